Source: an optimization exercise on an open RTL-to-GDS flow (aim: small area and a short achievable clock period). Production flows keep margins and buffers that such runs may drop.
RTL that was checked went through simulation tests only; none was proved equivalent to the original.
Order is by start time. A run may have started before the one above it ended, and the first run may already hold edits.
The series may have gaps, and a smaller design here may also do less where the tests do not look.
Function not checked in runs 3, 4, 9 and 11: the RTL went through the layout flow alone.

`flow/run.sh`:
```
#!/bin/bash
# synth_recipe.tcl (not shown) runs the flow's synth.tcl, then flattens the netlist and writes it again
# the make line also repeats each setting of config.mk as NAME=value (left out here)
make -C /OpenROAD-flow-scripts/flow DESIGN_CONFIG=/design/flow/config.mk WORK_HOME=/design/flow/orfs CLKGATE_MAP_FILE= SYNTH_SCRIPT=/design/flow/synth_recipe.tcl finish
```
`flow/config.mk`:
```
export PLATFORM = sky130hd
export DESIGN_NAME = md_seq
export DESIGN_NICKNAME = md_seq
export VERILOG_FILES = /design/flow/design.v
export SDC_FILE = /design/flow/constraint.sdc
export NUM_CORES = 4
export LEC_CHECK = 0
export CAP_MARGIN = 20
export CORE_MARGIN = 2
export CORE_UTILIZATION = 40
export SLEW_MARGIN = 20
```
`flow/constraint.sdc`:
```
create_clock -name core_clock -period 105.0 [get_ports {clk}]
set_input_delay 21.0000 -clock core_clock [delete_from_list [all_inputs] [get_ports {clk}]]
set_output_delay 21.0000 -clock core_clock [all_outputs]
set_load 0.01 [all_outputs]
```
`flow/design.v`:
```
module md_seq #(
    parameter int unsigned MUL_CYCLES = 5,
    parameter int unsigned DIV_CYCLES = 10
) (
    input  logic        clk,
    input  logic        rst_n,
    input  logic        start,
    input  logic [1:0]  op,
    input  logic [31:0] a,
    input  logic [31:0] b,
    input  logic        mthi,
    input  logic        mtlo,
    input  logic [31:0] wdata,
    input  logic        md_use_id,
    output logic        busy,
    output logic        stall_md,
    output logic [31:0] hi,
    output logic [31:0] lo
);
    localparam int unsigned MAX_CYC = (MUL_CYCLES > DIV_CYCLES) ? MUL_CYCLES : DIV_CYCLES;
    localparam int unsigned CNT_W   = ($clog2(MAX_CYC + 1) < 4) ? 4 : $clog2(MAX_CYC + 1);
    typedef enum logic {
        IDLE = 1'b0,
        BUSY = 1'b1
    } state_t;
    function automatic logic [63:0] mul64(input logic [31:0] x, input logic [31:0] y,
                                          input logic is_signed);
        logic [63:0] ex;
        logic [63:0] ey;
        ex = is_signed ? {{32{x[31]}}, x} : {32'd0, x};
        ey = is_signed ? {{32{y[31]}}, y} : {32'd0, y};
        mul64 = ex * ey;
    endfunction
    function automatic logic [63:0] div64(input logic [31:0] x, input logic [31:0] y,
                                          input logic is_signed);
        logic        x_neg;
        logic        y_neg;
        logic [31:0] x_mag;
        logic [31:0] y_mag;
        logic [31:0] q;
        logic [31:0] r;
        x_neg = is_signed & x[31];
        y_neg = is_signed & y[31];
        x_mag = x_neg ? (32'd0 - x) : x;
        y_mag = y_neg ? (32'd0 - y) : y;
        q = (y_mag == 32'd0) ? 32'd0 : (x_mag / y_mag);
        r = (y_mag == 32'd0) ? 32'd0 : (x_mag % y_mag);
        div64 = {(x_neg ? (32'd0 - r) : r), ((x_neg ^ y_neg) ? (32'd0 - q) : q)};
    endfunction
    state_t            state_r;
    state_t            state_s;
    logic [CNT_W-1:0]  cnt_r;
    logic [CNT_W-1:0]  cnt_s;
    logic [31:0]       a_r;
    logic [31:0]       a_s;
    logic [31:0]       b_r;
    logic [31:0]       b_s;
    logic [1:0]        op_r;
    logic [1:0]        op_s;
    logic [31:0]       hi_r;
    logic [31:0]       hi_s;
    logic [31:0]       lo_r;
    logic [31:0]       lo_s;
    logic [63:0]       mul_res_s;
    logic [63:0]       div_res_s;
    logic              div_zero_s;
    assign mul_res_s  = mul64(a_r, b_r, ~op_r[0]);
    assign div_res_s  = div64(a_r, b_r, ~op_r[0]);
    assign div_zero_s = (b_r == 32'd0);
    assign busy     = (state_r == BUSY);
    assign stall_md = md_use_id & (start | busy);
    assign hi       = hi_r;
    assign lo       = lo_r;
    always_comb begin
        state_s = state_r;
        cnt_s   = cnt_r;
        a_s     = a_r;
        b_s     = b_r;
        op_s    = op_r;
        hi_s    = hi_r;
        lo_s    = lo_r;
        case (state_r)
            IDLE: begin
                if (start) begin
                    a_s     = a;
                    b_s     = b;
                    op_s    = op;
                    cnt_s   = op[1] ? CNT_W'(DIV_CYCLES) : CNT_W'(MUL_CYCLES);
                    state_s = BUSY;
                end else begin
                    if (mthi) begin
                        hi_s = wdata;
                    end else begin
                        hi_s = hi_r;
                    end
                    if (mtlo) begin
                        lo_s = wdata;
                    end else begin
                        lo_s = lo_r;
                    end
                end
            end
            BUSY: begin
                if (cnt_r <= CNT_W'(1)) begin
                    cnt_s   = '0;
                    state_s = IDLE;
                    if (!op_r[1]) begin
                        hi_s = mul_res_s[63:32];
                        lo_s = mul_res_s[31:0];
                    end else if (!div_zero_s) begin
                        hi_s = div_res_s[63:32];
                        lo_s = div_res_s[31:0];
                    end else begin
                        hi_s = hi_r;
                        lo_s = lo_r;
                    end
                end else begin
                    cnt_s   = cnt_r - CNT_W'(1);
                    state_s = BUSY;
                end
            end
            default: begin
                state_s = IDLE;
                cnt_s   = '0;
            end
        endcase
    end
    always_ff @(posedge clk or negedge rst_n) begin
        if (!rst_n) begin
            state_r <= IDLE;
            cnt_r   <= '0;
            a_r     <= 32'd0;
            b_r     <= 32'd0;
            op_r    <= 2'd0;
            hi_r    <= 32'd0;
            lo_r    <= 32'd0;
        end else begin
            state_r <= state_s;
            cnt_r   <= cnt_s;
            a_r     <= a_s;
            b_r     <= b_s;
            op_r    <= op_s;
            hi_r    <= hi_s;
            lo_r    <= lo_s;
        end
    end
endmodule
```
==> flow_results.xml, run 1 <==
<?xml version="1.0" encoding="UTF-8"?>
<metrics>
  <group name="outcome">
    <metric name="outcome" unit="">finished clean</metric>
  </group>
  <group name="timing">
    <metric name="final_hold_violations" unit="">0</metric>
    <metric name="skew" unit="ns">0.0294</metric>
    <metric name="endpoints_failing_setup" unit="">0</metric>
    <metric name="finalMaxSlewViolations" unit="">0</metric>
    <metric name="timing_worst_slew_pin_value" unit="ns">1.34</metric>
    <metric name="timing.setup.tns" unit="ns">0</metric>
    <metric name="timing.max_slew.rel_slack" unit="">0.102</metric>
    <metric name="final.period_utilization" unit="">0.961</metric>
    <metric name="max_freq" unit="GHz">0.00991</metric>
    <metric name="unrepaired_setup_endpoints_after_global_routing" unit="">false</metric>
    <metric name="post-route-min-period" unit="ns">100.92</metric>
  </group>
  <group name="synthesis">
    <metric name="synth-seq-cells" unit="">135</metric>
    <metric name="yosys_most_used_dff" unit="">sky130_fd_sc_hd__dfrtp_1</metric>
    <metric name="unique_masters_post_synth" unit="">106</metric>
    <metric name="yosys_warnings" unit="">1</metric>
    <metric name="adder_cell_area_share_of_the_yosys_netlist" unit="">0.449</metric>
    <metric name="synthSimpleGateAreaFrac" unit="">0.190</metric>
    <metric name="muxShareOfSynthArea" unit="">0.0104</metric>
    <metric name="synth_cells" unit="">10841</metric>
    <metric name="synth_comb_area_leader" unit="">adder cells</metric>
    <metric name="synth.yosys.seq_area_share" unit="">0.0386</metric>
    <metric name="synth_edf_count" unit="">0</metric>
    <metric name="syn_area" unit="mm^2">0.0874</metric>
    <metric name="synthDominantAreaCellType" unit="">sky130_fd_sc_hd__fa_1</metric>
    <metric name="synth-compound-area-share" unit="">0.170</metric>
    <metric name="synthArstFlopShare" unit="">1.00</metric>
    <metric name="area_share_of_the_largest_cell_type_after_synthesis" unit="">0.330</metric>
    <metric name="syn_area_per_cell" unit="um^2">8.06</metric>
    <metric name="post_synth_xor_area_fraction" unit="">0.0554</metric>
    <metric name="mappedNetlistNets" unit="">13220</metric>
    <metric name="ys_top_cells_by_area" unit="">sky130_fd_sc_hd__fa_1 33%, sky130_fd_sc_hd__ha_1 12%, sky130_fd_sc_hd__nand2_1 6.9%</metric>
  </group>
  <group name="floorplanning">
    <metric name="ioPinCount" unit="">170</metric>
    <metric name="dieWidth" unit="um">472</metric>
    <metric name="fp.dieArea" unit="mm^2">0.222</metric>
    <metric name="initial_utilization" unit="">0.403</metric>
    <metric name="floorplan.rows" unit="">171</metric>
    <metric name="die_height" unit="um">472</metric>
    <metric name="floorplan.core_area" unit="mm^2">0.217</metric>
  </group>
  <group name="placement">
    <metric name="gpl.final_weighted_congestion" unit="">1.07</metric>
    <metric name="portBuffers" unit="">169</metric>
    <metric name="dp.final_hpwl" unit="mm">348</metric>
  </group>
  <group name="clock_network">
    <metric name="cts.root.buffer_cell" unit="">sky130_fd_sc_hd__clkbuf_16</metric>
    <metric name="worst_skew_late_latency" unit="ns">0.54</metric>
    <metric name="numCtsBuffers" unit="">17</metric>
    <metric name="clk_transition_reported_paths" unit="ns">0.08</metric>
    <metric name="cts.sinks" unit="">135</metric>
    <metric name="clk_path_buf_depth" unit="">2</metric>
    <metric name="htree_num_levels" unit="">4</metric>
    <metric name="cts_tree" unit="">built</metric>
  </group>
  <group name="grt">
    <metric name="grt_antenna_before_repair" unit="">34</metric>
    <metric name="grt_pass1_wl" unit="mm">617</metric>
    <metric name="grt_pass1_vias" unit="">84152</metric>
    <metric name="grt_usage" unit="">0.385</metric>
    <metric name="grt_max_degree" unit="">73</metric>
    <metric name="grt.overflow.total" unit="">0</metric>
  </group>
  <group name="drt">
    <metric name="drc" unit="">0</metric>
    <metric name="viasPerCell" unit="">6.12</metric>
    <metric name="wl" unit="mm">431</metric>
    <metric name="via_count" unit="">83663</metric>
    <metric name="detailedRoute.firstPassIterationCount" unit="">6</metric>
    <metric name="initialDrtViolationCount" unit="">9488</metric>
    <metric name="avgRoutedWirePerCell" unit="um">31.6</metric>
    <metric name="route.antenna.remaining_nets" unit="">0</metric>
  </group>
  <group name="cells_and_area">
    <metric name="num-fill-cells" unit="">21863</metric>
    <metric name="num-nets-final" unit="">13165</metric>
    <metric name="area_grow_syn2layout" unit="%">7.34</metric>
    <metric name="leading_cell_type_in_the_layout_fill_and_taps_excluded" unit="">sky130_fd_sc_hd__nand2_1</metric>
    <metric name="final_layout_size_suffix_gt1_frac" unit="">0.0514</metric>
    <metric name="most_frequent_cells_in_the_layout" unit="">1599 x sky130_fd_sc_hd__nand2_1, 1489 x sky130_fd_sc_hd__inv_1, 1441 x sky130_fd_sc_hd__fa_1, 833 x sky130_fd_sc_hd__ha_1, 651 x sky130_fd_sc_hd__nor2_1</metric>
  </group>
  <group name="worst_setup_path">
    <metric name="worst_path_dominant_cell_family" unit="">compound AO/OA/AOI/OAI gates</metric>
    <metric name="worstSetupStartpointType" unit="">flip-flop</metric>
    <metric name="critical-path-slowest-cell" unit="">sky130_fd_sc_hd__a2111oi_1</metric>
    <metric name="critical_path_buf_inv_count" unit="">32</metric>
    <metric name="worst_ep_required_time" unit="ns">105.43</metric>
    <metric name="critical_path_class" unit="">reg2reg</metric>
    <metric name="critPathCaptureType" unit="">flip-flop</metric>
    <metric name="critical_path.max_stage_delay" unit="ns">0.97</metric>
    <metric name="crit_top_cell" unit="">sky130_fd_sc_hd__ha_1</metric>
    <metric name="crit_fanout" unit="">43</metric>
    <metric name="critPathArrivalTime" unit="ns">101.35</metric>
  </group>
  <group name="min_path">
    <metric name="hp_class" unit="">reg2reg</metric>
  </group>
  <group name="run">
    <metric name="timing.max_cap.violations" unit="">0</metric>
  </group>
</metrics>
cell families (layout without fill, tap and decap cells):
family                     count (synthesis)  count (layout)
AOI/OAI and AO/OA                       2254            2254
xor gates and xnor gates                 553             553
adders and majority gates               2275            2275
buffers and inverters                   1991            1949
DFF                                      135             135
muxes                                     85              85
other                                      0              20
and+or+nand+nor                         3548            3548
state kept, by name (all words and copies together), names as in the netlist:
| name | cells |
|---|---|
| a_r | 32 |
| b_r | 32 |
| cnt_r | 4 |
| hi_r | 32 |
| lo_r | 32 |
| op_r | 2 |
| state_r | 1 |
through the flow:
step | std cells | area, um^2 | hold slack, ns | setup slack [ns] | utilization
after floorplan | 10841 | 87400 | 0.499 | 24.61 | -
after global placement | 13611 | 93000 | 0.458 | 6.19 | 0.428
after detailed placement | 13617 | 93100 | 0.471 | 7.25 | 0.429
after CTS | 13649 | 93700 | 0.488 | 6.90 | 0.432
after global routing | 13659 | 93800 | 0.512 | 0.340 | 0.432
final | 13673 | 93800 | 0.480 | 4.08 | 0.432
cells in the mapped netlist, types with 57 or more instances:
| master | number |
|---|---|
| sky130_fd_sc_hd__a211oi_1 | 82 |
| sky130_fd_sc_hd__a21o_1 | 210 |
| sky130_fd_sc_hd__a21oi_1 | 567 |
| sky130_fd_sc_hd__a31oi_1 | 125 |
| sky130_fd_sc_hd__and2_1 | 372 |
| sky130_fd_sc_hd__and3_1 | 68 |
| sky130_fd_sc_hd__buf_1 | 111 |
| sky130_fd_sc_hd__clkbuf_1 | 364 |
| sky130_fd_sc_hd__dfrtp_1 | 135 |
| sky130_fd_sc_hd__fa_1 | 1442 |
| sky130_fd_sc_hd__ha_1 | 833 |
| sky130_fd_sc_hd__inv_1 | 1492 |
| sky130_fd_sc_hd__nand2_1 | 1600 |
| sky130_fd_sc_hd__nand2b_1 | 69 |
| sky130_fd_sc_hd__nand3_1 | 158 |
| sky130_fd_sc_hd__nand4_1 | 84 |
| sky130_fd_sc_hd__nor2_1 | 655 |
| sky130_fd_sc_hd__nor2b_1 | 70 |
| sky130_fd_sc_hd__nor3_1 | 169 |
| sky130_fd_sc_hd__o211ai_1 | 86 |
| sky130_fd_sc_hd__o21a_1 | 152 |
| sky130_fd_sc_hd__o21ai_0 | 420 |
| sky130_fd_sc_hd__o21bai_1 | 57 |
| sky130_fd_sc_hd__o31ai_1 | 69 |
| sky130_fd_sc_hd__or3_1 | 65 |
| sky130_fd_sc_hd__xnor2_1 | 364 |
| sky130_fd_sc_hd__xor2_1 | 189 |
repair_timing:
| action | CTS | global route |
|---|---|---|
| gates resized for setup | 0 | 2 |
| hold buffers | 0 | 0 |
| endpoints found under the hold margin | 0 | 0 |
| setup endpoints to repair | 0 | 17 |
| setup buffers | 0 | 4 |
worst reg2reg max path, delay by kind of cell (launching register included):
kind / cells / cell delay (ns)
AOI/OAI and AO/OA: 155 / 47.77
xor gates and xnor gates: 2 / 0.58
adders and majority gates: 32 / 11.03
buffers and inverters: 32 / 8.30
DFF: 1 / 0.36
muxes: 4 / 1.11
and+or+nand+nor: 102 / 31.77
layout make-up:
cell class	instances	area [um^2]	area share
sequential	135	3420	0.0364
clock buffer	17	425	0.00453
tap	2854	3570	0.0381
clock inverter	15	176	0.00188
inverter	1493	5600	0.0597
multi-input combinational	8715	77000	0.820
timing repair buffer	424	3610	0.0385
antenna	20	50.0	0.000533
path summary, 6_finish.rpt:
kind / from / endpoint / slack, ns / cells past startpoint
setup / recovery: a_r[0]$_DFFE_PN0P_ / hi_r[31]$_DFFE_PN0P_ / 4.08 / 327
hold / removal: lo_r[2]$_DFFE_PN0P_ / lo_r[2]$_DFFE_PN0P_ / 0.48 / 2
setup reg to reg: a_r[0]$_DFFE_PN0P_ / hi_r[31]$_DFFE_PN0P_ / 4.08 / 327
hold reg to reg: lo_r[2]$_DFFE_PN0P_ / lo_r[2]$_DFFE_PN0P_ / 0.48 / 2
max in group asynchronous: rst_n / op_r[1]$_DFFE_PN0P_ / 82.82 / 2
min in group asynchronous: rst_n / a_r[8]$_DFFE_PN0P_ / 20.50 / 1
per-layer routing:
| layer | up-vias | share of wire | GRT usage |
|---|---|---|---|
| met5 | - | 0.00036 | 0 |
| met4 | 24 | 0.058 | 0.181 |
| met3 | 978 | 0.082 | 0.0623 |
| met2 | 4244 | 0.44 | 0.595 |
| met1 | 42491 | 0.42 | 0.524 |
| li1 | 35926 | - | - |
Power of run 1 is left out: the tool's default activity adds up to more than one toggle a clock period on the data nets, which glitch-free logic cannot reach.
==> run 2, diff against run 1 <==
==> flow/design.v (replaced) <==
module md_seq #(
    parameter int unsigned MUL_CYCLES = 5,
    parameter int unsigned DIV_CYCLES = 10
) (
    input  logic        clk,
    input  logic        rst_n,
    input  logic        start,
    input  logic [1:0]  op,
    input  logic [31:0] a,
    input  logic [31:0] b,
    input  logic        mthi,
    input  logic        mtlo,
    input  logic [31:0] wdata,
    input  logic        md_use_id,
    output logic        busy,
    output logic        stall_md,
    output logic [31:0] hi,
    output logic [31:0] lo
);
    localparam int W = 35;    
    localparam int L = 17;    
    function automatic logic [W-1:0] ripple(input logic [W-1:0] x, input logic [W-1:0] y,
                                            input logic ci, input int n);
        logic c;
        logic [W-1:0] s;
        c = ci;
        s = '0;
        for (int i = 0; i < W; i++) begin
            if (i < n) begin
                s[i] = x[i] ^ y[i] ^ c;
                c    = (x[i] & y[i]) | (c & (x[i] ^ y[i]));
            end
        end
        ripple = s;
    endfunction
    function automatic logic ripple_co(input logic [L-1:0] x, input logic [L-1:0] y,
                                       input logic ci);
        logic c;
        c = ci;
        for (int i = 0; i < L; i++) begin
            c = (x[i] & y[i]) | (c & (x[i] ^ y[i]));
        end
        ripple_co = c;
    endfunction
    function automatic logic [W-1:0] add_row(input logic [W-1:0] x, input logic [W-1:0] y,
                                             input logic ci);
        logic [W-1:0]   lo_s;
        logic [W-1:0]   hi_s;
        logic           c;
        logic           p;
        logic [W-1:0]   r;
        lo_s = ripple({{(W-L){1'b0}}, x[L-1:0]}, {{(W-L){1'b0}}, y[L-1:0]}, ci, L);
        c    = ripple_co(x[L-1:0], y[L-1:0], ci);
        hi_s = ripple({{L{1'b0}}, x[W-1:L]}, {{L{1'b0}}, y[W-1:L]}, 1'b0, W - L);
        r[L-1:0] = lo_s[L-1:0];
        p = 1'b1;
        for (int i = 0; i < W - L; i++) begin
            r[L+i] = hi_s[i] ^ (c & p);
            p      = p & hi_s[i];
        end
        add_row = r;
    endfunction
    function automatic logic [31:0] cneg(input logic [31:0] v, input logic n);
        logic any;
        logic [31:0] r;
        any = 1'b0;
        for (int i = 0; i < 32; i++) begin
            r[i] = v[i] ^ (n & any);
            any  = any | v[i];
        end
        cneg = r;
    endfunction
    logic        busy_r;
    logic [3:0]  cnt_r;
    logic        mul_r;      
    logic        sgn_r;      
    logic        xneg_r;     
    logic        qneg_r;     
    logic        pb_r;       
    logic [32:0] c_r;        
    logic [35:0] s_r;        
    logic [W-1:0] acc_r;     
    logic [31:0] hi_r;
    logic [31:0] lo_r;
    logic        fin;
    logic        y_neg;
    logic        dz;
    logic [W-1:0] mext;
    logic [W-1:0] m2;
    logic [W-1:0] prev [0:4];
    logic [W-1:0] ra   [0:3];
    logic [W-1:0] rb   [0:3];
    logic         one  [0:3];
    logic         two  [0:3];
    logic         ng   [0:3];
    assign fin   = busy_r & (cnt_r == 4'd1);
    assign y_neg = c_r[32];
    assign dz    = (c_r[31:0] == 32'd0);
    assign mext  = {{(W-33){c_r[32]}}, c_r};
    assign m2    = {{(W-34){c_r[32]}}, c_r, 1'b0};
    assign prev[0] = acc_r;
    always_comb begin
        for (int k = 0; k < 4; k++) begin
            logic [2:0] bb;
            logic       e;
            logic       sp;
            e  = sgn_r & pb_r;
            bb = {s_r[2*k+1], s_r[2*k], (k == 0) ? pb_r : s_r[2*k-1]};
            if (k == 0 && fin) bb = {e, e, pb_r};
            sp = prev[k][32];
            if (mul_r) begin
                ng[k]  = bb[2];
                one[k] = bb[1] ^ bb[0];
                two[k] = (bb[2] & ~bb[1] & ~bb[0]) | (~bb[2] & bb[1] & bb[0]);
                ra[k]  = {{2{prev[k][W-1]}}, prev[k][W-1:2]};
            end else begin
                if (k == 0 && fin) begin
                    one[k] = 1'b0;
                    two[k] = sp;
                    ng[k]  = sp & y_neg;
                end else begin
                    one[k] = 1'b1;
                    two[k] = 1'b0;
                    ng[k]  = ~sp ^ y_neg;
                end
                ra[k] = {prev[k][W-2:0], s_r[35-k]};
            end
            rb[k] = (({W{one[k]}} & mext) | ({W{two[k]}} & m2)) ^ {W{ng[k]}};
            prev[k+1] = add_row(ra[k], rb[k], ng[k]);
        end
    end
    assign busy     = busy_r;
    assign stall_md = md_use_id & (start | busy_r);
    assign hi       = hi_r;
    assign lo       = lo_r;
    always_ff @(posedge clk or negedge rst_n) begin
        if (!rst_n) begin
            busy_r <= 1'b0;
            cnt_r  <= 4'd0;
            hi_r   <= 32'd0;
            lo_r   <= 32'd0;
        end else begin
            if (busy_r) begin
                cnt_r  <= cnt_r - 4'd1;
                busy_r <= ~fin;
                if (fin && (mul_r || !dz)) begin
                    hi_r <= mul_r ? prev[1][31:0] : cneg(prev[1][32:1], xneg_r);
                    lo_r <= mul_r ? s_r[31:0] : cneg(s_r[31:0], qneg_r);
                end
            end else if (start) begin
                busy_r <= 1'b1;
                cnt_r  <= op[1] ? 4'(DIV_CYCLES) : 4'(MUL_CYCLES);
            end else begin
                if (mthi) hi_r <= wdata;
                if (mtlo) lo_r <= wdata;
            end
        end
    end
    always_ff @(posedge clk) begin
        if (!busy_r) begin
            mul_r  <= ~op[1];
            sgn_r  <= ~op[0];
            xneg_r <= (op == 2'b10) & a[31];
            qneg_r <= (op == 2'b10) & (a[31] ^ b[31]);
            pb_r   <= 1'b0;
            c_r    <= {~op[0] & b[31], b};
            s_r    <= {4'd0, cneg(a, (op == 2'b10) & a[31])};
            acc_r  <= '0;
        end else begin
            pb_r  <= s_r[7];
            acc_r <= prev[4];
            if (mul_r) begin
                s_r <= {s_r[35:32], prev[4][1:0], prev[3][1:0], prev[2][1:0], prev[1][1:0],
                        s_r[31:8]};
            end else begin
                s_r <= {s_r[31:0], ~prev[1][32], ~prev[2][32], ~prev[3][32], ~prev[4][32]};
            end
        end
    end
endmodule
==> run 2 against run 1 <==
Final area down 78%. Sequential share of layout area up 17 points. Via count down 82%. Synthesized cell count down 81%. Count of clock-buffer cells in the layout up 4. Core utilization up 3.0 points. Critical path type is now in2out. Highest routed layer is now met4.
==> flow_results.xml, run 2 <==
<?xml version="1.0" encoding="UTF-8"?>
<metrics>
  <group name="floorplanning">
    <metric name="dieWidth" unit="um">214</metric>
    <metric name="die_height" unit="um">214</metric>
    <metric name="initial_utilization" unit="">0.403</metric>
    <metric name="ioPinCount" unit="">170</metric>
    <metric name="floorplan.rows" unit="">77</metric>
    <metric name="floorplan.core_area" unit="mm^2">0.0439</metric>
    <metric name="fp.dieArea" unit="mm^2">0.0460</metric>
  </group>
  <group name="synthesis">
    <metric name="unique_masters_post_synth" unit="">81</metric>
    <metric name="synth-seq-cells" unit="">178</metric>
    <metric name="synth_edf_count" unit="">37</metric>
    <metric name="syn_area_per_cell" unit="um^2">8.74</metric>
    <metric name="mappedNetlistNets" unit="">2270</metric>
    <metric name="synthArstFlopShare" unit="">0.388</metric>
    <metric name="ys_top_cells_by_area" unit="">sky130_fd_sc_hd__fa_1 14%, sky130_fd_sc_hd__dfrtp_1 9.7%, sky130_fd_sc_hd__dfxtp_1 8.1%</metric>
    <metric name="syn_area" unit="mm^2">0.0177</metric>
    <metric name="synthDominantAreaCellType" unit="">sky130_fd_sc_hd__fa_1</metric>
    <metric name="post_synth_xor_area_fraction" unit="">0.146</metric>
    <metric name="synth_cells" unit="">2027</metric>
    <metric name="muxShareOfSynthArea" unit="">0.0720</metric>
    <metric name="synth_comb_area_leader" unit="">compound AO/OA/AOI/OAI gates</metric>
    <metric name="synth-compound-area-share" unit="">0.179</metric>
    <metric name="adder_cell_area_share_of_the_yosys_netlist" unit="">0.152</metric>
    <metric name="most_common_cell_in_the_synthesized_netlist" unit="">sky130_fd_sc_hd__nand2_1</metric>
    <metric name="synth.yosys.seq_area_share" unit="">0.242</metric>
    <metric name="synthSimpleGateAreaFrac" unit="">0.160</metric>
    <metric name="yosys_warnings" unit="">7</metric>
    <metric name="area_share_of_the_largest_cell_type_after_synthesis" unit="">0.145</metric>
    <metric name="synth_common_cells" unit="">179 x sky130_fd_sc_hd__nand2_1, 165 x sky130_fd_sc_hd__nor2_1, 163 x sky130_fd_sc_hd__xor2_1</metric>
    <metric name="yosys_most_used_dff" unit="">sky130_fd_sc_hd__dfxtp_1</metric>
  </group>
  <group name="drt">
    <metric name="route.antenna.remaining_nets" unit="">0</metric>
    <metric name="wl" unit="mm">56.1</metric>
    <metric name="initialDrtViolationCount" unit="">1516</metric>
    <metric name="via_count" unit="">15264</metric>
    <metric name="viasPerCell" unit="">5.71</metric>
    <metric name="avgRoutedWirePerCell" unit="um">21.0</metric>
    <metric name="drc" unit="">0</metric>
    <metric name="detailedRoute.firstPassIterationCount" unit="">5</metric>
  </group>
  <group name="timing">
    <metric name="timing_worst_slew_pin_value" unit="ns">1.09</metric>
    <metric name="timing.max_slew.rel_slack" unit="">0.269</metric>
    <metric name="max_freq" unit="GHz">0.0231</metric>
    <metric name="timing.setup.tns" unit="ns">0</metric>
    <metric name="final_hold_violations" unit="">0</metric>
    <metric name="finalMaxSlewViolations" unit="">0</metric>
    <metric name="post-route-min-period" unit="ns">43.31</metric>
    <metric name="endpoints_failing_setup" unit="">0</metric>
    <metric name="final.period_utilization" unit="">0.413</metric>
    <metric name="skew" unit="ns">0.0178</metric>
    <metric name="fin_hold_ws" unit="ns">0.479</metric>
    <metric name="unrepaired_setup_endpoints_after_global_routing" unit="">false</metric>
  </group>
  <group name="cells_and_area">
    <metric name="leading_cell_type_in_the_layout_fill_and_taps_excluded" unit="">sky130_fd_sc_hd__nand2_1</metric>
    <metric name="most_frequent_cells_in_the_layout" unit="">179 x sky130_fd_sc_hd__nand2_1, 168 x sky130_fd_sc_hd__clkdlybuf4s50_1, 163 x sky130_fd_sc_hd__xor2_1, 163 x sky130_fd_sc_hd__nor2_1, 136 x sky130_fd_sc_hd__o21ai_0</metric>
    <metric name="largest_register_ffs" unit="">36</metric>
    <metric name="max_flop_register" unit="">s_r</metric>
    <metric name="final_layout_size_suffix_gt1_frac" unit="">0.0673</metric>
    <metric name="multiInputGateArea" unit="mm^2">0.0126</metric>
    <metric name="seqCellArea" unit="mm^2">0.00428</metric>
    <metric name="antenna_cells" unit="">0</metric>
    <metric name="utilization" unit="">0.462</metric>
    <metric name="reg.largest.list" unit="">s_r: 36 flops, acc_r: 35 flops, c_r: 33 flops</metric>
    <metric name="area_grow_syn2layout" unit="%">14.6</metric>
    <metric name="num-fill-cells" unit="">4348</metric>
    <metric name="num-nets-final" unit="">2309</metric>
  </group>
  <group name="placement">
    <metric name="portBuffers" unit="">169</metric>
    <metric name="gpl.final_weighted_congestion" unit="">0.924</metric>
    <metric name="dp.final_hpwl" unit="mm">42.3</metric>
  </group>
  <group name="clock_network">
    <metric name="postCtsResizedCells" unit="">0</metric>
    <metric name="cts.sinks" unit="">178</metric>
    <metric name="cts_tree" unit="">built</metric>
    <metric name="clk_path_buf_depth" unit="">2</metric>
    <metric name="cts_hold_buf" unit="">0</metric>
    <metric name="numCtsBuffers" unit="">17</metric>
    <metric name="cts.root.buffer_cell" unit="">sky130_fd_sc_hd__clkbuf_16</metric>
    <metric name="htree_num_levels" unit="">4</metric>
    <metric name="cts_post_setup_buffers_inserted" unit="">0</metric>
    <metric name="clk_transition_reported_paths" unit="ns">0.08</metric>
    <metric name="worst_skew_late_latency" unit="ns">0.50</metric>
  </group>
  <group name="grt">
    <metric name="grt_pass1_wl" unit="mm">87.7</metric>
    <metric name="grt_antenna_before_repair" unit="">0</metric>
    <metric name="grt_usage" unit="">0.246</metric>
    <metric name="grt.overflow.total" unit="">0</metric>
    <metric name="grt_pass1_vias" unit="">14917</metric>
    <metric name="grt_max_degree" unit="">127</metric>
  </group>
  <group name="worst_setup_path">
    <metric name="r2r_start" unit="">mul_r$_DFFE_PN_</metric>
    <metric name="critical-path-slowest-cell" unit="">sky130_fd_sc_hd__clkdlybuf4s50_1</metric>
    <metric name="crit_top_cell" unit="">sky130_fd_sc_hd__clkdlybuf4s50_1</metric>
    <metric name="crit_fanout" unit="">8</metric>
    <metric name="critical_path_class" unit="">in2out</metric>
    <metric name="critPathCaptureType" unit="">primary output</metric>
    <metric name="critical_path.max_stage_delay" unit="ns">0.58</metric>
    <metric name="path_cells" unit="">clkdlybuf4s50_1 -&gt; nor2_1 -&gt; nor2b_1 -&gt; clkdlybuf4s50_1</metric>
    <metric name="r2r_setup_slack" unit="ns">68.96</metric>
    <metric name="rr_endpoint" unit="">s_r[0]$_DFF_P_</metric>
    <metric name="worst_ep_required_time" unit="ns">84.00</metric>
    <metric name="worstSetupStartpointType" unit="">primary input</metric>
    <metric name="timing.reg2reg.worst_path_depth" unit="">108</metric>
    <metric name="critPathArrivalTime" unit="ns">22.31</metric>
  </group>
  <group name="min_path">
    <metric name="worstHoldEndpoint" unit="">lo_r[20]$_DFFE_PN0P_</metric>
    <metric name="hp_class" unit="">reg2reg</metric>
    <metric name="hold_path_startpoint" unit="">lo_r[20]$_DFFE_PN0P_</metric>
    <metric name="hold_path_depth" unit="">2</metric>
  </group>
  <group name="run">
    <metric name="timing.max_cap.violations" unit="">0</metric>
  </group>
  <group name="outcome">
    <metric name="outcome" unit="">finished clean</metric>
  </group>
</metrics>
## run 2: cell count changes after synthesis, sizes merged, moves of 456 or more
cell	previous run	this run
fa	1442	128
nor2	657	165
inv	1493	43
ha	833	11
a21oi	568	112
nand2	1600	179
## run 2: cell families after synthesis
logic type | count (synthesis)
AOI/OAI and AO/OA | 508
muxes | 118
and+or+nand+nor | 577
xor gates and xnor gates | 287
buffers and inverters | 220
DFF | 178
adders and majority gates | 139
## run 2: worst max path at each step
stage	start	end	slack, ns	depth (start not counted)
after detailed placement	start	stall_md	61.66	4
after global routing	start	stall_md	61.60	4
final	start	stall_md	61.69	4
after global placement	start	stall_md	61.67	4
after floorplan	start	stall_md	62.77	2
after CTS	start	stall_md	61.66	4
## run 2: critical path: cells and delay by family
| kind | cells | cell delay, ns |
|---|---|---|
| AND/OR/NAND/NOR | 2 | 0.19 |
| buffers and inverters | 2 | 1.12 |
## run 2: final cells by class
type,instances,share of cell area
sequential,178,0.211
timing repair buffer,195,0.0943
multi-input combinational,1629,0.622
clock inverter,11,0.00487
clock buffer,21,0.0228
tap,592,0.0365
inverter,45,0.00839
## run 2: per-layer routing
layer,part of all wire,track usage,vias up
met3,0.060,0.0426,74
met1,0.45,0.339,7462
met5,0,0,-
li1,-,-,7186
met4,0.032,0.0898,0
met2,0.45,0.389,542
## run 2: through the flow
step / setup slack, ns / instances / cell area [um^2]
after floorplan: 62.77 / 2027 / 17700
after global placement: 61.67 / 2638 / 19700
after detailed placement: 61.66 / 2638 / 19700
after CTS: 61.66 / 2670 / 20300
after global routing: 61.60 / 2671 / 20300
final: 61.69 / 2671 / 20300
Power of run 2 is left out for the same reason.
==> run 3, diff against run 2 <==
==> flow/design.v (replaced) <==
module md_seq #(
    parameter int unsigned MUL_CYCLES = 5,
    parameter int unsigned DIV_CYCLES = 10
) (
    input  logic        clk,
    input  logic        rst_n,
    input  logic        start,
    input  logic [1:0]  op,
    input  logic [31:0] a,
    input  logic [31:0] b,
    input  logic        mthi,
    input  logic        mtlo,
    input  logic [31:0] wdata,
    input  logic        md_use_id,
    output logic        busy,
    output logic        stall_md,
    output logic [31:0] hi,
    output logic [31:0] lo
);
    localparam int W  = 41;   
    localparam int AW = 37;   
    function automatic logic [W-1:0] add_row(input logic [W-1:0] x, input logic [W-1:0] y,
                                             input logic ci, input int s, input int m,
                                             input int t);
        logic         c;
        logic         cl;
        logic         p;
        logic [W-1:0] h;
        logic [W-1:0] r;
        r = x;
        h = '0;
        c = ci;
        for (int i = 0; i < W; i++) begin
            if (i >= s && i <= m) begin
                r[i] = x[i] ^ y[i] ^ c;
                c    = (x[i] & y[i]) | (c & (x[i] ^ y[i]));
            end
        end
        cl = c;
        c  = 1'b0;
        for (int i = 0; i < W; i++) begin
            if (i > m && i <= t) begin
                h[i] = x[i] ^ y[i] ^ c;
                c    = (x[i] & y[i]) | (c & (x[i] ^ y[i]));
            end
        end
        p = 1'b1;
        for (int i = 0; i < W; i++) begin
            if (i > m && i <= t) begin
                r[i] = h[i] ^ (cl & p);
                p    = p & h[i];
            end
        end
        add_row = r;
    endfunction
    function automatic logic [31:0] cneg(input logic [31:0] v, input logic n);
        logic any;
        logic [31:0] r;
        any = 1'b0;
        for (int i = 0; i < 32; i++) begin
            r[i] = v[i] ^ (n & any);
            any  = any | v[i];
        end
        cneg = r;
    endfunction
    function automatic logic [W-1:0] place(input logic [32:0] m, input int off);
        logic [W-1:0] r;
        for (int i = 0; i < W; i++) begin
            if (i < off)            r[i] = 1'b0;
            else if (i - off > 32)  r[i] = m[32];
            else                    r[i] = m[i-off];
        end
        place = r;
    endfunction
    logic        busy_r;
    logic [3:0]  cnt_r;
    logic        mul_r;      
    logic        sgn_r;      
    logic        xneg_r;     
    logic        qneg_r;     
    logic        pb_r;       
    logic [32:0] c_r;        
    logic [35:0] s_r;        
    logic [AW-1:0] acc_r;    
    logic [31:0] hi_r;
    logic [31:0] lo_r;
    logic        fin;
    logic        y_neg;
    logic        dz;
    logic [W-1:0] v   [0:4];    
    logic [W-1:0] pp  [0:3];
    logic         om  [0:3];    
    logic         tm  [0:3];    
    logic         dv  [0:3];    
    logic         ng  [0:3];    
    logic         sp  [0:3];    
    logic [31:0]  hi_res;
    logic [31:0]  lo_res;
    localparam int S0 = 0, M0 = 17, T0 = 35;
    localparam int S1 = 2, M1 = 18, T1 = 36;
    localparam int S2 = 1, M2 = 17, T2 = 38;
    localparam int S3 = 0, M3 = 16, T3 = 40;
    assign fin   = busy_r & (cnt_r == 4'd1);
    assign y_neg = c_r[32];
    assign dz    = (c_r[31:0] == 32'd0);
    assign v[0] = {{(W-AW){acc_r[AW-1]}}, acc_r};
    always_comb begin
        for (int k = 0; k < 4; k++) begin
            logic [2:0] bb;
            bb    = {s_r[2*k+1], s_r[2*k], (k == 0) ? pb_r : s_r[2*k-1]};
            sp[k] = (k == 0) ? acc_r[36] : v[k][36-k];
            om[k] = 1'b0;
            tm[k] = 1'b0;
            dv[k] = 1'b0;
            ng[k] = 1'b0;
            if (mul_r) begin
                if (fin) begin
                    if (k == 3) dv[k] = ~sgn_r & pb_r;
                end else begin
                    ng[k] = bb[2];
                    om[k] = bb[1] ^ bb[0];
                    tm[k] = (bb[2] & ~bb[1] & ~bb[0]) | (~bb[2] & bb[1] & bb[0]);
                end
            end else begin
                if (fin) begin
                    if (k == 2) begin
                        om[k] = acc_r[36];
                        ng[k] = acc_r[36] & y_neg;
                    end
                end else begin
                    dv[k] = 1'b1;
                    ng[k] = ~sp[k] ^ y_neg;
                end
            end
            pp[k] = (({W{om[k]}} & place(c_r, 2*k)) |
                     ({W{tm[k]}} & place(c_r, 2*k+1)) |
                     ({W{dv[k]}} & place(c_r, 3-k))) ^ {W{ng[k]}};
        end
        v[1] = add_row(v[0], pp[0], ng[0], S0, M0, T0);
        for (int i = T0 + 1; i < W; i++) v[1][i] = v[1][T0];
        v[2] = add_row(v[1], pp[1], ng[1], S1, M1, T1);
        for (int i = T1 + 1; i < W; i++) v[2][i] = v[2][T1];
        v[3] = add_row(v[2], pp[2], ng[2], S2, M2, T2);
        for (int i = T2 + 1; i < W; i++) v[3][i] = v[3][T2];
        v[4] = add_row(v[3], pp[3], ng[3], S3, M3, T3);
    end
    assign hi_res = mul_r ? v[4][31:0] : cneg(v[4][35:4], xneg_r);
    assign lo_res = mul_r ? s_r[31:0] : cneg(s_r[31:0], qneg_r);
    assign busy     = busy_r;
    assign stall_md = md_use_id & (start | busy_r);
    assign hi       = hi_r;
    assign lo       = lo_r;
    always_ff @(posedge clk or negedge rst_n) begin
        if (!rst_n) begin
            busy_r <= 1'b0;
            cnt_r  <= 4'd0;
            hi_r   <= 32'd0;
            lo_r   <= 32'd0;
        end else begin
            if (busy_r) begin
                cnt_r  <= cnt_r - 4'd1;
                busy_r <= ~fin;
                if (fin && (mul_r || !dz)) begin
                    hi_r <= hi_res;
                    lo_r <= lo_res;
                end
            end else if (start) begin
                busy_r <= 1'b1;
                cnt_r  <= op[1] ? 4'(DIV_CYCLES) : 4'(MUL_CYCLES);
            end else begin
                if (mthi) hi_r <= wdata;
                if (mtlo) lo_r <= wdata;
            end
        end
    end
    always_ff @(posedge clk) begin
        if (!busy_r) begin
            mul_r  <= ~op[1];
            sgn_r  <= ~op[0];
            xneg_r <= (op == 2'b10) & a[31];
            qneg_r <= (op == 2'b10) & (a[31] ^ b[31]);
            pb_r   <= 1'b0;
            c_r    <= {~op[0] & b[31], b};
            s_r    <= {4'd0, cneg(a, (op == 2'b10) & a[31])};
            acc_r  <= '0;
        end else begin
            pb_r <= s_r[7];
            if (mul_r) begin
                acc_r <= {{(AW-33){v[4][40]}}, v[4][40:8]};
                s_r   <= {s_r[35:32], v[4][7:0], s_r[31:8]};
            end else begin
                acc_r <= {v[4][32:0], s_r[31:28]};
                s_r   <= {s_r[31:0], ~v[1][35], ~v[2][34], ~v[3][33], ~v[4][32]};
            end
        end
    end
endmodule
==> flow/flow/run.sh (new file) <==
#!/bin/bash
set -euo pipefail
export BUFFER_PORTS_ARGS="-buffer_cell sky130_fd_sc_hd__buf_1"
bash standard.sh > standard.log 2>&1
==> flow/standard.sh (new file) <==
#!/bin/bash
# synth_recipe.tcl (not shown) runs the flow's synth.tcl, then flattens the netlist and writes it again
# the make line also repeats each setting of config.mk as NAME=value (left out here)
make -C /OpenROAD-flow-scripts/flow DESIGN_CONFIG=/design/flow/config.mk WORK_HOME=/design/flow/orfs CLKGATE_MAP_FILE= SYNTH_SCRIPT=/design/flow/synth_recipe.tcl "${@:-finish}"
removed: flow/run.sh
==> run 3 against run 2 <==
Worst setup slack better by 0.56 ns. Worst hold slack gained 0.0049 ns. Still clean. Cell count fell by 6.9%. Register-to-register slack got worse by 4.3 ns. First-iteration DRC count up 41%. Critical path type unchanged.
==> flow_results.xml, run 3 <==
<?xml version="1.0" encoding="UTF-8"?>
<metrics>
  <group name="cells_and_area">
    <metric name="final_layout_size_suffix_gt1_frac" unit="">0.0565</metric>
    <metric name="num-fill-cells" unit="">4162</metric>
    <metric name="max_flop_register" unit="">acc_r</metric>
    <metric name="most_frequent_cells_in_the_layout" unit="">174 x sky130_fd_sc_hd__xnor2_1, 168 x sky130_fd_sc_hd__buf_1, 163 x sky130_fd_sc_hd__nand2_1, 138 x sky130_fd_sc_hd__fa_1, 132 x sky130_fd_sc_hd__xor2_1</metric>
    <metric name="reg.largest.list" unit="">acc_r: 37 flops, c_r: 33 flops</metric>
    <metric name="multiInputGateArea" unit="mm^2">0.0120</metric>
    <metric name="largest_register_ffs" unit="">37</metric>
    <metric name="num-nets-final" unit="">2187</metric>
    <metric name="area_grow_syn2layout" unit="%">9.21</metric>
    <metric name="finish.cell_count_without_fillers" unit="">2486</metric>
    <metric name="utilization" unit="">0.443</metric>
    <metric name="seqCellArea" unit="mm^2">0.00424</metric>
    <metric name="finalInstanceArea" unit="mm^2">0.0186</metric>
    <metric name="leading_cell_type_in_the_layout_fill_and_taps_excluded" unit="">sky130_fd_sc_hd__xnor2_1</metric>
    <metric name="antenna_cells" unit="">0</metric>
  </group>
  <group name="floorplanning">
    <metric name="initial_utilization" unit="">0.406</metric>
    <metric name="ioPinCount" unit="">170</metric>
    <metric name="die_height" unit="um">211</metric>
    <metric name="dieWidth" unit="um">211</metric>
    <metric name="floorplan.rows" unit="">75</metric>
    <metric name="fp.dieArea" unit="mm^2">0.0443</metric>
    <metric name="floorplan.core_area" unit="mm^2">0.0420</metric>
  </group>
  <group name="worst_setup_path">
    <metric name="worst_path_dominant_cell_family" unit="">buffers and inverters</metric>
    <metric name="critical-path-slowest-cell" unit="">sky130_fd_sc_hd__buf_1</metric>
    <metric name="crit_top_cell" unit="">sky130_fd_sc_hd__buf_1</metric>
    <metric name="critPathArrivalTime" unit="ns">21.75</metric>
    <metric name="worstSetupStartpointType" unit="">primary input</metric>
    <metric name="path_cells" unit="">buf_1 -&gt; o21a_1 -&gt; buf_1</metric>
    <metric name="crit_fanout" unit="">10</metric>
    <metric name="critical_path_buf_inv_count" unit="">2</metric>
    <metric name="critical_path.max_stage_delay" unit="ns">0.44</metric>
    <metric name="critical_path_class" unit="">in2out</metric>
    <metric name="critPathCaptureType" unit="">primary output</metric>
    <metric name="worst_ep_required_time" unit="ns">84.00</metric>
  </group>
  <group name="drt">
    <metric name="drc" unit="">0</metric>
    <metric name="detailedRoute.firstPassIterationCount" unit="">8</metric>
    <metric name="viasPerCell" unit="">6.04</metric>
    <metric name="initialDrtViolationCount" unit="">2142</metric>
    <metric name="via_count" unit="">15006</metric>
    <metric name="wl" unit="mm">56.7</metric>
    <metric name="avgRoutedWirePerCell" unit="um">22.8</metric>
    <metric name="route.antenna.remaining_nets" unit="">0</metric>
  </group>
  <group name="synthesis">
    <metric name="synth-seq-cells" unit="">176</metric>
    <metric name="synthArstFlopShare" unit="">0.392</metric>
    <metric name="most_common_cell_in_the_synthesized_netlist" unit="">sky130_fd_sc_hd__xnor2_1</metric>
    <metric name="syn_area_per_cell" unit="um^2">9.06</metric>
    <metric name="syn_area" unit="mm^2">0.0171</metric>
    <metric name="synth_cells" unit="">1885</metric>
    <metric name="mappedNetlistNets" unit="">2138</metric>
    <metric name="area_share_of_the_largest_cell_type_after_synthesis" unit="">0.162</metric>
    <metric name="synth_edf_count" unit="">37</metric>
    <metric name="synthDominantAreaCellType" unit="">sky130_fd_sc_hd__fa_1</metric>
    <metric name="yosys_most_used_dff" unit="">sky130_fd_sc_hd__dfxtp_1</metric>
    <metric name="ys_top_cells_by_area" unit="">sky130_fd_sc_hd__fa_1 16%, sky130_fd_sc_hd__dfrtp_1 10%, sky130_fd_sc_hd__xnor2_1 8.9%</metric>
    <metric name="yosys_warnings" unit="">8</metric>
    <metric name="synth_common_cells" unit="">174 x sky130_fd_sc_hd__xnor2_1, 163 x sky130_fd_sc_hd__nand2_1, 139 x sky130_fd_sc_hd__clkbuf_1</metric>
    <metric name="unique_masters_post_synth" unit="">73</metric>
    <metric name="synth.yosys.seq_area_share" unit="">0.248</metric>
  </group>
  <group name="grt">
    <metric name="grt.overflow.total" unit="">0</metric>
    <metric name="grt_antenna_before_repair" unit="">1</metric>
    <metric name="grt_usage" unit="">0.260</metric>
    <metric name="grt_max_degree" unit="">91</metric>
    <metric name="grt_pass1_vias" unit="">14455</metric>
    <metric name="grt_pass1_wl" unit="mm">87.3</metric>
  </group>
  <group name="clock_network">
    <metric name="clk_transition_reported_paths" unit="ns">0.08</metric>
    <metric name="numCtsBuffers" unit="">17</metric>
    <metric name="cts.root.buffer_cell" unit="">sky130_fd_sc_hd__clkbuf_16</metric>
    <metric name="cts_tree" unit="">built</metric>
    <metric name="cts.sinks" unit="">176</metric>
    <metric name="cts_hold_buf" unit="">0</metric>
    <metric name="cts_post_setup_buffers_inserted" unit="">0</metric>
    <metric name="postCtsResizedCells" unit="">0</metric>
    <metric name="worst_skew_late_latency" unit="ns">0.51</metric>
    <metric name="htree_num_levels" unit="">4</metric>
    <metric name="clk_path_buf_depth" unit="">2</metric>
  </group>
  <group name="run">
    <metric name="timing.max_cap.violations" unit="">0</metric>
  </group>
  <group name="timing">
    <metric name="max_freq" unit="GHz">0.0234</metric>
    <metric name="timing.setup.tns" unit="ns">0</metric>
    <metric name="final.period_utilization" unit="">0.407</metric>
    <metric name="timing.max_slew.rel_slack" unit="">0.361</metric>
    <metric name="final_hold_violations" unit="">0</metric>
    <metric name="timing_worst_slew_pin_value" unit="ns">0.958</metric>
    <metric name="finalMaxSlewViolations" unit="">0</metric>
    <metric name="post-route-min-period" unit="ns">42.75</metric>
    <metric name="endpoints_failing_setup" unit="">0</metric>
    <metric name="skew" unit="ns">0.0203</metric>
    <metric name="unrepaired_setup_endpoints_after_global_routing" unit="">false</metric>
  </group>
  <group name="placement">
    <metric name="gpl.final_weighted_congestion" unit="">0.921</metric>
    <metric name="dpl_cell_area" unit="mm^2">0.0180</metric>
    <metric name="portBuffers" unit="">169</metric>
    <metric name="dp.cells" unit="">2454</metric>
    <metric name="dp.final_hpwl" unit="mm">41.5</metric>
  </group>
  <group name="min_path">
    <metric name="hp_class" unit="">reg2reg</metric>
  </group>
  <group name="outcome">
    <metric name="outcome" unit="">finished clean</metric>
  </group>
</metrics>
==> run 3: changes by cell type after synthesis, moves of 31 or more <==
cell,change
sky130_fd_sc_hd__a22oi_1,-91
sky130_fd_sc_hd__a222oi_1,+85
sky130_fd_sc_hd__xnor2_1,+56
sky130_fd_sc_hd__nor2_1,-51
sky130_fd_sc_hd__mux2_2,-37
sky130_fd_sc_hd__inv_1,+36
sky130_fd_sc_hd__mux2i_1,-36
sky130_fd_sc_hd__o21ai_0,-36
sky130_fd_sc_hd__xor2_1,-31
==> run 3: path summary, 6_finish.rpt <==
kind	start	end	slack [ns]	cells after the start
min in group asynchronous	rst_n	lo_r[19]$_DFFE_PN0P_	20.72	2
min	hi_r[1]$_DFFE_PN0P_	hi_r[1]$_DFFE_PN0P_	0.48	2
max reg2reg	busy_r$_DFF_PN0_	acc_r[33]$_SDFF_PN0_	64.62	108
min reg2reg	hi_r[1]$_DFFE_PN0P_	hi_r[1]$_DFFE_PN0P_	0.48	2
max	start	stall_md	62.25	3
max in group asynchronous	rst_n	busy_r$_DFF_PN0_	83.56	2
==> run 3: stage by stage <==
step	hold slack, ns	worst slack (ns)
after detailed placement	0.467	62.26
after floorplan	0.470	62.59
after global placement	0.458	62.26
after CTS	0.486	62.25
final	0.484	62.25
after global routing	0.504	62.22
==> run 3: logic make-up after synthesis <==
| logic type | Yosys count | synth area share |
|---|---|---|
| buffers and inverters | 248 | 0.0570 |
| AOI/OAI and AO/OA | 482 | 0.200 |
| xor gates and xnor gates | 316 | 0.167 |
| adders and majority gates | 149 | 0.170 |
| DFF | 176 | 0.248 |
| muxes | 41 | 0.0243 |
| and+or+nand+nor | 473 | 0.134 |
==> run 3: tightest hold or removal path, stage by stage (launching register included) <==
cell and delay, ns:
sky130_fd_sc_hd__dfrtp_1 0.35, sky130_fd_sc_hd__nand2_1 0.04, sky130_fd_sc_hd__o21ai_0 0.06
==> run 3: final cells by class <==
class,instances,area share
Timing Repair Buffer,198,0.0458
Multi-Input combinational cell,1461,0.642
Sequential cell,176,0.228
Inverter,80,0.0162
Clock buffer,18,0.0236
Clock inverter,14,0.00872
Tap cell,539,0.0362
==> run 3: layer usage <==
layer	part of all wire	vias up	GRT usage	routed length (um)
met5	0	-	0	0
met4	0.026	0	0.0872	1450
met3	0.082	70	0.0462	4640
met2	0.45	696	0.400	25500
met1	0.44	7406	0.368	25100
li1	-	6834	-	-
Power of run 3 is left out for the same reason.
==> run 4, diff against run 3 <==
--- a/flow/config.mk
+++ b/flow/config.mk
@@ -9,3 +9,4 @@
 export CORE_MARGIN = 2
 export CORE_UTILIZATION = 40
+export CTS_BUF_LIST = sky130_fd_sc_hd__clkbuf_4 sky130_fd_sc_hd__clkbuf_8
 export SLEW_MARGIN = 20
==> run 4 against run 3 <==
Die area unchanged. Synthesized cell count did not move. Final area down 1.0%. Core utilization fell by 0.46 points. Clock skew is 0.0079 ns higher. Maximum frequency hardly changed. Still clean on timing, DRC and antenna.
==> flow_results.xml, run 4 <==
<?xml version="1.0" encoding="UTF-8"?>
<metrics>
  <group name="outcome">
    <metric name="outcome" unit="">finished clean</metric>
  </group>
  <group name="cells_and_area">
    <metric name="most_frequent_cells_in_the_layout" unit="">174 x sky130_fd_sc_hd__xnor2_1, 168 x sky130_fd_sc_hd__buf_1, 163 x sky130_fd_sc_hd__nand2_1, 138 x sky130_fd_sc_hd__fa_1, 132 x sky130_fd_sc_hd__xor2_1</metric>
    <metric name="max_flop_register" unit="">acc_r</metric>
    <metric name="largest_register_ffs" unit="">37</metric>
    <metric name="antenna_cells" unit="">0</metric>
    <metric name="final_layout_size_suffix_gt1_frac" unit="">0.0565</metric>
    <metric name="reg.largest.list" unit="">acc_r: 37 flops, c_r: 33 flops</metric>
    <metric name="area_grow_syn2layout" unit="%">8.09</metric>
    <metric name="leading_cell_type_in_the_layout_fill_and_taps_excluded" unit="">sky130_fd_sc_hd__xnor2_1</metric>
    <metric name="num-nets-final" unit="">2187</metric>
  </group>
  <group name="timing">
    <metric name="post-route-min-period" unit="ns">42.74</metric>
    <metric name="final_hold_violations" unit="">0</metric>
    <metric name="final.period_utilization" unit="">0.407</metric>
    <metric name="timing_worst_slew_pin_value" unit="ns">0.954</metric>
    <metric name="timing.setup.tns" unit="ns">0</metric>
    <metric name="finalMaxSlewViolations" unit="">0</metric>
    <metric name="max_freq" unit="GHz">0.0234</metric>
    <metric name="skew" unit="ns">0.0282</metric>
    <metric name="endpoints_failing_setup" unit="">0</metric>
    <metric name="unrepaired_setup_endpoints_after_global_routing" unit="">false</metric>
    <metric name="timing.max_slew.rel_slack" unit="">0.364</metric>
  </group>
  <group name="worst_setup_path">
    <metric name="critical-path-slowest-cell" unit="">sky130_fd_sc_hd__buf_1</metric>
    <metric name="critPathArrivalTime" unit="ns">21.74</metric>
    <metric name="crit_top_cell" unit="">sky130_fd_sc_hd__buf_1</metric>
    <metric name="worst_path_dominant_cell_family" unit="">buffers and inverters</metric>
    <metric name="crit_fanout" unit="">10</metric>
    <metric name="critical_path.max_stage_delay" unit="ns">0.43</metric>
    <metric name="worstSetupStartpointType" unit="">primary input</metric>
    <metric name="critical_path_class" unit="">in2out</metric>
    <metric name="critPathCaptureType" unit="">primary output</metric>
    <metric name="critical_path_buf_inv_count" unit="">2</metric>
    <metric name="path_cells" unit="">buf_1 -&gt; o21a_1 -&gt; buf_1</metric>
    <metric name="worst_ep_required_time" unit="ns">84.00</metric>
  </group>
  <group name="drt">
    <metric name="detailedRoute.firstPassIterationCount" unit="">9</metric>
    <metric name="viasPerCell" unit="">6.06</metric>
    <metric name="via_count" unit="">15060</metric>
    <metric name="wl" unit="mm">56.5</metric>
    <metric name="drc" unit="">0</metric>
    <metric name="initialDrtViolationCount" unit="">2122</metric>
    <metric name="avgRoutedWirePerCell" unit="um">22.7</metric>
    <metric name="route.antenna.remaining_nets" unit="">0</metric>
  </group>
  <group name="synthesis">
    <metric name="syn_area" unit="mm^2">0.0171</metric>
    <metric name="synth_edf_count" unit="">37</metric>
    <metric name="yosys_warnings" unit="">8</metric>
    <metric name="synth.yosys.seq_area_share" unit="">0.248</metric>
    <metric name="yosys_most_used_dff" unit="">sky130_fd_sc_hd__dfxtp_1</metric>
    <metric name="mappedNetlistNets" unit="">2138</metric>
    <metric name="synth_common_cells" unit="">174 x sky130_fd_sc_hd__xnor2_1, 163 x sky130_fd_sc_hd__nand2_1, 139 x sky130_fd_sc_hd__clkbuf_1</metric>
    <metric name="synthDominantAreaCellType" unit="">sky130_fd_sc_hd__fa_1</metric>
    <metric name="syn_area_per_cell" unit="um^2">9.06</metric>
    <metric name="unique_masters_post_synth" unit="">73</metric>
    <metric name="synth_cells" unit="">1885</metric>
    <metric name="synth-seq-cells" unit="">176</metric>
    <metric name="most_common_cell_in_the_synthesized_netlist" unit="">sky130_fd_sc_hd__xnor2_1</metric>
    <metric name="area_share_of_the_largest_cell_type_after_synthesis" unit="">0.162</metric>
    <metric name="synthArstFlopShare" unit="">0.392</metric>
    <metric name="ys_top_cells_by_area" unit="">sky130_fd_sc_hd__fa_1 16%, sky130_fd_sc_hd__dfrtp_1 10%, sky130_fd_sc_hd__xnor2_1 8.9%</metric>
  </group>
  <group name="clock_network">
    <metric name="htree_num_levels" unit="">4</metric>
    <metric name="clk_path_buf_depth" unit="">2</metric>
    <metric name="cts.sinks" unit="">176</metric>
    <metric name="worst_skew_late_latency" unit="ns">0.59</metric>
    <metric name="cts_hold_buf" unit="">0</metric>
    <metric name="numCtsBuffers" unit="">17</metric>
    <metric name="cts_post_setup_buffers_inserted" unit="">0</metric>
    <metric name="clk_transition_reported_paths" unit="ns">0.12</metric>
    <metric name="postCtsResizedCells" unit="">0</metric>
    <metric name="cts_tree" unit="">built</metric>
    <metric name="cts.root.buffer_cell" unit="">sky130_fd_sc_hd__clkbuf_8</metric>
  </group>
  <group name="min_path">
    <metric name="hp_class" unit="">reg2reg</metric>
  </group>
  <group name="run">
    <metric name="timing.max_cap.violations" unit="">0</metric>
  </group>
  <group name="grt">
    <metric name="grt_pass1_wl" unit="mm">87.1</metric>
    <metric name="grt_max_degree" unit="">91</metric>
    <metric name="grt_usage" unit="">0.259</metric>
    <metric name="grt_pass1_vias" unit="">14423</metric>
    <metric name="grt.overflow.total" unit="">0</metric>
    <metric name="grt_antenna_before_repair" unit="">1</metric>
  </group>
  <group name="floorplanning">
    <metric name="die_height" unit="um">211</metric>
    <metric name="dieWidth" unit="um">211</metric>
    <metric name="floorplan.core_area" unit="mm^2">0.0420</metric>
    <metric name="floorplan.rows" unit="">75</metric>
    <metric name="ioPinCount" unit="">170</metric>
    <metric name="initial_utilization" unit="">0.406</metric>
    <metric name="fp.dieArea" unit="mm^2">0.0443</metric>
  </group>
  <group name="placement">
    <metric name="portBuffers" unit="">169</metric>
    <metric name="gpl.final_weighted_congestion" unit="">0.921</metric>
    <metric name="dp.final_hpwl" unit="mm">41.5</metric>
  </group>
</metrics>
## run 4: changes by cell type in the layout (fill, tap and decap cells not counted)
cell | previous run | this run
sky130_fd_sc_hd__clkbuf_16 | 17 | 0
sky130_fd_sc_hd__clkbuf_8 | 1 | 18
## run 4: through the flow
step,utilization,worst slack [ns],cells,cell area [um^2],hold slack [ns]
after floorplan,-,62.59,1885,17100,0.470
after global placement,0.429,62.26,2454,18000,0.458
after detailed placement,0.429,62.26,2454,18000,0.467
after CTS,0.439,62.25,2486,18500,0.495
after global routing,0.439,62.22,2486,18500,0.513
final,0.439,62.26,2486,18500,0.492
## run 4: path summary, 6_finish.rpt
kind                       slack (ns)  cells after the start           startpoint                    to
max                             62.26                      3                start              stall_md
min                              0.49                      2  lo_r[6]$_DFFE_PN0P_   lo_r[6]$_DFFE_PN0P_
max reg2reg                     64.56                    108     busy_r$_DFF_PN0_  acc_r[33]$_SDFF_PN0_
min reg2reg                      0.49                      2  lo_r[6]$_DFFE_PN0P_   lo_r[6]$_DFFE_PN0P_
max in group asynchronous       83.65                      2                rst_n      busy_r$_DFF_PN0_
min in group asynchronous       20.63                      2                rst_n  lo_r[19]$_DFFE_PN0P_
## run 4: final cells by class
| type | count | area [um^2] |
|---|---|---|
| clock buffer | 18 | 248 |
| clock inverter | 14 | 163 |
| fill | 4182 | 23600 |
| inverter | 80 | 303 |
| multi-input combinational | 1461 | 12000 |
| sequential | 176 | 4240 |
| tap | 539 | 674 |
| timing repair buffer | 198 | 853 |
## run 4: worst register-to-register path: cells and delay by family, from the launching register on
| kind | cells | cell delay, ns |
|---|---|---|
| XOR/XNOR | 9 | 2.13 |
| AO/OA/AOI/OAI | 8 | 1.77 |
| buffers and inverters | 9 | 2.14 |
| adder cells (fa/ha/maj) | 72 | 29.71 |
| AND/OR/NAND/NOR | 9 | 3.35 |
| flip-flops | 1 | 0.89 |
| multiplexers | 1 | 0.39 |
## run 4: per-layer routing
layer,up-vias,GRT usage,part of all wire
li1,6837,-,-
met4,0,0.0877,0.026
met1,7430,0.367,0.44
met2,714,0.398,0.45
met3,79,0.0463,0.086
met5,-,0,0
## run 4: logic make-up (layout without fill, tap and decap cells)
family / after synthesis / count (layout) / synth area share
XOR/XNOR: 316 / 316 / 0.167
multiplexers: 41 / 41 / 0.0243
adder cells (fa/ha/maj): 149 / 149 / 0.170
buffers and inverters: 248 / 310 / 0.0570
AND/OR/NAND/NOR: 473 / 473 / 0.134
flip-flops: 176 / 176 / 0.248
AO/OA/AOI/OAI: 482 / 482 / 0.200
Power of run 4 is left out for the same reason.
==> run 5, diff against run 4 <==
--- a/flow/design.v
+++ b/flow/design.v
@@ -54,4 +54,14 @@
         add_row = r;
     endfunction
+    function automatic logic [31:0] cdec(input logic [31:0] v, input logic n);
+        logic any;
+        logic [31:0] r;
+        any = 1'b0;
+        for (int i = 0; i < 32; i++) begin
+            r[i] = v[i] ^ (n & ~any);
+            any  = any | v[i];
+        end
+        cdec = r;
+    endfunction
     function automatic logic [31:0] cneg(input logic [31:0] v, input logic n);
         logic any;
@@ -94,4 +104,5 @@
     logic         dv  [0:3];    
     logic         ng  [0:3];    
+    logic         ci  [0:3];    
     logic         sp  [0:3];    
     logic [31:0]  hi_res;
@@ -114,4 +125,5 @@
             dv[k] = 1'b0;
             ng[k] = 1'b0;
+            ci[k] = 1'b0;
             if (mul_r) begin
                 if (fin) begin
@@ -125,7 +137,8 @@
                 if (fin) begin
                     if (k == 2) begin
-                        om[k] = acc_r[36];
-                        ng[k] = acc_r[36] & y_neg;
+                        om[k] = acc_r[36] ^ xneg_r;
+                        ng[k] = om[k] & (y_neg ^ xneg_r);
                     end
+                    if (k == 3) ci[k] = xneg_r;
                 end else begin
                     dv[k] = 1'b1;
@@ -133,18 +146,19 @@
                 end
             end
+            ci[k] = ci[k] | ng[k];
             pp[k] = (({W{om[k]}} & place(c_r, 2*k)) |
                      ({W{tm[k]}} & place(c_r, 2*k+1)) |
                      ({W{dv[k]}} & place(c_r, 3-k))) ^ {W{ng[k]}};
         end
-        v[1] = add_row(v[0], pp[0], ng[0], S0, M0, T0);
+        v[1] = add_row(v[0], pp[0], ci[0], S0, M0, T0);
         for (int i = T0 + 1; i < W; i++) v[1][i] = v[1][T0];
-        v[2] = add_row(v[1], pp[1], ng[1], S1, M1, T1);
+        v[2] = add_row(v[1], pp[1], ci[1], S1, M1, T1);
         for (int i = T1 + 1; i < W; i++) v[2][i] = v[2][T1];
-        v[3] = add_row(v[2], pp[2], ng[2], S2, M2, T2);
+        v[3] = add_row(v[2], pp[2], ci[2], S2, M2, T2);
         for (int i = T2 + 1; i < W; i++) v[3][i] = v[3][T2];
-        v[4] = add_row(v[3], pp[3], ng[3], S3, M3, T3);
+        v[4] = add_row(v[3], pp[3], ci[3], S3, M3, T3);
     end
-    assign hi_res = mul_r ? v[4][31:0] : cneg(v[4][35:4], xneg_r);
-    assign lo_res = mul_r ? s_r[31:0] : cneg(s_r[31:0], qneg_r);
+    assign hi_res = mul_r ? v[4][31:0] : v[4][35:4];
+    assign lo_res = cneg(s_r[31:0], qneg_r);
     assign busy     = busy_r;
     assign stall_md = md_use_id & (start | busy_r);
@@ -182,6 +196,6 @@
             pb_r   <= 1'b0;
             c_r    <= {~op[0] & b[31], b};
-            s_r    <= {4'd0, cneg(a, (op == 2'b10) & a[31])};
-            acc_r  <= '0;
+            s_r    <= {{4{(op == 2'b10) & a[31]}}, cdec(a, (op == 2'b10) & a[31])};
+            acc_r  <= {AW{(op == 2'b10) & a[31]}};
         end else begin
             pb_r <= s_r[7];
@@ -190,6 +204,7 @@
                 s_r   <= {s_r[35:32], v[4][7:0], s_r[31:8]};
             end else begin
-                acc_r <= {v[4][32:0], s_r[31:28]};
-                s_r   <= {s_r[31:0], ~v[1][35], ~v[2][34], ~v[3][33], ~v[4][32]};
+                acc_r <= {v[4][32:0], s_r[31:28] | {4{xneg_r & (cnt_r == 4'd2)}}};
+                s_r   <= {s_r[31:0], v[1][35] ~^ xneg_r, v[2][34] ~^ xneg_r,
+                          v[3][33] ~^ xneg_r, v[4][32] ~^ xneg_r};
             end
         end
==> flow/run.sh (new file) <==
#!/bin/bash
# synth_recipe.tcl (not shown) runs the flow's synth.tcl, then flattens the netlist and writes it again
# the make line also repeats each setting of config.mk as NAME=value (left out here)
make -C /OpenROAD-flow-scripts/flow DESIGN_CONFIG=/design/flow/config.mk WORK_HOME=/design/flow/orfs CLKGATE_MAP_FILE= SYNTH_SCRIPT=/design/flow/synth_recipe.tcl finish
--- a/flow/config.mk
+++ b/flow/config.mk
@@ -9,4 +9,3 @@
 export CORE_MARGIN = 2
 export CORE_UTILIZATION = 40
-export CTS_BUF_LIST = sky130_fd_sc_hd__clkbuf_4 sky130_fd_sc_hd__clkbuf_8
 export SLEW_MARGIN = 20
removed: flow/flow/run.sh
removed: flow/standard.sh
==> run 5 against run 4 <==
Sequential share of layout area down 0.33 points. Still clean. Critical path depth up 1. Cell count down 6.4%.
==> flow_results.xml, run 5 <==
<?xml version="1.0" encoding="UTF-8"?>
<metrics>
  <group name="synthesis">
    <metric name="synth_common_cells" unit="">195 x sky130_fd_sc_hd__xnor2_1, 186 x sky130_fd_sc_hd__nand2_1, 139 x sky130_fd_sc_hd__fa_1</metric>
    <metric name="most_common_cell_in_the_synthesized_netlist" unit="">sky130_fd_sc_hd__xnor2_1</metric>
    <metric name="syn_area" unit="mm^2">0.0161</metric>
    <metric name="synth_cells" unit="">1737</metric>
    <metric name="synth.yosys.seq_area_share" unit="">0.263</metric>
    <metric name="area_share_of_the_largest_cell_type_after_synthesis" unit="">0.173</metric>
    <metric name="mappedNetlistNets" unit="">1992</metric>
    <metric name="synthDominantAreaCellType" unit="">sky130_fd_sc_hd__fa_1</metric>
    <metric name="unique_masters_post_synth" unit="">72</metric>
    <metric name="yosys_most_used_dff" unit="">sky130_fd_sc_hd__dfxtp_1</metric>
    <metric name="ys_top_cells_by_area" unit="">sky130_fd_sc_hd__fa_1 17%, sky130_fd_sc_hd__dfrtp_1 11%, sky130_fd_sc_hd__xnor2_1 11%</metric>
    <metric name="synthArstFlopShare" unit="">0.392</metric>
    <metric name="synth_edf_count" unit="">37</metric>
    <metric name="syn_area_per_cell" unit="um^2">9.28</metric>
    <metric name="synth-seq-cells" unit="">176</metric>
    <metric name="yosys_warnings" unit="">9</metric>
  </group>
  <group name="clock_network">
    <metric name="cts.root.buffer_cell" unit="">sky130_fd_sc_hd__clkbuf_16</metric>
    <metric name="cts_hold_buf" unit="">0</metric>
    <metric name="clk_transition_reported_paths" unit="ns">0.08</metric>
    <metric name="clk_path_buf_depth" unit="">2</metric>
    <metric name="htree_num_levels" unit="">4</metric>
    <metric name="cts_post_setup_buffers_inserted" unit="">0</metric>
    <metric name="cts.sinks" unit="">176</metric>
    <metric name="numCtsBuffers" unit="">17</metric>
    <metric name="postCtsResizedCells" unit="">0</metric>
    <metric name="cts_tree" unit="">built</metric>
    <metric name="worst_skew_late_latency" unit="ns">0.47</metric>
  </group>
  <group name="timing">
    <metric name="endpoints_failing_setup" unit="">0</metric>
    <metric name="final.period_utilization" unit="">0.416</metric>
    <metric name="max_freq" unit="GHz">0.0229</metric>
    <metric name="final_hold_violations" unit="">0</metric>
    <metric name="timing.setup.tns" unit="ns">0</metric>
    <metric name="timing_worst_slew_pin_value" unit="ns">1.16</metric>
    <metric name="post-route-min-period" unit="ns">43.67</metric>
    <metric name="unrepaired_setup_endpoints_after_global_routing" unit="">false</metric>
    <metric name="finalMaxSlewViolations" unit="">0</metric>
    <metric name="skew" unit="ns">0.0150</metric>
    <metric name="timing.max_slew.rel_slack" unit="">0.226</metric>
  </group>
  <group name="cells_and_area">
    <metric name="utilization" unit="">0.471</metric>
    <metric name="most_frequent_cells_in_the_layout" unit="">195 x sky130_fd_sc_hd__xnor2_1, 186 x sky130_fd_sc_hd__nand2_1, 168 x sky130_fd_sc_hd__clkdlybuf4s50_1, 139 x sky130_fd_sc_hd__fa_1, 103 x sky130_fd_sc_hd__o21ai_0</metric>
    <metric name="largest_register_ffs" unit="">37</metric>
    <metric name="max_flop_register" unit="">acc_r</metric>
    <metric name="reg.largest.list" unit="">acc_r: 37 flops, c_r: 33 flops</metric>
    <metric name="finalInstanceArea" unit="mm^2">0.0187</metric>
    <metric name="num-fill-cells" unit="">3759</metric>
    <metric name="final_layout_size_suffix_gt1_frac" unit="">0.0516</metric>
    <metric name="antenna_cells" unit="">0</metric>
    <metric name="area_grow_syn2layout" unit="%">16.1</metric>
    <metric name="num-nets-final" unit="">2044</metric>
    <metric name="leading_cell_type_in_the_layout_fill_and_taps_excluded" unit="">sky130_fd_sc_hd__xnor2_1</metric>
    <metric name="finish.cell_count_without_fillers" unit="">2327</metric>
  </group>
  <group name="worst_setup_path">
    <metric name="r2r_start" unit="">busy_r$_DFF_PN0_</metric>
    <metric name="source_of_the_critical_timing_path" unit="">start</metric>
    <metric name="crit_fanout" unit="">17</metric>
    <metric name="worst_ep_required_time" unit="ns">84.00</metric>
    <metric name="rr_endpoint" unit="">acc_r[34]$_DFF_P_</metric>
    <metric name="worst_setup_path_endpoint" unit="">stall_md</metric>
    <metric name="critPathCaptureType" unit="">primary output</metric>
    <metric name="critical_path_class" unit="">in2out</metric>
    <metric name="critPathArrivalTime" unit="ns">22.67</metric>
    <metric name="timing.reg2reg.worst_path_depth" unit="">106</metric>
    <metric name="worstSetupStartpointType" unit="">primary input</metric>
    <metric name="r2r_setup_slack" unit="ns">66.68</metric>
  </group>
  <group name="drt">
    <metric name="route.antenna.remaining_nets" unit="">0</metric>
    <metric name="viasPerCell" unit="">5.98</metric>
    <metric name="via_count" unit="">13907</metric>
    <metric name="detailedRoute.firstPassIterationCount" unit="">12</metric>
    <metric name="wl" unit="mm">53.1</metric>
    <metric name="drc" unit="">0</metric>
    <metric name="avgRoutedWirePerCell" unit="um">22.8</metric>
    <metric name="initialDrtViolationCount" unit="">1870</metric>
  </group>
  <group name="grt">
    <metric name="grt_usage" unit="">0.257</metric>
    <metric name="grt_antenna_before_repair" unit="">0</metric>
    <metric name="grt_pass1_vias" unit="">13564</metric>
    <metric name="grt_pass1_wl" unit="mm">81.8</metric>
    <metric name="grt_max_degree" unit="">80</metric>
    <metric name="grt.overflow.total" unit="">0</metric>
  </group>
  <group name="outcome">
    <metric name="outcome" unit="">finished clean</metric>
  </group>
  <group name="floorplanning">
    <metric name="floorplan.core_area" unit="mm^2">0.0397</metric>
    <metric name="floorplan.rows" unit="">73</metric>
    <metric name="die_height" unit="um">205</metric>
    <metric name="ioPinCount" unit="">170</metric>
    <metric name="dieWidth" unit="um">205</metric>
    <metric name="initial_utilization" unit="">0.406</metric>
    <metric name="fp.dieArea" unit="mm^2">0.0419</metric>
  </group>
  <group name="run">
    <metric name="timing.max_cap.violations" unit="">0</metric>
  </group>
  <group name="placement">
    <metric name="gpl.final_weighted_congestion" unit="">0.912</metric>
    <metric name="dpl_cell_area" unit="mm^2">0.0181</metric>
    <metric name="dp.cells" unit="">2293</metric>
    <metric name="dp.final_hpwl" unit="mm">39.5</metric>
    <metric name="portBuffers" unit="">169</metric>
  </group>
  <group name="min_path">
    <metric name="hp_class" unit="">reg2reg</metric>
  </group>
</metrics>
## run 5: changes by cell type after synthesis, moves of 14 or more
cell	change
sky130_fd_sc_hd__inv_1	-20
sky130_fd_sc_hd__xnor2_1	+21
sky130_fd_sc_hd__nand2_1	+23
sky130_fd_sc_hd__a211oi_1	-14
sky130_fd_sc_hd__nor2_1	-45
sky130_fd_sc_hd__xor2_1	-41
sky130_fd_sc_hd__a21oi_1	-40
## run 5: logic make-up (layout without fill, tap and decap cells)
| family | count (synthesis) | count (layout) | share of synthesized area |
|---|---|---|---|
| and+or+nand+nor | 443 | 443 | 0.132 |
| AOI/OAI and AO/OA | 422 | 422 | 0.188 |
| xor gates and xnor gates | 289 | 289 | 0.160 |
| buffers and inverters | 220 | 285 | 0.0528 |
| DFF | 176 | 176 | 0.263 |
| adders and majority gates | 151 | 151 | 0.182 |
| muxes | 36 | 36 | 0.0227 |
## run 5: worst max-delay path, stage by stage
cell,delay (ns)
sky130_fd_sc_hd__clkdlybuf4s50_1,0.88
sky130_fd_sc_hd__nor2_1,0.12
sky130_fd_sc_hd__nor2b_1,0.13
sky130_fd_sc_hd__clkdlybuf4s50_1,0.54
## run 5: final cells by class
type	instances	area [um^2]	share of cell area
inverter	59	223	0.0119
clock inverter	15	143	0.00762
clock buffer	17	425	0.0227
multi-input combinational	1341	11100	0.594
sequential	176	4240	0.227
timing repair buffer	194	1900	0.102
tap	525	657	0.0351
## run 5: worst min-delay path by stage
stage / from / to / slack (ns) / depth (start not counted)
after global routing: hi_r[11]$_DFFE_PN0P_ / hi_r[11]$_DFFE_PN0P_ / 0.50 / 1
final: hi_r[11]$_DFFE_PN0P_ / hi_r[11]$_DFFE_PN0P_ / 0.48 / 1
after global placement: lo_r[11]$_DFFE_PN0P_ / lo_r[11]$_DFFE_PN0P_ / 0.46 / 1
after detailed placement: hi_r[11]$_DFFE_PN0P_ / hi_r[11]$_DFFE_PN0P_ / 0.47 / 1
after CTS: hi_r[11]$_DFFE_PN0P_ / hi_r[11]$_DFFE_PN0P_ / 0.49 / 1
after floorplan: s_r[7]$_DFF_P_ / pb_r$_SDFF_PN0_ / 0.49 / 2
## run 5: layer usage
layer | track usage | wire, um
met3 | 0.0465 | 4460
met5 | 0 | 0
met1 | 0.354 | 22500
met4 | 0.0823 | 1580
met2 | 0.408 | 24600
## run 5: stage by stage
stage	worst slack, ns	hold WS [ns]
after detailed placement	61.34	0.468
after global placement	61.34	0.462
after floorplan	62.49	0.485
after CTS	61.33	0.487
final	61.33	0.481
after global routing	61.26	0.501
Power of run 5 is left out for the same reason.
==> run 6, diff against run 5 <==
--- a/flow/design.v
+++ b/flow/design.v
@@ -88,7 +88,6 @@
     logic        sgn_r;      
     logic        xneg_r;     
-    logic        qneg_r;     
     logic        pb_r;       
-    logic [32:0] c_r;        
+    logic [31:0] c_r;        
     logic [35:0] s_r;        
     logic [AW-1:0] acc_r;    
@@ -96,5 +95,7 @@
     logic [31:0] lo_r;
     logic        fin;
-    logic        y_neg;
+    logic        y_neg;      
+    logic        qneg;       
+    logic [32:0] cx;         
     logic        dz;
     logic [W-1:0] v   [0:4];    
@@ -113,6 +114,8 @@
     localparam int S3 = 0, M3 = 16, T3 = 40;
     assign fin   = busy_r & (cnt_r == 4'd1);
-    assign y_neg = c_r[32];
-    assign dz    = (c_r[31:0] == 32'd0);
+    assign y_neg = sgn_r & c_r[31];
+    assign qneg  = ~mul_r & (xneg_r ^ y_neg);
+    assign cx    = {y_neg, c_r};
+    assign dz    = (c_r == 32'd0);
     assign v[0] = {{(W-AW){acc_r[AW-1]}}, acc_r};
     always_comb begin
@@ -147,7 +150,7 @@
             end
             ci[k] = ci[k] | ng[k];
-            pp[k] = (({W{om[k]}} & place(c_r, 2*k)) |
-                     ({W{tm[k]}} & place(c_r, 2*k+1)) |
-                     ({W{dv[k]}} & place(c_r, 3-k))) ^ {W{ng[k]}};
+            pp[k] = (({W{om[k]}} & place(cx, 2*k)) |
+                     ({W{tm[k]}} & place(cx, 2*k+1)) |
+                     ({W{dv[k]}} & place(cx, 3-k))) ^ {W{ng[k]}};
         end
         v[1] = add_row(v[0], pp[0], ci[0], S0, M0, T0);
@@ -160,5 +163,5 @@
     end
     assign hi_res = mul_r ? v[4][31:0] : v[4][35:4];
-    assign lo_res = cneg(s_r[31:0], qneg_r);
+    assign lo_res = cneg(s_r[31:0], qneg);
     assign busy     = busy_r;
     assign stall_md = md_use_id & (start | busy_r);
@@ -172,6 +175,6 @@
             lo_r   <= 32'd0;
         end else begin
+            cnt_r <= busy_r ? cnt_r - 4'd1 : (op[1] ? 4'(DIV_CYCLES) : 4'(MUL_CYCLES));
             if (busy_r) begin
-                cnt_r  <= cnt_r - 4'd1;
                 busy_r <= ~fin;
                 if (fin && (mul_r || !dz)) begin
@@ -181,5 +184,4 @@
             end else if (start) begin
                 busy_r <= 1'b1;
-                cnt_r  <= op[1] ? 4'(DIV_CYCLES) : 4'(MUL_CYCLES);
             end else begin
                 if (mthi) hi_r <= wdata;
@@ -193,7 +195,6 @@
             sgn_r  <= ~op[0];
             xneg_r <= (op == 2'b10) & a[31];
-            qneg_r <= (op == 2'b10) & (a[31] ^ b[31]);
             pb_r   <= 1'b0;
-            c_r    <= {~op[0] & b[31], b};
+            c_r    <= b;
             s_r    <= {{4{(op == 2'b10) & a[31]}}, cdec(a, (op == 2'b10) & a[31])};
             acc_r  <= {AW{(op == 2'b10) & a[31]}};
==> flow/flow/run.sh (new file) <==
#!/bin/bash
set -euo pipefail
export BUFFER_PORTS_ARGS="-buffer_cell sky130_fd_sc_hd__buf_1"
bash standard.sh > standard.log 2>&1
==> flow/standard.sh (new file) <==
#!/bin/bash
# synth_recipe.tcl (not shown) runs the flow's synth.tcl, then flattens the netlist and writes it again
# the make line also repeats each setting of config.mk as NAME=value (left out here)
make -C /OpenROAD-flow-scripts/flow DESIGN_CONFIG=/design/flow/config.mk WORK_HOME=/design/flow/orfs CLKGATE_MAP_FILE= SYNTH_SCRIPT=/design/flow/synth_recipe.tcl "${@:-finish}"
removed: flow/run.sh
==> run 6 against run 5 <==
Synthesized cell count shrank 0.46%. Synthesized area is 0.63% lower. Sequential share of layout area rose by 0.99 points. Via count is 0.38% lower. Maximum frequency is 1.3% higher. Worst hold slack worse by 0.0036 ns. Non-clock buffer count rose by 5. Still clean.
==> flow_results.xml, run 6 <==
<?xml version="1.0" encoding="UTF-8"?>
<metrics>
  <group name="outcome">
    <metric name="outcome" unit="">finished clean</metric>
  </group>
  <group name="drt">
    <metric name="viasPerCell" unit="">5.94</metric>
    <metric name="via_count" unit="">13854</metric>
    <metric name="drc" unit="">0</metric>
    <metric name="wl" unit="mm">53.3</metric>
    <metric name="detailedRoute.firstPassIterationCount" unit="">9</metric>
    <metric name="initialDrtViolationCount" unit="">1624</metric>
    <metric name="route.antenna.remaining_nets" unit="">0</metric>
    <metric name="avgRoutedWirePerCell" unit="um">22.9</metric>
  </group>
  <group name="floorplanning">
    <metric name="floorplan.core_area" unit="mm^2">0.0396</metric>
    <metric name="initial_utilization" unit="">0.404</metric>
    <metric name="floorplan.rows" unit="">73</metric>
    <metric name="dieWidth" unit="um">204</metric>
    <metric name="ioPinCount" unit="">170</metric>
    <metric name="die_height" unit="um">204</metric>
    <metric name="fp.dieArea" unit="mm^2">0.0417</metric>
  </group>
  <group name="synthesis">
    <metric name="synth.yosys.seq_area_share" unit="">0.261</metric>
    <metric name="synth_edf_count" unit="">35</metric>
    <metric name="syn_area" unit="mm^2">0.0160</metric>
    <metric name="mappedNetlistNets" unit="">1984</metric>
    <metric name="ys_top_cells_by_area" unit="">sky130_fd_sc_hd__fa_1 17%, sky130_fd_sc_hd__dfrtp_1 11%, sky130_fd_sc_hd__xnor2_1 9.2%</metric>
    <metric name="synth_common_cells" unit="">175 x sky130_fd_sc_hd__nand2_1, 169 x sky130_fd_sc_hd__xnor2_1, 139 x sky130_fd_sc_hd__fa_1</metric>
    <metric name="most_common_cell_in_the_synthesized_netlist" unit="">sky130_fd_sc_hd__nand2_1</metric>
    <metric name="synthArstFlopShare" unit="">0.397</metric>
    <metric name="area_share_of_the_largest_cell_type_after_synthesis" unit="">0.174</metric>
    <metric name="synth-seq-cells" unit="">174</metric>
    <metric name="synth_cells" unit="">1729</metric>
    <metric name="yosys_warnings" unit="">9</metric>
    <metric name="synthDominantAreaCellType" unit="">sky130_fd_sc_hd__fa_1</metric>
    <metric name="syn_area_per_cell" unit="um^2">9.27</metric>
    <metric name="unique_masters_post_synth" unit="">68</metric>
    <metric name="yosys_most_used_dff" unit="">sky130_fd_sc_hd__dfxtp_1</metric>
  </group>
  <group name="cells_and_area">
    <metric name="utilization" unit="">0.446</metric>
    <metric name="num-nets-final" unit="">2050</metric>
    <metric name="antenna_cells" unit="">0</metric>
    <metric name="final_layout_size_suffix_gt1_frac" unit="">0.0553</metric>
    <metric name="multiInputGateArea" unit="mm^2">0.0111</metric>
    <metric name="leading_cell_type_in_the_layout_fill_and_taps_excluded" unit="">sky130_fd_sc_hd__nand2_1</metric>
    <metric name="most_frequent_cells_in_the_layout" unit="">175 x sky130_fd_sc_hd__nand2_1, 169 x sky130_fd_sc_hd__xnor2_1, 168 x sky130_fd_sc_hd__buf_1, 139 x sky130_fd_sc_hd__fa_1, 118 x sky130_fd_sc_hd__xor2_1</metric>
    <metric name="max_flop_register" unit="">acc_r</metric>
    <metric name="largest_register_ffs" unit="">37</metric>
    <metric name="seqCellArea" unit="mm^2">0.00418</metric>
    <metric name="area_grow_syn2layout" unit="%">10.4</metric>
    <metric name="num-fill-cells" unit="">3932</metric>
  </group>
  <group name="clock_network">
    <metric name="clk_path_buf_depth" unit="">2</metric>
    <metric name="cts.sinks" unit="">174</metric>
    <metric name="cts_post_setup_buffers_inserted" unit="">0</metric>
    <metric name="worst_skew_late_latency" unit="ns">0.47</metric>
    <metric name="cts_hold_buf" unit="">0</metric>
    <metric name="cts_tree" unit="">built</metric>
    <metric name="htree_num_levels" unit="">4</metric>
    <metric name="clk_transition_reported_paths" unit="ns">0.08</metric>
    <metric name="postCtsResizedCells" unit="">0</metric>
    <metric name="numCtsBuffers" unit="">17</metric>
    <metric name="cts.root.buffer_cell" unit="">sky130_fd_sc_hd__clkbuf_16</metric>
  </group>
  <group name="timing">
    <metric name="unrepaired_setup_endpoints_after_global_routing" unit="">false</metric>
    <metric name="fin_ws" unit="ns">61.87</metric>
    <metric name="final_hold_violations" unit="">0</metric>
    <metric name="final.period_utilization" unit="">0.411</metric>
    <metric name="endpoints_failing_setup" unit="">0</metric>
    <metric name="finalMaxSlewViolations" unit="">0</metric>
    <metric name="fin_hold_ws" unit="ns">0.477</metric>
    <metric name="timing.max_slew.rel_slack" unit="">0.366</metric>
    <metric name="timing.setup.tns" unit="ns">0</metric>
    <metric name="max_freq" unit="GHz">0.0232</metric>
    <metric name="timing_worst_slew_pin_value" unit="ns">0.943</metric>
    <metric name="skew" unit="ns">0.0246</metric>
    <metric name="post-route-min-period" unit="ns">43.13</metric>
  </group>
  <group name="run">
    <metric name="timing.max_cap.violations" unit="">0</metric>
  </group>
  <group name="worst_setup_path">
    <metric name="timing.reg2reg.worst_path_depth" unit="">109</metric>
    <metric name="r2r_setup_slack" unit="ns">65.84</metric>
    <metric name="crit_top_cell" unit="">sky130_fd_sc_hd__buf_1</metric>
    <metric name="worst_ep_required_time" unit="ns">84.00</metric>
    <metric name="r2r_start" unit="">mul_r$_DFFE_PN_</metric>
    <metric name="critical-path-slowest-cell" unit="">sky130_fd_sc_hd__buf_1</metric>
    <metric name="worst_path_dominant_cell_family" unit="">buffers and inverters</metric>
    <metric name="critical_path_class" unit="">in2out</metric>
    <metric name="critical_path_buf_inv_count" unit="">2</metric>
    <metric name="path_cells" unit="">buf_1 -&gt; nor2_1 -&gt; nor2b_1 -&gt; buf_1</metric>
    <metric name="critical_path.max_stage_delay" unit="ns">0.52</metric>
    <metric name="critPathArrivalTime" unit="ns">22.13</metric>
    <metric name="rr_endpoint" unit="">acc_r[32]$_DFF_P_</metric>
    <metric name="worstSetupStartpointType" unit="">primary input</metric>
    <metric name="crit_fanout" unit="">12</metric>
    <metric name="critPathCaptureType" unit="">primary output</metric>
  </group>
  <group name="grt">
    <metric name="grt_max_degree" unit="">78</metric>
    <metric name="grt_antenna_before_repair" unit="">3</metric>
    <metric name="grt.overflow.total" unit="">0</metric>
    <metric name="grt_pass1_wl" unit="mm">81.7</metric>
    <metric name="grt_pass1_vias" unit="">13358</metric>
    <metric name="grt_usage" unit="">0.258</metric>
  </group>
  <group name="placement">
    <metric name="dp.final_hpwl" unit="mm">39.0</metric>
    <metric name="dp_worst_setup_slack" unit="ns">61.89</metric>
    <metric name="gpl.final_weighted_congestion" unit="">0.896</metric>
    <metric name="portBuffers" unit="">169</metric>
  </group>
  <group name="min_path">
    <metric name="worstHoldEndpoint" unit="">hi_r[10]$_DFFE_PN0P_</metric>
    <metric name="hp_class" unit="">reg2reg</metric>
    <metric name="hold_path_startpoint" unit="">hi_r[10]$_DFFE_PN0P_</metric>
    <metric name="hold_path_depth" unit="">1</metric>
  </group>
</metrics>
==> run 6: cell types whose count changed after synthesis, sizes merged, moves of 6 or more <==
cell    previous run  this run
a211oi            19        26
nor2              69        90
nand2            186       175
clkbuf           135       117
a21o              17        24
mux2i             31        25
o21ai            106        78
and2               7        13
xnor2            195       169
a21oi             56        72
xor2              91       118
inv               58        69
buf               26        35
==> run 6: cell families (layout without fill, tap and decap cells) <==
logic type               Yosys count  count (layout)  synth area share
AND/OR/NAND/NOR                  448             448             0.137
AO/OA/AOI/OAI                    418             418             0.188
XOR/XNOR                         289             289             0.160
buffers and inverters            222             301            0.0544
flip-flops                       174             174             0.261
adder cells (fa/ha/maj)          151             151             0.183
multiplexers                      27              27            0.0170
==> run 6: metrics by stage <==
stage	cell area (um^2)	cells
after floorplan	16000	1729
after global placement	17000	2300
after detailed placement	17000	2300
after CTS	17700	2332
after global routing	17700	2333
final	17700	2333
==> run 6: how the worst max path moves through the flow <==
stage / start / end / slack [ns] / cells past startpoint
5_1_grt: start / stall_md / 61.82 / 4
6_report: start / stall_md / 61.87 / 4
3_5_place_dp: start / stall_md / 61.89 / 4
4_1_cts: start / stall_md / 61.88 / 4
2_1_floorplan: start / stall_md / 62.46 / 3
3_3_place_gp: start / stall_md / 61.91 / 4
==> run 6: final cells by class <==
type                       instances  area share
clock buffer                      18      0.0248
clock inverter                    14      0.0105
inverter                          70      0.0149
multi-input combinational       1333       0.627
sequential                       174       0.237
tap                              525      0.0371
timing repair buffer             199      0.0494
==> run 6: layer usage <==
metal | vias to the layer above | part of all wire | routed length (um) | track usage
li1 | 6253 | - | - | -
met1 | 6847 | 0.45 | 23800 | 0.374
met2 | 663 | 0.44 | 23500 | 0.390
met3 | 85 | 0.089 | 4760 | 0.0456
met4 | 6 | 0.024 | 1290 | 0.0795
met5 | - | 0.00067 | 36 | 0
Power of run 6 is left out for the same reason.
==> run 7, diff against run 6 <==
--- a/flow/design.v
+++ b/flow/design.v
@@ -19,16 +19,16 @@
 );
     localparam int W  = 41;   
-    localparam int AW = 37;   
+    localparam int AW = 33;   
     function automatic logic [W-1:0] add_row(input logic [W-1:0] x, input logic [W-1:0] y,
                                              input logic ci, input int s, input int m,
-                                             input int t);
+                                             input int h, input int t);
         logic         c;
         logic         cl;
         logic         p;
-        logic [W-1:0] h;
+        logic [W-1:0] hs;
         logic [W-1:0] r;
-        r = x;
-        h = '0;
-        c = ci;
+        r  = x;
+        hs = '0;
+        c  = ci;
         for (int i = 0; i < W; i++) begin
             if (i >= s && i <= m) begin
@@ -40,14 +40,21 @@
         c  = 1'b0;
         for (int i = 0; i < W; i++) begin
-            if (i > m && i <= t) begin
-                h[i] = x[i] ^ y[i] ^ c;
+            if (i > m && i <= h) begin
+                hs[i] = x[i] ^ y[i] ^ c;
+                c     = (x[i] & y[i]) | (c & (x[i] ^ y[i]));
+            end
+        end
+        p = 1'b1;
+        for (int i = 0; i < W; i++) begin
+            if (i > m && i <= h) begin
+                r[i] = hs[i] ^ (cl & p);
+                p    = p & hs[i];
+            end
+        end
+        c = c | (cl & p);
+        for (int i = 0; i < W; i++) begin
+            if (i > h && i <= t) begin
+                r[i] = x[i] ^ y[i] ^ c;
                 c    = (x[i] & y[i]) | (c & (x[i] ^ y[i]));
-            end
-        end
-        p = 1'b1;
-        for (int i = 0; i < W; i++) begin
-            if (i > m && i <= t) begin
-                r[i] = h[i] ^ (cl & p);
-                p    = p & h[i];
             end
         end
@@ -109,8 +116,8 @@
     logic [31:0]  hi_res;
     logic [31:0]  lo_res;
-    localparam int S0 = 0, M0 = 17, T0 = 35;
-    localparam int S1 = 2, M1 = 18, T1 = 36;
-    localparam int S2 = 1, M2 = 17, T2 = 38;
-    localparam int S3 = 0, M3 = 16, T3 = 40;
+    localparam int S0 = 0, M0 = 17, H0 = 35, T0 = 35;
+    localparam int S1 = 2, M1 = 18, H1 = 34, T1 = 36;
+    localparam int S2 = 1, M2 = 17, H2 = 33, T2 = 38;
+    localparam int S3 = 0, M3 = 16, H3 = 32, T3 = 40;
     assign fin   = busy_r & (cnt_r == 4'd1);
     assign y_neg = sgn_r & c_r[31];
@@ -118,10 +125,10 @@
     assign cx    = {y_neg, c_r};
     assign dz    = (c_r == 32'd0);
-    assign v[0] = {{(W-AW){acc_r[AW-1]}}, acc_r};
+    assign v[0] = {{(W-37){acc_r[AW-1]}}, acc_r, s_r[35:32]};
     always_comb begin
         for (int k = 0; k < 4; k++) begin
             logic [2:0] bb;
             bb    = {s_r[2*k+1], s_r[2*k], (k == 0) ? pb_r : s_r[2*k-1]};
-            sp[k] = (k == 0) ? acc_r[36] : v[k][36-k];
+            sp[k] = (k == 0) ? acc_r[AW-1] : v[k][36-k];
             om[k] = 1'b0;
             tm[k] = 1'b0;
@@ -140,5 +147,5 @@
                 if (fin) begin
                     if (k == 2) begin
-                        om[k] = acc_r[36] ^ xneg_r;
+                        om[k] = acc_r[AW-1] ^ xneg_r;
                         ng[k] = om[k] & (y_neg ^ xneg_r);
                     end
@@ -154,11 +161,11 @@
                      ({W{dv[k]}} & place(cx, 3-k))) ^ {W{ng[k]}};
         end
-        v[1] = add_row(v[0], pp[0], ci[0], S0, M0, T0);
+        v[1] = add_row(v[0], pp[0], ci[0], S0, M0, H0, T0);
         for (int i = T0 + 1; i < W; i++) v[1][i] = v[1][T0];
-        v[2] = add_row(v[1], pp[1], ci[1], S1, M1, T1);
+        v[2] = add_row(v[1], pp[1], ci[1], S1, M1, H1, T1);
         for (int i = T1 + 1; i < W; i++) v[2][i] = v[2][T1];
-        v[3] = add_row(v[2], pp[2], ci[2], S2, M2, T2);
+        v[3] = add_row(v[2], pp[2], ci[2], S2, M2, H2, T2);
         for (int i = T2 + 1; i < W; i++) v[3][i] = v[3][T2];
-        v[4] = add_row(v[3], pp[3], ci[3], S3, M3, T3);
+        v[4] = add_row(v[3], pp[3], ci[3], S3, M3, H3, T3);
     end
     assign hi_res = mul_r ? v[4][31:0] : v[4][35:4];
@@ -202,9 +209,10 @@
             pb_r <= s_r[7];
             if (mul_r) begin
-                acc_r <= {{(AW-33){v[4][40]}}, v[4][40:8]};
-                s_r   <= {s_r[35:32], v[4][7:0], s_r[31:8]};
+                acc_r <= {{4{v[4][40]}}, v[4][40:12]};
+                s_r   <= {v[4][11:0], s_r[31:8]};
             end else begin
-                acc_r <= {v[4][32:0], s_r[31:28] | {4{xneg_r & (cnt_r == 4'd2)}}};
-                s_r   <= {s_r[31:0], v[1][35] ~^ xneg_r, v[2][34] ~^ xneg_r,
+                acc_r <= v[4][32:0];
+                s_r   <= {s_r[31:28] | {4{xneg_r & (cnt_r == 4'd2)}}, s_r[27:0],
+                          v[1][35] ~^ xneg_r, v[2][34] ~^ xneg_r,
                           v[3][33] ~^ xneg_r, v[4][32] ~^ xneg_r};
             end
--- a/flow/config.mk
+++ b/flow/config.mk
@@ -8,4 +8,4 @@
 export CAP_MARGIN = 20
 export CORE_MARGIN = 2
-export CORE_UTILIZATION = 40
+export CORE_UTILIZATION = 60
 export SLEW_MARGIN = 20
==> run 7 against run 6 <==
Still clean. Sequential share of layout area increased by 0.44 points. Synthesized area hardly changed. Count of clock-buffer cells in the layout down 1. Wire length shrank 3.4%. Non-clock buffer count decreased by 1. Sequential cell count stayed put. Critical path type unchanged. Critical endpoint unchanged. Highest routed layer unchanged.
==> flow_results.xml, run 7 <==
<?xml version="1.0" encoding="UTF-8"?>
<metrics>
  <group name="outcome">
    <metric name="outcome" unit="">finished clean</metric>
  </group>
  <group name="worst_setup_path">
    <metric name="critical-path-slowest-cell" unit="">sky130_fd_sc_hd__buf_1</metric>
    <metric name="critical_path_class" unit="">in2out</metric>
    <metric name="critical_path_buf_inv_count" unit="">2</metric>
    <metric name="crit_top_cell" unit="">sky130_fd_sc_hd__buf_1</metric>
    <metric name="critical_path.max_stage_delay" unit="ns">0.21</metric>
    <metric name="crit_fanout" unit="">7</metric>
    <metric name="critPathArrivalTime" unit="ns">21.64</metric>
    <metric name="worst_path_dominant_cell_family" unit="">buffers and inverters</metric>
    <metric name="worst_ep_required_time" unit="ns">84.00</metric>
    <metric name="critPathCaptureType" unit="">primary output</metric>
    <metric name="path_cells" unit="">buf_1 -&gt; nor2_1 -&gt; nor2b_1 -&gt; buf_1</metric>
    <metric name="worstSetupStartpointType" unit="">primary input</metric>
  </group>
  <group name="synthesis">
    <metric name="synth_edf_count" unit="">35</metric>
    <metric name="synth-seq-cells" unit="">174</metric>
    <metric name="unique_masters_post_synth" unit="">77</metric>
    <metric name="yosys_warnings" unit="">9</metric>
    <metric name="synth.yosys.seq_area_share" unit="">0.261</metric>
    <metric name="synthDominantAreaCellType" unit="">sky130_fd_sc_hd__fa_1</metric>
    <metric name="ys_top_cells_by_area" unit="">sky130_fd_sc_hd__fa_1 17%, sky130_fd_sc_hd__dfrtp_1 11%, sky130_fd_sc_hd__xnor2_1 10%</metric>
    <metric name="yosys_most_used_dff" unit="">sky130_fd_sc_hd__dfxtp_1</metric>
    <metric name="syn_area_per_cell" unit="um^2">9.37</metric>
    <metric name="synth_common_cells" unit="">187 x sky130_fd_sc_hd__xnor2_1, 147 x sky130_fd_sc_hd__nand2_1, 139 x sky130_fd_sc_hd__fa_1</metric>
    <metric name="area_share_of_the_largest_cell_type_after_synthesis" unit="">0.174</metric>
    <metric name="synth_cells" unit="">1709</metric>
    <metric name="synthArstFlopShare" unit="">0.397</metric>
    <metric name="mappedNetlistNets" unit="">1964</metric>
    <metric name="syn_area" unit="mm^2">0.0160</metric>
    <metric name="most_common_cell_in_the_synthesized_netlist" unit="">sky130_fd_sc_hd__xnor2_1</metric>
  </group>
  <group name="clock_network">
    <metric name="cts_post_setup_buffers_inserted" unit="">0</metric>
    <metric name="worst_skew_late_latency" unit="ns">0.46</metric>
    <metric name="postCtsResizedCells" unit="">0</metric>
    <metric name="clk_transition_reported_paths" unit="ns">0.09</metric>
    <metric name="cts.root.buffer_cell" unit="">sky130_fd_sc_hd__clkbuf_16</metric>
    <metric name="clk_path_buf_depth" unit="">2</metric>
    <metric name="cts_tree" unit="">built</metric>
    <metric name="htree_num_levels" unit="">4</metric>
    <metric name="cts.sinks" unit="">174</metric>
    <metric name="numCtsBuffers" unit="">17</metric>
    <metric name="cts_hold_buf" unit="">0</metric>
  </group>
  <group name="cells_and_area">
    <metric name="reg.largest.list" unit="">s_r: 36 flops, acc_r: 33 flops</metric>
    <metric name="final_layout_size_suffix_gt1_frac" unit="">0.0633</metric>
    <metric name="largest_register_ffs" unit="">36</metric>
    <metric name="num-nets-final" unit="">2026</metric>
    <metric name="num-fill-cells" unit="">2212</metric>
    <metric name="max_flop_register" unit="">s_r</metric>
    <metric name="leading_cell_type_in_the_layout_fill_and_taps_excluded" unit="">sky130_fd_sc_hd__xnor2_1</metric>
    <metric name="area_grow_syn2layout" unit="%">8.43</metric>
    <metric name="most_frequent_cells_in_the_layout" unit="">187 x sky130_fd_sc_hd__xnor2_1, 168 x sky130_fd_sc_hd__buf_1, 146 x sky130_fd_sc_hd__nand2_1, 139 x sky130_fd_sc_hd__fa_1, 87 x sky130_fd_sc_hd__xor2_1</metric>
  </group>
  <group name="timing">
    <metric name="timing.max_slew.rel_slack" unit="">0.353</metric>
    <metric name="finalMaxSlewViolations" unit="">0</metric>
    <metric name="final.period_utilization" unit="">0.406</metric>
    <metric name="skew" unit="ns">0.0179</metric>
    <metric name="timing.setup.tns" unit="ns">0</metric>
    <metric name="timing_worst_slew_pin_value" unit="ns">0.971</metric>
    <metric name="post-route-min-period" unit="ns">42.64</metric>
    <metric name="unrepaired_setup_endpoints_after_global_routing" unit="">false</metric>
    <metric name="final_hold_violations" unit="">0</metric>
    <metric name="fin_ws" unit="ns">62.36</metric>
    <metric name="max_freq" unit="GHz">0.0235</metric>
    <metric name="endpoints_failing_setup" unit="">0</metric>
  </group>
  <group name="grt">
    <metric name="met2_usage" unit="">0.546</metric>
    <metric name="groute.layer.met3.usage" unit="">0.0664</metric>
    <metric name="groute.layer.met1.usage" unit="">0.547</metric>
    <metric name="grt.busiest_layer" unit="">met1</metric>
    <metric name="grt_usage" unit="">0.368</metric>
    <metric name="grt_pass1_wl" unit="mm">78.7</metric>
    <metric name="grt_pass1_vias" unit="">12998</metric>
    <metric name="grt.overflow.total" unit="">0</metric>
    <metric name="grt_max_degree" unit="">82</metric>
    <metric name="grt_antenna_before_repair" unit="">2</metric>
  </group>
  <group name="drt">
    <metric name="via_count" unit="">14151</metric>
    <metric name="viasPerCell" unit="">6.68</metric>
    <metric name="drc" unit="">0</metric>
    <metric name="avgRoutedWirePerCell" unit="um">24.3</metric>
    <metric name="wl" unit="mm">51.5</metric>
    <metric name="initialDrtViolationCount" unit="">2335</metric>
    <metric name="detailedRoute.firstPassIterationCount" unit="">27</metric>
    <metric name="route.antenna.remaining_nets" unit="">0</metric>
  </group>
  <group name="floorplanning">
    <metric name="fp.dieArea" unit="mm^2">0.0280</metric>
    <metric name="floorplan.core_area" unit="mm^2">0.0261</metric>
    <metric name="floorplan.rows" unit="">59</metric>
    <metric name="dieWidth" unit="um">167</metric>
    <metric name="die_height" unit="um">167</metric>
    <metric name="ioPinCount" unit="">170</metric>
    <metric name="initial_utilization" unit="">0.613</metric>
  </group>
  <group name="min_path">
    <metric name="hp_class" unit="">reg2reg</metric>
  </group>
  <group name="placement">
    <metric name="gpl.final_weighted_congestion" unit="">0.973</metric>
    <metric name="dp.final_hpwl" unit="mm">37.6</metric>
    <metric name="dp_worst_setup_slack" unit="ns">62.37</metric>
    <metric name="portBuffers" unit="">169</metric>
  </group>
  <group name="run">
    <metric name="timing.max_cap.violations" unit="">0</metric>
  </group>
</metrics>
[run 7: final timing paths]
kind,from,end,slack [ns],cells past startpoint
max,start,stall_md,62.36,4
min,lo_r[25]$_DFFE_PN0P_,lo_r[25]$_DFFE_PN0P_,0.48,1
max reg2reg,busy_r$_DFF_PN0_,acc_r[29]$_DFF_P_,65.78,112
min reg2reg,lo_r[25]$_DFFE_PN0P_,lo_r[25]$_DFFE_PN0P_,0.48,1
max in group asynchronous,rst_n,busy_r$_DFF_PN0_,83.51,2
min in group asynchronous,rst_n,cnt_r[1]$_DFF_PN0_,20.73,2
[run 7: layout make-up]
class / count / area [um^2] / area share
multi-input combinational: 1315 / 11000 / 0.635
sequential: 174 / 4180 / 0.241
timing repair buffer: 198 / 853 / 0.0492
clock buffer: 17 / 425 / 0.0245
tap: 335 / 419 / 0.0241
inverter: 65 / 246 / 0.0142
clock inverter: 15 / 214 / 0.0123
antenna: 1 / 2.50 / 0.000144
[run 7: metrics by stage]
step / std cells / hold slack (ns) / utilization / area [um^2]
global placement: 2087 / 0.458 / 0.640 / 16700
floorplan: 1709 / 0.475 / - / 16000
detailed placement: 2087 / 0.464 / 0.640 / 16700
CTS: 2119 / 0.486 / 0.664 / 17400
finish: 2120 / 0.480 / 0.664 / 17400
global route: 2119 / 0.493 / 0.664 / 17400
[run 7: logic make-up after synthesis]
family,count (synthesis),synth area share
DFF,174,0.261
and+or+nand+nor,433,0.133
xor gates and xnor gates,275,0.151
adders and majority gates,151,0.183
buffers and inverters,220,0.0563
muxes,23,0.0148
AOI/OAI and AO/OA,433,0.200
[run 7: per-layer routing]
layer,vias up,routed length [um]
met5,-,13
met4,2,1760
met3,115,5800
met2,873,22300
met1,6907,21600
li1,6254,-
Power of run 7 is left out for the same reason.
==> run 8, diff against run 7 <==
==> flow/flow/run.sh (replaced) <==
#!/bin/bash
set -euo pipefail
export BUFFER_PORTS_ARGS="-buffer_cell sky130_fd_sc_hd__buf_1"
export SETUP_SLACK_MARGIN=62.7
bash standard.sh > standard.log 2>&1
==> run 8 against run 7 <==
Synthesized area unchanged. Core utilization increased by 0.13 points. Final area increased by 0.20%. Non-clock buffer count increased by 2. First-iteration DRC count increased by 6.0%. Maximum frequency increased by 0.62%. Sequential share of layout area about the same. Wire length increased by 0.32%. Via count increased by 0.65%.
==> flow_results.xml, run 8 <==
<?xml version="1.0" encoding="UTF-8"?>
<metrics>
  <group name="floorplanning">
    <metric name="fp.dieArea" unit="mm^2">0.0280</metric>
    <metric name="ioPinCount" unit="">170</metric>
    <metric name="floorplan.core_area" unit="mm^2">0.0261</metric>
    <metric name="floorplan.rows" unit="">59</metric>
    <metric name="initial_utilization" unit="">0.613</metric>
    <metric name="dieWidth" unit="um">167</metric>
    <metric name="die_height" unit="um">167</metric>
  </group>
  <group name="cells_and_area">
    <metric name="final_layout_size_suffix_gt1_frac" unit="">0.0661</metric>
    <metric name="most_frequent_cells_in_the_layout" unit="">187 x sky130_fd_sc_hd__xnor2_1, 166 x sky130_fd_sc_hd__buf_1, 146 x sky130_fd_sc_hd__nand2_1, 139 x sky130_fd_sc_hd__fa_1, 87 x sky130_fd_sc_hd__xor2_1</metric>
    <metric name="num-fill-cells" unit="">2203</metric>
    <metric name="leading_cell_type_in_the_layout_fill_and_taps_excluded" unit="">sky130_fd_sc_hd__xnor2_1</metric>
    <metric name="reg.largest.list" unit="">s_r: 36 flops, acc_r: 33 flops</metric>
    <metric name="num-nets-final" unit="">2028</metric>
    <metric name="seqCellArea" unit="mm^2">0.00418</metric>
    <metric name="multiInputGateArea" unit="mm^2">0.0110</metric>
    <metric name="max_flop_register" unit="">s_r</metric>
    <metric name="area_grow_syn2layout" unit="%">8.65</metric>
    <metric name="largest_register_ffs" unit="">36</metric>
  </group>
  <group name="worst_setup_path">
    <metric name="source_of_the_critical_timing_path" unit="">start</metric>
    <metric name="critPathCaptureType" unit="">primary output</metric>
    <metric name="r2r_start" unit="">busy_r$_DFF_PN0_</metric>
    <metric name="worst_ep_required_time" unit="ns">84.00</metric>
    <metric name="critical_path_class" unit="">in2out</metric>
    <metric name="crit_fanout" unit="">2</metric>
    <metric name="critPathArrivalTime" unit="ns">21.37</metric>
    <metric name="worstSetupStartpointType" unit="">primary input</metric>
  </group>
  <group name="grt">
    <metric name="grt_antenna_before_repair" unit="">2</metric>
    <metric name="grt_usage" unit="">0.369</metric>
    <metric name="grt.overflow.total" unit="">0</metric>
    <metric name="grt_max_degree" unit="">82</metric>
    <metric name="grt_pass1_wl" unit="mm">78.8</metric>
    <metric name="grt_pass1_vias" unit="">13052</metric>
  </group>
  <group name="synthesis">
    <metric name="syn_area" unit="mm^2">0.0160</metric>
    <metric name="unique_masters_post_synth" unit="">77</metric>
    <metric name="synth_cells" unit="">1709</metric>
    <metric name="yosys_warnings" unit="">9</metric>
    <metric name="ys_top_cells_by_area" unit="">sky130_fd_sc_hd__fa_1 17%, sky130_fd_sc_hd__dfrtp_1 11%, sky130_fd_sc_hd__xnor2_1 10%</metric>
    <metric name="synthArstFlopShare" unit="">0.397</metric>
    <metric name="mappedNetlistNets" unit="">1964</metric>
    <metric name="yosys_most_used_dff" unit="">sky130_fd_sc_hd__dfxtp_1</metric>
    <metric name="synth_edf_count" unit="">35</metric>
    <metric name="syn_area_per_cell" unit="um^2">9.37</metric>
    <metric name="synth-seq-cells" unit="">174</metric>
    <metric name="area_share_of_the_largest_cell_type_after_synthesis" unit="">0.174</metric>
    <metric name="synth_common_cells" unit="">187 x sky130_fd_sc_hd__xnor2_1, 147 x sky130_fd_sc_hd__nand2_1, 139 x sky130_fd_sc_hd__fa_1</metric>
    <metric name="synth.yosys.seq_area_share" unit="">0.261</metric>
    <metric name="synthDominantAreaCellType" unit="">sky130_fd_sc_hd__fa_1</metric>
    <metric name="most_common_cell_in_the_synthesized_netlist" unit="">sky130_fd_sc_hd__xnor2_1</metric>
  </group>
  <group name="clock_network">
    <metric name="clk_path_buf_depth" unit="">2</metric>
    <metric name="worst_skew_late_latency" unit="ns">0.45</metric>
    <metric name="cts_tree" unit="">built</metric>
    <metric name="numCtsBuffers" unit="">17</metric>
    <metric name="cts.root.buffer_cell" unit="">sky130_fd_sc_hd__clkbuf_16</metric>
    <metric name="clk_transition_reported_paths" unit="ns">0.09</metric>
    <metric name="cts.sinks" unit="">174</metric>
    <metric name="cts_hold_buf" unit="">0</metric>
    <metric name="htree_num_levels" unit="">4</metric>
  </group>
  <group name="placement">
    <metric name="portBuffers" unit="">169</metric>
    <metric name="dp.final_hpwl" unit="mm">37.6</metric>
    <metric name="gpl.final_weighted_congestion" unit="">0.973</metric>
  </group>
  <group name="timing">
    <metric name="final_hold_violations" unit="">0</metric>
    <metric name="endpoints_failing_setup" unit="">0</metric>
    <metric name="skew" unit="ns">0.0169</metric>
    <metric name="finalMaxSlewViolations" unit="">0</metric>
    <metric name="unrepaired_setup_endpoints_after_global_routing" unit="">true</metric>
    <metric name="timing.setup.tns" unit="ns">0</metric>
    <metric name="post-route-min-period" unit="ns">42.37</metric>
    <metric name="max_freq" unit="GHz">0.0236</metric>
    <metric name="timing_worst_slew_pin_value" unit="ns">0.976</metric>
    <metric name="timing.max_slew.rel_slack" unit="">0.349</metric>
    <metric name="final.period_utilization" unit="">0.404</metric>
  </group>
  <group name="run">
    <metric name="timing.max_cap.violations" unit="">0</metric>
  </group>
  <group name="drt">
    <metric name="via_count" unit="">14243</metric>
    <metric name="route.top_layer_used" unit="">met5</metric>
    <metric name="wl_met1" unit="mm">21.7</metric>
    <metric name="viasPerCell" unit="">6.71</metric>
    <metric name="avgRoutedWirePerCell" unit="um">24.4</metric>
    <metric name="detailedRoute.firstPassIterationCount" unit="">22</metric>
    <metric name="route.met2.wl" unit="mm">22.4</metric>
    <metric name="route.antenna.remaining_nets" unit="">0</metric>
    <metric name="drc" unit="">0</metric>
    <metric name="wl" unit="mm">51.7</metric>
    <metric name="initialDrtViolationCount" unit="">2475</metric>
    <metric name="detailroute.wirelength.met3" unit="mm">5.83</metric>
  </group>
  <group name="min_path">
    <metric name="hold_path_startpoint" unit="">lo_r[25]$_DFFE_PN0P_</metric>
    <metric name="hp_class" unit="">reg2reg</metric>
  </group>
  <group name="outcome">
    <metric name="outcome" unit="">finished clean</metric>
  </group>
</metrics>
[run 8: cell counts after synthesis]
No cell type changed its count.
[run 8: path summary, 6_finish.rpt]
kind,to,slack (ns),cells past startpoint
setup / recovery,stall_md,62.63,4
hold / removal,lo_r[25]$_DFFE_PN0P_,0.48,1
setup reg to reg,acc_r[29]$_DFF_P_,65.76,112
hold reg to reg,lo_r[25]$_DFFE_PN0P_,0.48,1
max in group asynchronous,busy_r$_DFF_PN0_,83.51,2
min in group asynchronous,cnt_r[1]$_DFF_PN0_,20.73,2
[run 8: through the flow]
stage | area, um^2 | util | hold slack, ns | setup slack, ns | std cells
3_5_place_dp | 16700 | 0.640 | 0.464 | 62.37 | 2087
3_3_place_gp | 16700 | 0.640 | 0.458 | 62.39 | 2087
6_report | 17400 | 0.666 | 0.481 | 62.63 | 2122
4_1_cts | 17400 | 0.666 | 0.486 | 62.62 | 2121
5_1_grt | 17400 | 0.666 | 0.493 | 62.61 | 2121
2_1_floorplan | 16000 | - | 0.475 | 62.76 | 1709
[run 8: timing repair]
action,in CTS,in global routing
setup endpoints to repair,1,1
setup buffers,2,0
resized for setup,7,0
pin swaps,1,1
[run 8: layout make-up]
| cell class | count | area share |
|---|---|---|
| inverters | 65 | 0.0142 |
| clock buffers | 17 | 0.0245 |
| flip-flops and latches | 174 | 0.240 |
| well taps | 335 | 0.0241 |
| repair buffers | 200 | 0.0506 |
| multi-input cells | 1315 | 0.634 |
| diodes | 1 | 0.000144 |
| clock inverters | 15 | 0.0123 |
[run 8: cell families after synthesis]
group / after synthesis / synth area share
simple gates: 433 / 0.133
compound gates: 433 / 0.200
flops: 174 / 0.261
mux: 23 / 0.0148
buf+inv: 220 / 0.0563
xor+xnor: 275 / 0.151
fa+ha+maj: 151 / 0.183
[run 8: metal layers]
layer	vias up	track usage
li1	6265	-
met1	6940	0.547
met2	919	0.547
met3	117	0.0664
met4	2	0.126
met5	-	0
[run 8: worst max-delay path, stage by stage]
cell and delay, ns:
sky130_fd_sc_hd__buf_8 0.10, sky130_fd_sc_hd__nor2_4 0.09, sky130_fd_sc_hd__nor2b_1 0.05, sky130_fd_sc_hd__buf_2 0.13
Power of run 8 is left out for the same reason.
==> run 9, diff against run 8 <==
--- a/flow/design.v
+++ b/flow/design.v
@@ -119,5 +119,5 @@
     localparam int S1 = 2, M1 = 18, H1 = 34, T1 = 36;
     localparam int S2 = 1, M2 = 17, H2 = 33, T2 = 38;
-    localparam int S3 = 0, M3 = 16, H3 = 32, T3 = 40;
+    localparam int S3 = 0, M3 = 16, H3 = 40, T3 = 40;
     assign fin   = busy_r & (cnt_r == 4'd1);
     assign y_neg = sgn_r & c_r[31];
==> flow/flow/run.sh (replaced) <==
#!/bin/bash
# The standard layout (standard.sh) with two changes:
#  - the port buffers are the smallest buffer cell (buf_1);
#  - ABC's mapping may relax delay (&nf -R 100) to save area: a copy of the ORFS
#    scripts folder whose abc_speed.script differs only in that option is used.
set -euo pipefail
rm -rf scripts_abc
cp -r "$FLOW_HOME/scripts" scripts_abc
sed -i 's/^&nf$/\&nf -R 100/' scripts_abc/abc_speed.script
diff "$FLOW_HOME/scripts/abc_speed.script" scripts_abc/abc_speed.script > abc_script.diff || true
export SCRIPTS_DIR="$PWD/scripts_abc"
export BUFFER_PORTS_ARGS="-buffer_cell sky130_fd_sc_hd__buf_1"
bash standard.sh > standard.log 2>&1
==> run 9 against run 8 <==
Still clean on timing, DRC and antenna. Worst setup slack worse by 0.32 ns. Worst hold slack about the same. Clock skew is 0.0011 ns higher. Count of clock-buffer cells in the layout up 1. Maximum frequency is 0.74% lower. Global-route usage decreased by 0.88 points. Register-to-register slack lost 0.20 ns. Final area shrank 2.6%. Non-clock buffer count shrank 5. Core utilization decreased by 0.96 points. Sequential cell count did not move. Critical path depth did not move. Critical endpoint unchanged.
==> flow_results.xml, run 9 <==
<?xml version="1.0" encoding="UTF-8"?>
<metrics>
  <group name="placement">
    <metric name="gpl.final_weighted_congestion" unit="">0.948</metric>
    <metric name="dp.final_hpwl" unit="mm">35.1</metric>
    <metric name="portBuffers" unit="">169</metric>
    <metric name="dp_worst_setup_slack" unit="ns">62.32</metric>
    <metric name="dp.cells" unit="">2092</metric>
  </group>
  <group name="synthesis">
    <metric name="mappedNetlistNets" unit="">1971</metric>
    <metric name="syn_area" unit="mm^2">0.0156</metric>
    <metric name="unique_masters_post_synth" unit="">60</metric>
    <metric name="area_share_of_the_largest_cell_type_after_synthesis" unit="">0.178</metric>
    <metric name="ys_top_cells_by_area" unit="">sky130_fd_sc_hd__fa_1 18%, sky130_fd_sc_hd__dfrtp_1 11%, sky130_fd_sc_hd__dfxtp_1 9.0%</metric>
    <metric name="synth-compound-area-share" unit="">0.182</metric>
    <metric name="synth_comb_area_leader" unit="">adder cells</metric>
    <metric name="synth.yosys.seq_area_share" unit="">0.268</metric>
    <metric name="synthArstFlopShare" unit="">0.397</metric>
    <metric name="yosys_most_used_dff" unit="">sky130_fd_sc_hd__dfxtp_1</metric>
    <metric name="synthDominantAreaCellType" unit="">sky130_fd_sc_hd__fa_1</metric>
    <metric name="synth_edf_count" unit="">35</metric>
    <metric name="yosys_warnings" unit="">9</metric>
    <metric name="syn_area_per_cell" unit="um^2">9.10</metric>
    <metric name="adder_cell_area_share_of_the_yosys_netlist" unit="">0.188</metric>
    <metric name="synth-seq-cells" unit="">174</metric>
    <metric name="most_common_cell_in_the_synthesized_netlist" unit="">sky130_fd_sc_hd__nand2_1</metric>
    <metric name="synth_common_cells" unit="">192 x sky130_fd_sc_hd__nand2_1, 146 x sky130_fd_sc_hd__xor2_1, 139 x sky130_fd_sc_hd__fa_1</metric>
    <metric name="synth_cells" unit="">1716</metric>
    <metric name="post_synth_xor_area_fraction" unit="">0.154</metric>
    <metric name="synthSimpleGateAreaFrac" unit="">0.135</metric>
    <metric name="muxShareOfSynthArea" unit="">0.0201</metric>
  </group>
  <group name="clock_network">
    <metric name="cts_hold_buf" unit="">0</metric>
    <metric name="cts_tree" unit="">built</metric>
    <metric name="htree_num_levels" unit="">4</metric>
    <metric name="clk_path_buf_depth" unit="">2</metric>
    <metric name="postCtsResizedCells" unit="">0</metric>
    <metric name="worst_skew_late_latency" unit="ns">0.45</metric>
    <metric name="cts.root.buffer_cell" unit="">sky130_fd_sc_hd__clkbuf_16</metric>
    <metric name="clk_transition_reported_paths" unit="ns">0.08</metric>
    <metric name="cts.sinks" unit="">174</metric>
    <metric name="numCtsBuffers" unit="">17</metric>
    <metric name="cts_post_setup_buffers_inserted" unit="">0</metric>
  </group>
  <group name="timing">
    <metric name="unrepaired_setup_endpoints_after_global_routing" unit="">false</metric>
    <metric name="finalMaxSlewViolations" unit="">0</metric>
    <metric name="max_freq" unit="GHz">0.0234</metric>
    <metric name="post-route-min-period" unit="ns">42.69</metric>
    <metric name="timing_worst_slew_pin_value" unit="ns">1.01</metric>
    <metric name="fin_ws" unit="ns">62.31</metric>
    <metric name="final.period_utilization" unit="">0.407</metric>
    <metric name="final_hold_violations" unit="">0</metric>
    <metric name="endpoints_failing_setup" unit="">0</metric>
    <metric name="timing.max_slew.rel_slack" unit="">0.323</metric>
    <metric name="timing.setup.tns" unit="ns">0</metric>
    <metric name="fin_hold_ws" unit="ns">0.481</metric>
    <metric name="skew" unit="ns">0.0180</metric>
  </group>
  <group name="floorplanning">
    <metric name="ioPinCount" unit="">170</metric>
    <metric name="floorplan.rows" unit="">59</metric>
    <metric name="initial_utilization" unit="">0.604</metric>
    <metric name="fp.dieArea" unit="mm^2">0.0273</metric>
    <metric name="dieWidth" unit="um">165</metric>
    <metric name="die_height" unit="um">165</metric>
    <metric name="floorplan.core_area" unit="mm^2">0.0258</metric>
  </group>
  <group name="worst_setup_path">
    <metric name="r2r_setup_slack" unit="ns">65.56</metric>
    <metric name="rr_endpoint" unit="">acc_r[28]$_DFF_P_</metric>
    <metric name="critical_path.max_stage_delay" unit="ns">0.28</metric>
    <metric name="critical-path-slowest-cell" unit="">sky130_fd_sc_hd__buf_1</metric>
    <metric name="critPathArrivalTime" unit="ns">21.69</metric>
    <metric name="crit_top_cell" unit="">sky130_fd_sc_hd__buf_1</metric>
    <metric name="worst_path_dominant_cell_family" unit="">buffers and inverters</metric>
    <metric name="timing.reg2reg.worst_path_depth" unit="">120</metric>
    <metric name="crit_fanout" unit="">9</metric>
    <metric name="critical_path_buf_inv_count" unit="">2</metric>
    <metric name="critical_path_class" unit="">in2out</metric>
    <metric name="path_cells" unit="">buf_1 -&gt; nor2_1 -&gt; nor2b_1 -&gt; buf_1</metric>
    <metric name="critPathCaptureType" unit="">primary output</metric>
    <metric name="worstSetupStartpointType" unit="">primary input</metric>
    <metric name="worst_ep_required_time" unit="ns">84.00</metric>
    <metric name="r2r_start" unit="">cnt_r[1]$_DFF_PN0_</metric>
  </group>
  <group name="min_path">
    <metric name="hp_class" unit="">reg2reg</metric>
    <metric name="hold_path_depth" unit="">2</metric>
    <metric name="worstHoldEndpoint" unit="">lo_r[15]$_DFFE_PN0P_</metric>
    <metric name="hold_path_startpoint" unit="">lo_r[15]$_DFFE_PN0P_</metric>
  </group>
  <group name="outcome">
    <metric name="outcome" unit="">finished clean</metric>
  </group>
  <group name="cells_and_area">
    <metric name="num-nets-final" unit="">2031</metric>
    <metric name="area_grow_syn2layout" unit="%">8.53</metric>
    <metric name="leading_cell_type_in_the_layout_fill_and_taps_excluded" unit="">sky130_fd_sc_hd__nand2_1</metric>
    <metric name="finish.cell_count_without_fillers" unit="">2125</metric>
    <metric name="largest_register_ffs" unit="">36</metric>
    <metric name="max_flop_register" unit="">s_r</metric>
    <metric name="most_frequent_cells_in_the_layout" unit="">191 x sky130_fd_sc_hd__nand2_1, 168 x sky130_fd_sc_hd__buf_1, 146 x sky130_fd_sc_hd__xor2_1, 139 x sky130_fd_sc_hd__fa_1, 128 x sky130_fd_sc_hd__xnor2_1</metric>
    <metric name="final_layout_size_suffix_gt1_frac" unit="">0.0520</metric>
    <metric name="reg.largest.list" unit="">s_r: 36 flops, acc_r: 33 flops</metric>
    <metric name="num-fill-cells" unit="">2209</metric>
  </group>
  <group name="drt">
    <metric name="initialDrtViolationCount" unit="">1976</metric>
    <metric name="avgRoutedWirePerCell" unit="um">22.9</metric>
    <metric name="detailedRoute.firstPassIterationCount" unit="">11</metric>
    <metric name="wl" unit="mm">48.6</metric>
    <metric name="via_count" unit="">13789</metric>
    <metric name="route.antenna.remaining_nets" unit="">0</metric>
    <metric name="drc" unit="">0</metric>
    <metric name="viasPerCell" unit="">6.49</metric>
  </group>
  <group name="grt">
    <metric name="grt_usage" unit="">0.360</metric>
    <metric name="grt_pass1_wl" unit="mm">74.4</metric>
    <metric name="grt_max_degree" unit="">93</metric>
    <metric name="grt.overflow.total" unit="">0</metric>
    <metric name="grt_pass1_vias" unit="">12934</metric>
    <metric name="grt_antenna_before_repair" unit="">2</metric>
  </group>
  <group name="run">
    <metric name="timing.max_cap.violations" unit="">0</metric>
  </group>
</metrics>
[run 9: worst register-to-register path, delay by kind of cell (launching register included)]
| kind | cells | cell delay (ns) |
|---|---|---|
| flip-flops | 1 | 0.38 |
| XOR/XNOR | 9 | 2.78 |
| AO/OA/AOI/OAI | 5 | 1.16 |
| adder cells (fa/ha/maj) | 73 | 28.54 |
| buffers and inverters | 8 | 1.32 |
| multiplexers | 2 | 0.56 |
| AND/OR/NAND/NOR | 23 | 4.57 |
[run 9: area by class of cell]
cell class,count,area [um^2],share of cell area
multi-input cells,1321,10700,0.630
clock inverters,14,149,0.00878
repair buffers,195,831,0.0490
flip-flops and latches,174,4180,0.247
inverters,67,251,0.0148
clock buffers,18,429,0.0253
diodes,1,2.50,0.000148
well taps,335,419,0.0247
[run 9: cells by family after synthesis]
kind of cell | Yosys count
and+or+nand+nor | 454
AOI/OAI and AO/OA | 411
xor gates and xnor gates | 274
buffers and inverters | 221
DFF | 174
adders and majority gates | 151
muxes | 31
[run 9: how the worst max path moves through the flow]
stage	from	to	slack (ns)	cells after the start
after global routing	start	stall_md	62.20	4
after global placement	start	stall_md	62.35	4
after floorplan	start	stall_md	62.48	3
after CTS	start	stall_md	62.32	4
final	start	stall_md	62.31	4
after detailed placement	start	stall_md	62.32	4
[run 9: metrics by stage]
step / cell area [um^2] / utilization
2_1_floorplan: 15600 / -
3_3_place_gp: 16400 / 0.634
3_5_place_dp: 16400 / 0.634
4_1_cts: 16900 / 0.656
5_1_grt: 16900 / 0.656
6_report: 17000 / 0.656
[run 9: layer usage]
layer	global-route usage	vias up	wire length, um
li1	-	6139	-
met1	0.495	6708	19300
met2	0.580	839	22700
met3	0.0602	101	5020
met4	0.124	2	1530
met5	0	-	13
Power of run 9 is left out for the same reason.
==> run 10, diff against run 9 <==
--- a/flow/design.v
+++ b/flow/design.v
@@ -178,9 +178,7 @@
         if (!rst_n) begin
             busy_r <= 1'b0;
-            cnt_r  <= 4'd0;
             hi_r   <= 32'd0;
             lo_r   <= 32'd0;
         end else begin
-            cnt_r <= busy_r ? cnt_r - 4'd1 : (op[1] ? 4'(DIV_CYCLES) : 4'(MUL_CYCLES));
             if (busy_r) begin
                 busy_r <= ~fin;
@@ -198,4 +196,5 @@
     end
     always_ff @(posedge clk) begin
+        cnt_r <= busy_r ? cnt_r - 4'd1 : (op[1] ? 4'(DIV_CYCLES) : 4'(MUL_CYCLES));
         if (!busy_r) begin
             mul_r  <= ~op[1];
==> flow/flow/run.sh (replaced) <==
#!/bin/bash
# The standard layout (standard.sh) with three changes:
#  - the port buffers are the smallest buffer cell (buf_1);
#  - ABC's mapping may relax delay (&nf -R 100) to save area: a copy of the ORFS
#    scripts folder whose abc_speed.script differs only in that option is used;
#  - timing repair keeps a setup margin of 62.7 ns, which only the input-to-output
#    stall path falls short of, so that path gets buffered and sized.
set -euo pipefail
rm -rf scripts_abc
cp -r "$FLOW_HOME/scripts" scripts_abc
sed -i 's/^&nf$/\&nf -R 100/' scripts_abc/abc_speed.script
diff "$FLOW_HOME/scripts/abc_speed.script" scripts_abc/abc_speed.script > abc_script.diff || true
export SCRIPTS_DIR="$PWD/scripts_abc"
export BUFFER_PORTS_ARGS="-buffer_cell sky130_fd_sc_hd__buf_1"
export SETUP_SLACK_MARGIN=62.7
bash standard.sh > standard.log 2>&1
==> run 10 against run 9 <==
Synthesized cell count down 0.23%. Largest cell class unchanged. Count of clock-buffer cells in the layout down 1. Highest routed layer is now met4. First-iteration DRC count up 11%. Non-clock buffer count up 5. Final area up 0.81%. Via count up 0.17%.
==> flow_results.xml, run 10 <==
<?xml version="1.0" encoding="UTF-8"?>
<metrics>
  <group name="outcome">
    <metric name="outcome" unit="">finished clean</metric>
  </group>
  <group name="floorplanning">
    <metric name="floorplan.core_area" unit="mm^2">0.0258</metric>
    <metric name="ioPinCount" unit="">170</metric>
    <metric name="dieWidth" unit="um">165</metric>
    <metric name="floorplan.rows" unit="">59</metric>
    <metric name="initial_utilization" unit="">0.604</metric>
    <metric name="die_height" unit="um">165</metric>
    <metric name="fp.dieArea" unit="mm^2">0.0273</metric>
  </group>
  <group name="grt">
    <metric name="grt_pass1_wl" unit="mm">75.2</metric>
    <metric name="grt_usage" unit="">0.369</metric>
    <metric name="grt_antenna_before_repair" unit="">2</metric>
    <metric name="grt_max_degree" unit="">74</metric>
    <metric name="grt_pass1_vias" unit="">12704</metric>
    <metric name="grt.overflow.total" unit="">0</metric>
  </group>
  <group name="cells_and_area">
    <metric name="largest_register_ffs" unit="">36</metric>
    <metric name="most_frequent_cells_in_the_layout" unit="">198 x sky130_fd_sc_hd__nand2_1, 166 x sky130_fd_sc_hd__buf_1, 161 x sky130_fd_sc_hd__xor2_1, 139 x sky130_fd_sc_hd__fa_1, 123 x sky130_fd_sc_hd__o21ai_0</metric>
    <metric name="num-nets-final" unit="">2036</metric>
    <metric name="reg.largest.list" unit="">s_r: 36 flops, acc_r: 33 flops</metric>
    <metric name="leading_cell_type_in_the_layout_fill_and_taps_excluded" unit="">sky130_fd_sc_hd__nand2_1</metric>
    <metric name="final_layout_size_suffix_gt1_frac" unit="">0.0580</metric>
    <metric name="area_grow_syn2layout" unit="%">9.43</metric>
    <metric name="max_flop_register" unit="">s_r</metric>
  </group>
  <group name="drt">
    <metric name="detailroute.wirelength.met3" unit="mm">5.90</metric>
    <metric name="wl" unit="mm">49.8</metric>
    <metric name="via_count" unit="">13812</metric>
    <metric name="wl_met1" unit="mm">20.8</metric>
    <metric name="avgRoutedWirePerCell" unit="um">23.4</metric>
    <metric name="detailedRoute.firstPassIterationCount" unit="">14</metric>
    <metric name="drc" unit="">0</metric>
    <metric name="route.antenna.remaining_nets" unit="">0</metric>
    <metric name="route.met2.wl" unit="mm">21.7</metric>
    <metric name="route.top_layer_used" unit="">met4</metric>
    <metric name="initialDrtViolationCount" unit="">2202</metric>
    <metric name="viasPerCell" unit="">6.48</metric>
  </group>
  <group name="synthesis">
    <metric name="syn_area" unit="mm^2">0.0156</metric>
    <metric name="unique_masters_post_synth" unit="">69</metric>
    <metric name="most_common_cell_in_the_synthesized_netlist" unit="">sky130_fd_sc_hd__nand2_1</metric>
    <metric name="mappedNetlistNets" unit="">1967</metric>
    <metric name="ys_top_cells_by_area" unit="">sky130_fd_sc_hd__fa_1 18%, sky130_fd_sc_hd__dfrtp_1 10%, sky130_fd_sc_hd__dfxtp_1 9.5%</metric>
    <metric name="synthDominantAreaCellType" unit="">sky130_fd_sc_hd__fa_1</metric>
    <metric name="yosys_warnings" unit="">9</metric>
    <metric name="synth_edf_count" unit="">35</metric>
    <metric name="area_share_of_the_largest_cell_type_after_synthesis" unit="">0.178</metric>
    <metric name="syn_area_per_cell" unit="um^2">9.12</metric>
    <metric name="synthArstFlopShare" unit="">0.374</metric>
    <metric name="synth_cells" unit="">1712</metric>
    <metric name="synth_common_cells" unit="">199 x sky130_fd_sc_hd__nand2_1, 162 x sky130_fd_sc_hd__xor2_1, 139 x sky130_fd_sc_hd__fa_1</metric>
    <metric name="synth-seq-cells" unit="">174</metric>
    <metric name="synth.yosys.seq_area_share" unit="">0.266</metric>
    <metric name="yosys_most_used_dff" unit="">sky130_fd_sc_hd__dfxtp_1</metric>
  </group>
  <group name="worst_setup_path">
    <metric name="worst_ep_required_time" unit="ns">84.00</metric>
    <metric name="worstSetupStartpointType" unit="">primary input</metric>
    <metric name="crit_fanout" unit="">2</metric>
    <metric name="timing.reg2reg.worst_path_depth" unit="">122</metric>
    <metric name="critPathArrivalTime" unit="ns">21.36</metric>
    <metric name="r2r_setup_slack" unit="ns">64.16</metric>
    <metric name="critical_path_class" unit="">in2out</metric>
    <metric name="critPathCaptureType" unit="">primary output</metric>
    <metric name="rr_endpoint" unit="">acc_r[30]$_DFF_P_</metric>
    <metric name="r2r_start" unit="">busy_r$_DFF_PN0_</metric>
  </group>
  <group name="clock_network">
    <metric name="numCtsBuffers" unit="">17</metric>
    <metric name="cts.sinks" unit="">174</metric>
    <metric name="cts.root.buffer_cell" unit="">sky130_fd_sc_hd__clkbuf_16</metric>
    <metric name="cts_hold_buf" unit="">0</metric>
    <metric name="htree_num_levels" unit="">4</metric>
    <metric name="clk_transition_reported_paths" unit="ns">0.07</metric>
    <metric name="worst_skew_late_latency" unit="ns">0.47</metric>
    <metric name="cts_tree" unit="">built</metric>
    <metric name="clk_path_buf_depth" unit="">2</metric>
  </group>
  <group name="placement">
    <metric name="gpl.final_weighted_congestion" unit="">0.957</metric>
    <metric name="dp.final_hpwl" unit="mm">36.0</metric>
    <metric name="dp_worst_setup_slack" unit="ns">62.41</metric>
    <metric name="portBuffers" unit="">169</metric>
  </group>
  <group name="min_path">
    <metric name="hold_path_startpoint" unit="">hi_r[19]$_DFFE_PN0P_</metric>
    <metric name="hp_class" unit="">reg2reg</metric>
    <metric name="worstHoldEndpoint" unit="">hi_r[19]$_DFFE_PN0P_</metric>
    <metric name="hold_path_depth" unit="">2</metric>
  </group>
  <group name="timing">
    <metric name="max_freq" unit="GHz">0.0236</metric>
    <metric name="unrepaired_setup_endpoints_after_global_routing" unit="">true</metric>
    <metric name="final.period_utilization" unit="">0.403</metric>
    <metric name="timing.setup.tns" unit="ns">0</metric>
    <metric name="timing.max_slew.rel_slack" unit="">0.340</metric>
    <metric name="fin_ws" unit="ns">62.64</metric>
    <metric name="skew" unit="ns">0.0231</metric>
    <metric name="post-route-min-period" unit="ns">42.36</metric>
    <metric name="timing_worst_slew_pin_value" unit="ns">0.987</metric>
    <metric name="endpoints_failing_setup" unit="">0</metric>
    <metric name="final_hold_violations" unit="">0</metric>
    <metric name="finalMaxSlewViolations" unit="">0</metric>
  </group>
  <group name="run">
    <metric name="timing.max_cap.violations" unit="">0</metric>
  </group>
</metrics>
==> run 10: changes by cell type in the layout (fill, tap and decap cells not counted), sizes merged, moves of 5 or more <==
cell	delta
a31oi	+5
buf	+5
nand2	+7
nand3	+7
nor2	-6
nor2b	+6
nor3	-10
or3	+6
xnor2	-16
xor2	+16
==> run 10: cell families (layout without fill, tap and decap cells) <==
| group | Yosys count | count (layout) | share of synthesized area |
|---|---|---|---|
| and+or+nand+nor | 455 | 455 | 0.137 |
| AOI/OAI and AO/OA | 414 | 414 | 0.184 |
| xor gates and xnor gates | 274 | 274 | 0.154 |
| buffers and inverters | 215 | 297 | 0.0526 |
| DFF | 174 | 174 | 0.266 |
| adders and majority gates | 151 | 151 | 0.188 |
| muxes | 29 | 29 | 0.0187 |
| other | 0 | 2 | 0 |
==> run 10: critical path, stage by stage <==
cell	delay, ns
sky130_fd_sc_hd__buf_8	0.10
sky130_fd_sc_hd__nor2_4	0.08
sky130_fd_sc_hd__nor2b_1	0.05
sky130_fd_sc_hd__buf_2	0.13
==> run 10: worst max path at each step <==
| stage | from | to | slack, ns | cells past startpoint |
|---|---|---|---|---|
| 5_1_grt | start | stall_md | 62.63 | 4 |
| 3_5_place_dp | start | stall_md | 62.41 | 4 |
| 6_report | start | stall_md | 62.64 | 4 |
| 4_1_cts | start | stall_md | 62.64 | 4 |
| 3_3_place_gp | start | stall_md | 62.43 | 4 |
| 2_1_floorplan | start | stall_md | 62.77 | 2 |
==> run 10: cell type report <==
type	instances	area (um^2)
Antenna cell	2	5.00
Clock buffer	17	425
Clock inverter	15	215
Fill cell	2228	8750
Inverter	65	244
Multi-Input combinational cell	1323	10700
Sequential cell	174	4160
Tap cell	335	419
Timing Repair Buffer	200	881
==> run 10: layer usage <==
metal  up-vias  track usage
met2       826        0.546
met4         0        0.117
met5         -            0
li1       6147            -
met1      6724        0.545
met3       115       0.0732
==> run 10: per-stage QoR <==
step                       util  cell area [um^2]  cells  hold slack [ns]
after global routing      0.661             17100   2129            0.505
after detailed placement  0.634             16400   2093            0.465
final                     0.661             17100   2131            0.482
after floorplan               -             15600   1712            0.465
after CTS                 0.660             17000   2126            0.483
after global placement    0.634             16400   2093            0.459
==> run 10: timing repair <==
item	4_1_cts	5_1_grt
resized for setup	7	3
setup buffers	1	3
setup endpoints to repair	1	6
Power of run 10 is left out for the same reason.
==> run 11, diff against run 10 <==
--- a/flow/design.v
+++ b/flow/design.v
@@ -22,8 +22,9 @@
     function automatic logic [W-1:0] add_row(input logic [W-1:0] x, input logic [W-1:0] y,
                                              input logic ci, input int s, input int m,
-                                             input int h, input int t);
+                                             input int h, input int t, input bit fast);
         logic         c;
         logic         cl;
         logic         p;
+        logic         tc;
         logic [W-1:0] hs;
         logic [W-1:0] r;
@@ -45,9 +46,12 @@
             end
         end
-        p = 1'b1;
+        p  = 1'b1;
+        tc = cl;
         for (int i = 0; i < W; i++) begin
             if (i > m && i <= h) begin
-                r[i] = hs[i] ^ (cl & p);
-                p    = p & hs[i];
+                if (fast || i == h) r[i] = hs[i] ^ (cl & p);
+                else                r[i] = hs[i] ^ tc;
+                p  = p & hs[i];
+                tc = tc & hs[i];
             end
         end
@@ -161,11 +165,11 @@
                      ({W{dv[k]}} & place(cx, 3-k))) ^ {W{ng[k]}};
         end
-        v[1] = add_row(v[0], pp[0], ci[0], S0, M0, H0, T0);
+        v[1] = add_row(v[0], pp[0], ci[0], S0, M0, H0, T0, 1'b0);
         for (int i = T0 + 1; i < W; i++) v[1][i] = v[1][T0];
-        v[2] = add_row(v[1], pp[1], ci[1], S1, M1, H1, T1);
+        v[2] = add_row(v[1], pp[1], ci[1], S1, M1, H1, T1, 1'b0);
         for (int i = T1 + 1; i < W; i++) v[2][i] = v[2][T1];
-        v[3] = add_row(v[2], pp[2], ci[2], S2, M2, H2, T2);
+        v[3] = add_row(v[2], pp[2], ci[2], S2, M2, H2, T2, 1'b0);
         for (int i = T2 + 1; i < W; i++) v[3][i] = v[3][T2];
-        v[4] = add_row(v[3], pp[3], ci[3], S3, M3, H3, T3);
+        v[4] = add_row(v[3], pp[3], ci[3], S3, M3, H3, T3, 1'b1);
     end
     assign hi_res = mul_r ? v[4][31:0] : v[4][35:4];
==> run 11 against run 10 <==
Critical path type unchanged. Still clean. Synthesized cell count decreased by 1.1%. Sequential cell count stayed put. Worst hold slack got worse by 0.0032 ns. Critical path depth unchanged. Wire length decreased by 0.92%. Worst setup slack worse by 0.060 ns. Cell count decreased by 0.80%.
==> flow_results.xml, run 11 <==
<?xml version="1.0" encoding="UTF-8"?>
<metrics>
  <group name="clock_network">
    <metric name="htree_num_levels" unit="">4</metric>
    <metric name="cts_tree" unit="">built</metric>
    <metric name="clk_transition_reported_paths" unit="ns">0.09</metric>
    <metric name="numCtsBuffers" unit="">17</metric>
    <metric name="cts.root.buffer_cell" unit="">sky130_fd_sc_hd__clkbuf_16</metric>
    <metric name="clk_path_buf_depth" unit="">2</metric>
    <metric name="worst_skew_late_latency" unit="ns">0.46</metric>
    <metric name="cts.sinks" unit="">174</metric>
  </group>
  <group name="drt">
    <metric name="drc" unit="">0</metric>
    <metric name="detailedRoute.firstPassIterationCount" unit="">10</metric>
    <metric name="initialDrtViolationCount" unit="">2306</metric>
    <metric name="avgRoutedWirePerCell" unit="um">23.3</metric>
    <metric name="via_count" unit="">13760</metric>
    <metric name="viasPerCell" unit="">6.51</metric>
    <metric name="route.antenna.remaining_nets" unit="">0</metric>
    <metric name="wl" unit="mm">49.3</metric>
  </group>
  <group name="worst_setup_path">
    <metric name="worstSetupStartpointType" unit="">primary input</metric>
    <metric name="critical-path-slowest-cell" unit="">sky130_fd_sc_hd__nor2b_2</metric>
    <metric name="critical_path_class" unit="">in2out</metric>
    <metric name="critPathCaptureType" unit="">primary output</metric>
    <metric name="path_cells" unit="">buf_12 -&gt; nor2_4 -&gt; nor2b_2 -&gt; buf_2</metric>
    <metric name="critical_path.max_stage_delay" unit="ns">0.16</metric>
    <metric name="source_of_the_critical_timing_path" unit="">start</metric>
    <metric name="critPathArrivalTime" unit="ns">21.43</metric>
    <metric name="crit_fanout" unit="">2</metric>
    <metric name="worst_ep_required_time" unit="ns">84.00</metric>
    <metric name="r2r_start" unit="">busy_r$_DFF_PN0_</metric>
  </group>
  <group name="outcome">
    <metric name="outcome" unit="">finished clean</metric>
  </group>
  <group name="placement">
    <metric name="gpl.final_weighted_congestion" unit="">0.961</metric>
    <metric name="portBuffers" unit="">169</metric>
    <metric name="dp.final_hpwl" unit="mm">36.1</metric>
  </group>
  <group name="synthesis">
    <metric name="ys_top_cells_by_area" unit="">sky130_fd_sc_hd__fa_1 18%, sky130_fd_sc_hd__dfrtp_1 10%, sky130_fd_sc_hd__dfxtp_1 9.4%</metric>
    <metric name="synth-seq-cells" unit="">174</metric>
    <metric name="synth_edf_count" unit="">35</metric>
    <metric name="area_share_of_the_largest_cell_type_after_synthesis" unit="">0.177</metric>
    <metric name="yosys_warnings" unit="">9</metric>
    <metric name="synth_common_cells" unit="">205 x sky130_fd_sc_hd__nand2_1, 139 x sky130_fd_sc_hd__fa_1, 132 x sky130_fd_sc_hd__o21ai_0</metric>
    <metric name="most_common_cell_in_the_synthesized_netlist" unit="">sky130_fd_sc_hd__nand2_1</metric>
    <metric name="synthDominantAreaCellType" unit="">sky130_fd_sc_hd__fa_1</metric>
    <metric name="yosys_most_used_dff" unit="">sky130_fd_sc_hd__dfxtp_1</metric>
    <metric name="syn_area" unit="mm^2">0.0157</metric>
    <metric name="synthArstFlopShare" unit="">0.374</metric>
    <metric name="synth_cells" unit="">1694</metric>
    <metric name="unique_masters_post_synth" unit="">63</metric>
    <metric name="synth.yosys.seq_area_share" unit="">0.265</metric>
    <metric name="syn_area_per_cell" unit="um^2">9.27</metric>
    <metric name="mappedNetlistNets" unit="">1990</metric>
  </group>
  <group name="run">
    <metric name="timing.max_cap.violations" unit="">0</metric>
  </group>
  <group name="floorplanning">
    <metric name="initial_utilization" unit="">0.608</metric>
    <metric name="die_height" unit="um">166</metric>
    <metric name="floorplan.rows" unit="">59</metric>
    <metric name="ioPinCount" unit="">170</metric>
    <metric name="dieWidth" unit="um">166</metric>
    <metric name="floorplan.core_area" unit="mm^2">0.0258</metric>
    <metric name="fp.dieArea" unit="mm^2">0.0275</metric>
  </group>
  <group name="cells_and_area">
    <metric name="largest_register_ffs" unit="">36</metric>
    <metric name="reg.largest.list" unit="">s_r: 36 flops, acc_r: 33 flops</metric>
    <metric name="leading_cell_type_in_the_layout_fill_and_taps_excluded" unit="">sky130_fd_sc_hd__nand2_1</metric>
    <metric name="area_grow_syn2layout" unit="%">9.40</metric>
    <metric name="most_frequent_cells_in_the_layout" unit="">204 x sky130_fd_sc_hd__nand2_1, 166 x sky130_fd_sc_hd__buf_1, 139 x sky130_fd_sc_hd__fa_1, 132 x sky130_fd_sc_hd__o21ai_0, 130 x sky130_fd_sc_hd__xor2_1</metric>
    <metric name="max_flop_register" unit="">s_r</metric>
    <metric name="multiInputGateArea" unit="mm^2">0.0108</metric>
    <metric name="utilization" unit="">0.665</metric>
    <metric name="final_layout_size_suffix_gt1_frac" unit="">0.0579</metric>
    <metric name="num-nets-final" unit="">2061</metric>
    <metric name="seqCellArea" unit="mm^2">0.00416</metric>
    <metric name="num-fill-cells" unit="">2262</metric>
  </group>
  <group name="grt">
    <metric name="grt_max_degree" unit="">68</metric>
    <metric name="grt_antenna_before_repair" unit="">0</metric>
    <metric name="grt_pass1_wl" unit="mm">76.2</metric>
    <metric name="grt_pass1_vias" unit="">12915</metric>
    <metric name="grt_usage" unit="">0.357</metric>
    <metric name="grt.overflow.total" unit="">0</metric>
  </group>
  <group name="timing">
    <metric name="endpoints_failing_setup" unit="">0</metric>
    <metric name="timing.max_slew.rel_slack" unit="">0.268</metric>
    <metric name="skew" unit="ns">0.0177</metric>
    <metric name="final.period_utilization" unit="">0.404</metric>
    <metric name="timing_worst_slew_pin_value" unit="ns">1.10</metric>
    <metric name="max_freq" unit="GHz">0.0236</metric>
    <metric name="finalMaxSlewViolations" unit="">0</metric>
    <metric name="unrepaired_setup_endpoints_after_global_routing" unit="">true</metric>
    <metric name="timing.setup.tns" unit="ns">0</metric>
    <metric name="fin_hold_ws" unit="ns">0.479</metric>
    <metric name="final_hold_violations" unit="">0</metric>
    <metric name="post-route-min-period" unit="ns">42.43</metric>
  </group>
  <group name="min_path">
    <metric name="hp_class" unit="">reg2reg</metric>
    <metric name="hold_path_startpoint" unit="">hi_r[14]$_DFFE_PN0P_</metric>
  </group>
</metrics>
[run 11: worst paths after layout]
check / to / slack (ns) / cells after the start
max: stall_md / 62.57 / 4
min: hi_r[14]$_DFFE_PN0P_ / 0.48 / 2
max reg2reg: acc_r[28]$_DFF_P_ / 66.26 / 109
min reg2reg: hi_r[14]$_DFFE_PN0P_ / 0.48 / 2
max in group asynchronous: busy_r$_DFF_PN0_ / 83.66 / 2
min in group asynchronous: hi_r[9]$_DFFE_PN0P_ / 20.71 / 2
[run 11: logic make-up (layout without fill, tap and decap cells)]
kind of cell / after synthesis / after routing / share of synthesized area
AOI/OAI and AO/OA: 410 / 410 / 0.179
xor gates and xnor gates: 240 / 240 / 0.134
and+or+nand+nor: 430 / 430 / 0.130
DFF: 174 / 174 / 0.265
buffers and inverters: 215 / 299 / 0.0519
muxes: 33 / 33 / 0.0212
other: 0 / 1 / 0
adders and majority gates: 192 / 192 / 0.220
[run 11: final cells by class]
| class | count | share of cell area |
|---|---|---|
| timing repair buffer | 199 | 0.0511 |
| clock inverter | 15 | 0.0125 |
| sequential | 174 | 0.242 |
| antenna | 1 | 0.000146 |
| clock buffer | 17 | 0.0248 |
| tap | 335 | 0.0244 |
| inverter | 68 | 0.0149 |
| multi-input combinational | 1305 | 0.630 |
[run 11: worst max-delay path: cells and delay by family]
family | cells | cell delay (ns)
buffers and inverters | 2 | 0.23
and+or+nand+nor | 2 | 0.19
[run 11: per-layer routing]
layer  global-route usage  part of all wire  vias to the layer above
met5                    0                 0                        -
met4                0.107             0.032                        0
met3               0.0686              0.11                      124
met2                0.536              0.45                      819
met1                0.527              0.41                     6683
li1                     -                 -                     6134
[run 11: what timing repair did]
item | in CTS | in global routing
setup buffers | 2 | 0
hold buffers | 0 | 0
pin swaps | 1 | 1
resized for setup | 9 | 0
setup endpoints to repair | 1 | 1
[run 11: metrics by stage]
stage	instances	setup WS, ns	instance area (um^2)
after global routing	2113	62.57	17200
final	2114	62.57	17200
after global placement	2079	62.12	16500
after detailed placement	2079	62.12	16500
after CTS	2113	62.59	17200
after floorplan	1694	62.74	15700
Power of run 11 is left out for the same reason.
==> run 12, diff against run 11 <==
--- a/flow/design.v
+++ b/flow/design.v
@@ -22,9 +22,8 @@
     function automatic logic [W-1:0] add_row(input logic [W-1:0] x, input logic [W-1:0] y,
                                              input logic ci, input int s, input int m,
-                                             input int h, input int t, input bit fast);
+                                             input int h, input int t);
         logic         c;
         logic         cl;
         logic         p;
-        logic         tc;
         logic [W-1:0] hs;
         logic [W-1:0] r;
@@ -46,12 +45,9 @@
             end
         end
-        p  = 1'b1;
-        tc = cl;
+        p = 1'b1;
         for (int i = 0; i < W; i++) begin
             if (i > m && i <= h) begin
-                if (fast || i == h) r[i] = hs[i] ^ (cl & p);
-                else                r[i] = hs[i] ^ tc;
-                p  = p & hs[i];
-                tc = tc & hs[i];
+                r[i] = hs[i] ^ (cl & p);
+                p    = p & hs[i];
             end
         end
@@ -165,11 +161,11 @@
                      ({W{dv[k]}} & place(cx, 3-k))) ^ {W{ng[k]}};
         end
-        v[1] = add_row(v[0], pp[0], ci[0], S0, M0, H0, T0, 1'b0);
+        v[1] = add_row(v[0], pp[0], ci[0], S0, M0, H0, T0);
         for (int i = T0 + 1; i < W; i++) v[1][i] = v[1][T0];
-        v[2] = add_row(v[1], pp[1], ci[1], S1, M1, H1, T1, 1'b0);
+        v[2] = add_row(v[1], pp[1], ci[1], S1, M1, H1, T1);
         for (int i = T1 + 1; i < W; i++) v[2][i] = v[2][T1];
-        v[3] = add_row(v[2], pp[2], ci[2], S2, M2, H2, T2, 1'b0);
+        v[3] = add_row(v[2], pp[2], ci[2], S2, M2, H2, T2);
         for (int i = T2 + 1; i < W; i++) v[3][i] = v[3][T2];
-        v[4] = add_row(v[3], pp[3], ci[3], S3, M3, H3, T3, 1'b1);
+        v[4] = add_row(v[3], pp[3], ci[3], S3, M3, H3, T3);
     end
     assign hi_res = mul_r ? v[4][31:0] : v[4][35:4];
--- a/flow/config.mk
+++ b/flow/config.mk
@@ -8,4 +8,4 @@
 export CAP_MARGIN = 20
 export CORE_MARGIN = 2
-export CORE_UTILIZATION = 60
+export CORE_UTILIZATION = 75
 export SLEW_MARGIN = 20
==> run 12 against run 11 <==
Final area decreased by 0.98%. Synthesized cell count increased by 1.1%. Cell count decreased by 2.6%. Sequential cell count unchanged. Critical path type unchanged. Largest cell class unchanged.
==> flow_results.xml, run 12 <==
<?xml version="1.0" encoding="UTF-8"?>
<metrics>
  <group name="drt">
    <metric name="drc" unit="">0</metric>
    <metric name="detailedRoute.firstPassIterationCount" unit="">17</metric>
    <metric name="viasPerCell" unit="">7.05</metric>
    <metric name="avgRoutedWirePerCell" unit="um">24.0</metric>
    <metric name="via_count" unit="">14529</metric>
    <metric name="initialDrtViolationCount" unit="">3035</metric>
    <metric name="wl" unit="mm">49.5</metric>
    <metric name="route.antenna.remaining_nets" unit="">0</metric>
  </group>
  <group name="grt">
    <metric name="grt_pass1_vias" unit="">13921</metric>
    <metric name="grt.overflow.total" unit="">0</metric>
    <metric name="grt_max_degree" unit="">72</metric>
    <metric name="grt_usage" unit="">0.452</metric>
    <metric name="grt_pass1_wl" unit="mm">76.3</metric>
    <metric name="grt_antenna_before_repair" unit="">0</metric>
  </group>
  <group name="cells_and_area">
    <metric name="most_frequent_cells_in_the_layout" unit="">199 x sky130_fd_sc_hd__nand2_1, 166 x sky130_fd_sc_hd__buf_1, 161 x sky130_fd_sc_hd__xor2_1, 139 x sky130_fd_sc_hd__fa_1, 123 x sky130_fd_sc_hd__o21ai_0</metric>
    <metric name="antenna_cells" unit="">0</metric>
    <metric name="largest_register_ffs" unit="">36</metric>
    <metric name="reg.largest.list" unit="">s_r: 36 flops, acc_r: 33 flops</metric>
    <metric name="num-nets-final" unit="">2032</metric>
    <metric name="max_flop_register" unit="">s_r</metric>
    <metric name="area_grow_syn2layout" unit="%">8.89</metric>
    <metric name="final_layout_size_suffix_gt1_frac" unit="">0.0570</metric>
    <metric name="leading_cell_type_in_the_layout_fill_and_taps_excluded" unit="">sky130_fd_sc_hd__nand2_1</metric>
  </group>
  <group name="synthesis">
    <metric name="synth_edf_count" unit="">35</metric>
    <metric name="synth_cells" unit="">1712</metric>
    <metric name="yosys_warnings" unit="">9</metric>
    <metric name="syn_area" unit="mm^2">0.0156</metric>
    <metric name="syn_area_per_cell" unit="um^2">9.12</metric>
    <metric name="unique_masters_post_synth" unit="">69</metric>
    <metric name="area_share_of_the_largest_cell_type_after_synthesis" unit="">0.178</metric>
    <metric name="most_common_cell_in_the_synthesized_netlist" unit="">sky130_fd_sc_hd__nand2_1</metric>
    <metric name="synth-seq-cells" unit="">174</metric>
    <metric name="synthArstFlopShare" unit="">0.374</metric>
    <metric name="mappedNetlistNets" unit="">1967</metric>
    <metric name="synth.yosys.seq_area_share" unit="">0.266</metric>
    <metric name="synthDominantAreaCellType" unit="">sky130_fd_sc_hd__fa_1</metric>
    <metric name="yosys_most_used_dff" unit="">sky130_fd_sc_hd__dfxtp_1</metric>
    <metric name="synth_common_cells" unit="">199 x sky130_fd_sc_hd__nand2_1, 162 x sky130_fd_sc_hd__xor2_1, 139 x sky130_fd_sc_hd__fa_1</metric>
    <metric name="ys_top_cells_by_area" unit="">sky130_fd_sc_hd__fa_1 18%, sky130_fd_sc_hd__dfrtp_1 10%, sky130_fd_sc_hd__dfxtp_1 9.5%</metric>
  </group>
  <group name="timing">
    <metric name="skew" unit="ns">0.0137</metric>
    <metric name="unrepaired_setup_endpoints_after_global_routing" unit="">true</metric>
    <metric name="finalMaxSlewViolations" unit="">0</metric>
    <metric name="final_hold_violations" unit="">0</metric>
    <metric name="final.period_utilization" unit="">0.403</metric>
    <metric name="fin_ws" unit="ns">62.64</metric>
    <metric name="max_freq" unit="GHz">0.0236</metric>
    <metric name="timing_worst_slew_pin_value" unit="ns">0.978</metric>
    <metric name="post-route-min-period" unit="ns">42.36</metric>
    <metric name="endpoints_failing_setup" unit="">0</metric>
    <metric name="timing.setup.tns" unit="ns">0</metric>
    <metric name="timing.max_slew.rel_slack" unit="">0.347</metric>
  </group>
  <group name="placement">
    <metric name="gpl.final_weighted_congestion" unit="">1.00</metric>
    <metric name="dp_worst_setup_slack" unit="ns">62.45</metric>
    <metric name="dp.final_hpwl" unit="mm">34.3</metric>
    <metric name="portBuffers" unit="">169</metric>
  </group>
  <group name="floorplanning">
    <metric name="floorplan.rows" unit="">52</metric>
    <metric name="floorplan.core_area" unit="mm^2">0.0204</metric>
    <metric name="die_height" unit="um">148</metric>
    <metric name="ioPinCount" unit="">170</metric>
    <metric name="initial_utilization" unit="">0.767</metric>
    <metric name="dieWidth" unit="um">148</metric>
    <metric name="fp.dieArea" unit="mm^2">0.0220</metric>
  </group>
  <group name="worst_setup_path">
    <metric name="worst_ep_required_time" unit="ns">84.00</metric>
    <metric name="path_cells" unit="">buf_8 -&gt; nor2_4 -&gt; nor2b_1 -&gt; buf_2</metric>
    <metric name="critPathCaptureType" unit="">primary output</metric>
    <metric name="critical-path-slowest-cell" unit="">sky130_fd_sc_hd__buf_2</metric>
    <metric name="crit_fanout" unit="">2</metric>
    <metric name="worstSetupStartpointType" unit="">primary input</metric>
    <metric name="critical_path_class" unit="">in2out</metric>
    <metric name="critical_path.max_stage_delay" unit="ns">0.14</metric>
    <metric name="critPathArrivalTime" unit="ns">21.36</metric>
  </group>
  <group name="clock_network">
    <metric name="cts_tree" unit="">built</metric>
    <metric name="cts_hold_buf" unit="">0</metric>
    <metric name="htree_num_levels" unit="">4</metric>
    <metric name="cts.root.buffer_cell" unit="">sky130_fd_sc_hd__clkbuf_16</metric>
    <metric name="clk_transition_reported_paths" unit="ns">0.08</metric>
    <metric name="cts.sinks" unit="">174</metric>
    <metric name="numCtsBuffers" unit="">17</metric>
    <metric name="clk_path_buf_depth" unit="">2</metric>
    <metric name="worst_skew_late_latency" unit="ns">0.46</metric>
  </group>
  <group name="min_path">
    <metric name="hp_class" unit="">reg2reg</metric>
  </group>
  <group name="run">
    <metric name="timing.max_cap.violations" unit="">0</metric>
  </group>
  <group name="outcome">
    <metric name="outcome" unit="">finished clean</metric>
  </group>
</metrics>
[run 12: changes by cell type after synthesis, moves of 10 or more]
cell                      before  now
sky130_fd_sc_hd__ha_1         53   12
sky130_fd_sc_hd__a31oi_1      10   20
sky130_fd_sc_hd__xor2_1      130  162
sky130_fd_sc_hd__nand3_1      20   40
sky130_fd_sc_hd__nor2b_1      10   20
[run 12: cell type report]
class / instances / area, um^2
inverters: 65 / 244
clock buffers: 17 / 425
well taps: 270 / 338
repair buffers: 196 / 870
multi-input cells: 1323 / 10700
clock inverters: 15 / 218
fillers: 1283 / 3360
flip-flops and latches: 174 / 4160
[run 12: cells by family after synthesis]
logic type	Yosys count	synth area share
multiplexers	29	0.0187
AO/OA/AOI/OAI	414	0.184
flip-flops	174	0.266
XOR/XNOR	274	0.154
AND/OR/NAND/NOR	455	0.137
buffers and inverters	215	0.0526
adder cells (fa/ha/maj)	151	0.188
[run 12: final timing paths]
check,slack [ns],startpoint,cells after the start,endpoint
hold / removal,0.48,lo_r[19]$_DFFE_PN0P_,2,lo_r[19]$_DFFE_PN0P_
setup reg to reg,64.12,mul_r$_DFFE_PN_,128,acc_r[31]$_DFF_P_
min in group asynchronous,20.74,rst_n,2,lo_r[1]$_DFFE_PN0P_
hold reg to reg,0.48,lo_r[19]$_DFFE_PN0P_,2,lo_r[19]$_DFFE_PN0P_
setup / recovery,62.64,start,4,stall_md
max in group asynchronous,83.66,rst_n,2,busy_r$_DFF_PN0_
[run 12: routing by layer]
layer	vias up	global-route usage	wire length, um
met5	-	0	0
met4	0	0.210	3020
met3	289	0.126	7010
met2	1250	0.683	21800
met1	6838	0.611	17700
li1	6152	-	-
[run 12: metrics by stage]
stage               cells  utilization  hold WS [ns]  instance area, um^2
finish               2060        0.835         0.483                17000
global placement     2025        0.799         0.460                16300
floorplan            1712            -         0.465                15600
global route         2060        0.835         0.502                17000
detailed placement   2025        0.799         0.467                16300
CTS                  2058        0.832         0.485                16900
[run 12: timing repair]
action / in CTS / in global routing
gates resized for setup: 7 / 10
endpoints found under the setup margin: 1 / 9
pin swaps: 0 / 1
setup buffers: 1 / 2
[run 12: worst max-delay path: cells and delay by family]
family / cells / cell delay (ns)
and+or+nand+nor: 2 / 0.15
buffers and inverters: 2 / 0.22
Power of run 12 is left out for the same reason.
==> run 13, diff against run 12 <==
--- a/flow/design.v
+++ b/flow/design.v
@@ -20,10 +20,24 @@
     localparam int W  = 41;   
     localparam int AW = 33;   
+    function automatic logic and_tree(input logic [W-1:0] v, input int lo, input int hi);
+        logic [63:0] t;
+        int          n;
+        t = '1;
+        n = hi - lo + 1;
+        for (int i = 0; i < W; i++) begin
+            if (i >= lo && i <= hi) t[i-lo] = v[i];
+        end
+        for (int w = 32; w >= 1; w = w / 2) begin
+            for (int i = 0; i < w; i++) t[i] = t[2*i] & t[2*i+1];
+        end
+        and_tree = (n <= 0) ? 1'b1 : t[0];
+    endfunction
     function automatic logic [W-1:0] add_row(input logic [W-1:0] x, input logic [W-1:0] y,
                                              input logic ci, input int s, input int m,
-                                             input int h, input int t);
+                                             input int h, input int t, input bit fast);
         logic         c;
         logic         cl;
         logic         p;
+        logic         tc;
         logic [W-1:0] hs;
         logic [W-1:0] r;
@@ -45,9 +59,13 @@
             end
         end
-        p = 1'b1;
+        p  = 1'b1;
+        tc = cl;
         for (int i = 0; i < W; i++) begin
             if (i > m && i <= h) begin
-                r[i] = hs[i] ^ (cl & p);
-                p    = p & hs[i];
+                if (i == h)      r[i] = hs[i] ^ (cl & and_tree(hs, m + 1, h - 1));
+                else if (fast)   r[i] = hs[i] ^ (cl & p);
+                else             r[i] = hs[i] ^ tc;
+                p  = p & hs[i];
+                tc = tc & hs[i];
             end
         end
@@ -119,5 +137,5 @@
     localparam int S1 = 2, M1 = 18, H1 = 34, T1 = 36;
     localparam int S2 = 1, M2 = 17, H2 = 33, T2 = 38;
-    localparam int S3 = 0, M3 = 16, H3 = 40, T3 = 40;
+    localparam int S3 = 0, M3 = 20, H3 = 40, T3 = 40;
     assign fin   = busy_r & (cnt_r == 4'd1);
     assign y_neg = sgn_r & c_r[31];
@@ -161,11 +179,11 @@
                      ({W{dv[k]}} & place(cx, 3-k))) ^ {W{ng[k]}};
         end
-        v[1] = add_row(v[0], pp[0], ci[0], S0, M0, H0, T0);
+        v[1] = add_row(v[0], pp[0], ci[0], S0, M0, H0, T0, 1'b0);
         for (int i = T0 + 1; i < W; i++) v[1][i] = v[1][T0];
-        v[2] = add_row(v[1], pp[1], ci[1], S1, M1, H1, T1);
+        v[2] = add_row(v[1], pp[1], ci[1], S1, M1, H1, T1, 1'b0);
         for (int i = T1 + 1; i < W; i++) v[2][i] = v[2][T1];
-        v[3] = add_row(v[2], pp[2], ci[2], S2, M2, H2, T2);
+        v[3] = add_row(v[2], pp[2], ci[2], S2, M2, H2, T2, 1'b0);
         for (int i = T2 + 1; i < W; i++) v[3][i] = v[3][T2];
-        v[4] = add_row(v[3], pp[3], ci[3], S3, M3, H3, T3);
+        v[4] = add_row(v[3], pp[3], ci[3], S3, M3, H3, T3, 1'b1);
     end
     assign hi_res = mul_r ? v[4][31:0] : v[4][35:4];
==> flow/flow/run.sh (replaced) <==
#!/bin/bash
# The standard layout (standard.sh) with three changes:
#  - the port buffers are the smallest buffer cell (buf_1);
#  - ABC maps for area: a copy of the ORFS scripts folder is used whose
#    abc_speed.script drops the delay-driven restructuring (&if -g, &synch2) and
#    lets &nf relax delay (-R 1000); everything else in the copy is unchanged;
#  - timing repair keeps a setup margin of 62.7 ns, which only the input-to-output
#    stall path falls short of, so that path gets buffered and sized.
set -euo pipefail
rm -rf scripts_abc
cp -r "$FLOW_HOME/scripts" scripts_abc
printf '%s\n' '&get -n' '&st' '&syn2' '&dch -f' '&nf -R 1000' '&st' '&dch -f' \
    '&nf -R 1000' '&put' 'buffer -c' 'topo' 'stime -c' 'upsize -c' 'dnsize -c' \
    > scripts_abc/abc_speed.script
diff "$FLOW_HOME/scripts/abc_speed.script" scripts_abc/abc_speed.script > abc_script.diff || true
export SCRIPTS_DIR="$PWD/scripts_abc"
export BUFFER_PORTS_ARGS="-buffer_cell sky130_fd_sc_hd__buf_1"
export SETUP_SLACK_MARGIN=62.7
bash standard.sh > standard.log 2>&1
--- a/flow/config.mk
+++ b/flow/config.mk
@@ -8,4 +8,4 @@
 export CAP_MARGIN = 20
 export CORE_MARGIN = 2
-export CORE_UTILIZATION = 75
+export CORE_UTILIZATION = 60
 export SLEW_MARGIN = 20
==> run 13 against run 12 <==
First-iteration DRC count decreased by 30%. Worst setup slack improved by 0.0083 ns. Critical endpoint unchanged. Global-route usage decreased by 8.5 points. Still clean. Final area decreased by 2.5%. Maximum frequency about the same. Critical path depth unchanged.
==> flow_results.xml, run 13 <==
<?xml version="1.0" encoding="UTF-8"?>
<metrics>
  <group name="grt">
    <metric name="grt.overflow.total" unit="">0</metric>
    <metric name="grt_usage" unit="">0.367</metric>
    <metric name="grt_max_degree" unit="">102</metric>
    <metric name="grt_antenna_before_repair" unit="">1</metric>
    <metric name="grt_pass1_vias" unit="">12984</metric>
    <metric name="grt_pass1_wl" unit="mm">74.4</metric>
  </group>
  <group name="worst_setup_path">
    <metric name="worstSetupStartpointType" unit="">primary input</metric>
    <metric name="critical_path_class" unit="">in2out</metric>
    <metric name="path_cells" unit="">buf_8 -&gt; nor2_4 -&gt; nor2b_1 -&gt; buf_2</metric>
    <metric name="crit_fanout" unit="">2</metric>
    <metric name="worst_path_dominant_cell_family" unit="">buffers and inverters</metric>
    <metric name="critical_path.max_stage_delay" unit="ns">0.13</metric>
    <metric name="critical-path-slowest-cell" unit="">sky130_fd_sc_hd__buf_2</metric>
    <metric name="critPathArrivalTime" unit="ns">21.35</metric>
    <metric name="critPathCaptureType" unit="">primary output</metric>
    <metric name="worst_ep_required_time" unit="ns">84.00</metric>
    <metric name="critical_path_buf_inv_count" unit="">2</metric>
  </group>
  <group name="cells_and_area">
    <metric name="leading_cell_type_in_the_layout_fill_and_taps_excluded" unit="">sky130_fd_sc_hd__buf_1</metric>
    <metric name="antenna_cells" unit="">0</metric>
    <metric name="finish.cell_count_without_fillers" unit="">2034</metric>
    <metric name="final_layout_size_suffix_gt1_frac" unit="">0.0581</metric>
    <metric name="area_grow_syn2layout" unit="%">9.45</metric>
    <metric name="largest_register_ffs" unit="">36</metric>
    <metric name="max_flop_register" unit="">s_r</metric>
    <metric name="utilization" unit="">0.664</metric>
    <metric name="num-nets-final" unit="">1987</metric>
    <metric name="num-fill-cells" unit="">2118</metric>
    <metric name="reg.largest.list" unit="">s_r: 36 flops, acc_r: 33 flops</metric>
    <metric name="most_frequent_cells_in_the_layout" unit="">166 x sky130_fd_sc_hd__buf_1, 139 x sky130_fd_sc_hd__fa_1, 138 x sky130_fd_sc_hd__nand2_1, 121 x sky130_fd_sc_hd__a21oi_1, 118 x sky130_fd_sc_hd__nor2_1</metric>
  </group>
  <group name="timing">
    <metric name="max_freq" unit="GHz">0.0236</metric>
    <metric name="finalMaxSlewViolations" unit="">0</metric>
    <metric name="endpoints_failing_setup" unit="">0</metric>
    <metric name="timing_worst_slew_pin_value" unit="ns">1.04</metric>
    <metric name="fin_ws" unit="ns">62.65</metric>
    <metric name="skew" unit="ns">0.0200</metric>
    <metric name="final.period_utilization" unit="">0.403</metric>
    <metric name="post-route-min-period" unit="ns">42.35</metric>
    <metric name="timing.setup.tns" unit="ns">0</metric>
    <metric name="final_hold_violations" unit="">0</metric>
    <metric name="timing.max_slew.rel_slack" unit="">0.304</metric>
    <metric name="unrepaired_setup_endpoints_after_global_routing" unit="">true</metric>
  </group>
  <group name="synthesis">
    <metric name="synth-seq-cells" unit="">174</metric>
    <metric name="area_share_of_the_largest_cell_type_after_synthesis" unit="">0.184</metric>
    <metric name="synthArstFlopShare" unit="">0.374</metric>
    <metric name="synth_edf_count" unit="">35</metric>
    <metric name="synthDominantAreaCellType" unit="">sky130_fd_sc_hd__fa_1</metric>
    <metric name="unique_masters_post_synth" unit="">60</metric>
    <metric name="synth_cells" unit="">1627</metric>
    <metric name="syn_area" unit="mm^2">0.0152</metric>
    <metric name="mappedNetlistNets" unit="">1923</metric>
    <metric name="syn_area_per_cell" unit="um^2">9.31</metric>
    <metric name="most_common_cell_in_the_synthesized_netlist" unit="">sky130_fd_sc_hd__fa_1</metric>
    <metric name="synth_common_cells" unit="">139 x sky130_fd_sc_hd__fa_1, 138 x sky130_fd_sc_hd__nand2_1, 130 x sky130_fd_sc_hd__clkbuf_1</metric>
    <metric name="synth.yosys.seq_area_share" unit="">0.274</metric>
    <metric name="ys_top_cells_by_area" unit="">sky130_fd_sc_hd__fa_1 18%, sky130_fd_sc_hd__dfrtp_1 11%, sky130_fd_sc_hd__dfxtp_1 9.8%</metric>
    <metric name="yosys_warnings" unit="">9</metric>
    <metric name="yosys_most_used_dff" unit="">sky130_fd_sc_hd__dfxtp_1</metric>
  </group>
  <group name="run">
    <metric name="timing.max_cap.violations" unit="">0</metric>
  </group>
  <group name="clock_network">
    <metric name="cts.root.buffer_cell" unit="">sky130_fd_sc_hd__clkbuf_16</metric>
    <metric name="cts.sinks" unit="">174</metric>
    <metric name="clk_path_buf_depth" unit="">2</metric>
    <metric name="numCtsBuffers" unit="">17</metric>
    <metric name="htree_num_levels" unit="">4</metric>
    <metric name="worst_skew_late_latency" unit="ns">0.45</metric>
    <metric name="clk_transition_reported_paths" unit="ns">0.07</metric>
    <metric name="cts_tree" unit="">built</metric>
  </group>
  <group name="drt">
    <metric name="route.antenna.remaining_nets" unit="">0</metric>
    <metric name="detailedRoute.firstPassIterationCount" unit="">10</metric>
    <metric name="viasPerCell" unit="">6.54</metric>
    <metric name="avgRoutedWirePerCell" unit="um">23.3</metric>
    <metric name="wl" unit="mm">47.5</metric>
    <metric name="initialDrtViolationCount" unit="">2121</metric>
    <metric name="via_count" unit="">13296</metric>
    <metric name="drc" unit="">0</metric>
  </group>
  <group name="floorplanning">
    <metric name="die_height" unit="um">163</metric>
    <metric name="ioPinCount" unit="">170</metric>
    <metric name="floorplan.core_area" unit="mm^2">0.0250</metric>
    <metric name="initial_utilization" unit="">0.607</metric>
    <metric name="fp.dieArea" unit="mm^2">0.0265</metric>
    <metric name="dieWidth" unit="um">163</metric>
    <metric name="floorplan.rows" unit="">58</metric>
  </group>
  <group name="outcome">
    <metric name="outcome" unit="">finished clean</metric>
  </group>
  <group name="placement">
    <metric name="portBuffers" unit="">169</metric>
    <metric name="gpl.final_weighted_congestion" unit="">0.964</metric>
    <metric name="dp.cells" unit="">2001</metric>
    <metric name="dp.final_hpwl" unit="mm">34.4</metric>
    <metric name="dp_worst_setup_slack" unit="ns">62.56</metric>
  </group>
  <group name="min_path">
    <metric name="hp_class" unit="">reg2reg</metric>
  </group>
</metrics>
[run 13: cell count changes in the layout (fill, tap and decap cells not counted), moves of 36 or more]
cell                      previous run  this run
sky130_fd_sc_hd__o21ai_0           123        87
sky130_fd_sc_hd__xor2_1            161       100
sky130_fd_sc_hd__nor2_1             80       118
sky130_fd_sc_hd__a21oi_1            65       121
sky130_fd_sc_hd__ha_1               12        53
sky130_fd_sc_hd__nand2_1           199       138
[run 13: cell type report]
| type | count | area, um^2 | area share |
|---|---|---|---|
| inverters | 65 | 245 | 0.0148 |
| flip-flops and latches | 174 | 4160 | 0.251 |
| well taps | 330 | 413 | 0.0249 |
| multi-input cells | 1237 | 10300 | 0.620 |
| clock buffers | 17 | 425 | 0.0256 |
| repair buffers | 196 | 851 | 0.0513 |
| clock inverters | 15 | 210 | 0.0127 |
[run 13: per-stage QoR]
| step | cell area [um^2] | hold slack [ns] |
|---|---|---|
| after floorplan | 15200 | 0.461 |
| after global placement | 15900 | 0.459 |
| after global routing | 16600 | 0.504 |
| final | 16600 | 0.482 |
| after detailed placement | 15900 | 0.465 |
| after CTS | 16600 | 0.482 |
[run 13: repair_timing]
item	4_1_cts	5_1_grt
hold buffers	0	0
setup buffers	1	0
cloned	0	0
gates resized for setup	6	0
setup endpoints to repair	1	1
[run 13: cells by family after synthesis]
family	Yosys count	share of synthesized area
AND/OR/NAND/NOR	356	0.103
buffers and inverters	216	0.0543
XOR/XNOR	216	0.125
multiplexers	6	0.00405
AO/OA/AOI/OAI	467	0.212
adder cells (fa/ha/maj)	192	0.227
flip-flops	174	0.274
[run 13: final timing paths]
path                       slack (ns)                start  cells past startpoint                    to
max reg2reg                     64.82      mul_r$_DFFE_PN_                    123     acc_r[29]$_DFF_P_
max in group asynchronous       83.63                rst_n                      2      busy_r$_DFF_PN0_
max                             62.65                start                      4              stall_md
min reg2reg                      0.48  lo_r[8]$_DFFE_PN0P_                      1   lo_r[8]$_DFFE_PN0P_
min in group asynchronous       20.73                rst_n                      2  hi_r[16]$_DFFE_PN0P_
min                              0.48  lo_r[8]$_DFFE_PN0P_                      1   lo_r[8]$_DFFE_PN0P_
[run 13: metal layers]
metal	share of wire	GRT usage	vias to the layer above
met4	0.048	0.163	2
met1	0.40	0.494	6461
met2	0.46	0.584	796
li1	-	-	5900
met5	0.00027	0	-
met3	0.099	0.0657	137
Power of run 13 is left out for the same reason.
==> run 14, diff against run 13 <==
--- a/flow/config.mk
+++ b/flow/config.mk
@@ -6,6 +6,6 @@
 export NUM_CORES = 4
 export LEC_CHECK = 0
-export CAP_MARGIN = 20
+export CAP_MARGIN = 5
 export CORE_MARGIN = 2
 export CORE_UTILIZATION = 60
-export SLEW_MARGIN = 20
+export SLEW_MARGIN = 5
==> run 14 against run 13 <==
Still clean on timing, DRC and antenna. Maximum frequency unchanged. Register-to-register slack about the same. Sequential share of layout area unchanged. Worst setup slack unchanged. Non-clock buffer count did not move. Synthesized cell count unchanged. Clock skew is the same. Critical path depth stayed put. Global-route usage is the same. Sequential cell count is the same. Synthesized area stayed put. Wire length did not move. Critical path type unchanged. Largest cell class unchanged.
==> flow_results.xml, run 14 <==
<?xml version="1.0" encoding="UTF-8"?>
<metrics>
  <group name="outcome">
    <metric name="outcome" unit="">finished clean</metric>
  </group>
  <group name="worst_setup_path">
    <metric name="worstSetupStartpointType" unit="">primary input</metric>
    <metric name="r2r_setup_slack" unit="ns">64.82</metric>
    <metric name="critPathArrivalTime" unit="ns">21.35</metric>
    <metric name="worst_path_dominant_cell_family" unit="">buffers and inverters</metric>
    <metric name="critical_path_class" unit="">in2out</metric>
    <metric name="critical_path_buf_inv_count" unit="">2</metric>
    <metric name="timing.reg2reg.worst_path_depth" unit="">123</metric>
    <metric name="critPathCaptureType" unit="">primary output</metric>
    <metric name="r2r_start" unit="">mul_r$_DFFE_PN_</metric>
    <metric name="worst_ep_required_time" unit="ns">84.00</metric>
    <metric name="crit_fanout" unit="">2</metric>
    <metric name="path_cells" unit="">buf_8 -&gt; nor2_4 -&gt; nor2b_1 -&gt; buf_2</metric>
    <metric name="rr_endpoint" unit="">acc_r[29]$_DFF_P_</metric>
    <metric name="critical-path-slowest-cell" unit="">sky130_fd_sc_hd__buf_2</metric>
    <metric name="critical_path.max_stage_delay" unit="ns">0.13</metric>
  </group>
  <group name="cells_and_area">
    <metric name="largest_register_ffs" unit="">36</metric>
    <metric name="num-fill-cells" unit="">2118</metric>
    <metric name="leading_cell_type_in_the_layout_fill_and_taps_excluded" unit="">sky130_fd_sc_hd__buf_1</metric>
    <metric name="max_flop_register" unit="">s_r</metric>
    <metric name="final_layout_size_suffix_gt1_frac" unit="">0.0581</metric>
    <metric name="num-nets-final" unit="">1987</metric>
    <metric name="finalInstanceArea" unit="mm^2">0.0166</metric>
    <metric name="antenna_cells" unit="">0</metric>
    <metric name="reg.largest.list" unit="">s_r: 36 flops, acc_r: 33 flops</metric>
    <metric name="most_frequent_cells_in_the_layout" unit="">166 x sky130_fd_sc_hd__buf_1, 139 x sky130_fd_sc_hd__fa_1, 138 x sky130_fd_sc_hd__nand2_1, 121 x sky130_fd_sc_hd__a21oi_1, 118 x sky130_fd_sc_hd__nor2_1</metric>
    <metric name="area_grow_syn2layout" unit="%">9.45</metric>
  </group>
  <group name="clock_network">
    <metric name="htree_num_levels" unit="">4</metric>
    <metric name="worst_skew_late_latency" unit="ns">0.45</metric>
    <metric name="cts_tree" unit="">built</metric>
    <metric name="cts.sinks" unit="">174</metric>
    <metric name="clk_path_buf_depth" unit="">2</metric>
    <metric name="numCtsBuffers" unit="">17</metric>
    <metric name="cts.root.buffer_cell" unit="">sky130_fd_sc_hd__clkbuf_16</metric>
    <metric name="clk_transition_reported_paths" unit="ns">0.07</metric>
  </group>
  <group name="synthesis">
    <metric name="synth_common_cells" unit="">139 x sky130_fd_sc_hd__fa_1, 138 x sky130_fd_sc_hd__nand2_1, 130 x sky130_fd_sc_hd__clkbuf_1</metric>
    <metric name="synth-seq-cells" unit="">174</metric>
    <metric name="mappedNetlistNets" unit="">1923</metric>
    <metric name="unique_masters_post_synth" unit="">60</metric>
    <metric name="syn_area" unit="mm^2">0.0152</metric>
    <metric name="ys_top_cells_by_area" unit="">sky130_fd_sc_hd__fa_1 18%, sky130_fd_sc_hd__dfrtp_1 11%, sky130_fd_sc_hd__dfxtp_1 9.8%</metric>
    <metric name="yosys_most_used_dff" unit="">sky130_fd_sc_hd__dfxtp_1</metric>
    <metric name="most_common_cell_in_the_synthesized_netlist" unit="">sky130_fd_sc_hd__fa_1</metric>
    <metric name="synth.yosys.seq_area_share" unit="">0.274</metric>
    <metric name="synth_cells" unit="">1627</metric>
    <metric name="synthDominantAreaCellType" unit="">sky130_fd_sc_hd__fa_1</metric>
    <metric name="synth_edf_count" unit="">35</metric>
    <metric name="syn_area_per_cell" unit="um^2">9.31</metric>
    <metric name="synthArstFlopShare" unit="">0.374</metric>
    <metric name="area_share_of_the_largest_cell_type_after_synthesis" unit="">0.184</metric>
    <metric name="yosys_warnings" unit="">9</metric>
  </group>
  <group name="floorplanning">
    <metric name="initial_utilization" unit="">0.607</metric>
    <metric name="fp.dieArea" unit="mm^2">0.0265</metric>
    <metric name="dieWidth" unit="um">163</metric>
    <metric name="ioPinCount" unit="">170</metric>
    <metric name="floorplan.rows" unit="">58</metric>
    <metric name="die_height" unit="um">163</metric>
    <metric name="floorplan.core_area" unit="mm^2">0.0250</metric>
  </group>
  <group name="timing">
    <metric name="final.period_utilization" unit="">0.403</metric>
    <metric name="timing_worst_slew_pin_value" unit="ns">1.04</metric>
    <metric name="skew" unit="ns">0.0200</metric>
    <metric name="endpoints_failing_setup" unit="">0</metric>
    <metric name="timing.max_slew.rel_slack" unit="">0.304</metric>
    <metric name="final_hold_violations" unit="">0</metric>
    <metric name="post-route-min-period" unit="ns">42.35</metric>
    <metric name="timing.setup.tns" unit="ns">0</metric>
    <metric name="max_freq" unit="GHz">0.0236</metric>
    <metric name="finalMaxSlewViolations" unit="">0</metric>
    <metric name="unrepaired_setup_endpoints_after_global_routing" unit="">true</metric>
  </group>
  <group name="drt">
    <metric name="wl" unit="mm">47.5</metric>
    <metric name="viasPerCell" unit="">6.54</metric>
    <metric name="avgRoutedWirePerCell" unit="um">23.3</metric>
    <metric name="route.antenna.remaining_nets" unit="">0</metric>
    <metric name="via_count" unit="">13296</metric>
    <metric name="initialDrtViolationCount" unit="">2121</metric>
    <metric name="detailedRoute.firstPassIterationCount" unit="">10</metric>
    <metric name="drc" unit="">0</metric>
  </group>
  <group name="min_path">
    <metric name="hold_path_depth" unit="">1</metric>
    <metric name="hold_path_startpoint" unit="">lo_r[8]$_DFFE_PN0P_</metric>
    <metric name="worstHoldEndpoint" unit="">lo_r[8]$_DFFE_PN0P_</metric>
    <metric name="hp_class" unit="">reg2reg</metric>
  </group>
  <group name="placement">
    <metric name="gpl.final_weighted_congestion" unit="">0.964</metric>
    <metric name="dpl_cell_area" unit="mm^2">0.0159</metric>
    <metric name="portBuffers" unit="">169</metric>
    <metric name="dp.final_hpwl" unit="mm">34.4</metric>
  </group>
  <group name="grt">
    <metric name="grt.overflow.total" unit="">0</metric>
    <metric name="grt_pass1_vias" unit="">12984</metric>
    <metric name="grt_antenna_before_repair" unit="">1</metric>
    <metric name="grt_usage" unit="">0.367</metric>
    <metric name="grt_max_degree" unit="">102</metric>
    <metric name="grt_pass1_wl" unit="mm">74.4</metric>
  </group>
  <group name="run">
    <metric name="timing.max_cap.violations" unit="">0</metric>
  </group>
</metrics>
[run 14: logic make-up (layout without fill, tap and decap cells)]
family | count (synthesis) | in the layout | synth area share
xor+xnor | 216 | 216 | 0.125
simple gates | 356 | 356 | 0.103
fa+ha+maj | 192 | 192 | 0.227
buf+inv | 216 | 293 | 0.0543
flops | 174 | 174 | 0.274
compound gates | 467 | 467 | 0.212
mux | 6 | 6 | 0.00405
[run 14: how the worst max path moves through the flow]
stage	slack, ns	startpoint	endpoint	depth (start not counted)
after floorplan	62.77	start	stall_md	2
after global placement	62.57	start	stall_md	4
after detailed placement	62.56	start	stall_md	4
after CTS	62.65	start	stall_md	4
after global routing	62.61	start	stall_md	4
final	62.65	start	stall_md	4
[run 14: layout make-up]
cell class | count | area [um^2] | area share
Clock buffer | 17 | 425 | 0.0256
Clock inverter | 15 | 210 | 0.0127
Inverter | 65 | 245 | 0.0148
Multi-Input combinational cell | 1237 | 10300 | 0.620
Sequential cell | 174 | 4160 | 0.251
Tap cell | 330 | 413 | 0.0249
Timing Repair Buffer | 196 | 851 | 0.0513
[run 14: through the flow]
stage / util / setup WS (ns) / hold slack, ns / std cells
final: 0.664 / 62.65 / 0.482 / 2034
after global routing: 0.664 / 62.61 / 0.504 / 2034
after CTS: 0.664 / 62.65 / 0.482 / 2034
after detailed placement: 0.638 / 62.56 / 0.465 / 2001
after global placement: 0.638 / 62.57 / 0.459 / 2001
after floorplan: - / 62.77 / 0.461 / 1627
[run 14: routing by layer]
layer,global-route usage,vias to the layer above,share of wire
li1,-,5900,-
met1,0.494,6461,0.40
met2,0.584,796,0.46
met3,0.0657,137,0.099
met4,0.163,2,0.048
met5,0,-,0.00027
[run 14: timing repair]
item	in CTS	in global routing
hold endpoints to repair	0	0
gates cloned	0	0
setup buffers	1	0
resized for setup	6	0
endpoints found under the setup margin	1	1
hold buffers	0	0
Power of run 14 is left out for the same reason.
==> run 15, diff against run 14 <==
--- a/flow/flow/run.sh
+++ b/flow/flow/run.sh
@@ -1,4 +1,4 @@
 #!/bin/bash
-# The standard layout (standard.sh) with three changes:
+# The standard layout (standard.sh) with four changes:
 #  - the port buffers are the smallest buffer cell (buf_1);
 #  - ABC maps for area: a copy of the ORFS scripts folder is used whose
@@ -6,5 +6,7 @@
 #    lets &nf relax delay (-R 1000); everything else in the copy is unchanged;
 #  - timing repair keeps a setup margin of 62.7 ns, which only the input-to-output
-#    stall path falls short of, so that path gets buffered and sized.
+#    stall path falls short of, so that path gets buffered and sized;
+#  - clock tree synthesis inserts no dummy load cells (its other options are the
+#    standard flow's).
 set -euo pipefail
 rm -rf scripts_abc
@@ -17,3 +19,4 @@
 export BUFFER_PORTS_ARGS="-buffer_cell sky130_fd_sc_hd__buf_1"
 export SETUP_SLACK_MARGIN=62.7
+export CTS_ARGS="-sink_clustering_enable -repair_clock_nets -dont_use_dummy_load"
 bash standard.sh > standard.log 2>&1
--- a/flow/config.mk
+++ b/flow/config.mk
@@ -6,6 +6,6 @@
 export NUM_CORES = 4
 export LEC_CHECK = 0
-export CAP_MARGIN = 5
+export CAP_MARGIN = 20
 export CORE_MARGIN = 2
 export CORE_UTILIZATION = 60
-export SLEW_MARGIN = 5
+export SLEW_MARGIN = 20
==> run 15 against run 14 <==
Register-to-register slack better by 0.18 ns. Count of clock-buffer cells in the layout stayed put. Non-clock buffer count stayed put. Wire length is 0.29% lower. Synthesized cell count stayed put. Core utilization is 0.84 points lower. Global-route usage hardly changed. Synthesized area stayed put. Critical path type unchanged.
==> flow_results.xml, run 15 <==
<?xml version="1.0" encoding="UTF-8"?>
<metrics>
  <group name="worst_setup_path">
    <metric name="worstSetupPathDepth" unit="">4</metric>
    <metric name="critical_path_buf_inv_count" unit="">2</metric>
    <metric name="crit_fanout" unit="">2</metric>
    <metric name="rr_endpoint" unit="">acc_r[29]$_DFF_P_</metric>
    <metric name="r2r_start" unit="">mul_r$_DFFE_PN_</metric>
    <metric name="critical-path-slowest-cell" unit="">sky130_fd_sc_hd__buf_2</metric>
    <metric name="worst_ep_required_time" unit="ns">84.00</metric>
    <metric name="timing.reg2reg.worst_path_depth" unit="">123</metric>
    <metric name="path_cells" unit="">buf_8 -&gt; nor2_4 -&gt; nor2b_1 -&gt; buf_2</metric>
    <metric name="critPathArrivalTime" unit="ns">21.35</metric>
    <metric name="critical_path.max_stage_delay" unit="ns">0.13</metric>
    <metric name="critPathCaptureType" unit="">primary output</metric>
    <metric name="r2r_setup_slack" unit="ns">65.00</metric>
    <metric name="critical_path_class" unit="">in2out</metric>
    <metric name="worstSetupStartpointType" unit="">primary input</metric>
    <metric name="worst_path_dominant_cell_family" unit="">buffers and inverters</metric>
  </group>
  <group name="synthesis">
    <metric name="synth_edf_count" unit="">35</metric>
    <metric name="synth-seq-cells" unit="">174</metric>
    <metric name="unique_masters_post_synth" unit="">60</metric>
    <metric name="area_share_of_the_largest_cell_type_after_synthesis" unit="">0.184</metric>
    <metric name="most_common_cell_in_the_synthesized_netlist" unit="">sky130_fd_sc_hd__fa_1</metric>
    <metric name="synthDominantAreaCellType" unit="">sky130_fd_sc_hd__fa_1</metric>
    <metric name="syn_area_per_cell" unit="um^2">9.31</metric>
    <metric name="synth_common_cells" unit="">139 x sky130_fd_sc_hd__fa_1, 138 x sky130_fd_sc_hd__nand2_1, 130 x sky130_fd_sc_hd__clkbuf_1</metric>
    <metric name="synthArstFlopShare" unit="">0.374</metric>
    <metric name="syn_area" unit="mm^2">0.0152</metric>
    <metric name="synth.yosys.seq_area_share" unit="">0.274</metric>
    <metric name="ys_top_cells_by_area" unit="">sky130_fd_sc_hd__fa_1 18%, sky130_fd_sc_hd__dfrtp_1 11%, sky130_fd_sc_hd__dfxtp_1 9.8%</metric>
    <metric name="yosys_most_used_dff" unit="">sky130_fd_sc_hd__dfxtp_1</metric>
    <metric name="synth_cells" unit="">1627</metric>
    <metric name="yosys_warnings" unit="">9</metric>
    <metric name="mappedNetlistNets" unit="">1923</metric>
  </group>
  <group name="min_path">
    <metric name="hold_path_startpoint" unit="">lo_r[8]$_DFFE_PN0P_</metric>
    <metric name="hp_class" unit="">reg2reg</metric>
    <metric name="hold_path_depth" unit="">1</metric>
    <metric name="worstHoldEndpoint" unit="">lo_r[8]$_DFFE_PN0P_</metric>
  </group>
  <group name="drt">
    <metric name="wl" unit="mm">47.4</metric>
    <metric name="route.antenna.remaining_nets" unit="">0</metric>
    <metric name="avgRoutedWirePerCell" unit="um">23.5</metric>
    <metric name="initialDrtViolationCount" unit="">2200</metric>
    <metric name="detailedRoute.firstPassIterationCount" unit="">11</metric>
    <metric name="drc" unit="">0</metric>
    <metric name="via_count" unit="">13191</metric>
    <metric name="viasPerCell" unit="">6.53</metric>
  </group>
  <group name="grt">
    <metric name="grt.overflow.total" unit="">0</metric>
    <metric name="grt_usage" unit="">0.367</metric>
    <metric name="grt_max_degree" unit="">102</metric>
    <metric name="grt_antenna_before_repair" unit="">1</metric>
    <metric name="grt_pass1_wl" unit="mm">74.0</metric>
    <metric name="grt_pass1_vias" unit="">12840</metric>
  </group>
  <group name="cells_and_area">
    <metric name="leading_cell_type_in_the_layout_fill_and_taps_excluded" unit="">sky130_fd_sc_hd__buf_1</metric>
    <metric name="reg.largest.list" unit="">s_r: 36 flops, acc_r: 33 flops</metric>
    <metric name="antenna_cells" unit="">0</metric>
    <metric name="largest_register_ffs" unit="">36</metric>
    <metric name="num-fill-cells" unit="">2147</metric>
    <metric name="num-nets-final" unit="">1987</metric>
    <metric name="area_grow_syn2layout" unit="%">8.07</metric>
    <metric name="final_layout_size_suffix_gt1_frac" unit="">0.0497</metric>
    <metric name="max_flop_register" unit="">s_r</metric>
    <metric name="most_frequent_cells_in_the_layout" unit="">166 x sky130_fd_sc_hd__buf_1, 139 x sky130_fd_sc_hd__fa_1, 138 x sky130_fd_sc_hd__nand2_1, 121 x sky130_fd_sc_hd__a21oi_1, 118 x sky130_fd_sc_hd__nor2_1</metric>
  </group>
  <group name="floorplanning">
    <metric name="floorplan.core_area" unit="mm^2">0.0250</metric>
    <metric name="initial_utilization" unit="">0.607</metric>
    <metric name="floorplan.rows" unit="">58</metric>
    <metric name="ioPinCount" unit="">170</metric>
    <metric name="dieWidth" unit="um">163</metric>
    <metric name="die_height" unit="um">163</metric>
    <metric name="fp.dieArea" unit="mm^2">0.0265</metric>
  </group>
  <group name="timing">
    <metric name="post-route-min-period" unit="ns">42.35</metric>
    <metric name="finalMaxSlewViolations" unit="">0</metric>
    <metric name="timing_worst_slew_pin_value" unit="ns">1.07</metric>
    <metric name="timing.setup.tns" unit="ns">0</metric>
    <metric name="final.period_utilization" unit="">0.403</metric>
    <metric name="endpoints_failing_setup" unit="">0</metric>
    <metric name="unrepaired_setup_endpoints_after_global_routing" unit="">true</metric>
    <metric name="timing.max_slew.rel_slack" unit="">0.287</metric>
    <metric name="max_freq" unit="GHz">0.0236</metric>
    <metric name="skew" unit="ns">0.0310</metric>
    <metric name="final_hold_violations" unit="">0</metric>
  </group>
  <group name="clock_network">
    <metric name="numCtsBuffers" unit="">17</metric>
    <metric name="cts.sinks" unit="">174</metric>
    <metric name="cts_tree" unit="">built</metric>
    <metric name="cts.root.buffer_cell" unit="">sky130_fd_sc_hd__clkbuf_16</metric>
    <metric name="clk_transition_reported_paths" unit="ns">0.06</metric>
    <metric name="worst_skew_late_latency" unit="ns">0.44</metric>
    <metric name="htree_num_levels" unit="">4</metric>
    <metric name="clk_path_buf_depth" unit="">2</metric>
  </group>
  <group name="run">
    <metric name="timing.max_cap.violations" unit="">0</metric>
  </group>
  <group name="outcome">
    <metric name="outcome" unit="">finished clean</metric>
  </group>
  <group name="placement">
    <metric name="gpl.final_weighted_congestion" unit="">0.964</metric>
    <metric name="dp.final_hpwl" unit="mm">34.4</metric>
    <metric name="portBuffers" unit="">169</metric>
  </group>
</metrics>
run 15: metrics by stage:
stage,cells,utilization,hold WS (ns),worst slack [ns],instance area (um^2)
global placement,2001,0.638,0.459,62.57,15900
finish,2019,0.656,0.478,62.65,16400
global route,2019,0.656,0.501,62.61,16400
floorplan,1627,-,0.461,62.77,15200
detailed placement,2001,0.638,0.465,62.56,15900
CTS,2019,0.656,0.478,62.65,16400
run 15: how the worst max path moves through the flow:
stage | startpoint | to | slack (ns)
after floorplan | start | stall_md | 62.77
after global placement | start | stall_md | 62.57
after detailed placement | start | stall_md | 62.56
after CTS | start | stall_md | 62.65
after global routing | start | stall_md | 62.61
final | start | stall_md | 62.65
run 15: metal layers:
layer / part of all wire / track usage / up-vias
li1: - / - / 5886
met1: 0.40 / 0.491 / 6369
met2: 0.46 / 0.591 / 800
met3: 0.098 / 0.0695 / 134
met4: 0.043 / 0.148 / 2
met5: 0.00027 / 0 / -
run 15: layout make-up:
class	instances	area [um^2]	share of cell area
Multi-Input combinational cell	1237	10300	0.628
Sequential cell	174	4160	0.254
Timing Repair Buffer	196	851	0.0520
Clock buffer	17	425	0.0260
Tap cell	330	413	0.0252
Inverter	65	245	0.0150
run 15: timing repair:
action / CTS / global route
hold buffers: 0 / 0
endpoints found under the setup margin: 1 / 1
hold endpoints to repair: 0 / 0
pin swaps: 0 / 0
setup buffers: 1 / 0
gates resized for setup: 6 / 0
run 15: kinds of logic (layout without fill, tap and decap cells):
| logic type | after synthesis | count (layout) | share of synthesized area |
|---|---|---|---|
| XOR/XNOR | 216 | 216 | 0.125 |
| buffers and inverters | 216 | 278 | 0.0543 |
| flip-flops | 174 | 174 | 0.274 |
| AO/OA/AOI/OAI | 467 | 467 | 0.212 |
| AND/OR/NAND/NOR | 356 | 356 | 0.103 |
| multiplexers | 6 | 6 | 0.00405 |
| adder cells (fa/ha/maj) | 192 | 192 | 0.227 |
Power of run 15 is left out for the same reason.
==> run 16, diff against run 15 <==
--- a/flow/flow/run.sh
+++ b/flow/flow/run.sh
@@ -19,4 +19,4 @@
 export BUFFER_PORTS_ARGS="-buffer_cell sky130_fd_sc_hd__buf_1"
 export SETUP_SLACK_MARGIN=62.7
-export CTS_ARGS="-sink_clustering_enable -repair_clock_nets -dont_use_dummy_load"
+export CTS_ARGS="-sink_clustering_enable -repair_clock_nets -dont_use_dummy_load -buf_list sky130_fd_sc_hd__clkbuf_16 -sink_clustering_size 30 -sink_clustering_max_diameter 300"
 bash standard.sh > standard.log 2>&1
==> run 16 against run 15 <==
Sequential cell count stayed put. Still clean on timing, DRC and antenna. Non-clock buffer count unchanged. Largest cell class unchanged. Wire length did not move. Via count unchanged. Clock skew unchanged.
==> flow_results.xml, run 16 <==
<?xml version="1.0" encoding="UTF-8"?>
<metrics>
  <group name="outcome">
    <metric name="outcome" unit="">finished clean</metric>
  </group>
  <group name="worst_setup_path">
    <metric name="crit_fanout" unit="">2</metric>
    <metric name="critical_path_class" unit="">in2out</metric>
    <metric name="worst_path_dominant_cell_family" unit="">buffers and inverters</metric>
    <metric name="critical-path-slowest-cell" unit="">sky130_fd_sc_hd__buf_2</metric>
    <metric name="critPathArrivalTime" unit="ns">21.35</metric>
    <metric name="worst_ep_required_time" unit="ns">84.00</metric>
    <metric name="worstSetupStartpointType" unit="">primary input</metric>
    <metric name="critical_path_buf_inv_count" unit="">2</metric>
    <metric name="path_cells" unit="">buf_8 -&gt; nor2_4 -&gt; nor2b_1 -&gt; buf_2</metric>
    <metric name="critical_path.max_stage_delay" unit="ns">0.13</metric>
    <metric name="critPathCaptureType" unit="">primary output</metric>
  </group>
  <group name="clock_network">
    <metric name="worst_skew_late_latency" unit="ns">0.44</metric>
    <metric name="htree_num_levels" unit="">4</metric>
    <metric name="cts_tree" unit="">built</metric>
    <metric name="clk_transition_reported_paths" unit="ns">0.06</metric>
    <metric name="numCtsBuffers" unit="">17</metric>
    <metric name="cts.root.buffer_cell" unit="">sky130_fd_sc_hd__clkbuf_16</metric>
    <metric name="cts_hold_buf" unit="">0</metric>
    <metric name="clk_path_buf_depth" unit="">2</metric>
    <metric name="cts.sinks" unit="">174</metric>
  </group>
  <group name="synthesis">
    <metric name="synth-seq-cells" unit="">174</metric>
    <metric name="mappedNetlistNets" unit="">1923</metric>
    <metric name="synth_edf_count" unit="">35</metric>
    <metric name="area_share_of_the_largest_cell_type_after_synthesis" unit="">0.184</metric>
    <metric name="synthArstFlopShare" unit="">0.374</metric>
    <metric name="yosys_warnings" unit="">9</metric>
    <metric name="syn_area_per_cell" unit="um^2">9.31</metric>
    <metric name="syn_area" unit="mm^2">0.0152</metric>
    <metric name="synth_common_cells" unit="">139 x sky130_fd_sc_hd__fa_1, 138 x sky130_fd_sc_hd__nand2_1, 130 x sky130_fd_sc_hd__clkbuf_1</metric>
    <metric name="most_common_cell_in_the_synthesized_netlist" unit="">sky130_fd_sc_hd__fa_1</metric>
    <metric name="unique_masters_post_synth" unit="">60</metric>
    <metric name="synthDominantAreaCellType" unit="">sky130_fd_sc_hd__fa_1</metric>
    <metric name="synth.yosys.seq_area_share" unit="">0.274</metric>
    <metric name="synth_cells" unit="">1627</metric>
    <metric name="ys_top_cells_by_area" unit="">sky130_fd_sc_hd__fa_1 18%, sky130_fd_sc_hd__dfrtp_1 11%, sky130_fd_sc_hd__dfxtp_1 9.8%</metric>
    <metric name="yosys_most_used_dff" unit="">sky130_fd_sc_hd__dfxtp_1</metric>
  </group>
  <group name="placement">
    <metric name="gpl.final_weighted_congestion" unit="">0.964</metric>
    <metric name="dp_worst_setup_slack" unit="ns">62.56</metric>
    <metric name="dp.final_hpwl" unit="mm">34.4</metric>
    <metric name="portBuffers" unit="">169</metric>
  </group>
  <group name="timing">
    <metric name="finalMaxSlewViolations" unit="">0</metric>
    <metric name="post-route-min-period" unit="ns">42.35</metric>
    <metric name="final_hold_violations" unit="">0</metric>
    <metric name="fin_ws" unit="ns">62.65</metric>
    <metric name="timing.setup.tns" unit="ns">0</metric>
    <metric name="endpoints_failing_setup" unit="">0</metric>
    <metric name="unrepaired_setup_endpoints_after_global_routing" unit="">true</metric>
    <metric name="timing.max_slew.rel_slack" unit="">0.287</metric>
    <metric name="max_freq" unit="GHz">0.0236</metric>
    <metric name="timing_worst_slew_pin_value" unit="ns">1.07</metric>
    <metric name="final.period_utilization" unit="">0.403</metric>
    <metric name="skew" unit="ns">0.0310</metric>
  </group>
  <group name="cells_and_area">
    <metric name="antenna_cells" unit="">0</metric>
    <metric name="final_layout_size_suffix_gt1_frac" unit="">0.0497</metric>
    <metric name="max_flop_register" unit="">s_r</metric>
    <metric name="area_grow_syn2layout" unit="%">8.07</metric>
    <metric name="most_frequent_cells_in_the_layout" unit="">166 x sky130_fd_sc_hd__buf_1, 139 x sky130_fd_sc_hd__fa_1, 138 x sky130_fd_sc_hd__nand2_1, 121 x sky130_fd_sc_hd__a21oi_1, 118 x sky130_fd_sc_hd__nor2_1</metric>
    <metric name="num-nets-final" unit="">1987</metric>
    <metric name="largest_register_ffs" unit="">36</metric>
    <metric name="leading_cell_type_in_the_layout_fill_and_taps_excluded" unit="">sky130_fd_sc_hd__buf_1</metric>
    <metric name="reg.largest.list" unit="">s_r: 36 flops, acc_r: 33 flops</metric>
  </group>
  <group name="drt">
    <metric name="via_count" unit="">13191</metric>
    <metric name="avgRoutedWirePerCell" unit="um">23.5</metric>
    <metric name="initialDrtViolationCount" unit="">2200</metric>
    <metric name="route.antenna.remaining_nets" unit="">0</metric>
    <metric name="detailedRoute.firstPassIterationCount" unit="">11</metric>
    <metric name="drc" unit="">0</metric>
    <metric name="viasPerCell" unit="">6.53</metric>
    <metric name="wl" unit="mm">47.4</metric>
  </group>
  <group name="floorplanning">
    <metric name="die_height" unit="um">163</metric>
    <metric name="initial_utilization" unit="">0.607</metric>
    <metric name="floorplan.core_area" unit="mm^2">0.0250</metric>
    <metric name="dieWidth" unit="um">163</metric>
    <metric name="floorplan.rows" unit="">58</metric>
    <metric name="fp.dieArea" unit="mm^2">0.0265</metric>
    <metric name="ioPinCount" unit="">170</metric>
  </group>
  <group name="grt">
    <metric name="grt_pass1_vias" unit="">12840</metric>
    <metric name="grt.overflow.total" unit="">0</metric>
    <metric name="grt_usage" unit="">0.367</metric>
    <metric name="grt_pass1_wl" unit="mm">74.0</metric>
    <metric name="grt_antenna_before_repair" unit="">1</metric>
    <metric name="grt_max_degree" unit="">102</metric>
  </group>
  <group name="min_path">
    <metric name="hp_class" unit="">reg2reg</metric>
  </group>
  <group name="run">
    <metric name="timing.max_cap.violations" unit="">0</metric>
  </group>
</metrics>
-- run 16: cell counts after synthesis --
Identical to the previous run, type by type.
-- run 16: path summary, 6_finish.rpt --
kind                                      from                    to  slack (ns)  cells past startpoint
setup / recovery                         start              stall_md       62.65                      4
hold / removal             lo_r[8]$_DFFE_PN0P_   lo_r[8]$_DFFE_PN0P_        0.48                      1
setup reg to reg               mul_r$_DFFE_PN_     acc_r[29]$_DFF_P_       65.00                    123
hold reg to reg            lo_r[8]$_DFFE_PN0P_   lo_r[8]$_DFFE_PN0P_        0.48                      1
max in group asynchronous                rst_n      busy_r$_DFF_PN0_       83.64                      2
min in group asynchronous                rst_n  hi_r[16]$_DFFE_PN0P_       20.73                      2
-- run 16: cell families (layout without fill, tap and decap cells) --
| group | Yosys count | count (layout) | synth area share |
|---|---|---|---|
| compound gates | 467 | 467 | 0.212 |
| xor+xnor | 216 | 216 | 0.125 |
| fa+ha+maj | 192 | 192 | 0.227 |
| buf+inv | 216 | 278 | 0.0543 |
| flops | 174 | 174 | 0.274 |
| mux | 6 | 6 | 0.00405 |
| simple gates | 356 | 356 | 0.103 |
-- run 16: what timing repair did --
item                       in CTS  in global routing
setup buffers                   1                  0
setup endpoints to repair       1                  1
gates resized for setup         6                  0
-- run 16: metrics by stage --
step | hold slack [ns] | cell area, um^2 | utilization | instances
2_1_floorplan | 0.461 | 15200 | - | 1627
3_3_place_gp | 0.459 | 15900 | 0.638 | 2001
3_5_place_dp | 0.465 | 15900 | 0.638 | 2001
4_1_cts | 0.478 | 16400 | 0.656 | 2019
5_1_grt | 0.501 | 16400 | 0.656 | 2019
6_report | 0.478 | 16400 | 0.656 | 2019
-- run 16: worst reg2reg max path: cells and delay by family, from the launching register on --
family                     cells  cell delay [ns]
DFF                            1             0.92
xor gates and xnor gates      10             2.75
adders and majority gates     69            26.70
AOI/OAI and AO/OA              9             2.02
and+or+nand+nor               23             4.29
buffers and inverters         12             3.20
-- run 16: metal layers --
| layer | track usage | part of all wire | vias up |
|---|---|---|---|
| li1 | - | - | 5886 |
| met5 | 0 | 0.00027 | - |
| met3 | 0.0695 | 0.098 | 134 |
| met4 | 0.148 | 0.043 | 2 |
| met2 | 0.591 | 0.46 | 800 |
| met1 | 0.491 | 0.40 | 6369 |
-- run 16: area by class of cell --
| cell class | count | area (um^2) |
|---|---|---|
| clock buffer | 17 | 425 |
| fill | 2147 | 8590 |
| inverter | 65 | 245 |
| multi-input combinational | 1237 | 10300 |
| sequential | 174 | 4160 |
| tap | 330 | 413 |
| timing repair buffer | 196 | 851 |
Power of run 16 is left out for the same reason.
==> run 17, diff against run 16 <==
--- a/flow/flow/run.sh
+++ b/flow/flow/run.sh
@@ -19,4 +19,4 @@
 export BUFFER_PORTS_ARGS="-buffer_cell sky130_fd_sc_hd__buf_1"
 export SETUP_SLACK_MARGIN=62.7
-export CTS_ARGS="-sink_clustering_enable -repair_clock_nets -dont_use_dummy_load -buf_list sky130_fd_sc_hd__clkbuf_16 -sink_clustering_size 30 -sink_clustering_max_diameter 300"
+export CTS_ARGS="-sink_clustering_enable -repair_clock_nets -dont_use_dummy_load -buf_list sky130_fd_sc_hd__clkbuf_8 -root_buf sky130_fd_sc_hd__clkbuf_16 -sink_clustering_size 6 -sink_clustering_max_diameter 40"
 bash standard.sh > standard.log 2>&1
==> run 17 against run 16 <==
Worst setup slack unchanged. Clock skew is 0.017 ns higher. Still clean. Count of clock-buffer cells in the layout unchanged. Die area unchanged. Synthesized area is the same. Synthesized cell count unchanged. Global-route usage fell by 0.16 points.
==> flow_results.xml, run 17 <==
<?xml version="1.0" encoding="UTF-8"?>
<metrics>
  <group name="grt">
    <metric name="grt.overflow.total" unit="">0</metric>
    <metric name="grt_pass1_vias" unit="">12838</metric>
    <metric name="grt_usage" unit="">0.365</metric>
    <metric name="met2_usage" unit="">0.574</metric>
    <metric name="grt_max_degree" unit="">102</metric>
    <metric name="grt_antenna_before_repair" unit="">1</metric>
    <metric name="groute.layer.met3.usage" unit="">0.0690</metric>
    <metric name="grt.busiest_layer" unit="">met2</metric>
    <metric name="groute.layer.met1.usage" unit="">0.495</metric>
    <metric name="grt_pass1_wl" unit="mm">73.7</metric>
  </group>
  <group name="worst_setup_path">
    <metric name="critPathArrivalTime" unit="ns">21.35</metric>
    <metric name="worst_ep_required_time" unit="ns">84.00</metric>
    <metric name="r2r_setup_slack" unit="ns">65.08</metric>
    <metric name="crit_fanout" unit="">2</metric>
    <metric name="timing.reg2reg.worst_path_depth" unit="">123</metric>
    <metric name="r2r_start" unit="">mul_r$_DFFE_PN_</metric>
    <metric name="rr_endpoint" unit="">acc_r[29]$_DFF_P_</metric>
    <metric name="worstSetupStartpointType" unit="">primary input</metric>
    <metric name="critPathCaptureType" unit="">primary output</metric>
    <metric name="critical_path_class" unit="">in2out</metric>
  </group>
  <group name="floorplanning">
    <metric name="fp.dieArea" unit="mm^2">0.0265</metric>
    <metric name="initial_utilization" unit="">0.607</metric>
    <metric name="die_height" unit="um">163</metric>
    <metric name="dieWidth" unit="um">163</metric>
    <metric name="floorplan.core_area" unit="mm^2">0.0250</metric>
    <metric name="floorplan.rows" unit="">58</metric>
    <metric name="ioPinCount" unit="">170</metric>
  </group>
  <group name="placement">
    <metric name="portBuffers" unit="">169</metric>
    <metric name="gpl.final_weighted_congestion" unit="">0.964</metric>
    <metric name="dp.cells" unit="">2001</metric>
    <metric name="dp.final_hpwl" unit="mm">34.4</metric>
  </group>
  <group name="cells_and_area">
    <metric name="leading_cell_type_in_the_layout_fill_and_taps_excluded" unit="">sky130_fd_sc_hd__buf_1</metric>
    <metric name="num-fill-cells" unit="">2176</metric>
    <metric name="num-nets-final" unit="">1987</metric>
    <metric name="area_grow_syn2layout" unit="%">6.88</metric>
    <metric name="finish.cell_count_without_fillers" unit="">2019</metric>
    <metric name="multiInputGateArea" unit="mm^2">0.0103</metric>
    <metric name="final_layout_size_suffix_gt1_frac" unit="">0.0497</metric>
    <metric name="most_frequent_cells_in_the_layout" unit="">166 x sky130_fd_sc_hd__buf_1, 139 x sky130_fd_sc_hd__fa_1, 138 x sky130_fd_sc_hd__nand2_1, 121 x sky130_fd_sc_hd__a21oi_1, 118 x sky130_fd_sc_hd__nor2_1</metric>
    <metric name="max_flop_register" unit="">s_r</metric>
    <metric name="reg.largest.list" unit="">s_r: 36 flops, acc_r: 33 flops</metric>
    <metric name="largest_register_ffs" unit="">36</metric>
    <metric name="seqCellArea" unit="mm^2">0.00416</metric>
    <metric name="antenna_cells" unit="">0</metric>
    <metric name="utilization" unit="">0.649</metric>
  </group>
  <group name="clock_network">
    <metric name="cts_hold_buf" unit="">0</metric>
    <metric name="cts.root.buffer_cell" unit="">sky130_fd_sc_hd__clkbuf_16</metric>
    <metric name="cts.sinks" unit="">174</metric>
    <metric name="cts_tree" unit="">built</metric>
    <metric name="numCtsBuffers" unit="">17</metric>
    <metric name="clk_transition_reported_paths" unit="ns">0.07</metric>
    <metric name="clk_path_buf_depth" unit="">2</metric>
    <metric name="worst_skew_late_latency" unit="ns">0.41</metric>
    <metric name="htree_num_levels" unit="">4</metric>
  </group>
  <group name="synthesis">
    <metric name="synthSimpleGateAreaFrac" unit="">0.103</metric>
    <metric name="muxShareOfSynthArea" unit="">0.00405</metric>
    <metric name="most_common_cell_in_the_synthesized_netlist" unit="">sky130_fd_sc_hd__fa_1</metric>
    <metric name="post_synth_xor_area_fraction" unit="">0.125</metric>
    <metric name="area_share_of_the_largest_cell_type_after_synthesis" unit="">0.184</metric>
    <metric name="synth.yosys.seq_area_share" unit="">0.274</metric>
    <metric name="adder_cell_area_share_of_the_yosys_netlist" unit="">0.227</metric>
    <metric name="synthArstFlopShare" unit="">0.374</metric>
    <metric name="synth-seq-cells" unit="">174</metric>
    <metric name="unique_masters_post_synth" unit="">60</metric>
    <metric name="syn_area_per_cell" unit="um^2">9.31</metric>
    <metric name="syn_area" unit="mm^2">0.0152</metric>
    <metric name="mappedNetlistNets" unit="">1923</metric>
    <metric name="synth_edf_count" unit="">35</metric>
    <metric name="yosys_warnings" unit="">9</metric>
    <metric name="synth_comb_area_leader" unit="">adder cells</metric>
    <metric name="synth_common_cells" unit="">139 x sky130_fd_sc_hd__fa_1, 138 x sky130_fd_sc_hd__nand2_1, 130 x sky130_fd_sc_hd__clkbuf_1</metric>
    <metric name="ys_top_cells_by_area" unit="">sky130_fd_sc_hd__fa_1 18%, sky130_fd_sc_hd__dfrtp_1 11%, sky130_fd_sc_hd__dfxtp_1 9.8%</metric>
    <metric name="yosys_most_used_dff" unit="">sky130_fd_sc_hd__dfxtp_1</metric>
    <metric name="synthDominantAreaCellType" unit="">sky130_fd_sc_hd__fa_1</metric>
    <metric name="synth-compound-area-share" unit="">0.212</metric>
    <metric name="synth_cells" unit="">1627</metric>
  </group>
  <group name="run">
    <metric name="timing.max_cap.violations" unit="">0</metric>
  </group>
  <group name="drt">
    <metric name="initialDrtViolationCount" unit="">2024</metric>
    <metric name="route.antenna.remaining_nets" unit="">0</metric>
    <metric name="viasPerCell" unit="">6.51</metric>
    <metric name="via_count" unit="">13147</metric>
    <metric name="drc" unit="">0</metric>
    <metric name="wl" unit="mm">47.1</metric>
    <metric name="detailedRoute.firstPassIterationCount" unit="">14</metric>
    <metric name="avgRoutedWirePerCell" unit="um">23.4</metric>
  </group>
  <group name="min_path">
    <metric name="hp_class" unit="">reg2reg</metric>
    <metric name="hold_path_startpoint" unit="">lo_r[8]$_DFFE_PN0P_</metric>
    <metric name="worstHoldEndpoint" unit="">lo_r[8]$_DFFE_PN0P_</metric>
    <metric name="hold_path_depth" unit="">1</metric>
  </group>
  <group name="timing">
    <metric name="timing_worst_slew_pin_value" unit="ns">1.07</metric>
    <metric name="timing.setup.tns" unit="ns">0</metric>
    <metric name="finalMaxSlewViolations" unit="">0</metric>
    <metric name="final_hold_violations" unit="">0</metric>
    <metric name="final.period_utilization" unit="">0.403</metric>
    <metric name="post-route-min-period" unit="ns">42.35</metric>
    <metric name="timing.max_slew.rel_slack" unit="">0.290</metric>
    <metric name="max_freq" unit="GHz">0.0236</metric>
    <metric name="unrepaired_setup_endpoints_after_global_routing" unit="">true</metric>
    <metric name="skew" unit="ns">0.0481</metric>
    <metric name="endpoints_failing_setup" unit="">0</metric>
  </group>
  <group name="outcome">
    <metric name="outcome" unit="">finished clean</metric>
  </group>
</metrics>
-- run 17: critical path: stages --
cell and delay (ns):
sky130_fd_sc_hd__buf_8 0.10, sky130_fd_sc_hd__nor2_4 0.07, sky130_fd_sc_hd__nor2b_1 0.05, sky130_fd_sc_hd__buf_2 0.13
-- run 17: final cells by class --
| class | count | area share |
|---|---|---|
| sequential | 174 | 0.257 |
| multi-input combinational | 1237 | 0.635 |
| clock buffer | 17 | 0.0151 |
| tap | 330 | 0.0255 |
| inverter | 65 | 0.0151 |
| timing repair buffer | 196 | 0.0525 |
-- run 17: cells by family after synthesis --
group / Yosys count
mux: 6
flops: 174
simple gates: 356
compound gates: 467
fa+ha+maj: 192
buf+inv: 216
xor+xnor: 216
-- run 17: metrics by stage --
stage | worst slack (ns) | instance area, um^2 | hold WS (ns)
5_1_grt | 62.61 | 16200 | 0.508
4_1_cts | 62.65 | 16200 | 0.482
3_3_place_gp | 62.57 | 15900 | 0.459
6_report | 62.65 | 16200 | 0.481
2_1_floorplan | 62.77 | 15200 | 0.461
3_5_place_dp | 62.56 | 15900 | 0.465
-- run 17: per-layer routing --
metal  routed length, um  vias to the layer above  share of wire
met5                  13                        -        0.00028
met4                2170                        2          0.046
met3                4760                      118           0.10
met2               21500                      782           0.46
met1               18700                     6351           0.40
li1                    -                     5894              -
-- run 17: how the worst max path moves through the flow --
stage               depth (start not counted)  slack [ns]  startpoint  endpoint
finish                                      4       62.65       start  stall_md
global route                                4       62.61       start  stall_md
CTS                                         4       62.65       start  stall_md
detailed placement                          4       62.56       start  stall_md
global placement                            4       62.57       start  stall_md
floorplan                                   2       62.77       start  stall_md
-- run 17: what timing repair did --
action                     4_1_cts  5_1_grt
setup buffers                    1        0
setup endpoints to repair        1        1
gates cloned                     0        0
resized for setup                6        0
Power of run 17 is left out for the same reason.
==> run 18, diff against run 17 <==
--- a/flow/config.mk
+++ b/flow/config.mk
@@ -8,4 +8,4 @@
 export CAP_MARGIN = 20
 export CORE_MARGIN = 2
-export CORE_UTILIZATION = 60
+export CORE_UTILIZATION = 75
 export SLEW_MARGIN = 20
==> run 18 against run 17 <==
Largest cell class unchanged. Critical path depth stayed put. Final area is 0.48% lower. Sequential cell count stayed put. Non-clock buffer count stayed put. Synthesized cell count stayed put. Global-route usage is 7.6 points higher. Count of clock-buffer cells in the layout stayed put. Wire length is 0.84% lower. Synthesized area stayed put. Still clean on timing, DRC and antenna. Via count is 4.3% higher. First-iteration DRC count is 37% higher. Critical path type unchanged.
==> flow_results.xml, run 18 <==
<?xml version="1.0" encoding="UTF-8"?>
<metrics>
  <group name="drt">
    <metric name="wl" unit="mm">46.8</metric>
    <metric name="initialDrtViolationCount" unit="">2771</metric>
    <metric name="avgRoutedWirePerCell" unit="um">23.9</metric>
    <metric name="route.antenna.remaining_nets" unit="">0</metric>
    <metric name="detailedRoute.firstPassIterationCount" unit="">14</metric>
    <metric name="viasPerCell" unit="">7.02</metric>
    <metric name="drc" unit="">0</metric>
    <metric name="via_count" unit="">13718</metric>
  </group>
  <group name="min_path">
    <metric name="hold_path_startpoint" unit="">lo_r[31]$_DFFE_PN0P_</metric>
    <metric name="hold_path_depth" unit="">1</metric>
    <metric name="worstHoldEndpoint" unit="">lo_r[31]$_DFFE_PN0P_</metric>
    <metric name="hp_class" unit="">reg2reg</metric>
  </group>
  <group name="synthesis">
    <metric name="area_share_of_the_largest_cell_type_after_synthesis" unit="">0.184</metric>
    <metric name="synth-seq-cells" unit="">174</metric>
    <metric name="synthArstFlopShare" unit="">0.374</metric>
    <metric name="synth_common_cells" unit="">139 x sky130_fd_sc_hd__fa_1, 138 x sky130_fd_sc_hd__nand2_1, 130 x sky130_fd_sc_hd__clkbuf_1</metric>
    <metric name="synthDominantAreaCellType" unit="">sky130_fd_sc_hd__fa_1</metric>
    <metric name="synth.yosys.seq_area_share" unit="">0.274</metric>
    <metric name="unique_masters_post_synth" unit="">60</metric>
    <metric name="ys_top_cells_by_area" unit="">sky130_fd_sc_hd__fa_1 18%, sky130_fd_sc_hd__dfrtp_1 11%, sky130_fd_sc_hd__dfxtp_1 9.8%</metric>
    <metric name="yosys_most_used_dff" unit="">sky130_fd_sc_hd__dfxtp_1</metric>
    <metric name="synth_cells" unit="">1627</metric>
    <metric name="syn_area" unit="mm^2">0.0152</metric>
    <metric name="synth_edf_count" unit="">35</metric>
    <metric name="syn_area_per_cell" unit="um^2">9.31</metric>
    <metric name="mappedNetlistNets" unit="">1923</metric>
    <metric name="yosys_warnings" unit="">9</metric>
    <metric name="most_common_cell_in_the_synthesized_netlist" unit="">sky130_fd_sc_hd__fa_1</metric>
  </group>
  <group name="clock_network">
    <metric name="cts_tree" unit="">built</metric>
    <metric name="clk_transition_reported_paths" unit="ns">0.09</metric>
    <metric name="cts.sinks" unit="">174</metric>
    <metric name="numCtsBuffers" unit="">17</metric>
    <metric name="worst_skew_late_latency" unit="ns">0.41</metric>
    <metric name="cts.root.buffer_cell" unit="">sky130_fd_sc_hd__clkbuf_16</metric>
    <metric name="clk_path_buf_depth" unit="">2</metric>
    <metric name="cts_hold_buf" unit="">0</metric>
    <metric name="htree_num_levels" unit="">4</metric>
  </group>
  <group name="worst_setup_path">
    <metric name="critPathCaptureType" unit="">primary output</metric>
    <metric name="r2r_start" unit="">busy_r$_DFF_PN0_</metric>
    <metric name="critPathArrivalTime" unit="ns">21.38</metric>
    <metric name="critical_path.max_stage_delay" unit="ns">0.13</metric>
    <metric name="critical-path-slowest-cell" unit="">sky130_fd_sc_hd__buf_2</metric>
    <metric name="rr_endpoint" unit="">acc_r[28]$_DFF_P_</metric>
    <metric name="path_cells" unit="">buf_8 -&gt; nor2_4 -&gt; nor2b_1 -&gt; buf_2</metric>
    <metric name="critical_path_class" unit="">in2out</metric>
    <metric name="worstSetupStartpointType" unit="">primary input</metric>
    <metric name="worst_ep_required_time" unit="ns">84.00</metric>
    <metric name="crit_fanout" unit="">2</metric>
    <metric name="r2r_setup_slack" unit="ns">65.59</metric>
    <metric name="worst_path_dominant_cell_family" unit="">buffers and inverters</metric>
    <metric name="timing.reg2reg.worst_path_depth" unit="">119</metric>
    <metric name="critical_path_buf_inv_count" unit="">2</metric>
  </group>
  <group name="floorplanning">
    <metric name="dieWidth" unit="um">146</metric>
    <metric name="die_height" unit="um">146</metric>
    <metric name="floorplan.core_area" unit="mm^2">0.0197</metric>
    <metric name="floorplan.rows" unit="">51</metric>
    <metric name="ioPinCount" unit="">170</metric>
    <metric name="initial_utilization" unit="">0.771</metric>
    <metric name="fp.dieArea" unit="mm^2">0.0214</metric>
  </group>
  <group name="timing">
    <metric name="skew" unit="ns">0.0504</metric>
    <metric name="unrepaired_setup_endpoints_after_global_routing" unit="">true</metric>
    <metric name="timing.max_slew.rel_slack" unit="">0.317</metric>
    <metric name="max_freq" unit="GHz">0.0236</metric>
    <metric name="endpoints_failing_setup" unit="">0</metric>
    <metric name="timing.setup.tns" unit="ns">0</metric>
    <metric name="post-route-min-period" unit="ns">42.38</metric>
    <metric name="final_hold_violations" unit="">0</metric>
    <metric name="timing_worst_slew_pin_value" unit="ns">1.02</metric>
    <metric name="finalMaxSlewViolations" unit="">0</metric>
    <metric name="final.period_utilization" unit="">0.404</metric>
    <metric name="fin_hold_ws" unit="ns">0.493</metric>
  </group>
  <group name="cells_and_area">
    <metric name="num-nets-final" unit="">1987</metric>
    <metric name="most_frequent_cells_in_the_layout" unit="">165 x sky130_fd_sc_hd__buf_1, 139 x sky130_fd_sc_hd__fa_1, 138 x sky130_fd_sc_hd__nand2_1, 121 x sky130_fd_sc_hd__a21oi_1, 118 x sky130_fd_sc_hd__nor2_1</metric>
    <metric name="area_grow_syn2layout" unit="%">6.37</metric>
    <metric name="reg.largest.list" unit="">s_r: 36 flops, acc_r: 33 flops</metric>
    <metric name="utilization" unit="">0.820</metric>
    <metric name="max_flop_register" unit="">s_r</metric>
    <metric name="largest_register_ffs" unit="">36</metric>
    <metric name="finalInstanceArea" unit="mm^2">0.0161</metric>
    <metric name="final_layout_size_suffix_gt1_frac" unit="">0.0503</metric>
    <metric name="leading_cell_type_in_the_layout_fill_and_taps_excluded" unit="">sky130_fd_sc_hd__buf_1</metric>
  </group>
  <group name="grt">
    <metric name="grt_pass1_vias" unit="">13240</metric>
    <metric name="grt.overflow.total" unit="">0</metric>
    <metric name="grt_max_degree" unit="">88</metric>
    <metric name="grt_pass1_wl" unit="mm">73.1</metric>
    <metric name="grt_usage" unit="">0.442</metric>
    <metric name="grt_antenna_before_repair" unit="">1</metric>
  </group>
  <group name="run">
    <metric name="timing.max_cap.violations" unit="">0</metric>
  </group>
  <group name="outcome">
    <metric name="outcome" unit="">finished clean</metric>
  </group>
  <group name="placement">
    <metric name="dpl_cell_area" unit="mm^2">0.0158</metric>
    <metric name="gpl.final_weighted_congestion" unit="">0.932</metric>
    <metric name="portBuffers" unit="">169</metric>
    <metric name="dp.final_hpwl" unit="mm">33.9</metric>
  </group>
</metrics>
## run 18: cell counts after synthesis
Identical to the previous run, type by type.
## run 18: cell families after synthesis
kind of cell             synth area share
AND/OR/NAND/NOR                     0.103
XOR/XNOR                            0.125
multiplexers                      0.00405
flip-flops                          0.274
buffers and inverters              0.0543
adder cells (fa/ha/maj)             0.227
AO/OA/AOI/OAI                       0.212
## run 18: final cells by class
class                   instances  area [um^2]
fillers                      1318         3530
clock buffers                  17          245
well taps                     265          332
flip-flops and latches        174         4160
inverters                      65          245
repair buffers                196          852
multi-input cells            1237        10300
diodes                          1         2.50
## run 18: through the flow
| step | std cells | setup WS (ns) |
|---|---|---|
| 6_report | 1955 | 62.62 |
| 2_1_floorplan | 1627 | 62.77 |
| 3_5_place_dp | 1936 | 62.56 |
| 4_1_cts | 1954 | 62.58 |
| 3_3_place_gp | 1936 | 62.56 |
| 5_1_grt | 1954 | 62.60 |
## run 18: what timing repair did
action / CTS / global route
pin swaps: 0 / 0
setup buffers: 1 / 0
gates resized for setup: 1 / 6
setup endpoints to repair: 1 / 1
endpoints found under the hold margin: 0 / 0
## run 18: worst max-delay path by stage
| stage | from | to | slack, ns | cells past startpoint |
|---|---|---|---|---|
| after detailed placement | start | stall_md | 62.56 | 4 |
| after floorplan | start | stall_md | 62.77 | 2 |
| after global placement | start | stall_md | 62.56 | 4 |
| after global routing | start | stall_md | 62.60 | 4 |
| after CTS | start | stall_md | 62.58 | 4 |
| final | start | stall_md | 62.62 | 4 |
## run 18: layer usage
layer	track usage	vias up	wire length [um]
met5	0	-	0
met4	0.215	0	2710
met3	0.108	193	6290
met2	0.700	1174	21500
met1	0.574	6463	16200
li1	-	5888	-
Power of run 18 is left out for the same reason.
==> run 19, diff against run 18 <==
--- a/flow/design.v
+++ b/flow/design.v
@@ -39,4 +39,5 @@
         logic         cl;
         logic         p;
+        logic         bp;
         logic         tc;
         logic [W-1:0] hs;
@@ -59,15 +60,21 @@
             end
         end
-        p  = 1'b1;
+        p  = 1'b1;      
+        bp = 1'b1;      
         tc = cl;
         for (int i = 0; i < W; i++) begin
             if (i > m && i <= h) begin
+                if ((i - m - 1) % 4 == 0 && i != m + 1) begin
+                    p  = p & bp;
+                    bp = 1'b1;
+                end
                 if (i == h)      r[i] = hs[i] ^ (cl & and_tree(hs, m + 1, h - 1));
-                else if (fast)   r[i] = hs[i] ^ (cl & p);
+                else if (fast)   r[i] = hs[i] ^ (cl & (p & bp));
                 else             r[i] = hs[i] ^ tc;
-                p  = p & hs[i];
+                bp = bp & hs[i];
                 tc = tc & hs[i];
             end
         end
+        p = p & bp;
         c = c | (cl & p);
         for (int i = 0; i < W; i++) begin
@@ -109,4 +116,5 @@
     endfunction
     logic        busy_r;
+    logic        fin_r;      
     logic [3:0]  cnt_r;
     logic        mul_r;      
@@ -132,11 +140,28 @@
     logic         ci  [0:3];    
     logic         sp  [0:3];    
-    logic [31:0]  hi_res;
     logic [31:0]  lo_res;
+    logic         hm_sel;       
+    logic         hd_sel;       
+    logic         l_sel;        
+    logic         hw_sel;       
+    logic         lw_sel;       
+    logic         hh_sel;       
+    logic         lh_sel;       
+    logic         ld_sel;       
+    logic         ms_sel;       
+    logic         ds_sel;       
+    logic [31:0]  hi_d;
+    logic [31:0]  lo_d;
+    logic [35:0]  s_ld;
+    logic [35:0]  s_ms;
+    logic [35:0]  s_ds;
+    logic [AW-1:0] acc_ld;
+    logic [AW-1:0] acc_ms;
+    logic [AW-1:0] acc_ds;
     localparam int S0 = 0, M0 = 17, H0 = 35, T0 = 35;
     localparam int S1 = 2, M1 = 18, H1 = 34, T1 = 36;
     localparam int S2 = 1, M2 = 17, H2 = 33, T2 = 38;
     localparam int S3 = 0, M3 = 20, H3 = 40, T3 = 40;
-    assign fin   = busy_r & (cnt_r == 4'd1);
+    assign fin   = fin_r;
     assign y_neg = sgn_r & c_r[31];
     assign qneg  = ~mul_r & (xneg_r ^ y_neg);
@@ -187,6 +212,26 @@
         v[4] = add_row(v[3], pp[3], ci[3], S3, M3, H3, T3, 1'b1);
     end
-    assign hi_res = mul_r ? v[4][31:0] : v[4][35:4];
     assign lo_res = cneg(s_r[31:0], qneg);
+    assign hm_sel = fin & mul_r;
+    assign hd_sel = fin & ~mul_r & ~dz;
+    assign l_sel  = fin & (mul_r | ~dz);
+    assign hw_sel = ~busy_r & ~start & mthi;
+    assign lw_sel = ~busy_r & ~start & mtlo;
+    assign hh_sel = ~(hm_sel | hd_sel | hw_sel);
+    assign lh_sel = ~(l_sel | lw_sel);
+    assign hi_d   = ({32{hm_sel}} & v[4][31:0]) | ({32{hd_sel}} & v[4][35:4]) |
+                    ({32{hw_sel}} & wdata) | ({32{hh_sel}} & hi_r);
+    assign lo_d   = ({32{l_sel}} & lo_res) | ({32{lw_sel}} & wdata) | ({32{lh_sel}} & lo_r);
+    assign ld_sel = ~busy_r;
+    assign ms_sel = busy_r & mul_r;
+    assign ds_sel = busy_r & ~mul_r;
+    assign s_ld   = {{4{(op == 2'b10) & a[31]}}, cdec(a, (op == 2'b10) & a[31])};
+    assign s_ms   = {v[4][11:0], s_r[31:8]};
+    assign s_ds   = {s_r[31:28] | {4{xneg_r & (cnt_r == 4'd2)}}, s_r[27:0],
+                     v[1][35] ~^ xneg_r, v[2][34] ~^ xneg_r, v[3][33] ~^ xneg_r,
+                     v[4][32] ~^ xneg_r};
+    assign acc_ld = {AW{(op == 2'b10) & a[31]}};
+    assign acc_ms = {{4{v[4][40]}}, v[4][40:12]};
+    assign acc_ds = v[4][32:0];
     assign busy     = busy_r;
     assign stall_md = md_use_id & (start | busy_r);
@@ -196,19 +241,12 @@
         if (!rst_n) begin
             busy_r <= 1'b0;
+            fin_r  <= 1'b0;
             hi_r   <= 32'd0;
             lo_r   <= 32'd0;
         end else begin
-            if (busy_r) begin
-                busy_r <= ~fin;
-                if (fin && (mul_r || !dz)) begin
-                    hi_r <= hi_res;
-                    lo_r <= lo_res;
-                end
-            end else if (start) begin
-                busy_r <= 1'b1;
-            end else begin
-                if (mthi) hi_r <= wdata;
-                if (mtlo) lo_r <= wdata;
-            end
+            busy_r <= busy_r ? ~fin : start;
+            fin_r  <= busy_r & ~fin & (cnt_r == 4'd2);
+            hi_r   <= hi_d;
+            lo_r   <= lo_d;
         end
     end
@@ -221,18 +259,9 @@
             pb_r   <= 1'b0;
             c_r    <= b;
-            s_r    <= {{4{(op == 2'b10) & a[31]}}, cdec(a, (op == 2'b10) & a[31])};
-            acc_r  <= {AW{(op == 2'b10) & a[31]}};
         end else begin
             pb_r <= s_r[7];
-            if (mul_r) begin
-                acc_r <= {{4{v[4][40]}}, v[4][40:12]};
-                s_r   <= {v[4][11:0], s_r[31:8]};
-            end else begin
-                acc_r <= v[4][32:0];
-                s_r   <= {s_r[31:28] | {4{xneg_r & (cnt_r == 4'd2)}}, s_r[27:0],
-                          v[1][35] ~^ xneg_r, v[2][34] ~^ xneg_r,
-                          v[3][33] ~^ xneg_r, v[4][32] ~^ xneg_r};
-            end
-        end
+        end
+        s_r   <= ({36{ld_sel}} & s_ld) | ({36{ms_sel}} & s_ms) | ({36{ds_sel}} & s_ds);
+        acc_r <= ({AW{ld_sel}} & acc_ld) | ({AW{ms_sel}} & acc_ms) | ({AW{ds_sel}} & acc_ds);
     end
 endmodule
--- a/flow/flow/run.sh
+++ b/flow/flow/run.sh
@@ -19,4 +19,4 @@
 export BUFFER_PORTS_ARGS="-buffer_cell sky130_fd_sc_hd__buf_1"
 export SETUP_SLACK_MARGIN=62.7
-export CTS_ARGS="-sink_clustering_enable -repair_clock_nets -dont_use_dummy_load -buf_list sky130_fd_sc_hd__clkbuf_8 -root_buf sky130_fd_sc_hd__clkbuf_16 -sink_clustering_size 6 -sink_clustering_max_diameter 40"
+export CTS_ARGS="-sink_clustering_enable -repair_clock_nets -dont_use_dummy_load"
 bash standard.sh > standard.log 2>&1
--- a/flow/config.mk
+++ b/flow/config.mk
@@ -8,4 +8,4 @@
 export CAP_MARGIN = 20
 export CORE_MARGIN = 2
-export CORE_UTILIZATION = 75
+export CORE_UTILIZATION = 60
 export SLEW_MARGIN = 20
==> run 19 against run 18 <==
Critical path depth unchanged. Core utilization fell by 16 points. Synthesized area fell by 3.4%. Final area decreased by 1.2%. Wire length grew 1.3%. Clock skew is 0.0045 ns lower. Maximum frequency barely moved. Register-to-register slack got worse by 1.3 ns. Global-route usage down 7.1 points. Sequential cell count up 1. Worst setup slack worse by 0.0050 ns. Synthesized cell count down 9.7%. Critical endpoint unchanged. Largest cell class unchanged.
==> flow_results.xml, run 19 <==
<?xml version="1.0" encoding="UTF-8"?>
<metrics>
  <group name="outcome">
    <metric name="outcome" unit="">finished clean</metric>
  </group>
  <group name="synthesis">
    <metric name="syn_area_per_cell" unit="um^2">9.96</metric>
    <metric name="syn_area" unit="mm^2">0.0146</metric>
    <metric name="area_share_of_the_largest_cell_type_after_synthesis" unit="">0.190</metric>
    <metric name="synthDominantAreaCellType" unit="">sky130_fd_sc_hd__fa_1</metric>
    <metric name="synthArstFlopShare" unit="">0.377</metric>
    <metric name="mappedNetlistNets" unit="">1764</metric>
    <metric name="unique_masters_post_synth" unit="">51</metric>
    <metric name="yosys_most_used_dff" unit="">sky130_fd_sc_hd__dfxtp_1</metric>
    <metric name="synth.yosys.seq_area_share" unit="">0.286</metric>
    <metric name="synthSimpleGateAreaFrac" unit="">0.0881</metric>
    <metric name="synth-seq-cells" unit="">175</metric>
    <metric name="ys_top_cells_by_area" unit="">sky130_fd_sc_hd__fa_1 19%, sky130_fd_sc_hd__dfrtp_1 11%, sky130_fd_sc_hd__dfxtp_1 10%</metric>
    <metric name="most_common_cell_in_the_synthesized_netlist" unit="">sky130_fd_sc_hd__fa_1</metric>
    <metric name="synth_cells" unit="">1469</metric>
    <metric name="synth_common_cells" unit="">139 x sky130_fd_sc_hd__fa_1, 130 x sky130_fd_sc_hd__clkbuf_1, 126 x sky130_fd_sc_hd__xnor2_1</metric>
    <metric name="muxShareOfSynthArea" unit="">0.00214</metric>
    <metric name="synth_edf_count" unit="">35</metric>
    <metric name="synth-compound-area-share" unit="">0.209</metric>
    <metric name="adder_cell_area_share_of_the_yosys_netlist" unit="">0.235</metric>
    <metric name="post_synth_xor_area_fraction" unit="">0.129</metric>
    <metric name="synth_comb_area_leader" unit="">adder cells</metric>
    <metric name="yosys_warnings" unit="">9</metric>
  </group>
  <group name="cells_and_area">
    <metric name="final_layout_size_suffix_gt1_frac" unit="">0.0582</metric>
    <metric name="most_frequent_cells_in_the_layout" unit="">167 x sky130_fd_sc_hd__buf_1, 139 x sky130_fd_sc_hd__fa_1, 126 x sky130_fd_sc_hd__xnor2_1, 124 x sky130_fd_sc_hd__nand2_1, 107 x sky130_fd_sc_hd__a222oi_1</metric>
    <metric name="leading_cell_type_in_the_layout_fill_and_taps_excluded" unit="">sky130_fd_sc_hd__buf_1</metric>
    <metric name="reg.largest.list" unit="">s_r: 36 flops, acc_r: 33 flops</metric>
    <metric name="num-nets-final" unit="">1844</metric>
    <metric name="area_grow_syn2layout" unit="%">8.77</metric>
    <metric name="largest_register_ffs" unit="">36</metric>
    <metric name="max_flop_register" unit="">s_r</metric>
    <metric name="antenna_cells" unit="">0</metric>
  </group>
  <group name="worst_setup_path">
    <metric name="timing.reg2reg.worst_path_depth" unit="">111</metric>
    <metric name="crit_fanout" unit="">2</metric>
    <metric name="worst_ep_required_time" unit="ns">84.00</metric>
    <metric name="critPathCaptureType" unit="">primary output</metric>
    <metric name="worst_path_dominant_cell_family" unit="">buffers and inverters</metric>
    <metric name="critical_path_class" unit="">in2out</metric>
    <metric name="path_cells" unit="">buf_1 -&gt; nor2_2 -&gt; nor2b_1 -&gt; buf_2</metric>
    <metric name="r2r_setup_slack" unit="ns">64.34</metric>
    <metric name="critical_path.max_stage_delay" unit="ns">0.14</metric>
    <metric name="critical-path-slowest-cell" unit="">sky130_fd_sc_hd__buf_2</metric>
    <metric name="worstSetupStartpointType" unit="">primary input</metric>
    <metric name="critPathArrivalTime" unit="ns">21.39</metric>
    <metric name="rr_endpoint" unit="">acc_r[32]$_DFF_P_</metric>
    <metric name="critical_path_buf_inv_count" unit="">2</metric>
    <metric name="r2r_start" unit="">c_r[31]$_DFFE_PN_</metric>
  </group>
  <group name="clock_network">
    <metric name="numCtsBuffers" unit="">17</metric>
    <metric name="clk_path_buf_depth" unit="">2</metric>
    <metric name="cts_tree" unit="">built</metric>
    <metric name="worst_skew_late_latency" unit="ns">0.44</metric>
    <metric name="clk_transition_reported_paths" unit="ns">0.07</metric>
    <metric name="htree_num_levels" unit="">4</metric>
    <metric name="cts.sinks" unit="">175</metric>
    <metric name="cts_hold_buf" unit="">0</metric>
    <metric name="cts.root.buffer_cell" unit="">sky130_fd_sc_hd__clkbuf_16</metric>
  </group>
  <group name="timing">
    <metric name="final_hold_violations" unit="">0</metric>
    <metric name="timing.setup.tns" unit="ns">0</metric>
    <metric name="endpoints_failing_setup" unit="">0</metric>
    <metric name="max_freq" unit="GHz">0.0236</metric>
    <metric name="timing.max_slew.rel_slack" unit="">0.377</metric>
    <metric name="skew" unit="ns">0.0459</metric>
    <metric name="final.period_utilization" unit="">0.404</metric>
    <metric name="post-route-min-period" unit="ns">42.39</metric>
    <metric name="timing_worst_slew_pin_value" unit="ns">0.932</metric>
    <metric name="finalMaxSlewViolations" unit="">0</metric>
    <metric name="unrepaired_setup_endpoints_after_global_routing" unit="">true</metric>
  </group>
  <group name="placement">
    <metric name="portBuffers" unit="">169</metric>
    <metric name="gpl.final_weighted_congestion" unit="">0.941</metric>
    <metric name="dp.final_hpwl" unit="mm">33.7</metric>
  </group>
  <group name="drt">
    <metric name="route.met2.wl" unit="mm">21.4</metric>
    <metric name="detailroute.wirelength.met3" unit="mm">5.59</metric>
    <metric name="drc" unit="">0</metric>
    <metric name="route.top_layer_used" unit="">met4</metric>
    <metric name="wl" unit="mm">47.4</metric>
    <metric name="via_count" unit="">12650</metric>
    <metric name="route.antenna.remaining_nets" unit="">0</metric>
    <metric name="initialDrtViolationCount" unit="">2284</metric>
    <metric name="wl_met1" unit="mm">19.1</metric>
    <metric name="avgRoutedWirePerCell" unit="um">25.3</metric>
    <metric name="viasPerCell" unit="">6.76</metric>
    <metric name="detailedRoute.firstPassIterationCount" unit="">11</metric>
  </group>
  <group name="grt">
    <metric name="grt_usage" unit="">0.371</metric>
    <metric name="grt_pass1_vias" unit="">12152</metric>
    <metric name="grt_max_degree" unit="">67</metric>
    <metric name="grt_pass1_wl" unit="mm">72.7</metric>
    <metric name="grt.overflow.total" unit="">0</metric>
    <metric name="grt_antenna_before_repair" unit="">0</metric>
  </group>
  <group name="floorplanning">
    <metric name="floorplan.core_area" unit="mm^2">0.0241</metric>
    <metric name="dieWidth" unit="um">160</metric>
    <metric name="fp.dieArea" unit="mm^2">0.0257</metric>
    <metric name="die_height" unit="um">160</metric>
    <metric name="initial_utilization" unit="">0.607</metric>
    <metric name="ioPinCount" unit="">170</metric>
    <metric name="floorplan.rows" unit="">57</metric>
  </group>
  <group name="run">
    <metric name="timing.max_cap.violations" unit="">0</metric>
  </group>
  <group name="min_path">
    <metric name="hp_class" unit="">reg2reg</metric>
    <metric name="hold_path_startpoint" unit="">hi_r[14]$_DFF_PN0_</metric>
    <metric name="worstHoldEndpoint" unit="">hi_r[14]$_DFF_PN0_</metric>
    <metric name="hold_path_depth" unit="">2</metric>
  </group>
</metrics>
[run 19: cell types whose count changed after synthesis, moves of 15 or more]
cell / change
sky130_fd_sc_hd__o21ai_0: -27
sky130_fd_sc_hd__a221o_1: +17
sky130_fd_sc_hd__o22ai_1: +31
sky130_fd_sc_hd__a21oi_1: -59
sky130_fd_sc_hd__nand2b_1: -15
sky130_fd_sc_hd__a21o_1: -28
sky130_fd_sc_hd__a222oi_1: +24
sky130_fd_sc_hd__nor2_1: -55
[run 19: tightest hold or removal path, cell delays in order, from the launching register on]
cell and delay, ns:
sky130_fd_sc_hd__dfrtp_1 0.34, sky130_fd_sc_hd__nand2_1 0.05, sky130_fd_sc_hd__nand2_1 0.05
[run 19: kinds of logic after synthesis]
family | count (synthesis)
compound gates | 412
simple gates | 272
xor+xnor | 215
buf+inv | 201
fa+ha+maj | 191
flops | 175
mux | 3
[run 19: how the worst max path moves through the flow]
| stage | start | to | slack (ns) | cells past startpoint |
|---|---|---|---|---|
| after floorplan | start | stall_md | 62.76 | 2 |
| after global placement | start | stall_md | 62.59 | 4 |
| after detailed placement | start | stall_md | 62.55 | 4 |
| after CTS | start | stall_md | 62.62 | 4 |
| after global routing | start | stall_md | 62.55 | 4 |
| final | start | stall_md | 62.61 | 4 |
[run 19: layout make-up]
cell class | count | area [um^2]
Multi-Input combinational cell | 1093 | 9800
Inverter | 60 | 225
Fill cell | 2047 | 8190
Timing Repair Buffer | 202 | 885
Clock buffer | 17 | 425
Tap cell | 324 | 405
Sequential cell | 175 | 4180
[run 19: layer usage]
layer,global-route usage,vias up
met2,0.560,856
met1,0.541,6168
li1,-,5534
met3,0.0849,92
met4,0.103,0
met5,0,-
[run 19: stage by stage]
step	hold WS (ns)	instances	cell area (um^2)	util	worst slack [ns]
final	0.469	1871	15900	0.660	62.61
after CTS	0.471	1871	15900	0.660	62.62
after detailed placement	0.455	1853	15500	0.642	62.55
after floorplan	0.490	1469	14600	-	62.76
after global routing	0.489	1871	15900	0.660	62.55
after global placement	0.450	1853	15500	0.642	62.59
[run 19: repair_timing]
| item | in CTS | in global routing |
|---|---|---|
| setup buffers | 1 | 0 |
| pin swaps | 1 | 1 |
| endpoints found under the hold margin | 0 | 0 |
| endpoints found under the setup margin | 1 | 1 |
| gates resized for setup | 2 | 0 |
Power of run 19 is left out for the same reason.
==> run 20, diff against run 19 <==
--- a/flow/flow/run.sh
+++ b/flow/flow/run.sh
@@ -7,6 +7,7 @@
 #  - timing repair keeps a setup margin of 62.7 ns, which only the input-to-output
 #    stall path falls short of, so that path gets buffered and sized;
-#  - clock tree synthesis inserts no dummy load cells (its other options are the
-#    standard flow's).
+#  - clock tree synthesis inserts no dummy load cells, and builds the tree from a
+#    clkbuf_16 root and clkbuf_8 sink buffers (sink clusters of at most 6 flip-flops
+#    within 40 um).
 set -euo pipefail
 rm -rf scripts_abc
@@ -19,4 +20,4 @@
 export BUFFER_PORTS_ARGS="-buffer_cell sky130_fd_sc_hd__buf_1"
 export SETUP_SLACK_MARGIN=62.7
-export CTS_ARGS="-sink_clustering_enable -repair_clock_nets -dont_use_dummy_load"
+export CTS_ARGS="-sink_clustering_enable -repair_clock_nets -dont_use_dummy_load -buf_list sky130_fd_sc_hd__clkbuf_8 -root_buf sky130_fd_sc_hd__clkbuf_16 -sink_clustering_size 6 -sink_clustering_max_diameter 40"
 bash standard.sh > standard.log 2>&1
--- a/flow/config.mk
+++ b/flow/config.mk
@@ -8,4 +8,4 @@
 export CAP_MARGIN = 20
 export CORE_MARGIN = 2
-export CORE_UTILIZATION = 60
+export CORE_UTILIZATION = 75
 export SLEW_MARGIN = 20
==> run 20 against run 19 <==
Final area fell by 1.7%. Via count rose by 4.3%. Cell count fell by 3.3%. Synthesized cell count stayed put.
==> flow_results.xml, run 20 <==
<?xml version="1.0" encoding="UTF-8"?>
<metrics>
  <group name="timing">
    <metric name="timing.max_slew.rel_slack" unit="">0.257</metric>
    <metric name="skew" unit="ns">0.0400</metric>
    <metric name="timing.setup.tns" unit="ns">0</metric>
    <metric name="timing_worst_slew_pin_value" unit="ns">1.10</metric>
    <metric name="endpoints_failing_setup" unit="">0</metric>
    <metric name="final_hold_violations" unit="">0</metric>
    <metric name="finalMaxSlewViolations" unit="">0</metric>
    <metric name="final.period_utilization" unit="">0.404</metric>
    <metric name="unrepaired_setup_endpoints_after_global_routing" unit="">true</metric>
    <metric name="max_freq" unit="GHz">0.0236</metric>
    <metric name="post-route-min-period" unit="ns">42.38</metric>
  </group>
  <group name="cells_and_area">
    <metric name="max_flop_register" unit="">s_r</metric>
    <metric name="most_frequent_cells_in_the_layout" unit="">167 x sky130_fd_sc_hd__buf_1, 139 x sky130_fd_sc_hd__fa_1, 126 x sky130_fd_sc_hd__xnor2_1, 124 x sky130_fd_sc_hd__nand2_1, 107 x sky130_fd_sc_hd__a222oi_1</metric>
    <metric name="num-nets-final" unit="">1841</metric>
    <metric name="leading_cell_type_in_the_layout_fill_and_taps_excluded" unit="">sky130_fd_sc_hd__buf_1</metric>
    <metric name="largest_register_ffs" unit="">36</metric>
    <metric name="reg.largest.list" unit="">s_r: 36 flops, acc_r: 33 flops</metric>
    <metric name="antenna_cells" unit="">0</metric>
    <metric name="area_grow_syn2layout" unit="%">6.87</metric>
    <metric name="final_layout_size_suffix_gt1_frac" unit="">0.0557</metric>
  </group>
  <group name="clock_network">
    <metric name="worst_skew_late_latency" unit="ns">0.41</metric>
    <metric name="numCtsBuffers" unit="">17</metric>
    <metric name="clk_transition_reported_paths" unit="ns">0.10</metric>
    <metric name="cts_tree" unit="">built</metric>
    <metric name="cts.sinks" unit="">175</metric>
    <metric name="cts.root.buffer_cell" unit="">sky130_fd_sc_hd__clkbuf_16</metric>
    <metric name="clk_path_buf_depth" unit="">2</metric>
    <metric name="htree_num_levels" unit="">4</metric>
  </group>
  <group name="synthesis">
    <metric name="syn_area_per_cell" unit="um^2">9.96</metric>
    <metric name="syn_area" unit="mm^2">0.0146</metric>
    <metric name="area_share_of_the_largest_cell_type_after_synthesis" unit="">0.190</metric>
    <metric name="synthDominantAreaCellType" unit="">sky130_fd_sc_hd__fa_1</metric>
    <metric name="synth_common_cells" unit="">139 x sky130_fd_sc_hd__fa_1, 130 x sky130_fd_sc_hd__clkbuf_1, 126 x sky130_fd_sc_hd__xnor2_1</metric>
    <metric name="yosys_most_used_dff" unit="">sky130_fd_sc_hd__dfxtp_1</metric>
    <metric name="mappedNetlistNets" unit="">1764</metric>
    <metric name="synth-seq-cells" unit="">175</metric>
    <metric name="unique_masters_post_synth" unit="">51</metric>
    <metric name="most_common_cell_in_the_synthesized_netlist" unit="">sky130_fd_sc_hd__fa_1</metric>
    <metric name="synth_edf_count" unit="">35</metric>
    <metric name="synth.yosys.seq_area_share" unit="">0.286</metric>
    <metric name="synth_cells" unit="">1469</metric>
    <metric name="synthArstFlopShare" unit="">0.377</metric>
    <metric name="ys_top_cells_by_area" unit="">sky130_fd_sc_hd__fa_1 19%, sky130_fd_sc_hd__dfrtp_1 11%, sky130_fd_sc_hd__dfxtp_1 10%</metric>
    <metric name="yosys_warnings" unit="">9</metric>
  </group>
  <group name="drt">
    <metric name="drc" unit="">0</metric>
    <metric name="initialDrtViolationCount" unit="">2485</metric>
    <metric name="wl" unit="mm">46.1</metric>
    <metric name="detailedRoute.firstPassIterationCount" unit="">12</metric>
    <metric name="avgRoutedWirePerCell" unit="um">25.5</metric>
    <metric name="via_count" unit="">13189</metric>
    <metric name="viasPerCell" unit="">7.29</metric>
    <metric name="route.antenna.remaining_nets" unit="">0</metric>
  </group>
  <group name="floorplanning">
    <metric name="initial_utilization" unit="">0.757</metric>
    <metric name="floorplan.core_area" unit="mm^2">0.0193</metric>
    <metric name="die_height" unit="um">144</metric>
    <metric name="ioPinCount" unit="">170</metric>
    <metric name="floorplan.rows" unit="">51</metric>
    <metric name="dieWidth" unit="um">144</metric>
    <metric name="fp.dieArea" unit="mm^2">0.0206</metric>
  </group>
  <group name="grt">
    <metric name="grt_max_degree" unit="">67</metric>
    <metric name="grt_usage" unit="">0.451</metric>
    <metric name="grt_pass1_vias" unit="">12564</metric>
    <metric name="grt_antenna_before_repair" unit="">1</metric>
    <metric name="grt_pass1_wl" unit="mm">70.1</metric>
    <metric name="grt.overflow.total" unit="">0</metric>
  </group>
  <group name="outcome">
    <metric name="outcome" unit="">finished clean</metric>
  </group>
  <group name="worst_setup_path">
    <metric name="worst_ep_required_time" unit="ns">84.00</metric>
    <metric name="critPathCaptureType" unit="">primary output</metric>
    <metric name="worstSetupStartpointType" unit="">primary input</metric>
    <metric name="critPathArrivalTime" unit="ns">21.38</metric>
    <metric name="critical_path_class" unit="">in2out</metric>
    <metric name="crit_fanout" unit="">2</metric>
  </group>
  <group name="min_path">
    <metric name="hp_class" unit="">reg2reg</metric>
  </group>
  <group name="placement">
    <metric name="portBuffers" unit="">169</metric>
    <metric name="gpl.final_weighted_congestion" unit="">0.971</metric>
    <metric name="dp.final_hpwl" unit="mm">32.7</metric>
  </group>
  <group name="run">
    <metric name="timing.max_cap.violations" unit="">0</metric>
  </group>
</metrics>
-- run 20: cell types whose count changed in the layout (fill, tap and decap cells not counted) --
cell | before | now
sky130_fd_sc_hd__buf_4 | 33 | 30
sky130_fd_sc_hd__clkbuf_16 | 17 | 1
sky130_fd_sc_hd__and2_1 | 4 | 5
sky130_fd_sc_hd__and2_2 | 1 | 0
sky130_fd_sc_hd__clkbuf_8 | 0 | 16
-- run 20: worst max-delay path, stage by stage --
cell and delay [ns]:
sky130_fd_sc_hd__buf_1 0.09, sky130_fd_sc_hd__nor2_2 0.05, sky130_fd_sc_hd__nor2b_1 0.10, sky130_fd_sc_hd__buf_2 0.13
-- run 20: path summary, 6_finish.rpt --
kind,startpoint,endpoint,slack (ns),cells past startpoint
max,start,stall_md,62.62,4
min,hi_r[14]$_DFF_PN0_,hi_r[14]$_DFF_PN0_,0.48,2
max reg2reg,c_r[31]$_DFFE_PN_,acc_r[32]$_DFF_P_,64.07,112
min reg2reg,hi_r[14]$_DFF_PN0_,hi_r[14]$_DFF_PN0_,0.48,2
max in group asynchronous,rst_n,hi_r[11]$_DFF_PN0_,83.64,2
min in group asynchronous,rst_n,hi_r[3]$_DFF_PN0_,20.77,2
-- run 20: routing by layer --
layer	GRT usage	wire length, um
met1	0.634	16500
met2	0.647	20200
met3	0.118	6820
met4	0.231	2580
met5	0	12
-- run 20: logic make-up (layout without fill, tap and decap cells) --
family | Yosys count | after routing | share of synthesized area
AND/OR/NAND/NOR | 272 | 272 | 0.0881
AO/OA/AOI/OAI | 412 | 412 | 0.209
flip-flops | 175 | 175 | 0.286
XOR/XNOR | 215 | 215 | 0.129
buffers and inverters | 201 | 276 | 0.0515
multiplexers | 3 | 3 | 0.00214
adder cells (fa/ha/maj) | 191 | 191 | 0.235
-- run 20: repair_timing --
item                       4_1_cts  5_1_grt
hold buffers                     0        0
pin swaps                        1        1
gates resized for setup          2        0
setup buffers                    1        0
setup endpoints to repair        1        1
-- run 20: cell type report --
cell class              instances  area [um^2]
fillers                      1313         3690
clock buffers                  17          245
multi-input cells            1093         9790
inverters                      60          225
repair buffers                199          862
flip-flops and latches        175         4180
well taps                     265          332
-- run 20: per-stage QoR --
step / instances / utilization / hold WS, ns / worst slack, ns / instance area (um^2)
finish: 1809 / 0.809 / 0.476 / 62.62 / 15600
global route: 1809 / 0.809 / 0.507 / 62.60 / 15600
CTS: 1809 / 0.809 / 0.478 / 62.62 / 15600
detailed placement: 1791 / 0.796 / 0.454 / 62.54 / 15400
global placement: 1791 / 0.796 / 0.449 / 62.59 / 15400
floorplan: 1469 / - / 0.490 / 62.76 / 14600
Power of run 20 is left out for the same reason.

==> what the ideal ports hide <==
Ports are ideal in the flow. The routed layouts listed here were re-timed in OpenROAD.
Step 1, drivers: a clkbuf_16 drives clk and a buf_2 each remaining input, both assumed.
Step 2 moves the port delays by t, midway between the first and last clock arrival at a register: inputs arrive t later, outputs are due t later. That takes back most of the time a late clock gives input paths.
a / b / c = no drivers / after step 1 / after step 2; a / b = the first two.
| run | t, ns | setup slack, ns | worst setup path after step 2 | clock arrival spread, ns |
|---|---|---|---|---|
| run 1 | 0.585 | 4.084 / 4.084 / 4.084 | register to register | 0.029 / 0.030 |
| run 2 | 0.543 | 61.685 / 61.663 / 61.663 | input to output | 0.018 / 0.018 |
| run 3 | 0.557 | 62.249 / 62.226 / 62.226 | input to output | 0.021 / 0.021 |
| run 4 | 0.629 | 62.256 / 62.234 / 62.234 | input to output | 0.028 / 0.029 |
| run 5 | 0.516 | 61.333 / 61.303 / 61.303 | input to output | 0.015 / 0.015 |
| run 6 | 0.512 | 61.873 / 61.849 / 61.849 | input to output | 0.025 / 0.024 |
| run 7 | 0.504 | 62.365 / 62.342 / 62.342 | input to output | 0.018 / 0.018 |
| run 8 | 0.502 | 62.628 / 62.590 / 62.590 | input to output | 0.018 / 0.017 |
| run 9 | 0.494 | 62.310 / 62.289 / 62.289 | input to output | 0.018 / 0.018 |
| run 10 | 0.508 | 62.635 / 62.594 / 62.594 | input to output | 0.023 / 0.023 |
| run 11 | 0.499 | 62.575 / 62.489 / 62.489 | input to output | 0.018 / 0.018 |
| run 12 | 0.499 | 62.641 / 62.579 / 62.579 | input to output | 0.014 / 0.013 |
| run 13 | 0.490 | 62.649 / 62.601 / 62.601 | input to output | 0.020 / 0.020 |
| run 14 | 0.490 | 62.649 / 62.601 / 62.601 | input to output | 0.020 / 0.020 |
| run 15 | 0.480 | 62.648 / 62.595 / 62.595 | input to output | 0.031 / 0.031 |
| run 16 | 0.480 | 62.648 / 62.595 / 62.595 | input to output | 0.031 / 0.031 |
| run 17 | 0.440 | 62.648 / 62.595 / 62.595 | input to output | 0.048 / 0.048 |
| run 18 | 0.435 | 62.617 / 62.572 / 62.572 | input to output | 0.050 / 0.050 |
| run 19 | 0.470 | 62.612 / 62.590 / 62.590 | input to output | 0.046 / 0.046 |
| run 20 | 0.433 | 62.624 / 62.593 / 62.593 | input to output | 0.042 / 0.041 |
After both steps every run listed still meets setup and hold. For run 11, which loses most, drivers alone change the setup slack by -0.086 ns; drivers and shift together by -0.086 ns.
